This design comes from an exercise in tuning for small area, a short achievable clock period and few clock cycles per item on the open sky130 flow, not from production work. Where RTL was checked, it was by simulation tests only, not by an equivalence proof against the original. The runs stand in the order in which they began. Some may have run side by side, so a run need not build on the results above it, and the first need not be the original design. The series may have gaps, and a smaller design here may also do less where the tests do not look. Only the layout flow was run in runs 1, 6 to 8, 11 and 12; the RTL was not checked for function there. No activity file was given, so power comes from the tool's default toggle rates.

## design/flow/config.mk

```make
export PLATFORM = sky130hd
export DESIGN_NAME = rsfv_top
export DESIGN_NICKNAME = rsfv_top
export VERILOG_FILES = /design/flow/design.v
export SDC_FILE = /design/flow/constraint.sdc
export NUM_CORES = 4
export LEC_CHECK = 0
export CAP_MARGIN = 20
export CORE_MARGIN = 2
export CORE_UTILIZATION = 40
export SLEW_MARGIN = 20
```

## design/flow/constraint.sdc

```tcl
create_clock -name core_clock -period 6.0 [get_ports {clock}]
set_input_delay 1.2000 -clock core_clock [delete_from_list [all_inputs] [get_ports {clock}]]
set_output_delay 1.2000 -clock core_clock [all_outputs]
set_load 0.01 [all_outputs]
```

## design/flow/design.v

```verilog
`timescale 1ns / 1ps
package rsfv_pkg;
   localparam int NUM_SRC     = 3;
   localparam int VALUE_WIDTH = 64;
   localparam int SEQ_WIDTH   = 64;
   localparam int AGE_WIDTH   = 8;
   localparam int CSR_INDEX_W = 2;
   localparam int CSR_DATA_W  = 8;
   localparam int Q_DEPTH = 2;
   localparam int Q_PTR_W = $clog2(Q_DEPTH);
   localparam int Q_CNT_W = $clog2(Q_DEPTH + 1);
   localparam logic [1:0] FUNC_TICK    = 2'd0;
   localparam logic [1:0] FUNC_COMPARE = 2'd1;
   localparam logic [1:0] FUNC_COMBINE = 2'd2;
   localparam logic [CSR_INDEX_W-1:0] CSR_SOURCE_COUNT = 2'd0;
   localparam logic [CSR_INDEX_W-1:0] CSR_STALE_LIMIT  = 2'd1;
   localparam logic [CSR_INDEX_W-1:0] CSR_DOWNSELECT   = 2'd2;
   localparam logic [SEQ_WIDTH-1:0] SEQ_INVALID = {1'b1, {(SEQ_WIDTH-1){1'b0}}};
   localparam logic [63:0] VAL_EXT_MASK = ~({64{1'b1}} >> (64 - VALUE_WIDTH));
   typedef struct packed {
      logic [1:0]         func;
      logic signed [63:0] fresh_a;
      logic signed [63:0] fresh_b;
      logic signed [63:0] fresh_c;
      logic               use_sequence;
      logic signed [63:0] accepted_seq;
      logic [63:0]        value_a;
      logic [63:0]        value_b;
      logic [63:0]        value_c;
      logic               is_signed;
   } req_type;
   typedef struct packed {
      logic [2:0]  connected_mask;
      logic        any_connected;
      logic [63:0] result_value;
      logic        value_written;
      logic        b_c_agree;
   } rsp_type;
   typedef struct packed {
      logic [1:0]           source_count;
      logic [AGE_WIDTH-1:0] stale_limit;
      logic                 downselect_mode;
   } cfg_type;
   typedef struct packed {
      logic [1:0]             func;
      logic [NUM_SRC-1:0]     live_mask;
      logic                   b_c_equal;
      logic [VALUE_WIDTH-1:0] val_a;
      logic [VALUE_WIDTH-1:0] val_b;
      logic [VALUE_WIDTH-1:0] val_c;
      logic                   is_signed;
   } q_entry_type;
endpackage
`timescale 1ns / 1ps
module rsfv_top (
   input  logic        clock,
   input  logic        reset,
   input  logic        csr_we,
   input  logic [1:0]  csr_index,
   input  logic [7:0]  csr_wdata,
   input  logic        req_valid,
   output logic        req_stall,
   input  logic [1:0]  req_func,
   input  logic [63:0] req_fresh_a,
   input  logic [63:0] req_fresh_b,
   input  logic [63:0] req_fresh_c,
   input  logic        req_use_sequence,
   input  logic [63:0] req_accepted_seq,
   input  logic [63:0] req_value_a,
   input  logic [63:0] req_value_b,
   input  logic [63:0] req_value_c,
   input  logic        req_is_signed,
   output logic        rsp_valid,
   input  logic        rsp_stall,
   output logic [2:0]  rsp_connected_mask,
   output logic        rsp_any_connected,
   output logic [63:0] rsp_result_value,
   output logic        rsp_value_written,
   output logic        rsp_b_c_agree
);
   localparam logic [63:0] SEQ_INVALID = 64'h8000_0000_0000_0000;
   logic [1:0]  src_cnt_ff;
   logic [7:0]  stale_ff;
   logic        ds_ff;
   logic [63:0] last_ff [0:2];
   logic [7:0]  age_ff  [0:2];
   logic [2:0]  mask_ff;
   logic        bc_ff;
   logic        ov_ff;
   logic [2:0]  o_mask_ff;
   logic        o_bc_ff;
   logic        o_wr_ff;
   logic [63:0] o_val_ff;
   logic        load;
   logic        accept;
   logic        is_tick;
   logic        is_cmp;
   logic        is_comb;
   logic [63:0] fresh [0:2];
   logic [2:0]  in_range;
   logic [2:0]  updated;
   logic [2:0]  age_inc;
   logic [2:0]  live_upd;
   logic [2:0]  live_keep;
   logic [2:0]  mask_in;
   logic        bc_in;
   assign req_stall = ov_ff & rsp_stall;
   assign load      = ~req_stall;
   assign accept    = req_valid & load;
   assign is_tick   = req_func == 2'd0;
   assign is_cmp    = req_func == 2'd1;
   assign is_comb   = req_func == 2'd2;
   assign fresh[0] = req_fresh_a;
   assign fresh[1] = req_fresh_b;
   assign fresh[2] = req_fresh_c;
   always_comb begin
      for (int i = 0; i < 3; i++) begin
         in_range[i] = 2'(i) < src_cnt_ff;
         updated[i]  = in_range[i] && fresh[i][62:0] != 63'd0 &&
                       (req_use_sequence ? fresh[i] == req_accepted_seq
                                         : fresh[i] != last_ff[i]);
         age_inc[i]  = age_ff[i] < stale_ff;
         live_upd[i]  = in_range[i] && stale_ff != 8'd0;
         live_keep[i] = in_range[i] && (age_inc[i] ? (age_ff[i] + 8'd1) < stale_ff : 1'b0);
         mask_in[i]   = updated[i] ? live_upd[i] : live_keep[i];
      end
      bc_in = is_tick ? 1'b1 :
              is_cmp  ? bc_ff & (req_value_b == req_value_c) : bc_ff;
   end
   function automatic logic val_less(input logic [63:0] a, input logic [63:0] b,
                                     input logic sgn);
      logic [63:0] flip;
      flip = {sgn, 63'd0};
      val_less = ((a ^ flip) < (b ^ flip));
   endfunction
   logic a_lt_b;
   logic b_lt_c;
   logic a_lt_c;
   logic med_b;
   logic med_c;
   logic sel_a;
   logic sel_b;
   logic sel_c;
   logic wr_in;
   always_comb begin
      a_lt_b = val_less(req_value_a, req_value_b, req_is_signed);
      b_lt_c = val_less(req_value_b, req_value_c, req_is_signed);
      a_lt_c = val_less(req_value_a, req_value_c, req_is_signed);
      med_b  = a_lt_b == b_lt_c;
      med_c  = !med_b && (a_lt_c != b_lt_c);
      sel_a  = 1'b0;
      sel_b  = 1'b0;
      sel_c  = 1'b0;
      unique case (mask_ff)
         3'b001: sel_a = 1'b1;
         3'b010: sel_b = 1'b1;
         3'b100: sel_c = 1'b1;
         3'b011: begin
            sel_b = !ds_ff && a_lt_b;
            sel_a = !sel_b;
         end
         3'b101: begin
            sel_c = !ds_ff && a_lt_c;
            sel_a = !sel_c;
         end
         3'b110: begin
            sel_c = !ds_ff && b_lt_c;
            sel_b = !sel_c;
         end
         3'b111: begin
            if (ds_ff) begin
               sel_b = bc_ff;
               sel_a = !bc_ff;
            end else begin
               sel_b = med_b;
               sel_c = med_c;
               sel_a = !med_b && !med_c;
            end
         end
         default: begin
         end
      endcase
      wr_in = is_comb && mask_ff != 3'b000;
   end
   always_ff @(posedge clock) begin
      if (reset) begin
         src_cnt_ff <= 2'd3;
         stale_ff   <= 8'd1;
         ds_ff      <= 1'b0;
         mask_ff    <= 3'b000;
         bc_ff      <= 1'b1;
         for (int i = 0; i < 3; i++) begin
            last_ff[i] <= SEQ_INVALID;
            age_ff[i]  <= 8'd1;
         end
      end else begin
         if (csr_we) begin
            case (csr_index)
               2'd0: src_cnt_ff <= csr_wdata[1:0];
               2'd1: stale_ff   <= csr_wdata;
               2'd2: ds_ff      <= csr_wdata[0];
               default: begin
               end
            endcase
         end
         if (accept) begin
            bc_ff <= bc_in;
            if (is_tick) begin
               mask_ff <= mask_in;
               for (int i = 0; i < 3; i++) begin
                  if (updated[i]) begin
                     last_ff[i] <= fresh[i];
                     age_ff[i]  <= 8'd0;
                  end else if (in_range[i] && age_inc[i]) begin
                     age_ff[i]  <= age_ff[i] + 8'd1;
                  end
               end
            end
         end
      end
   end
   always_ff @(posedge clock) begin
      if (reset)
         ov_ff <= 1'b0;
      else if (load)
         ov_ff <= req_valid;
   end
   always_ff @(posedge clock) begin
      if (load) begin
         o_mask_ff <= is_tick ? mask_in : mask_ff;
         o_bc_ff   <= bc_in;
         o_wr_ff   <= wr_in;
         o_val_ff  <= ({64{wr_in & sel_a}} & req_value_a) |
                      ({64{wr_in & sel_b}} & req_value_b) |
                      ({64{wr_in & sel_c}} & req_value_c);
      end
   end
   assign rsp_valid          = ov_ff;
   assign rsp_connected_mask = o_mask_ff;
   assign rsp_any_connected  = |o_mask_ff;
   assign rsp_b_c_agree      = o_bc_ff;
   assign rsp_value_written  = o_wr_ff;
   assign rsp_result_value   = o_val_ff;
endmodule
```

## design/flow/run.sh

```bash
#!/bin/bash
# synth_recipe.tcl (not shown) runs the flow's synth.tcl, then flattens the netlist and writes it again
# the make line also repeats each setting of config.mk as NAME=value (left out here)
make -C /OpenROAD-flow-scripts/flow DESIGN_CONFIG=/design/flow/config.mk WORK_HOME=/design/flow/orfs CLKGATE_MAP_FILE= SYNTH_SCRIPT=/design/flow/synth_recipe.tcl finish
```

==> results of run 1 <==
==> worst register-to-register path, cell delays in order, from the launching register on <==
cell and delay (ns):
dfxtp_1 0.32, nor2b_1 0.13, a2111o_1 0.41, a2111oi_0 0.47, nand4_1 0.16, or4_1 0.60
and3_1 0.29, nor3_1 0.78, o21ai_0 0.23, a21oi_1 0.17
==> state kept, by name, indices dropped and copies added, names as in the netlist, 2 cells and up <==
name and flops:
o_mask_ff 3, stale_ff 8, src_cnt_ff 2, age_ff 24, last_ff 192, o_val_ff 64, mask_ff 3
==> power by group through the flow <==
| stage | Sequential [uW] | Combinational [uW] | Clock [uW] |
|---|---|---|---|
| floorplan | 2280 | 664 | 0 |
| global placement | 2260 | 1570 | 0 |
| detailed placement | 2260 | 1590 | 0 |
| CTS | 2220 | 1590 | 2550 |
| global route | 2230 | 1720 | 2630 |
| finish | 2220 | 1620 | 2510 |
==> kinds of logic after synthesis <==
kind of cell | after synthesis
mux | 206
fa+ha+maj | 233
flops | 301
xor+xnor | 337
compound gates | 462
simple gates | 753
buf+inv | 287
==> metal layers <==
layer  vias up  GRT usage, %  part of all wire [%]
met5         -             0                 0.022
li1      10400             -                     -
met1     11000          42.2                    40
met2      1219          57.0                    46
met4         4          16.6                   5.3
met3       274          6.95                   8.3
==> cells in the final DEF (no fill, tap or decap), drive strengths merged, types with 103 or more instances in the layout <==
cell type,synthesis,final
clkdlybuf4s50,0,537
mux2i,205,205
nor2,251,251
dfxtp,232,232
o21ai,119,119
xnor2,215,215
inv,202,205
ha,232,232
nand4,104,104
xor2,122,122
a21oi,103,103
==> worst max path at each step <==
| stage | end | startpoint | slack [ns] |
|---|---|---|---|
| 2_1_floorplan | last_ff[1][63] | rsp_stall | 1.17 |
| 3_3_place_gp | o_val_ff[46] | req_value_c[27] | 0.61 |
| 3_5_place_dp | o_val_ff[52] | req_value_c[51] | 0.54 |
| 4_1_cts | o_val_ff[52] | req_value_c[27] | 1.12 |
| 5_1_grt | o_val_ff[45] | req_value_c[51] | 0.82 |
| 6_report | o_val_ff[52] | req_value_c[50] | 1.03 |
==> per-stage QoR <==
stage               std cells  cell area [sq um]
finish                   3903              30400
global route             3900              30400
CTS                      3889              30300
detailed placement       3818              29000
global placement         3818              29000
floorplan                2579              22600
==> area by class of cell <==
type / count / area share [%]
Clock inverter: 17 / 0.614
Clock buffer: 54 / 3.84
Tap cell: 756 / 3.11
Multi-Input combinational cell: 1991 / 48.9
Sequential cell: 301 / 22.1
Timing Repair Buffer: 568 / 18.8
Antenna cell: 14 / 0.115
Inverter: 202 / 2.50
==> notes.md, run 1 <==
worst hold slack=0.499 ns; Max Root-Sink Buffers=3; asr flop ratio synth=0%; Setup WS pre-CTS=0.538 ns; initial antenna violation count=16; Synth area leaders=dfxtp_1, ha_1, edfxtp_1; Ports=539; row count=87; gpl congestion=1.02; Yosys top cell by area=dfxtp_1; sw frac=30.4%; share of layout cells above drive strength 1=3.80%; WP data required=6.39 ns; PortBufs=538; Final Max Tran Viols=0; Largest delay share family, worst path=compound AO/OA/AOI/OAI gates; count leader, synth=nor2_1; via count of the first global-routing pass=22,600; RSZ-0062 raised after global routing=no; remaining antenna violation count=0; first-pass GRT wire length=150,000 microns; Clock Root Buffer=clkbuf_16; crit path kind=input port to flip-flop; xor/xnor cell area share of the yosys netlist=13.1%; Adder-Cell Fraction of Synth Area=12.9%; Seq/Total Area, Yosys=29.7%; drt via density=5.87; CTS tree=done; Hold Path Depth=2; Synthesis Warnings=4; period utilization=82.8%; Synth Flop Type=dfxtp_1; status=no timing/DRC/antenna violations; multi-input logic area=14,900 sq um; Worst Hold Class=flip-flop to flip-flop; WP buf/inv=3; mean post-synth cell area=8.76 sq um; fill cell count=5,216; Sequential Area=6720 sq um; crit-path max cell delay=0.94 ns; Yosys top cell area share=20.6%; final number of setup-violating endpoints=0; sw power=1930 uW; CP max-delay cell=o221ai_4; number of synthesized flops with an enable pin=69; final net count=3,802; synthesized cell area=22,600 sq um; Max FO, Critical Path=35; P per Cell Area=209 nW/um^2; power consumption=6340 uW; proportion of synthesized area in mux cells=9.13%; main combinational cell family by area after synthesis=simple AND/OR/NAND/NOR gates; Comb pwr share=25.5%; clock latency on the worst-skew pair=0.58 ns; Inserted Clock Buffers=39; Residual DRC=0; Critical R2R Launch=last_ff[2][39]; syn_nets=3,278; worst slew pin tran=1.16 ns; die width=242 microns; CP Depth=13; Hold Path Origin=last_ff[2][46]; CP cell instances=clkdlybuf4s50_1, inv_1, ha_1, and4_1, nor4b_1, a221oi_1, o21ai_0, a221oi_1, o211ai_1, o221ai_4, buf_4, nand3_1, o211ai_1; post_cts resized=0; Worst R2R Path Depth=9; Synth-to-Final Area Change=34.4%; Max-Cap Viols=0; final WL=104,000 microns; detailed-route wire length per cell=26.5 microns; routed vias=22,900; Cells after Synth=2,579; R2R Path End=age_ff[2][4]; Crit. End Element=flip-flop; Compound-Gate Fraction of Synth Area=13.3%; synth unique cells=70; fmax=201 MHz; r2r setup slk=2.37 ns; Clock power frac=39.5%; flops & latches, synth=301; Int Pwr=4420 uW; endpoints failing hold=0; sequential share of power=35.0%; die area=58,400 sq um; GRT overflow=0; DR iter-0 viols=2,028; CTS clk-pin slew, worst paths=0.06 ns; HPWL Detailed=84,000 microns; final worst slack=1.03 ns; synth cell count leaders=nor2_1, dfxtp_1, ha_1, xnor2_1, mux2i_1; Startpoint Class=input port; Sink Count=301; Post-CTS Setup Bufs=0; drt pass-1 iters=6; IR drop worst, VDD=0.163 mV; Starting Density=40.2%; Final Util=54.1%; Leak=0.0118 uW; GRT Total Usage=34.2%; Worst Hold Endpoint=last_ff[2][46]; die height=242 microns; hold buffers post-CTS=0; Simple-Gate Fraction of Synth Area=16.9%; post-layout min period=4.97 ns; worst path arrival time=5.36 ns; TNS Setup=0 ns; area of the core=56,200 sq um; Clock Skew=0.0219 ns; Slew Limit Headroom=22.8%; largest net degree at the start of global routing=147; htree depth=2
==> inputs of run 2 (changes only) <==
--- a/design/flow/design.v
+++ b/design/flow/design.v
@@ -78,11 +78,11 @@
    output logic        rsp_value_written,
    output logic        rsp_b_c_agree
 );
-   localparam logic [63:0] SEQ_INVALID = 64'h8000_0000_0000_0000;
    logic [1:0]  src_cnt_ff;
    logic [7:0]  stale_ff;
    logic        ds_ff;
    logic [63:0] last_ff [0:2];
+   logic [2:0]  seen_ff;
    logic [7:0]  age_ff  [0:2];
    logic [2:0]  mask_ff;
    logic        bc_ff;
@@ -118,7 +118,7 @@
          in_range[i] = 2'(i) < src_cnt_ff;
          updated[i]  = in_range[i] && fresh[i][62:0] != 63'd0 &&
                        (req_use_sequence ? fresh[i] == req_accepted_seq
-                                         : fresh[i] != last_ff[i]);
+                                         : !seen_ff[i] || fresh[i] != last_ff[i]);
          age_inc[i]  = age_ff[i] < stale_ff;
          live_upd[i]  = in_range[i] && stale_ff != 8'd0;
          live_keep[i] = in_range[i] && (age_inc[i] ? (age_ff[i] + 8'd1) < stale_ff : 1'b0);
@@ -189,10 +189,9 @@
          ds_ff      <= 1'b0;
          mask_ff    <= 3'b000;
          bc_ff      <= 1'b1;
-         for (int i = 0; i < 3; i++) begin
-            last_ff[i] <= SEQ_INVALID;
+         seen_ff    <= 3'b000;
+         for (int i = 0; i < 3; i++)
             age_ff[i]  <= 8'd1;
-         end
       end else begin
          if (csr_we) begin
             case (csr_index)
@@ -209,7 +208,7 @@
                mask_ff <= mask_in;
                for (int i = 0; i < 3; i++) begin
                   if (updated[i]) begin
-                     last_ff[i] <= fresh[i];
+                     seen_ff[i] <= 1'b1;
                      age_ff[i]  <= 8'd0;
                   end else if (in_range[i] && age_inc[i]) begin
                      age_ff[i]  <= age_ff[i] + 8'd1;
@@ -218,6 +217,11 @@
             end
          end
       end
+   end
+   always_ff @(posedge clock) begin
+      for (int i = 0; i < 3; i++)
+         if (accept && is_tick && updated[i])
+            last_ff[i] <= fresh[i];
    end
    always_ff @(posedge clock) begin
       if (reset)
==> design/flow/flow/run.sh (new file) <==
#!/bin/bash
# Standard layout, with the port buffers made of buf_1 cells.
export BUFFER_PORTS_ARGS="-buffer_cell sky130_fd_sc_hd__buf_1"
bash standard.sh > standard.log 2>&1
==> design/flow/standard.sh (new file) <==
#!/bin/bash
# synth_recipe.tcl (not shown) runs the flow's synth.tcl, then flattens the netlist and writes it again
# the make line also repeats each setting of config.mk as NAME=value (left out here)
make -C /OpenROAD-flow-scripts/flow DESIGN_CONFIG=/design/flow/config.mk WORK_HOME=/design/flow/orfs CLKGATE_MAP_FILE= SYNTH_SCRIPT=/design/flow/synth_recipe.tcl "${@:-finish}"
--- a/design/flow/config.mk
+++ b/design/flow/config.mk
@@ -5,7 +5,9 @@
 export SDC_FILE = /design/flow/constraint.sdc
 export NUM_CORES = 4
 export LEC_CHECK = 0
+export ABC_CLOCK_PERIOD_IN_PS = 3000
 export CAP_MARGIN = 20
 export CORE_MARGIN = 2
 export CORE_UTILIZATION = 40
+export SETUP_SLACK_MARGIN = 2.5
 export SLEW_MARGIN = 20
removed: design/flow/run.sh
==> notes.md, run 2 <==
CP cell instances=buf_1, inv_1, ha_1, a2111oi_2, nand2_1, a31oi_1, o31ai_2, a2111o_1, or2_0, and4_4, a311oi_4, buf_6, buf_6, buf_16, o221ai_1 (was clkdlybuf4s50_1, inv_1, ha_1, and4_1, nor4b_1, a221oi_1, o21ai_0, a221oi_1, o211ai_1, o221ai_4, buf_4, nand3_1, o211ai_1); crit-path max cell delay=0.45 ns (was 0.94 ns); Worst Hold Endpoint=seen_ff[0] (was last_ff[2][46]); die area=56,400 sq um (was 58,400 sq um); GRT Total Usage=31.2% (was 34.2%); Hold Path Origin=seen_ff[0] (was last_ff[2][46]); detailed-route wire length per cell=26.3 microns (was 26.5 microns); CP max-delay cell=a2111o_1 (was o221ai_4); Inserted Clock Buffers=37 (was 39); Final Max Tran Viols=0 (unchanged); sw frac=30.0% (was 30.4%); P per Cell Area=213 nW/um^2 (was 209 nW/um^2); DR iter-0 viols=1,918 (was 2,028); area of the core=53,900 sq um (was 56,200 sq um); worst path arrival time=4.36 ns (was 5.36 ns); fmax=245 MHz (was 201 MHz); Clock Skew=0.0312 ns (was 0.0219 ns); asr flop ratio synth=0% (unchanged); syn_nets=2,833 (was 3,278); synth unique cells=77 (was 70); drt pass-1 iters=5 (was 6); Largest delay share family, worst path=compound AO/OA/AOI/OAI gates (unchanged); Largest regs=last_ff: 192 flops, o_val_ff: 64 flops, age_ff: 24 flops (unchanged); share of layout cells above drive strength 1=13.4% (was 3.80%); most flop-heavy register=last_ff (unchanged); RSZ-0062 raised after global routing=yes (was no); Synth-to-Final Area Change=26.6% (was 34.4%); synth cell count leaders=xnor2_1, edfxtp_1, inv_1, ha_1, nand4_1 (was nor2_1, dfxtp_1, ha_1, xnor2_1, mux2i_1); Seq/Total Area, Yosys=39.9% (was 29.7%); r2r setup slk=3.16 ns (was 2.37 ns); largest net degree at the start of global routing=73 (was 147); period utilization=67.9% (was 82.8%); Worst R2R Path Depth=9 (unchanged); Critical R2R Launch=last_ff[2][0] (was last_ff[2][39]); drt via density=5.93 (was 5.87); PortBufs=538 (unchanged); Non-Filler Instances=3,460 (was 3,903); WP buf/inv=5 (was 3); first-pass GRT wire length=130,000 microns (was 150,000 microns); count leader, synth=xnor2_1 (was nor2_1); die width=238 microns (was 242 microns); initial antenna violation count=8 (was 16); Synth area leaders=edfxtp_1, ha_1, xnor2_1 (was dfxtp_1, ha_1, edfxtp_1); clock latency on the worst-skew pair=0.56 ns (was 0.58 ns); htree depth=2 (unchanged); routed vias=20,500 (was 22,900); Synthesis Warnings=4 (unchanged); WP data required=6.29 ns (was 6.39 ns); sw power=1760 uW (was 1930 uW); crit path kind=input port to flip-flop (unchanged); remaining antenna violation count=0 (unchanged); CTS tree=done (unchanged); Residual DRC=0 (unchanged); R2R Path End=age_ff[2][0] (was age_ff[2][4]); Slew Limit Headroom=30.4% (was 22.8%); Worst Hold Class=flip-flop to flip-flop (unchanged); fill cell count=4,993 (was 5,216); power consumption=5880 uW (was 6340 uW); Int Pwr=4120 uW (was 4420 uW); CP Launch Point=req_value_c[36] (was req_value_c[50]); Cells after DPL=3,344 (was 3,818); status=no timing/DRC/antenna violations (unchanged); flops & latches, synth=304 (was 301); number of synthesized flops with an enable pin=261 (was 69); final WL=90,900 microns (was 104,000 microns); Starting Density=40.5% (was 40.2%); TNS Setup=0 ns (unchanged); post-layout min period=4.07 ns (was 4.97 ns); Yosys top cell area share=35.9% (was 20.6%); Crit. End Element=flip-flop (unchanged); Max Root-Sink Buffers=3 (unchanged); Comb pwr share=21.2% (was 25.5%); Leak=0.0106 uW (was 0.0118 uW); Synth Flop Type=edfxtp_1 (was dfxtp_1); final number of setup-violating endpoints=0 (unchanged); Hold Path Depth=1 (was 2); GRT overflow=0 (unchanged); Yosys top cell by area=edfxtp_1 (was dfxtp_1); Clock power frac=38.0% (was 39.5%); final net count=3,435 (was 3,802); IR drop worst, VDD=0.242 mV (was 0.163 mV); Ports=539 (unchanged); Clock Root Buffer=clkbuf_16 (unchanged); CTS clk-pin slew, worst paths=0.06 ns (about the same); mean post-synth cell area=10.2 sq um (was 8.76 sq um); Max FO, Critical Path=5 (was 35); Sink Count=304 (was 301); sequential share of power=40.8% (was 35.0%); via count of the first global-routing pass=19,900 (was 22,600); gpl congestion=1.03 (was 1.02); HPWL Detailed=70,600 microns (was 84,000 microns); synthesized cell area=21,800 sq um (was 22,600 sq um); crit-path most repeated cell=buf_6; endpoints failing hold=0 (unchanged); worst slew pin tran=1.04 ns (was 1.16 ns); most frequent cells in the layout=buf_1, xnor2_1, edfxtp_1 (was clkdlybuf4s50_1, nor2_1, ha_1, dfxtp_1, xnor2_1); Startpoint Class=input port (unchanged); max FFs per register=192 (unchanged); commonest non-fill, non-tap cell in the layout=buf_1 (was clkdlybuf4s50_1); Cells after Synth=2,134 (was 2,579); die height=238 microns (was 242 microns); Max-Cap Viols=0 (unchanged); row count=85 (was 87)
==> run 2: cell types whose count changed in the layout (fill, tap and decap cells not counted), moves of 174 or more <==
cell and delta:
clkdlybuf4s50_1 -537, buf_1 +450, mux2i_1 -196, edfxtp_1 +192, dfxtp_1 -189, nor2_1 -174
==> run 2: power by group through the flow <==
| stage | sequential, uW | combinational, uW | clock (uW) |
|---|---|---|---|
| after global routing | 2400 | 1340 | 2350 |
| final | 2400 | 1250 | 2230 |
| after floorplan | 2450 | 573 | 0 |
| after global placement | 2440 | 1100 | 0 |
| after CTS | 2400 | 1180 | 2280 |
| after detailed placement | 2440 | 1120 | 0 |
==> run 2: through the flow <==
stage	cell area, sq um	utilization (%)	worst slack (ns)	hold WS [ns]
5_1_grt	27600	51.2	1.85	0.526
3_5_place_dp	24900	46.2	0.991	0.473
4_1_cts	26900	49.9	2.03	0.487
2_1_floorplan	22100	-	1.92	0.432
6_report	27600	51.2	1.93	0.489
3_3_place_gp	24900	46.2	1.07	0.455
==> run 2: worst reg2reg max path: stages (launching register included) <==
cell and delay [ns]:
edfxtp_1 0.38, a22o_1 0.26, nor4_1 0.25, nand4_1 0.12, or4_1 0.55, o311a_4 0.39
a211oi_4 0.39, buf_4 0.19, nor2b_1 0.12, a211o_1 0.11
==> run 2: per-layer routing <==
layer / vias up / track usage, % / wire length (microns)
met3: 340 / 7.13 / 8520
met5: - / 0 / 58
met4: 8 / 16.2 / 5780
met2: 1170 / 51.3 / 41800
li1: 9185 / - / -
met1: 9831 / 38.2 / 34700
==> run 2: worst max-delay path by stage <==
| stage | end | slack [ns] | depth (start not counted) |
|---|---|---|---|
| 4_1_cts | o_val_ff[40] | 2.03 | 15 |
| 3_5_place_dp | o_val_ff[5] | 0.99 | 13 |
| 6_report | o_val_ff[42] | 1.93 | 15 |
| 5_1_grt | o_val_ff[29] | 1.85 | 15 |
| 2_1_floorplan | o_val_ff[10] | 1.92 | 11 |
| 3_3_place_gp | o_val_ff[16] | 1.07 | 13 |
==> run 2: repair_timing <==
item | CTS | global route
setup endpoints to repair | 250 | 153
resized for setup | 103 | 132
pin swaps | 28 | 27
gates cloned | 13 | 8
setup buffers | 22 | 6
hold buffers | 0 | 0
==> run 2: cells by family after synthesis <==
family	share of synthesized area, %
AOI/OAI and AO/OA	12.8
xor gates and xnor gates	14.1
adders and majority gates	13.3
buffers and inverters	5.25
DFF	39.9
muxes	0.465
and+or+nand+nor	14.3
==> run 2: final cells by class <==
cell class	count	area, sq um	area share (%)
well taps	696	871	3.15
clock inverters	18	164	0.593
flip-flops and latches	304	8700	31.5
clock buffers	46	1010	3.66
multi-input cells	1544	12900	46.7
repair buffers	592	2980	10.8
inverters	257	990	3.58
diodes	3	7.51	0.0272
Testbench counts for the RTL of run 2, summed over its fixed seeds: cycles 8,208, items 8,192.
==> inputs of run 3 (changes only) <==
--- a/design/flow/config.mk
+++ b/design/flow/config.mk
@@ -5,9 +5,10 @@
 export SDC_FILE = /design/flow/constraint.sdc
 export NUM_CORES = 4
 export LEC_CHECK = 0
-export ABC_CLOCK_PERIOD_IN_PS = 3000
 export CAP_MARGIN = 20
 export CORE_MARGIN = 2
 export CORE_UTILIZATION = 40
+export CTS_BUF_LIST = sky130_fd_sc_hd__clkbuf_4 sky130_fd_sc_hd__clkbuf_8
 export SETUP_SLACK_MARGIN = 2.5
 export SLEW_MARGIN = 20
+export TNS_END_PERCENT = 5
==> notes.md, run 3 <==
fmax=258 MHz (was 245 MHz); synthesized cell area=21,800 sq um (unchanged); Int Pwr=3890 uW (was 4120 uW); Residual DRC=0 (unchanged); Leak=0.0105 uW (was 0.0106 uW); initial antenna violation count=11 (was 8); share of layout cells above drive strength 1=12.5% (was 13.4%); RSZ-0062 raised after global routing=yes (unchanged); Max Root-Sink Buffers=3 (unchanged); Hold Path Depth=2 (was 1); DR iter-0 viols=1,620 (was 1,918); Largest regs=last_ff: 192 flops, o_val_ff: 64 flops, age_ff: 24 flops (unchanged); Worst Hold Class=flip-flop to flip-flop (unchanged); sw frac=31.3% (was 30.0%); mean post-synth cell area=10.2 sq um (unchanged); Ports=539 (unchanged); Inserted Clock Buffers=56 (was 37); crit-path max cell delay=0.47 ns (was 0.45 ns); Max FO, Critical Path=5 (unchanged); asr flop ratio synth=0% (unchanged); final number of setup-violating endpoints=0 (unchanged); area of the core=53,900 sq um (unchanged); via count of the first global-routing pass=20,200 (was 19,900); Cells after DPL=3,343 (was 3,344); CTS tree=done (unchanged); WP data required=6.39 ns (was 6.29 ns); CTS clk-pin slew, worst paths=0.06 ns (about the same); final WL=92,300 microns (was 90,900 microns); r2r setup slk=2.75 ns (was 3.16 ns); Slew Limit Headroom=30.4% (about the same); Clock Root Buffer=clkbuf_8 (was clkbuf_16); Seq/Total Area, Yosys=39.9% (unchanged); post-layout min period=3.87 ns (was 4.07 ns); most flop-heavy register=last_ff (unchanged); sw power=1770 uW (was 1760 uW); Sequential Area=8700 sq um (unchanged); hold buffers post-CTS=0 (unchanged); Critical R2R Launch=last_ff[1][55] (was last_ff[2][0]); worst hold slack=0.461 ns (was 0.489 ns); Cells after Synth=2,134 (unchanged); die area=56,400 sq um (unchanged); P per Cell Area=207 nW/um^2 (was 213 nW/um^2); Yosys top cell area share=35.9% (unchanged); Yosys top cell by area=edfxtp_1 (unchanged); die height=238 microns (unchanged); WP buf/inv=5 (unchanged); sequential share of power=42.3% (was 40.8%); count leader, synth=xnor2_1 (unchanged); Clock Skew=0.0403 ns (was 0.0312 ns); crit path kind=input port to flip-flop (unchanged); power consumption=5670 uW (was 5880 uW); worst slew pin tran=1.04 ns (about the same); most frequent cells in the layout=buf_1, xnor2_1, edfxtp_1 (unchanged); endpoints failing hold=0 (unchanged); worst path arrival time=4.27 ns (was 4.36 ns); Clock power frac=35.5% (was 38.0%); drt pass-1 iters=7 (was 5); drt via density=5.86 (was 5.93); Synth Flop Type=edfxtp_1 (unchanged); Synth area leaders=edfxtp_1, ha_1, xnor2_1 (unchanged); syn_nets=2,833 (unchanged); period utilization=64.5% (was 67.9%); largest net degree at the start of global routing=73 (unchanged); detailed-route wire length per cell=26.3 microns (about the same); PortBufs=538 (unchanged); Final Max Tran Viols=0 (unchanged); HPWL Detailed=71,200 microns (was 70,600 microns); Hold Path Origin=seen_ff[1] (was seen_ff[0]); design area=27,400 sq um (was 27,600 sq um); Non-Filler Instances=3,508 (was 3,460); Largest delay share family, worst path=compound AO/OA/AOI/OAI gates (unchanged); R2R Path End=age_ff[1][3] (was age_ff[2][0]); Worst R2R Path Depth=9 (unchanged); crit-path most repeated cell=buf_6 (unchanged); Worst Hold Endpoint=seen_ff[1] (was seen_ff[0]); number of synthesized flops with an enable pin=261 (unchanged); routed vias=20,600 (was 20,500); Crit. End Element=flip-flop (unchanged); Sink Count=304 (unchanged); commonest non-fill, non-tap cell in the layout=buf_1 (unchanged); first-pass GRT wire length=132,000 microns (was 130,000 microns); synth cell count leaders=xnor2_1, edfxtp_1, inv_1, ha_1, nand4_1 (unchanged); final net count=3,456 (was 3,435); Comb pwr share=22.2% (was 21.2%); Synthesis Warnings=4 (unchanged); GRT Total Usage=31.7% (was 31.2%); gpl congestion=0.997 (was 1.03); Max-Cap Viols=0 (unchanged); die width=238 microns (unchanged); TNS Setup=0 ns (unchanged); htree depth=2 (unchanged); synth unique cells=77 (unchanged); fill cell count=5,038 (was 4,993); Starting Density=40.5% (unchanged); row count=85 (unchanged); GRT overflow=0 (unchanged); flops & latches, synth=304 (unchanged); CP cell instances=buf_1, ha_1, o21a_1, nor2_1, a2111oi_2, o41a_1, o311a_4, nor3_4, buf_6, a311oi_4, a311oi_4, buf_6, buf_6, buf_16, o221ai_2 (was buf_1, inv_1, ha_1, a2111oi_2, nand2_1, a31oi_1, o31ai_2, a2111o_1, or2_0, and4_4, a311oi_4, buf_6, buf_6, buf_16, o221ai_1); status=no timing/DRC/antenna violations (unchanged); remaining antenna violation count=0 (unchanged); Synth-to-Final Area Change=25.4% (was 26.6%); CP max-delay cell=o41a_1 (was a2111o_1); max FFs per register=192 (unchanged); multi-input logic area=12,700 sq um (was 12,900 sq um); clock latency on the worst-skew pair=0.68 ns (was 0.56 ns); Startpoint Class=input port (unchanged); IR drop worst, VDD=0.156 mV (was 0.242 mV); Post-Place Cell Area=24,900 sq um (about the same)
[run 3: cell count changes in the layout (fill, tap and decap cells not counted), moves of 13 or more]
cell       change
clkbuf_8      +55
clkbuf_16     -40
buf_1         +28
clkbuf_2      -22
o221ai_1      +22
o221ai_2      -21
clkbuf_4      +19
buf_2         -13
[run 3: worst max path at each step]
stage	end	cells after the start	start
after floorplan	o_val_ff[10]	12	req_value_b[30]
after global placement	o_val_ff[51]	13	req_value_c[62]
after detailed placement	o_val_ff[40]	13	req_value_b[33]
after CTS	age_ff[1][3]	10	req_fresh_b[55]
after global routing	o_val_ff[33]	15	req_value_a[2]
final	o_val_ff[58]	15	req_value_a[2]
[run 3: power by group through the flow]
stage          Sequential, uW  Clock (uW)  Combinational (uW)
5_1_grt                  2400        2130                1350
4_1_cts                  2400        2050                1190
3_3_place_gp             2440           0                1110
6_report                 2400        2010                1260
3_5_place_dp             2440           0                1120
2_1_floorplan            2450           0                 567
[run 3: worst min-delay path: cells and delay by family (launching register included)]
kind | cells | cell delay (ns)
DFF | 1 | 0.32
and+or+nand+nor | 2 | 0.11
[run 3: metrics by stage]
stage                     worst slack, ns  utilization [%]
after floorplan                      1.91                -
after global placement              0.986             46.2
after detailed placement            0.940             46.2
after CTS                            2.16             49.6
after global routing                 2.05             50.7
final                                2.13             50.7
[run 3: cell type report]
class / count / share of cell area (%)
well taps: 696 / 3.18
repair buffers: 597 / 10.9
inverters: 257 / 3.56
flip-flops and latches: 304 / 31.8
clock inverters: 26 / 0.521
multi-input cells: 1541 / 46.5
diodes: 10 / 0.0915
clock buffers: 77 / 3.44
[run 3: layer usage]
layer  global-route usage, %  share of wire (%)  vias up
met5                       0              0.026        -
met1                    36.7                 37     9920
li1                        -                  -     9236
met2                    53.7                 47     1058
met3                    7.77                9.1      338
met4                    18.0                6.3        4
[run 3: timing repair]
item / in CTS / in global routing
setup buffers: 27 / 11
pin swaps: 29 / 35
gates resized for setup: 70 / 107
cloned: 10 / 4
endpoints found under the setup margin: 215 / 287
[run 3: cell families (layout without fill, tap and decap cells)]
group / after synthesis / after routing / synth area share [%]
muxes: 10 / 10 / 0.465
AOI/OAI and AO/OA: 368 / 370 / 12.8
and+or+nand+nor: 579 / 579 / 14.3
other: 0 / 10 / 0
DFF: 304 / 304 / 39.9
adders and majority gates: 232 / 232 / 13.3
xor gates and xnor gates: 350 / 350 / 14.1
buffers and inverters: 291 / 957 / 5.25
==> inputs of run 4 (changes only) <==
--- a/design/flow/config.mk
+++ b/design/flow/config.mk
@@ -9,6 +9,4 @@
 export CORE_MARGIN = 2
 export CORE_UTILIZATION = 40
 export CTS_BUF_LIST = sky130_fd_sc_hd__clkbuf_4 sky130_fd_sc_hd__clkbuf_8
-export SETUP_SLACK_MARGIN = 2.5
 export SLEW_MARGIN = 20
-export TNS_END_PERCENT = 5
==> notes.md, run 4 <==
CTS tree=done (unchanged); Startpoint Class=input port (unchanged); Setup WS pre-CTS=1.10 ns (was 0.940 ns); Sink Count=304 (unchanged); Critical R2R Launch=last_ff[1][17] (was last_ff[1][55]); GRT Total Usage=30.8% (was 31.7%); TNS Setup=0 ns (unchanged); max FFs per register=192 (unchanged); post_cts resized=0 (was 70); RSZ-0062 raised after global routing=no (was yes); share of layout cells above drive strength 1=5.95% (was 12.5%); mean post-synth cell area=10.2 sq um (unchanged); Synth-to-Final Area Change=18.8% (was 25.4%); Starting Density=40.5% (unchanged); Synthesis Warnings=4 (unchanged); Residual DRC=0 (unchanged); WP data required=6.36 ns (was 6.39 ns); Post-CTS Setup Bufs=0 (was 27); remaining antenna violation count=0 (unchanged); Critical Path Sink=o_val_ff[40] (was o_val_ff[58]); Final Max Tran Viols=0 (unchanged); design area=25,900 sq um (was 27,400 sq um); first-pass GRT wire length=129,000 microns (was 132,000 microns); worst slew pin tran=1.12 ns (was 1.04 ns); period utilization=71.2% (was 64.5%); Worst Hold Class=flip-flop to flip-flop (unchanged); Post-Place Cell Area=24,700 sq um (was 24,900 sq um); hold buffers post-CTS=0 (unchanged); most frequent cells in the layout=buf_1, xnor2_1, edfxtp_1 (unchanged); Yosys top cell area share=35.9% (unchanged); Max FO, Critical Path=64 (was 5); final WL=88,800 microns (was 92,300 microns); Synth Flop Type=edfxtp_1 (unchanged); GRT overflow=0 (unchanged); Clock Root Buffer=clkbuf_8 (unchanged); synthesized cell area=21,800 sq um (unchanged); Final Util=48.0% (was 50.7%); Clock Skew=0.0407 ns (was 0.0403 ns); status=no timing/DRC/antenna violations (unchanged); asr flop ratio synth=0% (unchanged); Slew Limit Headroom=25.1% (was 30.4%); Max Root-Sink Buffers=3 (unchanged); flops & latches, synth=304 (unchanged); number of synthesized flops with an enable pin=261 (unchanged); die width=238 microns (unchanged); gpl congestion=1.10 (was 0.997); CTS clk-pin slew, worst paths=0.05 ns (was 0.06 ns); post-layout min period=4.27 ns (was 3.87 ns); Worst R2R Path Depth=9 (unchanged); worst hold slack=0.483 ns (was 0.461 ns); htree depth=2 (unchanged); fmax=234 MHz (was 258 MHz); routed vias=20,100 (was 20,600); Yosys top cell by area=edfxtp_1 (unchanged); Synth area leaders=edfxtp_1, ha_1, xnor2_1 (unchanged); Cells after Synth=2,134 (unchanged); Inserted Clock Buffers=58 (was 56); HPWL Detailed=72,400 microns (was 71,200 microns); via count of the first global-routing pass=19,700 (was 20,200); Hold Path Depth=1 (was 2); worst path arrival time=4.63 ns (was 4.27 ns); endpoints failing hold=0 (unchanged); CP Launch Point=req_value_c[43] (was req_value_a[2]); crit path kind=input port to flip-flop (unchanged); clock latency on the worst-skew pair=0.68 ns (about the same); P per Cell Area=220 nW/um^2 (was 207 nW/um^2); synth unique cells=77 (unchanged); Ports=539 (unchanged); synth cell count leaders=xnor2_1, edfxtp_1, inv_1, ha_1, nand4_1 (unchanged); initial antenna violation count=10 (was 11); count leader, synth=xnor2_1 (unchanged); Largest regs=last_ff: 192 flops, o_val_ff: 64 flops, age_ff: 24 flops (unchanged); final net count=3,409 (was 3,456); final worst slack=1.73 ns (was 2.13 ns); largest net degree at the start of global routing=66 (was 73); detailed-route wire length per cell=25.7 microns (was 26.3 microns); drt pass-1 iters=7 (unchanged); syn_nets=2,833 (unchanged); r2r setup slk=2.45 ns (was 2.75 ns); Crit. End Element=flip-flop (unchanged); Seq/Total Area, Yosys=39.9% (unchanged); Max-Cap Viols=0 (unchanged); most flop-heavy register=last_ff (unchanged); commonest non-fill, non-tap cell in the layout=buf_1 (unchanged); Leak=0.00992 uW (was 0.0105 uW); PortBufs=538 (unchanged); R2R Path End=age_ff[1][4] (was age_ff[1][3]); drt via density=5.82 (was 5.86); area of the core=53,900 sq um (unchanged); IR drop worst, VDD=0.204 mV (was 0.156 mV); final number of setup-violating endpoints=0 (unchanged); die area=56,400 sq um (unchanged); row count=85 (unchanged); DR iter-0 viols=1,598 (was 1,620); die height=238 microns (unchanged)
-- run 4: cell counts after synthesis --
No cell type changed its count.
-- run 4: how the worst min path moves through the flow --
stage                           from    endpoint  slack, ns
final                     seen_ff[0]  seen_ff[0]       0.48
after global routing      seen_ff[2]  seen_ff[2]       0.49
after CTS                 seen_ff[2]  seen_ff[2]       0.48
after detailed placement  seen_ff[1]  seen_ff[1]       0.46
after global placement    seen_ff[1]  seen_ff[1]       0.45
after floorplan           seen_ff[1]  seen_ff[1]       0.43
-- run 4: power by group --
part	internal (uW)	total, uW	switching (uW)	leakage, uW
Combinational	403	1140	733	0.00639
Clock	1210	2160	947	0.000638
Sequential	2360	2400	37.0	0.00288
Total	3980	5700	1720	0.00992
-- run 4: final cells by class --
type                            instances  area [sq um]
Sequential cell                       304          8700
Fill cell                            5197         28000
Tap cell                              696           871
Multi-Input combinational cell       1539         12000
Inverter                              257           965
Clock buffer                           85          1020
Timing Repair Buffer                  550          2150
Clock inverter                         20           179
Antenna cell                            6          15.0
-- run 4: stage by stage --
stage | std cells | power (uW)
6_report | 3457 | 5700
3_5_place_dp | 3346 | 3560
5_1_grt | 3455 | 5920
4_1_cts | 3451 | 5720
3_3_place_gp | 3346 | 3540
2_1_floorplan | 2134 | 3000
-- run 4: worst max-delay path, cell delays in order --
cell and delay [ns]:
buf_1 0.09, inv_1 0.09, ha_1 0.33, a2111oi_2 0.35, o21ai_1 0.14, a221oi_2 0.41, o31ai_1 0.14, a2111o_1 0.49
or2_0 0.25, and4_4 0.19, a311oi_4 0.31, buf_12 0.38, o221ai_1 0.21
-- run 4: metal layers --
layer	wire length [microns]	global-route usage (%)	vias up
li1	-	-	9124
met3	7580	7.08	297
met5	40	0	-
met1	34600	37.2	9629
met2	41300	51.0	1060
met4	5260	16.9	6
-- run 4: kinds of logic (layout without fill, tap and decap cells) --
| group | count (synthesis) | after routing | synth area share [%] |
|---|---|---|---|
| flip-flops | 304 | 304 | 39.9 |
| other | 0 | 6 | 0 |
| XOR/XNOR | 350 | 350 | 14.1 |
| buffers and inverters | 291 | 912 | 5.25 |
| AO/OA/AOI/OAI | 368 | 368 | 12.8 |
| adder cells (fa/ha/maj) | 232 | 232 | 13.3 |
| AND/OR/NAND/NOR | 579 | 579 | 14.3 |
| multiplexers | 10 | 10 | 0.465 |
==> inputs of run 5 (changes only) <==
--- a/design/flow/config.mk
+++ b/design/flow/config.mk
@@ -9,4 +9,6 @@
 export CORE_MARGIN = 2
 export CORE_UTILIZATION = 40
 export CTS_BUF_LIST = sky130_fd_sc_hd__clkbuf_4 sky130_fd_sc_hd__clkbuf_8
+export SETUP_SLACK_MARGIN = 3.0
 export SLEW_MARGIN = 20
+export TNS_END_PERCENT = 5
==> notes.md, run 5 <==
Startpoint Class=input port (unchanged); Max FO, Critical Path=8 (was 64); initial antenna violation count=12 (was 10); M1 wire length=34,900 microns (was 34,600 microns); WP data required=6.40 ns (was 6.36 ns); fmax=264 MHz (was 234 MHz); area of the core=53,900 sq um (unchanged); Final Util=51.0% (was 48.0%); mean post-synth cell area=10.2 sq um (unchanged); P per Cell Area=209 nW/um^2 (was 220 nW/um^2); asr flop ratio synth=0% (unchanged); die height=238 microns (unchanged); number of synthesized flops with an enable pin=261 (unchanged); htree depth=2 (unchanged); period utilization=63.2% (was 71.2%); Max-Cap Viols=0 (unchanged); crit path kind=input port to flip-flop (unchanged); Final Max Tran Viols=0 (unchanged); routed vias=20,300 (was 20,100); synthesized cell area=21,800 sq um (unchanged); Leak=0.0105 uW (was 0.00992 uW); commonest non-fill, non-tap cell in the layout=buf_1 (unchanged); flops & latches, synth=304 (unchanged); max layer used=met5 (unchanged); GRT Total Usage=31.4% (was 30.8%); Yosys top cell area share=35.9% (unchanged); Inserted Clock Buffers=57 (was 58); Crit. End Element=flip-flop (unchanged); Max Root-Sink Buffers=3 (unchanged); GRT overflow=0 (unchanged); row count=85 (unchanged); Yosys top cell by area=edfxtp_1 (unchanged); Cells after Synth=2,134 (unchanged); final net count=3,448 (was 3,409); drt via density=5.80 (was 5.82); status=no timing/DRC/antenna violations (unchanged); worst path arrival time=4.19 ns (was 4.63 ns); post-layout min period=3.79 ns (was 4.27 ns); Synthesis Warnings=4 (unchanged); drt pass-1 iters=5 (was 7); final WL=90,700 microns (was 88,800 microns); DR iter-0 viols=1,595 (was 1,598); Worst Hold Class=flip-flop to flip-flop (unchanged); first-pass GRT wire length=131,000 microns (was 129,000 microns); CTS tree=done (unchanged); RSZ-0062 raised after global routing=yes (was no); Residual DRC=0 (unchanged); remaining antenna violation count=0 (unchanged); Synth Flop Type=edfxtp_1 (unchanged); worst slew pin tran=0.996 ns (was 1.12 ns); Synth area leaders=edfxtp_1, ha_1, xnor2_1 (unchanged); Seq/Total Area, Yosys=39.9% (unchanged); Slew Limit Headroom=33.6% (was 25.1%); final number of setup-violating endpoints=0 (unchanged); Sink Count=304 (unchanged); sw power=1760 uW (was 1720 uW); synth unique cells=77 (unchanged); Non-Filler Instances=3,498 (was 3,457); most frequent cells in the layout=buf_1, xnor2_1, edfxtp_1 (unchanged); endpoints failing hold=0 (unchanged); fill cell count=5,030 (was 5,197); PortBufs=538 (unchanged); share of layout cells above drive strength 1=13.5% (was 5.95%); gpl congestion=1.04 (was 1.10); most flop-heavy register=last_ff (unchanged); Ports=539 (unchanged); max FFs per register=192 (unchanged); syn_nets=2,833 (unchanged); Clock Root Buffer=clkbuf_8 (unchanged); Cells after DPL=3,343 (was 3,346); TNS Setup=0 ns (unchanged); die width=238 microns (unchanged); detailed-route wire length per cell=25.9 microns (was 25.7 microns); Largest regs=last_ff: 192 flops, o_val_ff: 64 flops, age_ff: 24 flops (unchanged); sequential share of power=41.8% (was 42.1%); Comb pwr share=21.7% (was 19.9%); power consumption=5750 uW (was 5700 uW); largest net degree at the start of global routing=73 (was 66); sw frac=30.6% (was 30.1%); Int Pwr=3990 uW (was 3980 uW); CTS clk-pin slew, worst paths=0.06 ns (was 0.05 ns); via count of the first global-routing pass=20,300 (was 19,700); synth cell count leaders=xnor2_1, edfxtp_1, inv_1, ha_1, nand4_1 (unchanged); WL met2=43,000 microns (was 41,300 microns); clock latency on the worst-skew pair=0.66 ns (was 0.68 ns); die area=56,400 sq um (unchanged); Clock power frac=36.5% (was 37.9%); IR drop worst, VDD=0.236 mV (was 0.204 mV); HPWL Detailed=70,700 microns (was 72,400 microns); Clock Skew=0.0295 ns (was 0.0407 ns); Synth-to-Final Area Change=26.0% (was 18.8%); count leader, synth=xnor2_1 (unchanged); Starting Density=40.5% (unchanged); metal3 WL=7230 microns (was 7580 microns)
[run 5: changes by cell type in the layout (fill, tap and decap cells not counted), moves of 9 or more]
cell / delta
buf_2: +38
buf_4: +29
inv_1: -26
ha_4: +25
buf_1: -60
xnor2_1: -9
o221ai_1: -16
buf_16: +10
ha_1: -26
o221ai_2: +16
inv_2: +18
xnor2_2: +9
[run 5: kinds of logic after synthesis]
kind of cell / share of synthesized area [%]
simple gates: 14.3
fa+ha+maj: 13.3
xor+xnor: 14.1
flops: 39.9
buf+inv: 5.25
compound gates: 12.8
mux: 0.465
[run 5: per-layer routing]
layer | vias up | track usage, %
met5 | - | 0
met2 | 997 | 52.9
met1 | 9810 | 37.6
met4 | 8 | 17.3
li1 | 9191 | -
met3 | 287 | 6.45
[run 5: worst paths after layout]
path | startpoint | to | slack (ns) | cells past startpoint
setup / recovery | req_value_c[35] | o_val_ff[18] | 2.21 | 16
hold / removal | seen_ff[1] | seen_ff[1] | 0.49 | 2
setup reg to reg | last_ff[2][16] | o_mask_ff[2] | 2.87 | 9
hold reg to reg | seen_ff[1] | seen_ff[1] | 0.49 | 2
[run 5: final cells by class]
| cell class | count | area [sq um] | share of cell area, % |
|---|---|---|---|
| tap | 696 | 871 | 3.17 |
| clock inverter | 24 | 163 | 0.592 |
| timing repair buffer | 588 | 2890 | 10.5 |
| inverter | 257 | 985 | 3.58 |
| multi-input combinational | 1541 | 12900 | 46.8 |
| antenna | 8 | 20.0 | 0.0728 |
| sequential | 304 | 8700 | 31.7 |
| clock buffer | 80 | 995 | 3.62 |
[run 5: repair_timing]
item | in CTS | in global routing
setup endpoints to repair | 275 | 282
resized for setup | 168 | 43
gates cloned | 11 | 1
hold buffers | 0 | 0
pin swaps | 42 | 10
setup buffers | 28 | 3
[run 5: power by group through the flow]
stage / Combinational, uW / Sequential (uW) / Clock, uW
6_report: 1250 / 2400 / 2100
5_1_grt: 1340 / 2400 / 2230
4_1_cts: 1210 / 2400 / 2140
3_5_place_dp: 1120 / 2440 / 0
3_3_place_gp: 1100 / 2440 / 0
2_1_floorplan: 571 / 2450 / 0
[run 5: stage by stage]
step                      cell area, sq um  setup slack [ns]  hold slack (ns)
after floorplan                      22100              1.91            0.432
after global placement               25000              1.18            0.450
after detailed placement             25000              1.16            0.461
after CTS                            27200              2.39            0.484
after global routing                 27500              2.18            0.508
final                                27500              2.21            0.485
[run 5: critical path, stage by stage]
cell and delay [ns]:
buf_1 0.19, inv_1 0.12, ha_1 0.30, a21oi_1 0.11, o21ai_0 0.14, a221oi_2 0.32, o21ai_1 0.11, a211oi_2 0.36
nand2_2 0.11, buf_4 0.17, and4_4 0.18, a311oi_4 0.30, buf_6 0.19, buf_12 0.13, buf_16 0.15, o221ai_2 0.10
==> inputs of run 6 (changes only) <==
--- a/design/flow/design.v
+++ b/design/flow/design.v
@@ -52,6 +52,173 @@
    } q_entry_type;
 endpackage
 `timescale 1ns / 1ps
+module rsfv_inv (input logic a, output logic y);
+   assign y = ~a;
+endmodule
+module rsfv_nand2 (input logic a, input logic b, output logic y);
+   assign y = ~(a & b);
+endmodule
+module rsfv_nand3 (input logic a, input logic b, input logic c, output logic y);
+   assign y = ~(a & b & c);
+endmodule
+module rsfv_nand4 (input logic a, input logic b, input logic c, input logic d,
+                   output logic y);
+   assign y = ~(a & b & c & d);
+endmodule
+module rsfv_nor2 (input logic a, input logic b, output logic y);
+   assign y = ~(a | b);
+endmodule
+module rsfv_and2 (input logic a, input logic b, output logic y);
+   assign y = a & b;
+endmodule
+module rsfv_xor2 (input logic a, input logic b, output logic y);
+   assign y = a ^ b;
+endmodule
+module rsfv_xnor2 (input logic a, input logic b, output logic y);
+   assign y = ~(a ^ b);
+endmodule
+module rsfv_nor2b (input logic a, input logic b_n, output logic y);
+   assign y = ~(a | ~b_n);
+endmodule
+module rsfv_nand2b (input logic a_n, input logic b, output logic y);
+   assign y = ~(~a_n & b);
+endmodule
+module rsfv_a21oi (input logic a1, input logic a2, input logic b1, output logic y);
+   assign y = ~((a1 & a2) | b1);
+endmodule
+module rsfv_o21ai (input logic a1, input logic a2, input logic b1, output logic y);
+   assign y = ~((a1 | a2) & b1);
+endmodule
+module rsfv_a22oi (input logic a1, input logic a2, input logic b1, input logic b2,
+                   output logic y);
+   assign y = ~((a1 & a2) | (b1 & b2));
+endmodule
+module rsfv_a31oi (input logic a1, input logic a2, input logic a3, input logic b1,
+                   output logic y);
+   assign y = ~((a1 & a2 & a3) | b1);
+endmodule
+module rsfv_gp_top (
+   input  logic [1:0] a,
+   input  logic [1:0] b,
+   input  logic       sgn,
+   output logic       ng,
+   output logic       np
+);
+   logic g1;
+   logic p1;
+   assign g1 = sgn ? (a[1] & ~b[1]) : (~a[1] & b[1]);
+   assign p1 = sgn ? (a[1] | ~b[1]) : (~a[1] | b[1]);
+   assign ng = ~(g1 | (p1 & ~a[0] & b[0]));
+   assign np = ~(p1 & (~a[0] | b[0]));
+endmodule
+module rsfv_less64 (
+   input  logic [63:0] a,
+   input  logic [63:0] b,
+   input  logic        sgn,
+   output logic        lt
+);
+   logic [61:0] g0, p0;
+   logic [31:0] g1, p1;
+   logic [15:0] g2, p2;
+   logic [7:0]  g3, p3;
+   logic [3:0]  g4, p4;
+   logic [1:0]  g5, p5;
+   for (genvar i = 0; i < 62; i++) begin : gl0
+      rsfv_nor2b  u_g (.a(a[i]), .b_n(b[i]), .y(g0[i]));
+      if (i > 0) begin : gp
+         rsfv_nand2b u_p (.a_n(b[i]), .b(a[i]), .y(p0[i]));
+      end
+   end
+   assign p0[0] = 1'b0;
+   for (genvar i = 0; i < 31; i++) begin : gl1
+      rsfv_a21oi u_g (.a1(p0[2*i+1]), .a2(g0[2*i]), .b1(g0[2*i+1]), .y(g1[i]));
+      if (i > 0) begin : gp
+         rsfv_nand2 u_p (.a(p0[2*i+1]), .b(p0[2*i]), .y(p1[i]));
+      end
+   end
+   assign p1[0] = 1'b1;
+   rsfv_gp_top u_top (.a(a[63:62]), .b(b[63:62]), .sgn(sgn), .ng(g1[31]), .np(p1[31]));
+   for (genvar i = 0; i < 16; i++) begin : gl2
+      rsfv_o21ai u_g (.a1(p1[2*i+1]), .a2(g1[2*i]), .b1(g1[2*i+1]), .y(g2[i]));
+      if (i > 0) begin : gp
+         rsfv_nor2 u_p (.a(p1[2*i+1]), .b(p1[2*i]), .y(p2[i]));
+      end
+   end
+   assign p2[0] = 1'b0;
+   for (genvar i = 0; i < 8; i++) begin : gl3
+      rsfv_a21oi u_g (.a1(p2[2*i+1]), .a2(g2[2*i]), .b1(g2[2*i+1]), .y(g3[i]));
+      if (i > 0) begin : gp
+         rsfv_nand2 u_p (.a(p2[2*i+1]), .b(p2[2*i]), .y(p3[i]));
+      end
+   end
+   assign p3[0] = 1'b1;
+   for (genvar i = 0; i < 4; i++) begin : gl4
+      rsfv_o21ai u_g (.a1(p3[2*i+1]), .a2(g3[2*i]), .b1(g3[2*i+1]), .y(g4[i]));
+      if (i > 0) begin : gp
+         rsfv_nor2 u_p (.a(p3[2*i+1]), .b(p3[2*i]), .y(p4[i]));
+      end
+   end
+   assign p4[0] = 1'b0;
+   for (genvar i = 0; i < 2; i++) begin : gl5
+      rsfv_a21oi u_g (.a1(p4[2*i+1]), .a2(g4[2*i]), .b1(g4[2*i+1]), .y(g5[i]));
+      if (i > 0) begin : gp
+         rsfv_nand2 u_p (.a(p4[2*i+1]), .b(p4[2*i]), .y(p5[i]));
+      end
+   end
+   assign p5[0] = 1'b1;
+   rsfv_o21ai u_g6 (.a1(p5[1]), .a2(g5[0]), .b1(g5[1]), .y(lt));
+endmodule
+module rsfv_ne64 (
+   input  logic [63:0] a,
+   input  logic [63:0] b,
+   output logic        ne
+);
+   logic [63:0] e0;
+   logic [15:0] n1;
+   logic [7:0]  e2;
+   logic [3:0]  n3;
+   logic [1:0]  e4;
+   for (genvar i = 0; i < 64; i++) begin : gx
+      rsfv_xnor2 u_x (.a(a[i]), .b(b[i]), .y(e0[i]));
+   end
+   for (genvar i = 0; i < 16; i++) begin : g1
+      rsfv_nand4 u_n (.a(e0[4*i]), .b(e0[4*i+1]), .c(e0[4*i+2]), .d(e0[4*i+3]), .y(n1[i]));
+   end
+   for (genvar i = 0; i < 8; i++) begin : g2
+      rsfv_nor2 u_n (.a(n1[2*i]), .b(n1[2*i+1]), .y(e2[i]));
+   end
+   for (genvar i = 0; i < 4; i++) begin : g3
+      rsfv_nand2 u_n (.a(e2[2*i]), .b(e2[2*i+1]), .y(n3[i]));
+   end
+   for (genvar i = 0; i < 2; i++) begin : g4
+      rsfv_nor2 u_n (.a(n3[2*i]), .b(n3[2*i+1]), .y(e4[i]));
+   end
+   rsfv_nand2 u_top (.a(e4[0]), .b(e4[1]), .y(ne));
+endmodule
+module rsfv_z63 (
+   input  logic [62:0] a,
+   output logic        z
+);
+   logic [31:0] z1;
+   logic [7:0]  n2;
+   logic [3:0]  z3;
+   logic [1:0]  n4;
+   for (genvar i = 0; i < 31; i++) begin : g1
+      rsfv_nor2 u_n (.a(a[2*i]), .b(a[2*i+1]), .y(z1[i]));
+   end
+   rsfv_inv u_n62 (.a(a[62]), .y(z1[31]));
+   for (genvar i = 0; i < 8; i++) begin : g2
+      rsfv_nand4 u_n (.a(z1[4*i]), .b(z1[4*i+1]), .c(z1[4*i+2]), .d(z1[4*i+3]), .y(n2[i]));
+   end
+   for (genvar i = 0; i < 4; i++) begin : g3
+      rsfv_nor2 u_n (.a(n2[2*i]), .b(n2[2*i+1]), .y(z3[i]));
+   end
+   for (genvar i = 0; i < 2; i++) begin : g4
+      rsfv_nand2 u_n (.a(z3[2*i]), .b(z3[2*i+1]), .y(n4[i]));
+   end
+   rsfv_nor2 u_top (.a(n4[0]), .b(n4[1]), .y(z));
+endmodule
+`timescale 1ns / 1ps
 module rsfv_top (
    input  logic        clock,
    input  logic        reset,
@@ -96,91 +263,49 @@
    logic        is_tick;
    logic        is_cmp;
    logic        is_comb;
+   rsfv_and2  u_stall (.a(ov_ff), .b(rsp_stall), .y(req_stall));
+   rsfv_nand2 u_load  (.a(ov_ff), .b(rsp_stall), .y(load));
+   assign accept  = req_valid & load;
+   assign is_tick = req_func == 2'd0;
+   assign is_cmp  = req_func == 2'd1;
+   assign is_comb = req_func == 2'd2;
    logic [63:0] fresh [0:2];
+   logic [2:0]  ne_seq;
+   logic [2:0]  ne_last;
+   logic [2:0]  zero;
    logic [2:0]  in_range;
+   logic [2:0]  valid_f;
    logic [2:0]  updated;
+   logic [2:0]  take;
    logic [2:0]  age_inc;
    logic [2:0]  live_upd;
    logic [2:0]  live_keep;
    logic [2:0]  mask_in;
    logic        bc_in;
-   assign req_stall = ov_ff & rsp_stall;
-   assign load      = ~req_stall;
-   assign accept    = req_valid & load;
-   assign is_tick   = req_func == 2'd0;
-   assign is_cmp    = req_func == 2'd1;
-   assign is_comb   = req_func == 2'd2;
+   logic        ne_bc;
    assign fresh[0] = req_fresh_a;
    assign fresh[1] = req_fresh_b;
    assign fresh[2] = req_fresh_c;
+   for (genvar i = 0; i < 3; i++) begin : g_src
+      rsfv_ne64 u_seq  (.a(fresh[i]), .b(req_accepted_seq), .ne(ne_seq[i]));
+      rsfv_ne64 u_last (.a(fresh[i]), .b(last_ff[i]), .ne(ne_last[i]));
+      rsfv_z63  u_zero (.a(fresh[i][62:0]), .z(zero[i]));
+   end
+   rsfv_ne64 u_bc (.a(req_value_b), .b(req_value_c), .ne(ne_bc));
    always_comb begin
       for (int i = 0; i < 3; i++) begin
          in_range[i] = 2'(i) < src_cnt_ff;
-         updated[i]  = in_range[i] && fresh[i][62:0] != 63'd0 &&
-                       (req_use_sequence ? fresh[i] == req_accepted_seq
-                                         : !seen_ff[i] || fresh[i] != last_ff[i]);
+         valid_f[i]  = in_range[i] & ~zero[i];
+         updated[i]  = valid_f[i] & (req_use_sequence ? ~ne_seq[i]
+                                                      : ne_last[i] | ~seen_ff[i]);
+         take[i]     = accept & is_tick & valid_f[i] & (~req_use_sequence | ~ne_seq[i]);
          age_inc[i]  = age_ff[i] < stale_ff;
          live_upd[i]  = in_range[i] && stale_ff != 8'd0;
          live_keep[i] = in_range[i] && (age_inc[i] ? (age_ff[i] + 8'd1) < stale_ff : 1'b0);
          mask_in[i]   = updated[i] ? live_upd[i] : live_keep[i];
       end
       bc_in = is_tick ? 1'b1 :
-              is_cmp  ? bc_ff & (req_value_b == req_value_c) : bc_ff;
-   end
-   function automatic logic val_less(input logic [63:0] a, input logic [63:0] b,
-                                     input logic sgn);
-      logic [63:0] flip;
-      flip = {sgn, 63'd0};
-      val_less = ((a ^ flip) < (b ^ flip));
-   endfunction
-   logic a_lt_b;
-   logic b_lt_c;
-   logic a_lt_c;
-   logic med_b;
-   logic med_c;
-   logic sel_a;
-   logic sel_b;
-   logic sel_c;
-   logic wr_in;
-   always_comb begin
-      a_lt_b = val_less(req_value_a, req_value_b, req_is_signed);
-      b_lt_c = val_less(req_value_b, req_value_c, req_is_signed);
-      a_lt_c = val_less(req_value_a, req_value_c, req_is_signed);
-      med_b  = a_lt_b == b_lt_c;
-      med_c  = !med_b && (a_lt_c != b_lt_c);
-      sel_a  = 1'b0;
-      sel_b  = 1'b0;
-      sel_c  = 1'b0;
-      unique case (mask_ff)
-         3'b001: sel_a = 1'b1;
-         3'b010: sel_b = 1'b1;
-         3'b100: sel_c = 1'b1;
-         3'b011: begin
-            sel_b = !ds_ff && a_lt_b;
-            sel_a = !sel_b;
-         end
-         3'b101: begin
-            sel_c = !ds_ff && a_lt_c;
-            sel_a = !sel_c;
-         end
-         3'b110: begin
-            sel_c = !ds_ff && b_lt_c;
-            sel_b = !sel_c;
-         end
-         3'b111: begin
-            if (ds_ff) begin
-               sel_b = bc_ff;
-               sel_a = !bc_ff;
-            end else begin
-               sel_b = med_b;
-               sel_c = med_c;
-               sel_a = !med_b && !med_c;
-            end
-         end
-         default: begin
-         end
-      endcase
-      wr_in = is_comb && mask_ff != 3'b000;
+              is_cmp  ? bc_ff & ~ne_bc : bc_ff;
    end
    always_ff @(posedge clock) begin
       if (reset) begin
@@ -191,7 +316,7 @@
          bc_ff      <= 1'b1;
          seen_ff    <= 3'b000;
          for (int i = 0; i < 3; i++)
-            age_ff[i]  <= 8'd1;
+            age_ff[i] <= 8'd1;
       end else begin
          if (csr_we) begin
             case (csr_index)
@@ -220,9 +345,73 @@
    end
    always_ff @(posedge clock) begin
       for (int i = 0; i < 3; i++)
-         if (accept && is_tick && updated[i])
+         if (take[i])
             last_ff[i] <= fresh[i];
    end
+   logic l_ab;
+   logic l_bc;
+   logic l_ac;
+   rsfv_less64 u_ab (.a(req_value_a), .b(req_value_b), .sgn(req_is_signed), .lt(l_ab));
+   rsfv_less64 u_bcl (.a(req_value_b), .b(req_value_c), .sgn(req_is_signed), .lt(l_bc));
+   rsfv_less64 u_ac (.a(req_value_a), .b(req_value_c), .sgn(req_is_signed), .lt(l_ac));
+   logic wr_in;
+   logic k_a;
+   logic k_b;
+   logic k_c;
+   logic m_ab;
+   logic m_ac;
+   logic m_bc;
+   logic m3;
+   always_comb begin
+      wr_in = is_comb && mask_ff != 3'b000;
+      k_a   = wr_in && (mask_ff == 3'b001 ||
+                        (ds_ff && (mask_ff == 3'b011 || mask_ff == 3'b101)) ||
+                        (ds_ff && mask_ff == 3'b111 && !bc_ff));
+      k_b   = wr_in && (mask_ff == 3'b010 || (ds_ff && mask_ff == 3'b110) ||
+                        (ds_ff && mask_ff == 3'b111 && bc_ff));
+      k_c   = wr_in && mask_ff == 3'b100;
+      m_ab  = wr_in && !ds_ff && mask_ff == 3'b011;
+      m_ac  = wr_in && !ds_ff && mask_ff == 3'b101;
+      m_bc  = wr_in && !ds_ff && mask_ff == 3'b110;
+      m3    = wr_in && !ds_ff && mask_ff == 3'b111;
+   end
+   logic nl_ab;
+   logic nl_bc;
+   logic nl_ac;
+   logic x12;
+   logic nx12;
+   logic x32;
+   logic nx32;
+   logic ya1, ya2, yb1, yb2, yc1, yc2;
+   logic sel_a;
+   logic sel_b;
+   logic sel_c;
+   rsfv_inv   u_i1 (.a(l_ab), .y(nl_ab));
+   rsfv_inv   u_i2 (.a(l_bc), .y(nl_bc));
+   rsfv_inv   u_i3 (.a(l_ac), .y(nl_ac));
+   rsfv_xor2  u_x1 (.a(l_ab), .b(l_bc), .y(x12));
+   rsfv_xnor2 u_x2 (.a(l_ab), .b(l_bc), .y(nx12));
+   rsfv_xor2  u_x3 (.a(l_ac), .b(l_bc), .y(x32));
+   rsfv_xnor2 u_x4 (.a(l_ac), .b(l_bc), .y(nx32));
+   rsfv_a22oi u_sa1 (.a1(m_ab), .a2(nl_ab), .b1(m_ac), .b2(nl_ac), .y(ya1));
+   rsfv_a31oi u_sa2 (.a1(m3), .a2(x12), .a3(nx32), .b1(k_a), .y(ya2));
+   rsfv_nand2 u_sa  (.a(ya1), .b(ya2), .y(sel_a));
+   rsfv_a22oi u_sb1 (.a1(m_ab), .a2(l_ab), .b1(m3), .b2(nx12), .y(yb1));
+   rsfv_a22oi u_sb2 (.a1(m_bc), .a2(nl_bc), .b1(k_b), .b2(1'b1), .y(yb2));
+   rsfv_nand2 u_sb  (.a(yb1), .b(yb2), .y(sel_b));
+   rsfv_a22oi u_sc1 (.a1(m_ac), .a2(l_ac), .b1(m_bc), .b2(l_bc), .y(yc1));
+   rsfv_a31oi u_sc2 (.a1(m3), .a2(x12), .a3(x32), .b1(k_c), .y(yc2));
+   rsfv_nand2 u_sc  (.a(yc1), .b(yc2), .y(sel_c));
+   logic [63:0] na;
+   logic [63:0] nb;
+   logic [63:0] nc;
+   logic [63:0] val_in;
+   for (genvar i = 0; i < 64; i++) begin : g_val
+      rsfv_nand2 u_a (.a(sel_a), .b(req_value_a[i]), .y(na[i]));
+      rsfv_nand2 u_b (.a(sel_b), .b(req_value_b[i]), .y(nb[i]));
+      rsfv_nand2 u_c (.a(sel_c), .b(req_value_c[i]), .y(nc[i]));
+      rsfv_nand3 u_o (.a(na[i]), .b(nb[i]), .c(nc[i]), .y(val_in[i]));
+   end
    always_ff @(posedge clock) begin
       if (reset)
          ov_ff <= 1'b0;
@@ -234,9 +423,7 @@
          o_mask_ff <= is_tick ? mask_in : mask_ff;
          o_bc_ff   <= bc_in;
          o_wr_ff   <= wr_in;
-         o_val_ff  <= ({64{wr_in & sel_a}} & req_value_a) |
-                      ({64{wr_in & sel_b}} & req_value_b) |
-                      ({64{wr_in & sel_c}} & req_value_c);
+         o_val_ff  <= val_in;
       end
    end
    assign rsp_valid          = ov_ff;
--- a/design/flow/config.mk
+++ b/design/flow/config.mk
@@ -9,6 +9,8 @@
 export CORE_MARGIN = 2
 export CORE_UTILIZATION = 40
 export CTS_BUF_LIST = sky130_fd_sc_hd__clkbuf_4 sky130_fd_sc_hd__clkbuf_8
-export SETUP_SLACK_MARGIN = 3.0
+export SETUP_SLACK_MARGIN = 3.5
 export SLEW_MARGIN = 20
+export SYNTH_HIERARCHICAL = 1
+export SYNTH_MINIMUM_KEEP_SIZE = 0
 export TNS_END_PERCENT = 5
==> notes.md, run 6 <==
status=no timing/DRC/antenna violations (unchanged); IR drop worst, VDD=0.177 mV (was 0.236 mV); first-pass GRT wire length=115,000 microns (was 131,000 microns); GRT overflow=0 (unchanged); max FFs per register=192 (unchanged); synthesized cell area=23,800 sq um (was 21,800 sq um); period utilization=51.7% (was 63.2%); Clock Root Buffer=clkbuf_8 (unchanged); initial antenna violation count=17 (was 12); fmax=322 MHz (was 264 MHz); Final Max Tran Viols=0 (unchanged); P per Cell Area=192 nW/um^2 (was 209 nW/um^2); gpl congestion=0.900 (was 1.04); Residual DRC=0 (unchanged); CTS clk-pin slew, worst paths=0.06 ns (about the same); Final Util=52.3% (was 51.0%); DR iter-0 viols=1,180 (was 1,595); crit path kind=input port to flip-flop (unchanged); Yosys top cell by area=edfxtp_1 (unchanged); worst path arrival time=3.52 ns (was 4.19 ns); clock latency on the worst-skew pair=0.71 ns (was 0.66 ns); mean post-synth cell area=9.53 sq um (was 10.2 sq um); die area=61,500 sq um (was 56,400 sq um); final net count=3,648 (was 3,448); share of layout cells above drive strength 1=31.5% (was 13.5%); final WL=81,700 microns (was 90,700 microns); Clock Skew=0.0381 ns (was 0.0295 ns); Starting Density=40.4% (was 40.5%); Largest regs=last_ff: 192 flops, o_val_ff: 64 flops, age_ff: 24 flops (unchanged); Synth Flop Type=edfxtp_1 (unchanged); Ports=539 (unchanged); remaining antenna violation count=0 (unchanged); die height=248 microns (was 238 microns); R2R Path End=age_ff[0][7] (was o_mask_ff[2]); Max-Cap Viols=0 (unchanged); htree depth=2 (unchanged); Max FO, Critical Path=11 (was 8); die width=248 microns (was 238 microns); routed vias=20,800 (was 20,300); drt pass-1 iters=5 (unchanged); final number of setup-violating endpoints=0 (unchanged); Critical R2R Launch=ov_ff (was last_ff[2][16]); Hold Path Depth=1 (was 2); worst slew pin tran=0.894 ns (was 0.996 ns); Yosys top cell area share=32.9% (was 35.9%); endpoints failing hold=0 (unchanged); most flop-heavy register=last_ff (unchanged); synth unique cells=66 (was 77); area of the core=58,900 sq um (was 53,900 sq um); GRT Total Usage=24.1% (was 31.4%); RSZ-0062 raised after global routing=yes (unchanged); Startpoint Class=input port (unchanged); synth cell count leaders=xnor2_1, nand2_1, nor2_1, edfxtp_1, nand2b_1 (was xnor2_1, edfxtp_1, inv_1, ha_1, nand4_1); most frequent cells in the layout=xnor2_1, nand2_1, edfxtp_1 (was buf_1, xnor2_1, edfxtp_1); CP Launch Point=req_value_a[50] (was req_value_c[35]); Cells after Synth=2,499 (was 2,134); via count of the first global-routing pass=20,400 (was 20,300); syn_nets=3,011 (was 2,833); post-layout min period=3.10 ns (was 3.79 ns); largest net degree at the start of global routing=74 (was 73); Worst Hold Class=flip-flop to flip-flop (unchanged); TNS Setup=0 ns (unchanged); Crit. End Element=flip-flop (unchanged); detailed-route wire length per cell=20.6 microns (was 25.9 microns); number of synthesized flops with an enable pin=261 (unchanged); Slew Limit Headroom=40.0% (was 33.6%); Synthesis Warnings=13 (was 4); flops & latches, synth=304 (unchanged); CTS tree=done (unchanged); Sink Count=304 (unchanged); HPWL Detailed=59,500 microns (was 70,700 microns); Max Root-Sink Buffers=3 (unchanged); Inserted Clock Buffers=58 (was 57); Worst R2R Path Depth=6 (was 9); r2r setup slk=3.28 ns (was 2.87 ns); row count=89 (was 85); Synth-to-Final Area Change=29.3% (was 26.0%); count leader, synth=xnor2_1 (unchanged); Leak=0.0118 uW (was 0.0105 uW); drt via density=5.25 (was 5.80); asr flop ratio synth=0% (unchanged); WP data required=6.41 ns (was 6.40 ns); Critical Path Sink=o_val_ff[20] (was o_val_ff[18]); PortBufs=538 (unchanged); Seq/Total Area, Yosys=36.5% (was 39.9%); commonest non-fill, non-tap cell in the layout=xnor2_1 (was buf_1); Synth area leaders=edfxtp_1, xnor2_1, nor2b_4 (was edfxtp_1, ha_1, xnor2_1); worst hold slack=0.480 ns (was 0.485 ns)
==> run 6: changes by cell type in the layout (fill, tap and decap cells not counted), sizes merged, moves of 187 or more <==
cell,delta
clkbuf,+223
nor2,+188
ha,-187
xnor2,+188
inv,-217
buf,-224
nand2,+313
==> run 6: stage by stage <==
stage	total power (uW)	cells	worst slack [ns]	instance area, sq um
after detailed placement	3650	3808	1.28	27000
final	5920	3969	2.90	30800
after global routing	6190	3962	2.81	30800
after CTS	5790	3925	2.91	28400
after floorplan	3140	2499	2.02	23900
after global placement	3610	3808	1.42	27000
==> run 6: logic make-up after synthesis <==
kind of cell	synth area share, %
other cells	0.0157
buf+inv	0.793
fa+ha+maj	2.36
compound gates	9.59
xor+xnor	17.2
mux	0.462
flops	36.5
simple gates	33.0
==> run 6: critical path, cell delays in order <==
cell,delay [ns]
buf_1,0.33
nand2b_1,0.12
nand2_1,0.11
o21ai_1,0.08
a21oi_2,0.14
o21ai_2,0.08
a21oi_2,0.19
o21ai_4,0.12
xor2_1,0.20
a31oi_2,0.26
nand2_4,0.17
buf_12,0.18
buf_6,0.17
nand2_1,0.08
nand3_1,0.07
==> run 6: worst min path at each step <==
stage / startpoint / to / slack (ns)
after global placement: seen_ff[2] / seen_ff[2] / 0.45
after global routing: seen_ff[2] / seen_ff[2] / 0.51
after floorplan: seen_ff[0] / seen_ff[0] / 0.44
final: seen_ff[0] / seen_ff[0] / 0.48
after CTS: seen_ff[0] / seen_ff[0] / 0.48
after detailed placement: seen_ff[0] / seen_ff[0] / 0.46
==> run 6: modules after synthesis (local to each module, per instance), excerpt <==
module       flip-flops and latches  times used
rsfv_o21ai                        0          63
rsfv_nor2                         0         232
rsfv_nand2b                       0         183
rsfv_and2                         0           1
rsfv_a22oi                        0           4
rsfv_nand3                        0          64
rsfv_xor2                         0           2
rsfv_nand2                        0         351
rsfv_xnor2                        0         450
rsfv_inv                          0           6
rsfv_gp_top                       0           3
==> run 6: area by class of cell <==
cell class	instances	area (sq um)
Antenna cell	16	40.0
Clock inverter	22	158
Fill cell	5381	28100
Multi-Input combinational cell	2148	16400
Timing Repair Buffer	585	3350
Sequential cell	304	8700
Tap cell	773	967
Clock buffer	82	991
Inverter	39	151
==> run 6: routing by layer <==
metal	routed length, microns	vias up	part of all wire [%]	track usage, %
li1	-	9974	-	-
met1	33900	9959	41	30.6
met2	39200	722	48	41.0
met3	6100	173	7.5	4.62
met4	2440	14	3.0	8.17
met5	85	-	0.10	0
==> run 6: what timing repair did <==
item	CTS	global route
setup endpoints to repair	305	304
hold buffers	0	0
gates cloned	3	18
setup buffers	10	10
pin swaps	11	119
resized for setup	45	752
==> run 6: report_power, final <==
part,total [uW],internal [uW],switching [uW]
registers,2390,2360,33.0
clock network,2100,1120,986
logic,1420,636,785
==> inputs of run 7 (changes only) <==
--- a/design/flow/design.v
+++ b/design/flow/design.v
@@ -68,6 +68,9 @@
 module rsfv_nor2 (input logic a, input logic b, output logic y);
    assign y = ~(a | b);
 endmodule
+module rsfv_and3 (input logic a, input logic b, input logic c, output logic y);
+   assign y = a & b & c;
+endmodule
 module rsfv_and2 (input logic a, input logic b, output logic y);
    assign y = a & b;
 endmodule
@@ -97,6 +100,15 @@
                    output logic y);
    assign y = ~((a1 & a2 & a3) | b1);
 endmodule
+module rsfv_gp2 (
+   input  logic [1:0] a,
+   input  logic [1:0] b,
+   output logic       ng,
+   output logic       np
+);
+   assign ng = ~((~a[1] & b[1]) | ((~a[1] | b[1]) & ~a[0] & b[0]));
+   assign np = ~((~a[1] | b[1]) & (~a[0] | b[0]));
+endmodule
 module rsfv_gp_top (
    input  logic [1:0] a,
    input  logic [1:0] b,
@@ -117,26 +129,14 @@
    input  logic        sgn,
    output logic        lt
 );
-   logic [61:0] g0, p0;
    logic [31:0] g1, p1;
    logic [15:0] g2, p2;
    logic [7:0]  g3, p3;
    logic [3:0]  g4, p4;
    logic [1:0]  g5, p5;
-   for (genvar i = 0; i < 62; i++) begin : gl0
-      rsfv_nor2b  u_g (.a(a[i]), .b_n(b[i]), .y(g0[i]));
-      if (i > 0) begin : gp
-         rsfv_nand2b u_p (.a_n(b[i]), .b(a[i]), .y(p0[i]));
-      end
-   end
-   assign p0[0] = 1'b0;
    for (genvar i = 0; i < 31; i++) begin : gl1
-      rsfv_a21oi u_g (.a1(p0[2*i+1]), .a2(g0[2*i]), .b1(g0[2*i+1]), .y(g1[i]));
-      if (i > 0) begin : gp
-         rsfv_nand2 u_p (.a(p0[2*i+1]), .b(p0[2*i]), .y(p1[i]));
-      end
+      rsfv_gp2 u_gp (.a(a[2*i+1:2*i]), .b(b[2*i+1:2*i]), .ng(g1[i]), .np(p1[i]));
    end
-   assign p1[0] = 1'b1;
    rsfv_gp_top u_top (.a(a[63:62]), .b(b[63:62]), .sgn(sgn), .ng(g1[31]), .np(p1[31]));
    for (genvar i = 0; i < 16; i++) begin : gl2
       rsfv_o21ai u_g (.a1(p1[2*i+1]), .a2(g1[2*i]), .b1(g1[2*i+1]), .y(g2[i]));
@@ -171,7 +171,8 @@
 module rsfv_ne64 (
    input  logic [63:0] a,
    input  logic [63:0] b,
-   output logic        ne
+   output logic        ne,
+   output logic        eq
 );
    logic [63:0] e0;
    logic [15:0] n1;
@@ -194,6 +195,7 @@
       rsfv_nor2 u_n (.a(n3[2*i]), .b(n3[2*i+1]), .y(e4[i]));
    end
    rsfv_nand2 u_top (.a(e4[0]), .b(e4[1]), .y(ne));
+   rsfv_and2  u_eq  (.a(e4[0]), .b(e4[1]), .y(eq));
 endmodule
 module rsfv_z63 (
    input  logic [62:0] a,
@@ -255,6 +257,7 @@
    logic        bc_ff;
    logic        ov_ff;
    logic [2:0]  o_mask_ff;
+   logic        o_any_ff;
    logic        o_bc_ff;
    logic        o_wr_ff;
    logic [63:0] o_val_ff;
@@ -271,42 +274,76 @@
    assign is_comb = req_func == 2'd2;
    logic [63:0] fresh [0:2];
    logic [2:0]  ne_seq;
+   logic [2:0]  eq_seq;
    logic [2:0]  ne_last;
+   logic [2:0]  eq_last_unused;
    logic [2:0]  zero;
    logic [2:0]  in_range;
    logic [2:0]  valid_f;
+   logic [2:0]  t_seq;
+   logic [2:0]  t_last;
+   logic [2:0]  t_new;
+   logic [2:0]  e_take;
+   logic [2:0]  n_seq;
+   logic [2:0]  n_upd_seq;
+   logic [2:0]  n_upd_last;
    logic [2:0]  updated;
+   logic [2:0]  n_updated;
    logic [2:0]  take;
    logic [2:0]  age_inc;
    logic [2:0]  live_upd;
    logic [2:0]  live_keep;
+   logic [2:0]  r_upd;
+   logic [2:0]  r_keep;
+   logic [2:0]  n_r1;
+   logic [2:0]  n_r0;
+   logic [2:0]  rsp_mask;
+   logic [2:0]  s_upd;
+   logic [2:0]  s_keep;
+   logic [2:0]  n_s1;
+   logic [2:0]  n_s0;
    logic [2:0]  mask_in;
    logic        bc_in;
    logic        ne_bc;
+   logic        eq_bc_unused;
    assign fresh[0] = req_fresh_a;
    assign fresh[1] = req_fresh_b;
    assign fresh[2] = req_fresh_c;
-   for (genvar i = 0; i < 3; i++) begin : g_src
-      rsfv_ne64 u_seq  (.a(fresh[i]), .b(req_accepted_seq), .ne(ne_seq[i]));
-      rsfv_ne64 u_last (.a(fresh[i]), .b(last_ff[i]), .ne(ne_last[i]));
-      rsfv_z63  u_zero (.a(fresh[i][62:0]), .z(zero[i]));
-   end
-   rsfv_ne64 u_bc (.a(req_value_b), .b(req_value_c), .ne(ne_bc));
+   rsfv_ne64 u_bc (.a(req_value_b), .b(req_value_c), .ne(ne_bc), .eq(eq_bc_unused));
    always_comb begin
       for (int i = 0; i < 3; i++) begin
          in_range[i] = 2'(i) < src_cnt_ff;
          valid_f[i]  = in_range[i] & ~zero[i];
-         updated[i]  = valid_f[i] & (req_use_sequence ? ~ne_seq[i]
-                                                      : ne_last[i] | ~seen_ff[i]);
-         take[i]     = accept & is_tick & valid_f[i] & (~req_use_sequence | ~ne_seq[i]);
+         t_seq[i]    = valid_f[i] & req_use_sequence;
+         t_last[i]   = valid_f[i] & ~req_use_sequence;
+         t_new[i]    = valid_f[i] & ~req_use_sequence & ~seen_ff[i];
+         e_take[i]   = accept & is_tick & valid_f[i];
          age_inc[i]  = age_ff[i] < stale_ff;
          live_upd[i]  = in_range[i] && stale_ff != 8'd0;
          live_keep[i] = in_range[i] && (age_inc[i] ? (age_ff[i] + 8'd1) < stale_ff : 1'b0);
-         mask_in[i]   = updated[i] ? live_upd[i] : live_keep[i];
+         r_upd[i]     = is_tick ? live_upd[i] : mask_ff[i];
+         r_keep[i]    = is_tick ? live_keep[i] : mask_ff[i];
       end
       bc_in = is_tick ? 1'b1 :
               is_cmp  ? bc_ff & ~ne_bc : bc_ff;
    end
+   for (genvar i = 0; i < 3; i++) begin : g_src
+      rsfv_ne64 u_seq  (.a(fresh[i]), .b(req_accepted_seq), .ne(ne_seq[i]), .eq(eq_seq[i]));
+      rsfv_ne64 u_last (.a(fresh[i]), .b(last_ff[i]), .ne(ne_last[i]), .eq(eq_last_unused[i]));
+      rsfv_z63  u_zero (.a(fresh[i][62:0]), .z(zero[i]));
+      rsfv_nand2 u_us (.a(t_seq[i]), .b(eq_seq[i]), .y(n_upd_seq[i]));
+      rsfv_nand2 u_ul (.a(t_last[i]), .b(ne_last[i]), .y(n_upd_last[i]));
+      rsfv_nand3 u_up (.a(n_upd_seq[i]), .b(n_upd_last[i]), .c(~t_new[i]), .y(updated[i]));
+      rsfv_and3  u_nu (.a(n_upd_seq[i]), .b(n_upd_last[i]), .c(~t_new[i]), .y(n_updated[i]));
+      rsfv_nand2 u_ns (.a(req_use_sequence), .b(ne_seq[i]), .y(n_seq[i]));
+      rsfv_and2  u_tk (.a(e_take[i]), .b(n_seq[i]), .y(take[i]));
+      rsfv_nand2 u_r1 (.a(updated[i]), .b(r_upd[i]), .y(n_r1[i]));
+      rsfv_nand2 u_r0 (.a(n_updated[i]), .b(r_keep[i]), .y(n_r0[i]));
+      rsfv_nand2 u_r  (.a(n_r1[i]), .b(n_r0[i]), .y(rsp_mask[i]));
+      rsfv_nand2 u_s1 (.a(updated[i]), .b(live_upd[i]), .y(n_s1[i]));
+      rsfv_nand2 u_s0 (.a(n_updated[i]), .b(live_keep[i]), .y(n_s0[i]));
+      rsfv_nand2 u_s  (.a(n_s1[i]), .b(n_s0[i]), .y(mask_in[i]));
+   end
    always_ff @(posedge clock) begin
       if (reset) begin
          src_cnt_ff <= 2'd3;
@@ -420,7 +457,8 @@
    end
    always_ff @(posedge clock) begin
       if (load) begin
-         o_mask_ff <= is_tick ? mask_in : mask_ff;
+         o_mask_ff <= rsp_mask;
+         o_any_ff  <= |rsp_mask;
          o_bc_ff   <= bc_in;
          o_wr_ff   <= wr_in;
          o_val_ff  <= val_in;
@@ -428,7 +466,7 @@
    end
    assign rsp_valid          = ov_ff;
    assign rsp_connected_mask = o_mask_ff;
-   assign rsp_any_connected  = |o_mask_ff;
+   assign rsp_any_connected  = o_any_ff;
    assign rsp_b_c_agree      = o_bc_ff;
    assign rsp_value_written  = o_wr_ff;
    assign rsp_result_value   = o_val_ff;
==> design/flow/flow/run.sh (replaced) <==
#!/bin/bash
# Standard layout, with the port buffers made of buf_1 cells, and no second
# timing repair after global routing (the one after clock tree synthesis
# stays).
export BUFFER_PORTS_ARGS="-buffer_cell sky130_fd_sc_hd__buf_1"
bash standard.sh SKIP_INCREMENTAL_REPAIR=1 > standard.log 2>&1
==> notes.md, run 7 <==
final number of setup-violating endpoints=0 (unchanged); via count of the first global-routing pass=20,700 (was 20,400); Hold Path Depth=2 (was 1); Max-Cap Viols=0 (unchanged); Ports=539 (unchanged); GRT Total Usage=26.4% (was 24.1%); Cells after Synth=2,450 (was 2,499); gpl congestion=0.904 (was 0.900); Critical R2R Launch=age_ff[0][0] (was ov_ff); drt via density=5.30 (was 5.25); Clock Skew=0.0359 ns (was 0.0381 ns); TNS Setup=0 ns (unchanged); clock latency on the worst-skew pair=0.68 ns (was 0.71 ns); worst path arrival time=3.63 ns (was 3.52 ns); Worst Hold Class=flip-flop to flip-flop (unchanged); Clock Root Buffer=clkbuf_8 (unchanged); CP Launch Point=req_value_c[16] (was req_value_a[50]); PortBufs=538 (unchanged); DR iter-0 viols=1,218 (was 1,180); crit path kind=input port to flip-flop (unchanged); htree depth=2 (unchanged); detailed-route wire length per cell=20.3 microns (was 20.6 microns); remaining antenna violation count=0 (unchanged); Residual DRC=0 (unchanged); CTS clk-pin slew, worst paths=0.06 ns (about the same); max FFs per register=192 (unchanged); syn_nets=2,962 (was 3,011); die height=241 microns (was 248 microns); HPWL Detailed=58,200 microns (was 59,500 microns); die width=241 microns (was 248 microns); hold buffers post-CTS=0 (unchanged); Final Max Tran Viols=0 (unchanged); Worst R2R Path Depth=11 (was 6); Final Util=49.7% (was 52.3%); post_cts resized=192 (was 45); row count=86 (was 89); Max FO, Critical Path=8 (was 11); most frequent cells in the layout=buf_1, xnor2_1, nand2_1 (was xnor2_1, nand2_1, edfxtp_1); GRT overflow=0 (unchanged); Starting Density=40.6% (was 40.4%); Critical Path Sink=o_val_ff[56] (was o_val_ff[20]); area of the core=55,300 sq um (was 58,900 sq um); r2r setup slk=3.18 ns (was 3.28 ns); IR drop worst, VDD=0.163 mV (was 0.177 mV); first-pass GRT wire length=118,000 microns (was 115,000 microns); final WL=78,300 microns (was 81,700 microns); Slew Limit Headroom=37.6% (was 40.0%); worst slew pin tran=0.937 ns (was 0.894 ns); drt pass-1 iters=5 (unchanged); largest net degree at the start of global routing=75 (was 74); Synth-to-Final Area Change=22.4% (was 29.3%); Post-CTS Setup Bufs=12 (was 10); Synthesis Warnings=13 (unchanged); synthesized cell area=22,500 sq um (was 23,800 sq um); power consumption=5520 uW (was 5920 uW); mean post-synth cell area=9.17 sq um (was 9.53 sq um); Startpoint Class=input port (unchanged); post-layout min period=3.22 ns (was 3.10 ns); Largest regs=last_ff: 192 flops, o_val_ff: 64 flops, age_ff: 24 flops (unchanged); CTS tree=done (unchanged); status=no timing/DRC/antenna violations (unchanged); share of layout cells above drive strength 1=15.9% (was 31.5%); WP data required=6.41 ns (about the same); Crit. End Element=flip-flop (unchanged); period utilization=53.7% (was 51.7%); R2R Path End=o_any_ff (was age_ff[0][7]); final net count=3,572 (was 3,648); endpoints failing hold=0 (unchanged); Max Root-Sink Buffers=3 (unchanged); fmax=311 MHz (was 322 MHz); commonest non-fill, non-tap cell in the layout=buf_1 (was xnor2_1); P per Cell Area=201 nW/um^2 (was 192 nW/um^2); die area=58,100 sq um (was 61,500 sq um); most flop-heavy register=last_ff (unchanged); routed vias=20,500 (was 20,800); Sink Count=305 (was 304); initial antenna violation count=15 (was 17); Leak=0.00996 uW (was 0.0118 uW); Inserted Clock Buffers=56 (was 58)
==> run 7: worst min-delay path by stage <==
stage               start         end  slack, ns
5_1_grt        seen_ff[0]  seen_ff[0]       0.52
4_1_cts        seen_ff[0]  seen_ff[0]       0.47
3_3_place_gp   seen_ff[0]  seen_ff[0]       0.45
3_5_place_dp   seen_ff[0]  seen_ff[0]       0.46
6_report       seen_ff[0]  seen_ff[0]       0.46
2_1_floorplan  seen_ff[0]  seen_ff[0]       0.43
==> run 7: cell type report <==
cell class / instances / area, sq um
Fill cell: 5302 / 27800
Multi-Input combinational cell: 1923 / 13600
Sequential cell: 305 / 8730
Timing Repair Buffer: 551 / 2320
Tap cell: 748 / 936
Clock buffer: 77 / 935
Inverter: 223 / 837
Clock inverter: 21 / 108
Antenna cell: 17 / 42.5
==> run 7: routing by layer <==
layer	share of wire, %	track usage (%)
met3	7.2	5.94
met2	48	45.2
met1	40	31.9
met5	0.086	0
met4	4.0	11.1
==> run 7: power by group <==
group / total [uW] / leakage, uW / internal (uW) / switching [uW]
Clock: 1950 / 0.000553 / 1000 / 945
Sequential: 2400 / 0.00290 / 2370 / 31.2
Combinational: 1170 / 0.00651 / 496 / 677
Total: 5520 / 0.00996 / 3870 / 1650
==> run 7: worst max-delay path, cell delays in order <==
cell,delay (ns)
buf_2,0.18
nand2b_4,0.06
maj3_2,0.30
o21ai_2,0.14
a21oi_2,0.08
o21ai_2,0.19
a21oi_2,0.09
o21ai_4,0.39
xor2_2,0.15
a31oi_4,0.30
buf_12,0.20
nand2_8,0.15
nand2_2,0.11
nand3_2,0.06
==> run 7: through the flow <==
stage	instance area (sq um)	hold slack [ns]	setup WS, ns	std cells
3_5_place_dp	25400	0.455	1.65	3724
3_3_place_gp	25400	0.448	1.78	3724
5_1_grt	27500	0.517	2.61	3853
6_report	27500	0.464	2.78	3865
2_1_floorplan	22500	0.428	2.57	2450
4_1_cts	27500	0.471	2.93	3848
==> inputs of run 8 (changes only) <==
==> design/flow/flow/run.sh (replaced) <==
#!/bin/bash
export BUFFER_PORTS_ARGS="-buffer_cell sky130_fd_sc_hd__buf_1"
bash standard.sh cts > standard_cts.log 2>&1 || exit 1
bash standard.sh SETUP_SLACK_MARGIN=0 > standard.log 2>&1
==> notes.md, run 8 <==
P per Cell Area=201 nW/um^2 (unchanged); final worst slack=2.78 ns (unchanged); mean post-synth cell area=9.17 sq um (unchanged); Starting Density=40.6% (unchanged); Max FO, Critical Path=8 (unchanged); Startpoint Class=input port (unchanged); multi-input logic area=13,600 sq um (unchanged); Leak=0.00996 uW (unchanged); Slew Limit Headroom=37.6% (unchanged); final WL=78,300 microns (unchanged); remaining antenna violation count=0 (unchanged); Inserted Clock Buffers=56 (unchanged); CTS clk-pin slew, worst paths=0.06 ns (about the same); die area=58,100 sq um (unchanged); CTS tree=done (unchanged); GRT overflow=0 (unchanged); max FFs per register=192 (unchanged); crit path kind=input port to flip-flop (unchanged); Sequential Area=8730 sq um (unchanged); fmax=311 MHz (unchanged); Clock Root Buffer=clkbuf_8 (unchanged); final net count=3,572 (unchanged); via count of the first global-routing pass=20,700 (unchanged); gpl congestion=0.904 (unchanged); Synth-to-Final Area Change=22.4% (unchanged); Ports=539 (unchanged); WP data required=6.41 ns (about the same); initial antenna violation count=15 (unchanged); Max-Cap Viols=0 (unchanged); IR drop worst, VDD=0.163 mV (unchanged); Worst Hold Class=flip-flop to flip-flop (unchanged); area of the core=55,300 sq um (unchanged); most flop-heavy register=last_ff (unchanged); die width=241 microns (unchanged); Residual DRC=0 (unchanged); clock latency on the worst-skew pair=0.68 ns (about the same); PortBufs=538 (unchanged); Cells after Synth=2,450 (unchanged); Final Max Tran Viols=0 (unchanged); Clock Skew=0.0359 ns (unchanged); drt via density=5.30 (unchanged); Worst R2R Path Depth=11 (unchanged); DR iter-0 viols=1,218 (unchanged); detailed-route wire length per cell=20.3 microns (unchanged); Sink Count=305 (unchanged); syn_nets=2,962 (unchanged); fill cell count=5,302 (unchanged); status=no timing/DRC/antenna violations (unchanged); Hold Path Depth=2 (unchanged); routed vias=20,500 (unchanged); row count=86 (unchanged); drt pass-1 iters=5 (unchanged); final number of setup-violating endpoints=0 (unchanged); worst path arrival time=3.63 ns (about the same); htree depth=2 (unchanged); first-pass GRT wire length=118,000 microns (unchanged); commonest non-fill, non-tap cell in the layout=buf_1 (unchanged); GRT Total Usage=26.4% (unchanged); worst slew pin tran=0.937 ns (unchanged); period utilization=53.7% (unchanged); synthesized cell area=22,500 sq um (unchanged); Max Root-Sink Buffers=3 (unchanged); Crit. End Element=flip-flop (unchanged); share of layout cells above drive strength 1=15.9% (unchanged); Largest regs=last_ff: 192 flops, o_val_ff: 64 flops, age_ff: 24 flops (unchanged); post-layout min period=3.22 ns (unchanged); endpoints failing hold=0 (unchanged); power consumption=5520 uW (unchanged); RSZ-0062 raised after global routing=no; Synthesis Warnings=13 (unchanged); most frequent cells in the layout=buf_1, xnor2_1, nand2_1 (unchanged); die height=241 microns (unchanged); Setup WS pre-CTS=1.65 ns (unchanged); largest net degree at the start of global routing=75 (unchanged); TNS Setup=0 ns (unchanged); HPWL Detailed=58,200 microns (unchanged)
-- run 8: layout make-up --
type,instances,area share [%]
inverter,223,3.04
antenna,17,0.155
clock inverter,21,0.391
clock buffer,77,3.40
sequential,305,31.7
timing repair buffer,551,8.43
multi-input combinational,1923,49.4
tap,748,3.40
-- run 8: worst paths after layout --
kind	end	from	slack (ns)
worst min register to register	seen_ff[0]	seen_ff[0]	0.46
worst min-delay path	seen_ff[0]	seen_ff[0]	0.46
worst max-delay path	o_val_ff[56]	req_value_c[16]	2.78
worst max register to register	o_any_ff	age_ff[0][0]	3.18
-- run 8: timing repair --
| action | CTS | global route |
|---|---|---|
| gates resized for setup | 192 | 0 |
| hold buffers | 0 | 0 |
| endpoints found under the setup margin | 296 | 0 |
| setup buffers | 12 | 0 |
-- run 8: power breakdown --
part	switching, uW	leakage, uW	internal, uW
registers	31.2	0.00290	2370
logic	677	0.00651	496
clock network	945	0.000553	1000
total	1650	0.00996	3870
-- run 8: worst max-delay path, stage by stage --
cell	delay [ns]
buf_2	0.18
nand2b_4	0.06
maj3_2	0.30
o21ai_2	0.14
a21oi_2	0.08
o21ai_2	0.19
a21oi_2	0.09
o21ai_4	0.39
xor2_2	0.15
a31oi_4	0.30
buf_12	0.20
nand2_8	0.15
nand2_2	0.11
nand3_2	0.06
-- run 8: per-stage QoR --
step	util [%]	cells	hold slack [ns]	instance area, sq um
after floorplan	-	2450	0.428	22500
after detailed placement	46.0	3724	0.455	25400
after global placement	46.0	3724	0.448	25400
after global routing	49.7	3853	0.517	27500
after CTS	49.6	3848	0.471	27500
final	49.7	3865	0.464	27500
-- run 8: layer usage --
| layer | GRT usage [%] | vias to the layer above | wire length (microns) |
|---|---|---|---|
| met3 | 5.94 | 191 | 5620 |
| met1 | 31.9 | 9849 | 31700 |
| met4 | 11.1 | 10 | 3120 |
| li1 | - | 9745 | - |
| met2 | 45.2 | 693 | 37800 |
| met5 | 0 | - | 67 |
==> inputs of run 9 (changes only) <==
--- a/design/flow/design.v
+++ b/design/flow/design.v
@@ -71,6 +71,12 @@
 module rsfv_and3 (input logic a, input logic b, input logic c, output logic y);
    assign y = a & b & c;
 endmodule
+module rsfv_o21a (input logic a1, input logic a2, input logic b1, output logic y);
+   assign y = (a1 | a2) & b1;
+endmodule
+module rsfv_a21o (input logic a1, input logic a2, input logic b1, output logic y);
+   assign y = (a1 & a2) | b1;
+endmodule
 module rsfv_and2 (input logic a, input logic b, output logic y);
    assign y = a & b;
 endmodule
@@ -127,7 +133,8 @@
    input  logic [63:0] a,
    input  logic [63:0] b,
    input  logic        sgn,
-   output logic        lt
+   output logic        lt,
+   output logic        nlt
 );
    logic [31:0] g1, p1;
    logic [15:0] g2, p2;
@@ -167,6 +174,7 @@
    end
    assign p5[0] = 1'b1;
    rsfv_o21ai u_g6 (.a1(p5[1]), .a2(g5[0]), .b1(g5[1]), .y(lt));
+   rsfv_o21a  u_n6 (.a1(p5[1]), .a2(g5[0]), .b1(g5[1]), .y(nlt));
 endmodule
 module rsfv_ne64 (
    input  logic [63:0] a,
@@ -302,7 +310,17 @@
    logic [2:0]  s_keep;
    logic [2:0]  n_s1;
    logic [2:0]  n_s0;
-   logic [2:0]  mask_in;
+   logic [7:0]  age_k   [0:2];
+   logic [7:0]  age_p   [0:2];
+   logic [7:0]  age_q   [0:2];
+   logic [7:0]  age_d   [0:2];
+   logic        seen_p;
+   logic [2:0]  seen_q;
+   logic [2:0]  seen_d;
+   logic [2:0]  mask_pu;
+   logic [2:0]  mask_pk;
+   logic [2:0]  mask_d;
+   logic        e_tick;
    logic        bc_in;
    logic        ne_bc;
    logic        eq_bc_unused;
@@ -324,6 +342,16 @@
          r_upd[i]     = is_tick ? live_upd[i] : mask_ff[i];
          r_keep[i]    = is_tick ? live_keep[i] : mask_ff[i];
       end
+      e_tick = accept & is_tick;
+      seen_p = ~reset & e_tick;
+      for (int i = 0; i < 3; i++) begin
+         age_k[i]   = (in_range[i] && age_inc[i]) ? age_ff[i] + 8'd1 : age_ff[i];
+         age_p[i]   = {8{~reset & e_tick}} & age_k[i];
+         age_q[i]   = reset ? 8'd1 : {8{~e_tick}} & age_ff[i];
+         seen_q[i]  = ~reset & seen_ff[i];
+         mask_pu[i] = ~reset & (e_tick ? live_upd[i] : mask_ff[i]);
+         mask_pk[i] = ~reset & (e_tick ? live_keep[i] : mask_ff[i]);
+      end
       bc_in = is_tick ? 1'b1 :
               is_cmp  ? bc_ff & ~ne_bc : bc_ff;
    end
@@ -340,20 +368,20 @@
       rsfv_nand2 u_r1 (.a(updated[i]), .b(r_upd[i]), .y(n_r1[i]));
       rsfv_nand2 u_r0 (.a(n_updated[i]), .b(r_keep[i]), .y(n_r0[i]));
       rsfv_nand2 u_r  (.a(n_r1[i]), .b(n_r0[i]), .y(rsp_mask[i]));
-      rsfv_nand2 u_s1 (.a(updated[i]), .b(live_upd[i]), .y(n_s1[i]));
-      rsfv_nand2 u_s0 (.a(n_updated[i]), .b(live_keep[i]), .y(n_s0[i]));
-      rsfv_nand2 u_s  (.a(n_s1[i]), .b(n_s0[i]), .y(mask_in[i]));
+      for (genvar b = 0; b < 8; b++) begin : g_age
+         rsfv_a21o u_d (.a1(n_updated[i]), .a2(age_p[i][b]), .b1(age_q[i][b]), .y(age_d[i][b]));
+      end
+      rsfv_a21o  u_seen (.a1(updated[i]), .a2(seen_p), .b1(seen_q[i]), .y(seen_d[i]));
+      rsfv_nand2 u_s1 (.a(updated[i]), .b(mask_pu[i]), .y(n_s1[i]));
+      rsfv_nand2 u_s0 (.a(n_updated[i]), .b(mask_pk[i]), .y(n_s0[i]));
+      rsfv_nand2 u_s  (.a(n_s1[i]), .b(n_s0[i]), .y(mask_d[i]));
    end
    always_ff @(posedge clock) begin
       if (reset) begin
          src_cnt_ff <= 2'd3;
          stale_ff   <= 8'd1;
          ds_ff      <= 1'b0;
-         mask_ff    <= 3'b000;
          bc_ff      <= 1'b1;
-         seen_ff    <= 3'b000;
-         for (int i = 0; i < 3; i++)
-            age_ff[i] <= 8'd1;
       end else begin
          if (csr_we) begin
             case (csr_index)
@@ -364,23 +392,17 @@
                end
             endcase
          end
-         if (accept) begin
+         if (accept)
             bc_ff <= bc_in;
-            if (is_tick) begin
-               mask_ff <= mask_in;
-               for (int i = 0; i < 3; i++) begin
-                  if (updated[i]) begin
-                     seen_ff[i] <= 1'b1;
-                     age_ff[i]  <= 8'd0;
-                  end else if (in_range[i] && age_inc[i]) begin
-                     age_ff[i]  <= age_ff[i] + 8'd1;
-                  end
-               end
-            end
-         end
       end
    end
    always_ff @(posedge clock) begin
+      mask_ff <= mask_d;
+      seen_ff <= seen_d;
+      for (int i = 0; i < 3; i++)
+         age_ff[i] <= age_d[i];
+   end
+   always_ff @(posedge clock) begin
       for (int i = 0; i < 3; i++)
          if (take[i])
             last_ff[i] <= fresh[i];
@@ -388,9 +410,12 @@
    logic l_ab;
    logic l_bc;
    logic l_ac;
-   rsfv_less64 u_ab (.a(req_value_a), .b(req_value_b), .sgn(req_is_signed), .lt(l_ab));
-   rsfv_less64 u_bcl (.a(req_value_b), .b(req_value_c), .sgn(req_is_signed), .lt(l_bc));
-   rsfv_less64 u_ac (.a(req_value_a), .b(req_value_c), .sgn(req_is_signed), .lt(l_ac));
+   logic nl_ab;
+   logic nl_bc;
+   logic nl_ac;
+   rsfv_less64 u_ab  (.a(req_value_a), .b(req_value_b), .sgn(req_is_signed), .lt(l_ab), .nlt(nl_ab));
+   rsfv_less64 u_bcl (.a(req_value_b), .b(req_value_c), .sgn(req_is_signed), .lt(l_bc), .nlt(nl_bc));
+   rsfv_less64 u_ac  (.a(req_value_a), .b(req_value_c), .sgn(req_is_signed), .lt(l_ac), .nlt(nl_ac));
    logic wr_in;
    logic k_a;
    logic k_b;
@@ -412,33 +437,27 @@
       m_bc  = wr_in && !ds_ff && mask_ff == 3'b110;
       m3    = wr_in && !ds_ff && mask_ff == 3'b111;
    end
-   logic nl_ab;
-   logic nl_bc;
-   logic nl_ac;
-   logic x12;
-   logic nx12;
-   logic x32;
-   logic nx32;
-   logic ya1, ya2, yb1, yb2, yc1, yc2;
-   logic sel_a;
-   logic sel_b;
-   logic sel_c;
-   rsfv_inv   u_i1 (.a(l_ab), .y(nl_ab));
-   rsfv_inv   u_i2 (.a(l_bc), .y(nl_bc));
-   rsfv_inv   u_i3 (.a(l_ac), .y(nl_ac));
-   rsfv_xor2  u_x1 (.a(l_ab), .b(l_bc), .y(x12));
-   rsfv_xnor2 u_x2 (.a(l_ab), .b(l_bc), .y(nx12));
-   rsfv_xor2  u_x3 (.a(l_ac), .b(l_bc), .y(x32));
-   rsfv_xnor2 u_x4 (.a(l_ac), .b(l_bc), .y(nx32));
-   rsfv_a22oi u_sa1 (.a1(m_ab), .a2(nl_ab), .b1(m_ac), .b2(nl_ac), .y(ya1));
-   rsfv_a31oi u_sa2 (.a1(m3), .a2(x12), .a3(nx32), .b1(k_a), .y(ya2));
-   rsfv_nand2 u_sa  (.a(ya1), .b(ya2), .y(sel_a));
-   rsfv_a22oi u_sb1 (.a1(m_ab), .a2(l_ab), .b1(m3), .b2(nx12), .y(yb1));
-   rsfv_a22oi u_sb2 (.a1(m_bc), .a2(nl_bc), .b1(k_b), .b2(1'b1), .y(yb2));
-   rsfv_nand2 u_sb  (.a(yb1), .b(yb2), .y(sel_b));
-   rsfv_a22oi u_sc1 (.a1(m_ac), .a2(l_ac), .b1(m_bc), .b2(l_bc), .y(yc1));
-   rsfv_a31oi u_sc2 (.a1(m3), .a2(x12), .a3(x32), .b1(k_c), .y(yc2));
-   rsfv_nand2 u_sc  (.a(yc1), .b(yc2), .y(sel_c));
+   logic [3:0] ta;
+   logic [3:0] tb;
+   logic [3:0] tc;
+   logic       sel_a;
+   logic       sel_b;
+   logic       sel_c;
+   rsfv_a21oi u_ta0 (.a1(m_ab), .a2(nl_ab), .b1(k_a), .y(ta[0]));
+   rsfv_nand2 u_ta1 (.a(m_ac), .b(nl_ac), .y(ta[1]));
+   rsfv_nand4 u_ta2 (.a(m3), .b(nl_ab), .c(l_bc), .d(l_ac), .y(ta[2]));
+   rsfv_nand4 u_ta3 (.a(m3), .b(l_ab), .c(nl_bc), .d(nl_ac), .y(ta[3]));
+   rsfv_nand4 u_sa  (.a(ta[0]), .b(ta[1]), .c(ta[2]), .d(ta[3]), .y(sel_a));
+   rsfv_a21oi u_tb0 (.a1(m_ab), .a2(l_ab), .b1(k_b), .y(tb[0]));
+   rsfv_nand2 u_tb1 (.a(m_bc), .b(nl_bc), .y(tb[1]));
+   rsfv_nand3 u_tb2 (.a(m3), .b(l_ab), .c(l_bc), .y(tb[2]));
+   rsfv_nand3 u_tb3 (.a(m3), .b(nl_ab), .c(nl_bc), .y(tb[3]));
+   rsfv_nand4 u_sb  (.a(tb[0]), .b(tb[1]), .c(tb[2]), .d(tb[3]), .y(sel_b));
+   rsfv_a21oi u_tc0 (.a1(m_ac), .a2(l_ac), .b1(k_c), .y(tc[0]));
+   rsfv_nand2 u_tc1 (.a(m_bc), .b(l_bc), .y(tc[1]));
+   rsfv_nand4 u_tc2 (.a(m3), .b(nl_ab), .c(l_bc), .d(nl_ac), .y(tc[2]));
+   rsfv_nand4 u_tc3 (.a(m3), .b(l_ab), .c(nl_bc), .d(l_ac), .y(tc[3]));
+   rsfv_nand4 u_sc  (.a(tc[0]), .b(tc[1]), .c(tc[2]), .d(tc[3]), .y(sel_c));
    logic [63:0] na;
    logic [63:0] nb;
    logic [63:0] nc;
==> design/flow/flow/run.sh (replaced) <==
#!/bin/bash
export BUFFER_PORTS_ARGS="-buffer_cell sky130_fd_sc_hd__buf_1"
bash standard.sh cts > standard_cts.log 2>&1 || exit 1
bash standard.sh SETUP_SLACK_MARGIN=3.0 > standard.log 2>&1
==> notes.md, run 9 <==
status=no timing/DRC/antenna violations (unchanged); first-pass GRT wire length=116,000 microns (was 118,000 microns); crit-path max cell delay=0.32 ns (was 0.39 ns); WP data required=6.51 ns (was 6.41 ns); Starting Density=40.2% (was 40.6%); endpoints failing hold=0 (unchanged); drt pass-1 iters=5 (unchanged); post-layout min period=2.98 ns (was 3.22 ns); mean post-synth cell area=9.13 sq um (was 9.17 sq um); most flop-heavy register=last_ff (unchanged); Startpoint Class=input port (unchanged); final number of setup-violating endpoints=0 (unchanged); gpl congestion=0.944 (was 0.904); DR iter-0 viols=1,292 (was 1,218); Sink Count=305 (unchanged); Max-Cap Viols=0 (unchanged); share of layout cells above drive strength 1=15.5% (was 15.9%); detailed-route wire length per cell=19.7 microns (was 20.3 microns); clock latency on the worst-skew pair=0.68 ns (about the same); M1 wire length=31,900 microns (was 31,700 microns); RSZ-0062 raised after global routing=yes (was no); HPWL Detailed=57,900 microns (was 58,200 microns); metal3 WL=5170 microns (was 5620 microns); PortBufs=538 (unchanged); WL met2=36,500 microns (was 37,800 microns); IR drop worst, VDD=0.171 mV (was 0.163 mV); most frequent cells in the layout=xnor2_1, buf_1, nand2_1 (was buf_1, xnor2_1, nand2_1); area of the core=56,200 sq um (was 55,300 sq um); via count of the first global-routing pass=20,200 (was 20,700); CP max-delay cell=buf_12 (was o21ai_4); remaining antenna violation count=0 (unchanged); max FFs per register=192 (unchanged); row count=87 (was 86); Synth-to-Final Area Change=21.5% (was 22.4%); Inserted Clock Buffers=57 (was 56); GRT overflow=0 (unchanged); Clock Root Buffer=clkbuf_8 (unchanged); initial antenna violation count=21 (was 15); TNS Setup=0 ns (unchanged); syn_nets=2,987 (was 2,962); Leak=0.0101 uW (was 0.00996 uW); Largest regs=last_ff: 192 flops, o_val_ff: 64 flops, age_ff: 24 flops (unchanged); die height=242 microns (was 241 microns); synthesized cell area=22,600 sq um (was 22,500 sq um); htree depth=2 (unchanged); largest net degree at the start of global routing=65 (was 75); max layer used=met5 (unchanged); final net count=3,591 (was 3,572); Clock Skew=0.0340 ns (was 0.0359 ns); final WL=76,900 microns (was 78,300 microns); period utilization=49.6% (was 53.7%); GRT Total Usage=25.3% (was 26.4%); fmax=336 MHz (was 311 MHz); worst path arrival time=3.49 ns (was 3.63 ns); worst slew pin tran=0.997 ns (was 0.937 ns); design area=27,500 sq um (about the same); commonest non-fill, non-tap cell in the layout=xnor2_1 (was buf_1); Worst Hold Class=flip-flop to flip-flop (unchanged); Max FO, Critical Path=64 (was 8); Crit. End Element=flip-flop (unchanged); Synthesis Warnings=20 (was 13); Final Max Tran Viols=0 (unchanged); die area=58,400 sq um (was 58,100 sq um); routed vias=20,600 (was 20,500); Cells after Synth=2,475 (was 2,450); CP cell instances=buf_1, inv_1, o21a_1, o22ai_1, o21ai_1, a21oi_2, o21ai_1, a21oi_2, o21a_1, nand4_1, nand4_1, buf_12, nand2_1, nand3_1 (was buf_2, nand2b_4, maj3_2, o21ai_2, a21oi_2, o21ai_2, a21oi_2, o21ai_4, xor2_2, a31oi_4, buf_12, nand2_8, nand2_2, nand3_2); die width=242 microns (was 241 microns); Slew Limit Headroom=33.2% (was 37.6%); Post-Place Cell Area=25,600 sq um (was 25,400 sq um); CTS clk-pin slew, worst paths=0.06 ns (about the same); Max Root-Sink Buffers=3 (unchanged); crit path kind=input port to flip-flop (unchanged); drt via density=5.27 (was 5.30); CTS tree=done (unchanged); P per Cell Area=208 nW/um^2 (was 201 nW/um^2); Residual DRC=0 (unchanged); Ports=539 (unchanged)
==> run 9: critical path: cells and delay by family <==
kind | cells | cell delay, ns
compound gates | 7 | 1.21
simple gates | 4 | 0.49
buf+inv | 3 | 0.55
==> run 9: layer usage <==
| metal | up-vias | track usage [%] |
|---|---|---|
| met4 | 4 | 11.1 |
| met2 | 728 | 42.4 |
| met3 | 173 | 4.50 |
| li1 | 9828 | - |
| met1 | 9835 | 32.0 |
| met5 | - | 0 |
==> run 9: stage by stage <==
stage | total power (uW) | hold slack [ns] | std cells | worst slack (ns) | utilization (%)
2_1_floorplan | 3100 | 0.463 | 2475 | 1.63 | -
3_3_place_gp | 3530 | 0.478 | 3760 | 1.76 | 45.5
3_5_place_dp | 3570 | 0.489 | 3760 | 1.63 | 45.5
4_1_cts | 5760 | 0.503 | 3882 | 3.15 | 48.6
5_1_grt | 5960 | 0.534 | 3899 | 2.91 | 48.9
6_report | 5710 | 0.502 | 3905 | 3.02 | 48.9
==> run 9: final cells by class <==
type | count | area, sq um
Sequential cell | 305 | 8730
Fill cell | 5439 | 28700
Inverter | 208 | 781
Timing Repair Buffer | 557 | 2440
Multi-Input combinational cell | 1950 | 13300
Clock buffer | 70 | 895
Antenna cell | 22 | 55.1
Clock inverter | 37 | 277
Tap cell | 756 | 946
==> run 9: final timing paths <==
check                startpoint     endpoint  slack [ns]  depth (start not counted)
setup / recovery  req_is_signed  o_val_ff[6]        3.02                         14
hold / removal      stale_ff[6]  stale_ff[6]        0.50                          2
setup reg to reg   age_ff[0][1]     o_any_ff        3.15                         11
hold reg to reg     stale_ff[6]  stale_ff[6]        0.50                          2
==> run 9: report_power, final <==
group	internal (uW)	switching (uW)	total (uW)
Clock	1130	988	2120
Combinational	495	692	1190
Sequential	2370	32.6	2410
==> run 9: timing repair <==
item / 4_1_cts / 5_1_grt
pin swaps: 16 / 2
setup buffers: 6 / 0
resized for setup: 145 / 28
setup endpoints to repair: 296 / 65
hold buffers: 0 / 0
cloned: 9 / 1
Testbench counts for the RTL of run 9, summed over its fixed seeds: cycles 8,208, items 8,192.
==> inputs of run 10 (changes only) <==
==> design/flow/flow/run.sh (replaced) <==
#!/bin/bash
export BUFFER_PORTS_ARGS="-buffer_cell sky130_fd_sc_hd__buf_1"
bash standard.sh cts > standard_cts.log 2>&1 || exit 1
bash standard.sh SETUP_SLACK_MARGIN=0 > standard.log 2>&1
==> notes.md, run 10 <==
status=no timing/DRC/antenna violations (unchanged); Non-Filler Instances=3,904 (was 3,905); htree depth=2 (unchanged); synthesized cell area=22,600 sq um (unchanged); IR drop worst, VDD=0.171 mV (about the same); Inserted Clock Buffers=57 (unchanged); Cells after Synth=2,475 (unchanged); mean post-synth cell area=9.13 sq um (unchanged); Hold Path Origin=stale_ff[6] (unchanged); crit path kind=input port to flip-flop (unchanged); post-layout min period=2.98 ns (about the same); row count=87 (unchanged); initial antenna violation count=21 (unchanged); Max Root-Sink Buffers=3 (unchanged); Clock Skew=0.0389 ns (was 0.0340 ns); r2r setup slk=3.15 ns (about the same); Starting Density=40.2% (unchanged); worst path arrival time=3.38 ns (was 3.49 ns); remaining antenna violation count=0 (unchanged); via count of the first global-routing pass=20,200 (unchanged); Residual DRC=0 (unchanged); most flop-heavy register=last_ff (unchanged); final net count=3,590 (was 3,591); Synth-to-Final Area Change=21.1% (was 21.5%); gpl congestion=0.944 (unchanged); routed vias=20,600 (about the same); WP data required=6.40 ns (was 6.51 ns); endpoints failing hold=0 (unchanged); die height=242 microns (unchanged); syn_nets=2,987 (unchanged); Critical R2R Launch=age_ff[0][1] (unchanged); Clock Root Buffer=clkbuf_8 (unchanged); clock latency on the worst-skew pair=0.69 ns (was 0.68 ns); GRT Total Usage=25.3% (unchanged); drt pass-1 iters=7 (was 5); hold buffers post-CTS=0 (unchanged); detailed-route wire length per cell=19.6 microns (was 19.7 microns); Leak=0.0100 uW (was 0.0101 uW); final WL=76,500 microns (was 76,900 microns); Worst Hold Class=flip-flop to flip-flop (unchanged); PortBufs=538 (unchanged); Final Max Tran Viols=0 (unchanged); R2R Path End=o_any_ff (unchanged); P per Cell Area=208 nW/um^2 (about the same); Crit. End Element=flip-flop (unchanged); Worst R2R Path Depth=11 (unchanged); Synthesis Warnings=20 (unchanged); Sink Count=305 (unchanged); CTS tree=done (unchanged); Max FO, Critical Path=10 (was 64); share of layout cells above drive strength 1=14.7% (was 15.5%); most frequent cells in the layout=buf_1, xnor2_1, nand2_1 (was xnor2_1, buf_1, nand2_1); die area=58,400 sq um (unchanged); Worst Hold Endpoint=stale_ff[6] (unchanged); largest net degree at the start of global routing=65 (unchanged); area of the core=56,200 sq um (unchanged); CP cell instances=buf_1, xnor2_1, nand4_1, nor2_2, nand2_1, nor2_1, and2_1, nand2_1, and3_2, nand2_1, nand2_1, or3_1 (was buf_1, inv_1, o21a_1, o22ai_1, o21ai_1, a21oi_2, o21ai_1, a21oi_2, o21a_1, nand4_1, nand4_1, buf_12, nand2_1, nand3_1); crit-path max cell delay=0.40 ns (was 0.32 ns); Slew Limit Headroom=31.9% (was 33.2%); DR iter-0 viols=1,276 (was 1,292); Hold Path Depth=2 (unchanged); CP max-delay cell=or3_1 (was buf_12); first-pass GRT wire length=116,000 microns (unchanged); max FFs per register=192 (unchanged); commonest non-fill, non-tap cell in the layout=buf_1 (was xnor2_1); Max-Cap Viols=0 (unchanged); period utilization=49.6% (about the same); RSZ-0062 raised after global routing=no (was yes); die width=242 microns (unchanged); crit-path most repeated cell=nand2_1; Startpoint Class=input port (unchanged); final number of setup-violating endpoints=0 (unchanged); fmax=336 MHz (about the same); drt via density=5.27 (about the same); GRT overflow=0 (unchanged); Ports=539 (unchanged); Largest regs=last_ff: 192 flops, o_val_ff: 64 flops, age_ff: 24 flops (unchanged); Cells after DPL=3,760 (unchanged); power consumption=5700 uW (was 5710 uW); worst slew pin tran=1.02 ns (was 0.997 ns); TNS Setup=0 ns (unchanged); CTS clk-pin slew, worst paths=0.06 ns (about the same); HPWL Detailed=57,900 microns (unchanged)
[run 10: repair_timing]
item / 4_1_cts / 5_1_grt
setup buffers: 6 / 0
resized for setup: 145 / 0
setup endpoints to repair: 296 / 0
[run 10: layer usage]
metal | share of wire [%] | track usage, % | vias up
li1 | - | - | 9834
met1 | 41 | 32.0 | 9790
met2 | 48 | 42.4 | 764
met3 | 7.5 | 4.50 | 164
met4 | 4.0 | 11.1 | 4
met5 | 0.037 | 0 | -
[run 10: how the worst max path moves through the flow]
stage / from / to / slack, ns / cells after the start
after floorplan: req_value_a[0] / o_val_ff[0] / 1.63 / 11
after global placement: rsp_stall / last_ff[1][6] / 1.76 / 6
after detailed placement: rsp_stall / last_ff[2][16] / 1.63 / 6
after CTS: req_value_b[0] / o_val_ff[13] / 3.15 / 14
after global routing: req_is_signed / o_val_ff[13] / 2.84 / 15
final: req_fresh_b[32] / o_any_ff / 3.02 / 12
[run 10: layout make-up]
cell class | count | area, sq um
multi-input combinational | 1950 | 13300
timing repair buffer | 556 | 2390
antenna | 22 | 55.1
clock inverter | 37 | 277
fill | 5440 | 28800
inverter | 208 | 781
tap | 756 | 946
clock buffer | 70 | 895
sequential | 305 | 8730
[run 10: critical path, delay by kind of cell]
family                 cells  cell delay (ns)
XOR/XNOR                   1             0.16
AND/OR/NAND/NOR           10             1.73
buffers and inverters      1             0.26
[run 10: per-stage QoR]
step	setup slack [ns]	util, %	instance area, sq um	hold WS, ns
2_1_floorplan	1.63	-	22600	0.463
3_3_place_gp	1.76	45.5	25600	0.478
3_5_place_dp	1.63	45.5	25600	0.489
4_1_cts	3.15	48.6	27300	0.503
5_1_grt	2.84	48.7	27400	0.534
6_report	3.02	48.7	27400	0.502
[run 10: power breakdown]
part           leakage (uW)  total, uW  switching [uW]  internal (uW)
Sequential          0.00290       2410            32.4           2370
Combinational       0.00652       1180             687            491
Clock              0.000616       2120             989           1130
Total                0.0100       5700            1710           3990
==> inputs of run 11 (changes only) <==
--- a/design/flow/design.v
+++ b/design/flow/design.v
@@ -180,7 +180,7 @@
    input  logic [63:0] a,
    input  logic [63:0] b,
    output logic        ne,
-   output logic        eq
+   output logic [1:0]  eqh
 );
    logic [63:0] e0;
    logic [15:0] n1;
@@ -203,7 +203,7 @@
       rsfv_nor2 u_n (.a(n3[2*i]), .b(n3[2*i+1]), .y(e4[i]));
    end
    rsfv_nand2 u_top (.a(e4[0]), .b(e4[1]), .y(ne));
-   rsfv_and2  u_eq  (.a(e4[0]), .b(e4[1]), .y(eq));
+   assign eqh = e4;
 endmodule
 module rsfv_z63 (
    input  logic [62:0] a,
@@ -282,9 +282,9 @@
    assign is_comb = req_func == 2'd2;
    logic [63:0] fresh [0:2];
    logic [2:0]  ne_seq;
-   logic [2:0]  eq_seq;
+   logic [1:0]  eq_seq [0:2];
    logic [2:0]  ne_last;
-   logic [2:0]  eq_last_unused;
+   logic [1:0]  eq_last_unused [0:2];
    logic [2:0]  zero;
    logic [2:0]  in_range;
    logic [2:0]  valid_f;
@@ -297,7 +297,8 @@
    logic [2:0]  n_upd_last;
    logic [2:0]  updated;
    logic [2:0]  n_updated;
-   logic [2:0]  take;
+   logic [2:0]  n_upd_age;
+   logic [3:0]  take [0:2];
    logic [2:0]  age_inc;
    logic [2:0]  live_upd;
    logic [2:0]  live_keep;
@@ -306,6 +307,8 @@
    logic [2:0]  n_r1;
    logic [2:0]  n_r0;
    logic [2:0]  rsp_mask;
+   logic [2:0]  n_rsp_mask;
+   logic        rsp_any;
    logic [2:0]  s_upd;
    logic [2:0]  s_keep;
    logic [2:0]  n_s1;
@@ -323,11 +326,11 @@
    logic        e_tick;
    logic        bc_in;
    logic        ne_bc;
-   logic        eq_bc_unused;
+   logic [1:0]  eq_bc_unused;
    assign fresh[0] = req_fresh_a;
    assign fresh[1] = req_fresh_b;
    assign fresh[2] = req_fresh_c;
-   rsfv_ne64 u_bc (.a(req_value_b), .b(req_value_c), .ne(ne_bc), .eq(eq_bc_unused));
+   rsfv_ne64 u_bc (.a(req_value_b), .b(req_value_c), .ne(ne_bc), .eqh(eq_bc_unused));
    always_comb begin
       for (int i = 0; i < 3; i++) begin
          in_range[i] = 2'(i) < src_cnt_ff;
@@ -356,20 +359,24 @@
               is_cmp  ? bc_ff & ~ne_bc : bc_ff;
    end
    for (genvar i = 0; i < 3; i++) begin : g_src
-      rsfv_ne64 u_seq  (.a(fresh[i]), .b(req_accepted_seq), .ne(ne_seq[i]), .eq(eq_seq[i]));
-      rsfv_ne64 u_last (.a(fresh[i]), .b(last_ff[i]), .ne(ne_last[i]), .eq(eq_last_unused[i]));
+      rsfv_ne64 u_seq  (.a(fresh[i]), .b(req_accepted_seq), .ne(ne_seq[i]), .eqh(eq_seq[i]));
+      rsfv_ne64 u_last (.a(fresh[i]), .b(last_ff[i]), .ne(ne_last[i]), .eqh(eq_last_unused[i]));
       rsfv_z63  u_zero (.a(fresh[i][62:0]), .z(zero[i]));
-      rsfv_nand2 u_us (.a(t_seq[i]), .b(eq_seq[i]), .y(n_upd_seq[i]));
+      rsfv_nand3 u_us (.a(t_seq[i]), .b(eq_seq[i][0]), .c(eq_seq[i][1]), .y(n_upd_seq[i]));
       rsfv_nand2 u_ul (.a(t_last[i]), .b(ne_last[i]), .y(n_upd_last[i]));
       rsfv_nand3 u_up (.a(n_upd_seq[i]), .b(n_upd_last[i]), .c(~t_new[i]), .y(updated[i]));
       rsfv_and3  u_nu (.a(n_upd_seq[i]), .b(n_upd_last[i]), .c(~t_new[i]), .y(n_updated[i]));
+      rsfv_and3  u_na (.a(n_upd_seq[i]), .b(n_upd_last[i]), .c(~t_new[i]), .y(n_upd_age[i]));
       rsfv_nand2 u_ns (.a(req_use_sequence), .b(ne_seq[i]), .y(n_seq[i]));
-      rsfv_and2  u_tk (.a(e_take[i]), .b(n_seq[i]), .y(take[i]));
+      for (genvar q = 0; q < 4; q++) begin : g_tk
+         rsfv_and2 u_tk (.a(e_take[i]), .b(n_seq[i]), .y(take[i][q]));
+      end
       rsfv_nand2 u_r1 (.a(updated[i]), .b(r_upd[i]), .y(n_r1[i]));
       rsfv_nand2 u_r0 (.a(n_updated[i]), .b(r_keep[i]), .y(n_r0[i]));
       rsfv_nand2 u_r  (.a(n_r1[i]), .b(n_r0[i]), .y(rsp_mask[i]));
+      rsfv_and2  u_nr (.a(n_r1[i]), .b(n_r0[i]), .y(n_rsp_mask[i]));
       for (genvar b = 0; b < 8; b++) begin : g_age
-         rsfv_a21o u_d (.a1(n_updated[i]), .a2(age_p[i][b]), .b1(age_q[i][b]), .y(age_d[i][b]));
+         rsfv_a21o u_d (.a1(n_upd_age[i]), .a2(age_p[i][b]), .b1(age_q[i][b]), .y(age_d[i][b]));
       end
       rsfv_a21o  u_seen (.a1(updated[i]), .a2(seen_p), .b1(seen_q[i]), .y(seen_d[i]));
       rsfv_nand2 u_s1 (.a(updated[i]), .b(mask_pu[i]), .y(n_s1[i]));
@@ -404,8 +411,9 @@
    end
    always_ff @(posedge clock) begin
       for (int i = 0; i < 3; i++)
-         if (take[i])
-            last_ff[i] <= fresh[i];
+         for (int q = 0; q < 4; q++)
+            if (take[i][q])
+               last_ff[i][16*q +: 16] <= fresh[i][16*q +: 16];
    end
    logic l_ab;
    logic l_bc;
@@ -417,6 +425,8 @@
    rsfv_less64 u_bcl (.a(req_value_b), .b(req_value_c), .sgn(req_is_signed), .lt(l_bc), .nlt(nl_bc));
    rsfv_less64 u_ac  (.a(req_value_a), .b(req_value_c), .sgn(req_is_signed), .lt(l_ac), .nlt(nl_ac));
    logic wr_in;
+   logic wr_ld;
+   logic hold;
    logic k_a;
    logic k_b;
    logic k_c;
@@ -426,48 +436,59 @@
    logic m3;
    always_comb begin
       wr_in = is_comb && mask_ff != 3'b000;
-      k_a   = wr_in && (mask_ff == 3'b001 ||
+      wr_ld = wr_in && load;
+      hold  = ~load;
+      k_a   = wr_ld && (mask_ff == 3'b001 ||
                         (ds_ff && (mask_ff == 3'b011 || mask_ff == 3'b101)) ||
                         (ds_ff && mask_ff == 3'b111 && !bc_ff));
-      k_b   = wr_in && (mask_ff == 3'b010 || (ds_ff && mask_ff == 3'b110) ||
+      k_b   = wr_ld && (mask_ff == 3'b010 || (ds_ff && mask_ff == 3'b110) ||
                         (ds_ff && mask_ff == 3'b111 && bc_ff));
-      k_c   = wr_in && mask_ff == 3'b100;
-      m_ab  = wr_in && !ds_ff && mask_ff == 3'b011;
-      m_ac  = wr_in && !ds_ff && mask_ff == 3'b101;
-      m_bc  = wr_in && !ds_ff && mask_ff == 3'b110;
-      m3    = wr_in && !ds_ff && mask_ff == 3'b111;
+      k_c   = wr_ld && mask_ff == 3'b100;
+      m_ab  = wr_ld && !ds_ff && mask_ff == 3'b011;
+      m_ac  = wr_ld && !ds_ff && mask_ff == 3'b101;
+      m_bc  = wr_ld && !ds_ff && mask_ff == 3'b110;
+      m3    = wr_ld && !ds_ff && mask_ff == 3'b111;
    end
    logic [3:0] ta;
    logic [3:0] tb;
    logic [3:0] tc;
-   logic       sel_a;
-   logic       sel_b;
-   logic       sel_c;
+   logic [3:0] sel_a;
+   logic [3:0] sel_b;
+   logic [3:0] sel_c;
    rsfv_a21oi u_ta0 (.a1(m_ab), .a2(nl_ab), .b1(k_a), .y(ta[0]));
    rsfv_nand2 u_ta1 (.a(m_ac), .b(nl_ac), .y(ta[1]));
    rsfv_nand4 u_ta2 (.a(m3), .b(nl_ab), .c(l_bc), .d(l_ac), .y(ta[2]));
    rsfv_nand4 u_ta3 (.a(m3), .b(l_ab), .c(nl_bc), .d(nl_ac), .y(ta[3]));
-   rsfv_nand4 u_sa  (.a(ta[0]), .b(ta[1]), .c(ta[2]), .d(ta[3]), .y(sel_a));
+   for (genvar q = 0; q < 4; q++) begin : g_sa
+      rsfv_nand4 u_s (.a(ta[0]), .b(ta[1]), .c(ta[2]), .d(ta[3]), .y(sel_a[q]));
+   end
    rsfv_a21oi u_tb0 (.a1(m_ab), .a2(l_ab), .b1(k_b), .y(tb[0]));
    rsfv_nand2 u_tb1 (.a(m_bc), .b(nl_bc), .y(tb[1]));
    rsfv_nand3 u_tb2 (.a(m3), .b(l_ab), .c(l_bc), .y(tb[2]));
    rsfv_nand3 u_tb3 (.a(m3), .b(nl_ab), .c(nl_bc), .y(tb[3]));
-   rsfv_nand4 u_sb  (.a(tb[0]), .b(tb[1]), .c(tb[2]), .d(tb[3]), .y(sel_b));
+   for (genvar q = 0; q < 4; q++) begin : g_sb
+      rsfv_nand4 u_s (.a(tb[0]), .b(tb[1]), .c(tb[2]), .d(tb[3]), .y(sel_b[q]));
+   end
    rsfv_a21oi u_tc0 (.a1(m_ac), .a2(l_ac), .b1(k_c), .y(tc[0]));
    rsfv_nand2 u_tc1 (.a(m_bc), .b(l_bc), .y(tc[1]));
    rsfv_nand4 u_tc2 (.a(m3), .b(nl_ab), .c(l_bc), .d(nl_ac), .y(tc[2]));
    rsfv_nand4 u_tc3 (.a(m3), .b(l_ab), .c(nl_bc), .d(l_ac), .y(tc[3]));
-   rsfv_nand4 u_sc  (.a(tc[0]), .b(tc[1]), .c(tc[2]), .d(tc[3]), .y(sel_c));
+   for (genvar q = 0; q < 4; q++) begin : g_sc
+      rsfv_nand4 u_s (.a(tc[0]), .b(tc[1]), .c(tc[2]), .d(tc[3]), .y(sel_c[q]));
+   end
    logic [63:0] na;
    logic [63:0] nb;
    logic [63:0] nc;
-   logic [63:0] val_in;
+   logic [63:0] nq;
+   logic [63:0] val_d;
    for (genvar i = 0; i < 64; i++) begin : g_val
-      rsfv_nand2 u_a (.a(sel_a), .b(req_value_a[i]), .y(na[i]));
-      rsfv_nand2 u_b (.a(sel_b), .b(req_value_b[i]), .y(nb[i]));
-      rsfv_nand2 u_c (.a(sel_c), .b(req_value_c[i]), .y(nc[i]));
-      rsfv_nand3 u_o (.a(na[i]), .b(nb[i]), .c(nc[i]), .y(val_in[i]));
+      rsfv_nand2 u_a (.a(sel_a[i/16]), .b(req_value_a[i]), .y(na[i]));
+      rsfv_nand2 u_b (.a(sel_b[i/16]), .b(req_value_b[i]), .y(nb[i]));
+      rsfv_nand2 u_c (.a(sel_c[i/16]), .b(req_value_c[i]), .y(nc[i]));
+      rsfv_nand2 u_q (.a(hold), .b(o_val_ff[i]), .y(nq[i]));
+      rsfv_nand4 u_o (.a(na[i]), .b(nb[i]), .c(nc[i]), .d(nq[i]), .y(val_d[i]));
    end
+   rsfv_nand3 u_any (.a(n_rsp_mask[0]), .b(n_rsp_mask[1]), .c(n_rsp_mask[2]), .y(rsp_any));
    always_ff @(posedge clock) begin
       if (reset)
          ov_ff <= 1'b0;
@@ -477,12 +498,13 @@
    always_ff @(posedge clock) begin
       if (load) begin
          o_mask_ff <= rsp_mask;
-         o_any_ff  <= |rsp_mask;
+         o_any_ff  <= rsp_any;
          o_bc_ff   <= bc_in;
          o_wr_ff   <= wr_in;
-         o_val_ff  <= val_in;
       end
    end
+   always_ff @(posedge clock)
+      o_val_ff <= val_d;
    assign rsp_valid          = ov_ff;
    assign rsp_connected_mask = o_mask_ff;
    assign rsp_any_connected  = o_any_ff;
--- a/design/flow/config.mk
+++ b/design/flow/config.mk
@@ -7,8 +7,10 @@
 export LEC_CHECK = 0
 export CAP_MARGIN = 20
 export CORE_MARGIN = 2
-export CORE_UTILIZATION = 40
-export CTS_BUF_LIST = sky130_fd_sc_hd__clkbuf_4 sky130_fd_sc_hd__clkbuf_8
+export CORE_UTILIZATION = 60
+export CTS_BUF_LIST = sky130_fd_sc_hd__clkbuf_16
+export CTS_CLUSTER_DIAMETER = 80
+export CTS_CLUSTER_SIZE = 30
 export SETUP_SLACK_MARGIN = 3.5
 export SLEW_MARGIN = 20
 export SYNTH_HIERARCHICAL = 1
==> notes.md, run 11 <==
Clock Root Buffer=clkbuf_16 (was clkbuf_8); GRT Total Usage=34.7% (was 25.3%); synthesized cell area=22,400 sq um (was 22,600 sq um); syn_nets=3,080 (was 2,987); via count of the first global-routing pass=20,400 (was 20,200); gpl congestion=0.931 (was 0.944); multi-input logic area=13,600 sq um (was 13,300 sq um); final WL=69,900 microns (was 76,500 microns); GRT overflow=0 (unchanged); drt pass-1 iters=8 (was 7); initial antenna violation count=18 (was 21); drt via density=5.82 (was 5.27); fmax=330 MHz (was 336 MHz); first-pass GRT wire length=107,000 microns (was 116,000 microns); worst slew pin tran=1.05 ns (was 1.02 ns); WP data required=6.44 ns (was 6.40 ns); row count=70 (was 87); Worst R2R Path Depth=10 (was 11); TNS Setup=0 ns (unchanged); sw power=1610 uW (was 1710 uW); status=no timing/DRC/antenna violations (unchanged); Max-Cap Viols=0 (unchanged); clock latency on the worst-skew pair=0.57 ns (was 0.69 ns); IR drop worst, VDD=0.213 mV (was 0.171 mV); final number of setup-violating endpoints=0 (unchanged); Synth-to-Final Area Change=16.5% (was 21.1%); Int Pwr=3530 uW (was 3990 uW); most flop-heavy register=last_ff (unchanged); Residual DRC=0 (unchanged); Largest regs=last_ff: 192 flops, o_val_ff: 64 flops, age_ff: 24 flops (unchanged); HPWL Detailed=55,000 microns (was 57,900 microns); Ports=539 (unchanged); htree depth=1 (was 2); crit path kind=input port to flip-flop (unchanged); Clock power frac=34.0% (was 37.1%); Inserted Clock Buffers=23 (was 57); commonest non-fill, non-tap cell in the layout=buf_1 (unchanged); Synthesis Warnings=23 (was 20); most frequent cells in the layout=buf_1, xnor2_1, nand2_1 (unchanged); final net count=3,645 (was 3,590); Sequential Area=8090 sq um (was 8730 sq um); endpoints failing hold=0 (unchanged); CTS clk-pin slew, worst paths=0.10 ns (was 0.06 ns); Cells after Synth=2,568 (was 2,475); Worst Hold Class=flip-flop to flip-flop (unchanged); Slew Limit Headroom=30.0% (was 31.9%); Max FO, Critical Path=16 (was 10); remaining antenna violation count=0 (unchanged); sw frac=31.3% (was 30.0%); mean post-synth cell area=8.73 sq um (was 9.13 sq um); Leak=0.00949 uW (was 0.0100 uW); Comb pwr share=21.3% (was 20.7%); die width=197 microns (was 242 microns); largest net degree at the start of global routing=56 (was 65); die height=197 microns (was 242 microns); routed vias=21,200 (was 20,600); Starting Density=61.1% (was 40.2%); post-layout min period=3.03 ns (was 2.98 ns); PortBufs=538 (unchanged); sequential share of power=44.7% (was 42.2%); share of layout cells above drive strength 1=10.5% (was 14.7%); area of the core=36,700 sq um (was 56,200 sq um); CTS tree=done (unchanged); Hold Path Depth=2 (unchanged); Clock Skew=0.0328 ns (was 0.0389 ns); period utilization=50.4% (was 49.6%); detailed-route wire length per cell=19.2 microns (was 19.6 microns); Sink Count=305 (unchanged); P per Cell Area=197 nW/um^2 (was 208 nW/um^2); Startpoint Class=input port (unchanged); die area=38,900 sq um (was 58,400 sq um); Final Max Tran Viols=0 (unchanged); power consumption=5140 uW (was 5700 uW); fill cell count=3,030 (was 5,440); Max Root-Sink Buffers=3 (unchanged); worst path arrival time=3.46 ns (was 3.38 ns); Crit. End Element=flip-flop (unchanged); DR iter-0 viols=1,486 (was 1,276); RSZ-0062 raised after global routing=no (unchanged); max FFs per register=192 (unchanged)
-- run 11: final cells by class --
type	count	area share, %
Inverter	206	2.96
Tap cell	468	2.24
Sequential cell	305	31.0
Clock inverter	18	1.11
Timing Repair Buffer	556	8.43
Clock buffer	23	2.20
Multi-Input combinational cell	2041	51.9
Antenna cell	17	0.163
-- run 11: path summary, 6_finish.rpt --
kind / start / end / slack [ns]
worst max register to register: stale_ff[2] / o_any_ff / 3.19
worst max-delay path: req_is_signed / o_val_ff[56] / 2.97
worst min register to register: o_val_ff[47] / o_val_ff[47] / 0.48
worst min-delay path: o_val_ff[47] / o_val_ff[47] / 0.48
-- run 11: worst max-delay path: stages --
cell and delay, ns:
buf_1 0.14, inv_1 0.07, a21oi_1 0.21, o22ai_1 0.14, nor2_1 0.19, nand2_1 0.14
nor2_2 0.14, nand2_1 0.13, o21a_1 0.27, a21oi_2 0.25, nand4_1 0.18, buf_6 0.22
nand2_1 0.07, nand4_1 0.10
-- run 11: per-stage QoR --
step	std cells	util, %	instance area [sq um]	setup slack, ns	hold WS (ns)
after detailed placement	3561	68.1	25000	1.87	0.462
final	3634	71.2	26100	2.97	0.482
after CTS	3617	71.0	26100	3.20	0.485
after global routing	3631	71.1	26100	2.78	0.518
after floorplan	2568	-	22400	2.86	0.463
after global placement	3561	68.1	25000	1.94	0.460
-- run 11: power groups by stage --
stage,clock network [uW],registers [uW],logic (uW)
after CTS,1780,2300,1080
after global routing,1850,2300,1190
final,1750,2300,1100
after floorplan,0,2340,633
after detailed placement,0,2350,1070
after global placement,0,2340,1030
-- run 11: layer usage --
layer	wire length, microns	track usage (%)
met1	27300	42.4
met2	34100	60.3
met3	5410	6.27
met4	3040	15.1
met5	46	0
-- run 11: repair_timing --
| item | CTS | global route |
|---|---|---|
| gates resized for setup | 43 | 0 |
| endpoints found under the hold margin | 0 | 0 |
| endpoints found under the setup margin | 292 | 0 |
| hold buffers | 0 | 0 |
| setup buffers | 15 | 0 |
==> inputs of run 12 (changes only) <==
--- a/design/flow/config.mk
+++ b/design/flow/config.mk
@@ -8,9 +8,7 @@
 export CAP_MARGIN = 20
 export CORE_MARGIN = 2
 export CORE_UTILIZATION = 60
-export CTS_BUF_LIST = sky130_fd_sc_hd__clkbuf_16
-export CTS_CLUSTER_DIAMETER = 80
-export CTS_CLUSTER_SIZE = 30
+export CTS_BUF_LIST = sky130_fd_sc_hd__clkbuf_4 sky130_fd_sc_hd__clkbuf_8
 export SETUP_SLACK_MARGIN = 3.5
 export SLEW_MARGIN = 20
 export SYNTH_HIERARCHICAL = 1
==> notes.md, run 12 <==
Residual DRC=0 (unchanged); commonest non-fill, non-tap cell in the layout=buf_1 (unchanged); die height=197 microns (unchanged); Clock Root Buffer=clkbuf_8 (was clkbuf_16); Starting Density=61.1% (unchanged); detailed-route wire length per cell=19.1 microns (was 19.2 microns); CP cell instances=buf_8, nand2_1, nand2_1, or3_1, nor2_1, nand4_1, buf_4, nand4_1, buf_6, nand2_1, nand4_1 (was buf_1, inv_1, a21oi_1, o22ai_1, nor2_1, nand2_1, nor2_2, nand2_1, o21a_1, a21oi_2, nand4_1, buf_6, nand2_1, nand4_1); clock latency on the worst-skew pair=0.67 ns (was 0.57 ns); Largest regs=last_ff: 192 flops, o_val_ff: 64 flops, age_ff: 24 flops (unchanged); GRT Total Usage=35.5% (was 34.7%); GRT overflow=0 (unchanged); worst hold slack=0.473 ns (was 0.482 ns); status=no timing/DRC/antenna violations (unchanged); crit-path max cell delay=0.39 ns (was 0.27 ns); largest net degree at the start of global routing=56 (unchanged); PortBufs=538 (unchanged); CTS tree=done (unchanged); final WL=70,700 microns (was 69,900 microns); Clock Skew=0.0463 ns (was 0.0328 ns); Startpoint Class=input port (unchanged); WP data required=6.57 ns (was 6.44 ns); Max-Cap Viols=0 (unchanged); first-pass GRT wire length=109,000 microns (was 107,000 microns); row count=70 (unchanged); P per Cell Area=207 nW/um^2 (was 197 nW/um^2); hold buffers post-CTS=0 (unchanged); mean post-synth cell area=8.73 sq um (unchanged); HPWL Detailed=55,000 microns (unchanged); Worst Hold Class=flip-flop to flip-flop (unchanged); Sink Count=305 (unchanged); Ports=539 (unchanged); most frequent cells in the layout=buf_1, xnor2_1, nand2_1 (unchanged); Synthesis Warnings=23 (unchanged); final net count=3,681 (was 3,645); die width=197 microns (unchanged); DR iter-0 viols=1,469 (was 1,486); htree depth=2 (was 1); IR drop worst, VDD=0.232 mV (was 0.213 mV); post-layout min period=2.92 ns (was 3.03 ns); Max Root-Sink Buffers=3 (unchanged); share of layout cells above drive strength 1=14.8% (was 10.5%); Slew Limit Headroom=52.2% (was 30.0%); die area=38,900 sq um (unchanged); drt via density=5.76 (was 5.82); TNS Setup=0 ns (unchanged); most flop-heavy register=last_ff (unchanged); via count of the first global-routing pass=20,800 (was 20,400); Inserted Clock Buffers=54 (was 23); Crit. End Element=flip-flop (unchanged); CTS clk-pin slew, worst paths=0.06 ns (was 0.10 ns); RSZ-0062 raised after global routing=no (unchanged); gpl congestion=0.931 (unchanged); initial antenna violation count=21 (was 18); synthesized cell area=22,400 sq um (unchanged); drt pass-1 iters=8 (unchanged); max FFs per register=192 (unchanged); routed vias=21,300 (was 21,200); Max FO, Critical Path=16 (unchanged); worst path arrival time=3.49 ns (was 3.46 ns); final number of setup-violating endpoints=0 (unchanged); Synth-to-Final Area Change=18.9% (was 16.5%); period utilization=48.7% (was 50.4%); fmax=342 MHz (was 330 MHz); Final Max Tran Viols=0 (unchanged); worst slew pin tran=0.716 ns (was 1.05 ns); remaining antenna violation count=0 (unchanged); endpoints failing hold=0 (unchanged); crit path kind=input port to flip-flop (unchanged); syn_nets=3,080 (unchanged); CP max-delay cell=or3_1 (was o21a_1); power consumption=5510 uW (was 5140 uW); Leak=0.00993 uW (was 0.00949 uW); Cells after Synth=2,568 (unchanged); area of the core=36,700 sq um (unchanged)
## run 12: changes by cell type in the layout (fill, tap and decap cells not counted), moves of 13 or more
cell       delta
clkbuf_16    -23
clkbuf_8     +64
buf_1        -60
clkbuf_4     +13
buf_2        +57
## run 12: critical path: cells and delay by family
| kind | cells | cell delay (ns) |
|---|---|---|
| simple gates | 8 | 1.76 |
| buf+inv | 3 | 0.51 |
## run 12: power by group
part	internal, uW	leakage, uW	switching [uW]
Sequential	2280	0.00267	22.5
Combinational	473	0.00663	642
Clock	1180	0.000622	916
Total	3930	0.00993	1580
## run 12: final timing paths
| path | start | end | slack [ns] | cells after the start |
|---|---|---|---|---|
| worst min register to register | o_val_ff[47] | o_val_ff[47] | 0.47 | 2 |
| worst min-delay path | o_val_ff[47] | o_val_ff[47] | 0.47 | 2 |
| worst max register to register | mask_ff[0] | o_val_ff[26] | 3.18 | 11 |
| worst max-delay path | rsp_stall | o_val_ff[26] | 3.08 | 11 |
## run 12: area by class of cell
type                            count  area [sq um]
Timing Repair Buffer              561          2330
Clock buffer                       77           978
Inverter                          206           777
Tap cell                          468           586
Clock inverter                     21           183
Antenna cell                       23          57.6
Sequential cell                   305          8090
Multi-Input combinational cell   2041         13700
Fill cell                        2961         10000
## run 12: metrics by stage
step | worst slack [ns] | area, sq um | util, % | cells
3_3_place_gp | 1.94 | 25000 | 68.1 | 3561
2_1_floorplan | 2.86 | 22400 | - | 2568
6_report | 3.08 | 26700 | 72.6 | 3702
5_1_grt | 2.87 | 26600 | 72.6 | 3698
4_1_cts | 3.25 | 26600 | 72.5 | 3679
3_5_place_dp | 1.87 | 25000 | 68.1 | 3561
## run 12: metal layers
layer | part of all wire, % | global-route usage (%) | vias up | routed length, microns
met5 | 0.027 | 0 | - | 19
li1 | - | - | 10100 | -
met3 | 8.1 | 7.31 | 201 | 5740
met1 | 39 | 43.2 | 10100 | 27800
met4 | 4.6 | 18.5 | 4 | 3270
met2 | 48 | 59.5 | 874 | 33900
## run 12: what timing repair did
action,CTS,global route
setup buffers,19,0
setup endpoints to repair,291,0
gates resized for setup,136,0
==> inputs of run 13 (changes only) <==
--- a/design/flow/design.v
+++ b/design/flow/design.v
@@ -425,7 +425,6 @@
    rsfv_less64 u_bcl (.a(req_value_b), .b(req_value_c), .sgn(req_is_signed), .lt(l_bc), .nlt(nl_bc));
    rsfv_less64 u_ac  (.a(req_value_a), .b(req_value_c), .sgn(req_is_signed), .lt(l_ac), .nlt(nl_ac));
    logic wr_in;
-   logic wr_ld;
    logic hold;
    logic k_a;
    logic k_b;
@@ -434,21 +433,30 @@
    logic m_ac;
    logic m_bc;
    logic m3;
+   logic load_c;
+   logic k_a_w, k_b_w, k_c_w, m_ab_w, m_ac_w, m_bc_w, m3_w;
    always_comb begin
-      wr_in = is_comb && mask_ff != 3'b000;
-      wr_ld = wr_in && load;
-      hold  = ~load;
-      k_a   = wr_ld && (mask_ff == 3'b001 ||
-                        (ds_ff && (mask_ff == 3'b011 || mask_ff == 3'b101)) ||
-                        (ds_ff && mask_ff == 3'b111 && !bc_ff));
-      k_b   = wr_ld && (mask_ff == 3'b010 || (ds_ff && mask_ff == 3'b110) ||
-                        (ds_ff && mask_ff == 3'b111 && bc_ff));
-      k_c   = wr_ld && mask_ff == 3'b100;
-      m_ab  = wr_ld && !ds_ff && mask_ff == 3'b011;
-      m_ac  = wr_ld && !ds_ff && mask_ff == 3'b101;
-      m_bc  = wr_ld && !ds_ff && mask_ff == 3'b110;
-      m3    = wr_ld && !ds_ff && mask_ff == 3'b111;
+      wr_in  = is_comb && mask_ff != 3'b000;
+      k_a_w  = wr_in && (mask_ff == 3'b001 ||
+                         (ds_ff && (mask_ff == 3'b011 || mask_ff == 3'b101)) ||
+                         (ds_ff && mask_ff == 3'b111 && !bc_ff));
+      k_b_w  = wr_in && (mask_ff == 3'b010 || (ds_ff && mask_ff == 3'b110) ||
+                         (ds_ff && mask_ff == 3'b111 && bc_ff));
+      k_c_w  = wr_in && mask_ff == 3'b100;
+      m_ab_w = wr_in && !ds_ff && mask_ff == 3'b011;
+      m_ac_w = wr_in && !ds_ff && mask_ff == 3'b101;
+      m_bc_w = wr_in && !ds_ff && mask_ff == 3'b110;
+      m3_w   = wr_in && !ds_ff && mask_ff == 3'b111;
    end
+   rsfv_nand2 u_load_c (.a(ov_ff), .b(rsp_stall), .y(load_c));
+   rsfv_and2  u_hold   (.a(ov_ff), .b(rsp_stall), .y(hold));
+   rsfv_and2  u_ka  (.a(load_c), .b(k_a_w),  .y(k_a));
+   rsfv_and2  u_kb  (.a(load_c), .b(k_b_w),  .y(k_b));
+   rsfv_and2  u_kc  (.a(load_c), .b(k_c_w),  .y(k_c));
+   rsfv_and2  u_mab (.a(load_c), .b(m_ab_w), .y(m_ab));
+   rsfv_and2  u_mac (.a(load_c), .b(m_ac_w), .y(m_ac));
+   rsfv_and2  u_mbc (.a(load_c), .b(m_bc_w), .y(m_bc));
+   rsfv_and2  u_m3  (.a(load_c), .b(m3_w),   .y(m3));
    logic [3:0] ta;
    logic [3:0] tb;
    logic [3:0] tc;
--- a/design/flow/config.mk
+++ b/design/flow/config.mk
@@ -8,7 +8,9 @@
 export CAP_MARGIN = 20
 export CORE_MARGIN = 2
 export CORE_UTILIZATION = 60
-export CTS_BUF_LIST = sky130_fd_sc_hd__clkbuf_4 sky130_fd_sc_hd__clkbuf_8
+export CTS_BUF_LIST = sky130_fd_sc_hd__clkbuf_16
+export CTS_CLUSTER_DIAMETER = 80
+export CTS_CLUSTER_SIZE = 30
 export SETUP_SLACK_MARGIN = 3.5
 export SLEW_MARGIN = 20
 export SYNTH_HIERARCHICAL = 1
==> notes.md, run 13 <==
Sink Count=305 (unchanged); worst path arrival time=3.42 ns (was 3.49 ns); area of the core=36,800 sq um (was 36,700 sq um); PortBufs=538 (unchanged); drt pass-1 iters=6 (was 8); Critical R2R Launch=age_ff[1][0] (was mask_ff[0]); synthesized cell area=22,500 sq um (was 22,400 sq um); Worst R2R Path Depth=12 (was 11); Sequential Area=8090 sq um (unchanged); fmax=335 MHz (was 342 MHz); post-layout min period=2.98 ns (was 2.92 ns); Hold Path Origin=o_val_ff[59] (was o_val_ff[47]); die width=198 microns (was 197 microns); final worst slack=3.02 ns (was 3.08 ns); Max-Cap Viols=0 (unchanged); final net count=3,651 (was 3,681); share of layout cells above drive strength 1=13.5% (was 14.8%); design area=26,500 sq um (was 26,700 sq um); clock latency on the worst-skew pair=0.57 ns (was 0.67 ns); commonest non-fill, non-tap cell in the layout=buf_1 (unchanged); max FFs per register=192 (unchanged); CTS clk-pin slew, worst paths=0.10 ns (was 0.06 ns); Post-Place Cell Area=25,100 sq um (was 25,000 sq um); Synthesis Warnings=23 (unchanged); Setup WS pre-CTS=1.71 ns (was 1.87 ns); most frequent cells in the layout=buf_1, xnor2_1, nand2_1 (unchanged); WP buf/inv=4 (was 3); GRT overflow=0 (unchanged); DR iter-0 viols=1,553 (was 1,469); row count=70 (unchanged); r2r setup slk=3.20 ns (was 3.18 ns); WP data required=6.44 ns (was 6.57 ns); most flop-heavy register=last_ff (unchanged); via count of the first global-routing pass=20,600 (was 20,800); routed vias=21,100 (was 21,300); Inserted Clock Buffers=22 (was 54); crit-path max cell delay=0.28 ns (was 0.39 ns); worst slew pin tran=0.969 ns (was 0.716 ns); Clock Root Buffer=clkbuf_16 (was clkbuf_8); CP cell instances=buf_1, inv_1, a22o_2, nor2_1, nand2_1, nor2_1, nand2_1, o21a_1, nand4_1, nand4_1, buf_6, buf_12, nand2_1, nand4_1 (was buf_8, nand2_1, nand2_1, or3_1, nor2_1, nand4_1, buf_4, nand4_1, buf_6, nand2_1, nand4_1); endpoints failing hold=0 (unchanged); htree depth=1 (was 2); Worst Hold Class=flip-flop to flip-flop (unchanged); Final Max Tran Viols=0 (unchanged); mean post-synth cell area=8.74 sq um (was 8.73 sq um); crit path kind=input port to flip-flop (unchanged); Largest delay share family, worst path=simple AND/OR/NAND/NOR gates (unchanged); Ports=539 (unchanged); TNS Setup=0 ns (unchanged); die height=198 microns (was 197 microns); Residual DRC=0 (unchanged); Clock Skew=0.0361 ns (was 0.0463 ns); multi-input logic area=13,700 sq um (about the same); hold buffers post-CTS=0 (unchanged); R2R Path End=o_any_ff (was o_val_ff[26]); Max FO, Critical Path=8 (was 16); Slew Limit Headroom=35.1% (was 52.2%); detailed-route wire length per cell=19.3 microns (was 19.1 microns); final WL=70,200 microns (was 70,700 microns); Leak=0.00972 uW (was 0.00993 uW); P per Cell Area=199 nW/um^2 (was 207 nW/um^2); HPWL Detailed=54,600 microns (was 55,000 microns); power consumption=5270 uW (was 5510 uW); remaining antenna violation count=0 (unchanged); Cells after Synth=2,570 (was 2,568); Max Root-Sink Buffers=3 (unchanged); CTS tree=done (unchanged); RSZ-0062 raised after global routing=no (unchanged); Synth-to-Final Area Change=17.8% (was 18.9%); initial antenna violation count=14 (was 21); die area=39,000 sq um (was 38,900 sq um); Worst Hold Endpoint=o_val_ff[59] (was o_val_ff[47]); period utilization=49.7% (was 48.7%); Starting Density=61.1% (about the same); Final Util=71.9% (was 72.6%); Startpoint Class=input port (unchanged); Hold Path Depth=2 (unchanged); Crit. End Element=flip-flop (unchanged); fill cell count=2,976 (was 2,961); status=no timing/DRC/antenna violations (unchanged); drt via density=5.79 (was 5.76); largest net degree at the start of global routing=51 (was 56); first-pass GRT wire length=108,000 microns (was 109,000 microns); CP max-delay cell=a22o_2 (was or3_1); gpl congestion=0.938 (was 0.931); syn_nets=3,082 (was 3,080); Largest regs=last_ff: 192 flops, o_val_ff: 64 flops, age_ff: 24 flops (unchanged); GRT Total Usage=35.0% (was 35.5%); IR drop worst, VDD=0.291 mV (was 0.232 mV); final number of setup-violating endpoints=0 (unchanged)
run 13: power breakdown:
part / internal (uW) / switching (uW)
Sequential: 2290 / 28.8
Combinational: 485 / 671
Clock: 832 / 966
run 13: routing by layer:
layer  GRT usage (%)  vias to the layer above  part of all wire (%)
li1                -                    10000                     -
met1            44.0                     9998                    40
met2            59.8                      860                    48
met3            6.01                      184                   8.1
met4            14.6                        6                   4.2
met5               0                        -                 0.051
run 13: area by class of cell:
| type | count | share of cell area (%) |
|---|---|---|
| repair buffers | 560 | 8.83 |
| clock inverters | 16 | 1.10 |
| flip-flops and latches | 305 | 30.6 |
| diodes | 15 | 0.142 |
| multi-input cells | 2042 | 51.9 |
| well taps | 468 | 2.21 |
| clock buffers | 24 | 2.27 |
| inverters | 208 | 2.96 |
run 13: per-stage QoR:
stage               hold WS, ns  instances
CTS                       0.485       3623
global placement          0.459       3563
detailed placement        0.461       3563
finish                    0.486       3638
global route              0.506       3633
floorplan                 0.463       2570
run 13: how the worst max path moves through the flow:
stage,start,endpoint,cells past startpoint
2_1_floorplan,req_value_a[0],o_val_ff[0],11
3_3_place_gp,req_value_b[0],o_val_ff[1],12
3_5_place_dp,req_value_b[0],o_val_ff[8],12
4_1_cts,rsp_stall,last_ff[0][40],5
5_1_grt,age_ff[1][0],o_any_ff,12
6_report,req_value_b[33],o_val_ff[1],14
run 13: repair_timing:
item                                    CTS  global route
endpoints found under the setup margin  292             0
setup buffers                            18             0
gates resized for setup                 145             0
run 13: worst reg2reg max path, cell delays in order (launching register included):
cell	delay, ns
dfxtp_1	0.46
ha_1	0.28
and3_1	0.26
and3_1	0.24
xor2_1	0.17
ha_1	0.26
nor2b_1	0.14
o21ai_0	0.18
nand2_2	0.10
o41ai_1	0.26
nand2_1	0.12
and2_1	0.16
nand3_1	0.06
Testbench counts for the RTL of run 13, summed over its fixed seeds: cycles 8,208, items 8,192.
==> inputs of run 14 (changes only) <==
--- a/design/flow/config.mk
+++ b/design/flow/config.mk
@@ -8,9 +8,7 @@
 export CAP_MARGIN = 20
 export CORE_MARGIN = 2
 export CORE_UTILIZATION = 60
-export CTS_BUF_LIST = sky130_fd_sc_hd__clkbuf_16
-export CTS_CLUSTER_DIAMETER = 80
-export CTS_CLUSTER_SIZE = 30
+export CTS_BUF_LIST = sky130_fd_sc_hd__clkbuf_4 sky130_fd_sc_hd__clkbuf_8
 export SETUP_SLACK_MARGIN = 3.5
 export SLEW_MARGIN = 20
 export SYNTH_HIERARCHICAL = 1
==> notes.md, run 14 <==
commonest non-fill, non-tap cell in the layout=buf_1 (unchanged); routed vias=21,300 (was 21,100); syn_nets=3,082 (unchanged); mean post-synth cell area=8.74 sq um (unchanged); Final Util=72.8% (was 71.9%); Startpoint Class=input port (unchanged); crit path kind=input port to flip-flop (unchanged); most flop-heavy register=last_ff (unchanged); Sink Count=305 (unchanged); DR iter-0 viols=1,590 (was 1,553); RSZ-0062 raised after global routing=no (unchanged); Final Max Tran Viols=0 (unchanged); Residual DRC=0 (unchanged); Leak=0.00993 uW (was 0.00972 uW); HPWL Detailed=54,600 microns (unchanged); worst slew pin tran=0.955 ns (was 0.969 ns); Worst Hold Class=flip-flop to flip-flop (unchanged); status=no timing/DRC/antenna violations (unchanged); largest net degree at the start of global routing=51 (unchanged); TNS Setup=0 ns (unchanged); hold buffers post-CTS=0 (unchanged); Synthesis Warnings=23 (unchanged); Cells after Synth=2,570 (unchanged); Inserted Clock Buffers=53 (was 22); drt via density=5.75 (was 5.79); WP data required=6.50 ns (was 6.44 ns); htree depth=2 (was 1); Clock Root Buffer=clkbuf_8 (was clkbuf_16); final worst slack=3.10 ns (was 3.02 ns); fmax=345 MHz (was 335 MHz); area of the core=36,800 sq um (unchanged); r2r setup slk=3.23 ns (was 3.20 ns); endpoints failing hold=0 (unchanged); Setup WS pre-CTS=1.71 ns (unchanged); final number of setup-violating endpoints=0 (unchanged); Max-Cap Viols=0 (unchanged); share of layout cells above drive strength 1=14.9% (was 13.5%); remaining antenna violation count=0 (unchanged); P per Cell Area=210 nW/um^2 (was 199 nW/um^2); final net count=3,683 (was 3,651); Ports=539 (unchanged); Crit. End Element=flip-flop (unchanged); Max Root-Sink Buffers=3 (unchanged); period utilization=48.3% (was 49.7%); worst path arrival time=3.40 ns (was 3.42 ns); gpl congestion=0.938 (unchanged); die area=39,000 sq um (unchanged); post-layout min period=2.90 ns (was 2.98 ns); initial antenna violation count=20 (was 14); max FFs per register=192 (unchanged); final WL=71,300 microns (was 70,200 microns); IR drop worst, VDD=0.198 mV (was 0.291 mV); die height=198 microns (unchanged); Starting Density=61.1% (unchanged); Clock Skew=0.0579 ns (was 0.0361 ns); detailed-route wire length per cell=19.2 microns (was 19.3 microns); CTS clk-pin slew, worst paths=0.05 ns (was 0.10 ns); synthesized cell area=22,500 sq um (unchanged); GRT Total Usage=35.9% (was 35.0%); Largest regs=last_ff: 192 flops, o_val_ff: 64 flops, age_ff: 24 flops (unchanged); via count of the first global-routing pass=21,000 (was 20,600); most frequent cells in the layout=buf_1, xnor2_1, nand2_1 (unchanged); row count=70 (unchanged); first-pass GRT wire length=110,000 microns (was 108,000 microns); PortBufs=538 (unchanged); Synth-to-Final Area Change=19.2% (was 17.8%); Slew Limit Headroom=36.0% (was 35.1%); CTS tree=done (unchanged); die width=198 microns (unchanged); worst hold slack=0.476 ns (was 0.486 ns); clock latency on the worst-skew pair=0.68 ns (was 0.57 ns); Max FO, Critical Path=8 (unchanged); GRT overflow=0 (unchanged); drt pass-1 iters=6 (unchanged)
==> run 14: power by group <==
group          switching [uW]  leakage (uW)  internal [uW]
sequential               29.0       0.00267           2290
combinational             672       0.00664            487
clock                     913      0.000620           1220
total                    1610       0.00993           4000
==> run 14: final timing paths <==
kind	from	end	cells after the start
setup / recovery	req_value_b[33]	o_val_ff[13]	14
hold / removal	o_val_ff[9]	o_val_ff[9]	2
setup reg to reg	age_ff[0][0]	o_any_ff	11
hold reg to reg	o_val_ff[9]	o_val_ff[9]	2
==> run 14: what timing repair did <==
| action | CTS | global route |
|---|---|---|
| resized for setup | 143 | 0 |
| setup buffers | 20 | 0 |
| setup endpoints to repair | 293 | 0 |
==> run 14: final cells by class <==
type                            count  area, sq um
Multi-Input combinational cell   2041        13700
Timing Repair Buffer              562         2350
Clock buffer                       76          940
Inverter                          208          785
Fill cell                        2954        10000
Tap cell                          468          586
Clock inverter                     22          239
Sequential cell                   305         8090
Antenna cell                       23         57.6
==> run 14: routing by layer <==
metal | vias up | GRT usage, % | routed length, microns
met2 | 840 | 58.5 | 33700
li1 | 10100 | - | -
met4 | 6 | 19.7 | 3130
met1 | 10200 | 44.4 | 28600
met5 | - | 0 | 45
met3 | 173 | 7.73 | 5920
==> run 14: metrics by stage <==
stage                     instance area [sq um]  total power [uW]  instances
after global placement                    25100              3420       3563
after floorplan                           22500              3010       2570
final                                     26800              5620       3705
after global routing                      26800              5850       3699
after CTS                                 26700              5630       3682
after detailed placement                  25100              3460       3563
==> run 14: worst max-delay path: stages <==
cell and delay (ns):
buf_1 0.25, inv_1 0.12, maj3_2 0.30, o21ai_1 0.18, a21oi_2 0.08, o21ai_2 0.18
a21oi_2 0.09, o21a_1 0.16, nand4_1 0.23, nand4_1 0.14, buf_6 0.17, buf_8 0.15
nand2_2 0.06, nand4_1 0.08
==> inputs of run 15 (changes only) <==
--- a/design/flow/config.mk
+++ b/design/flow/config.mk
@@ -7,7 +7,7 @@
 export LEC_CHECK = 0
 export CAP_MARGIN = 20
 export CORE_MARGIN = 2
-export CORE_UTILIZATION = 60
+export CORE_UTILIZATION = 75
 export CTS_BUF_LIST = sky130_fd_sc_hd__clkbuf_4 sky130_fd_sc_hd__clkbuf_8
 export SETUP_SLACK_MARGIN = 3.5
 export SLEW_MARGIN = 20
==> notes.md, run 15 <==
status=no timing/DRC/antenna violations (unchanged); gpl congestion=0.965 (was 0.938); row count=63 (was 70); M1 wire length=25,600 microns (was 28,600 microns); die height=177 microns (was 198 microns); metal3 WL=9470 microns (was 5920 microns); HPWL Detailed=54,400 microns (was 54,600 microns); first-pass GRT wire length=117,000 microns (was 110,000 microns); Max Root-Sink Buffers=3 (unchanged); mean post-synth cell area=8.74 sq um (unchanged); worst hold slack=0.474 ns (was 0.476 ns); post-layout min period=3.00 ns (was 2.90 ns); syn_nets=3,082 (unchanged); RSZ-0062 raised after global routing=no (unchanged); die area=31,400 sq um (was 39,000 sq um); most flop-heavy register=last_ff (unchanged); TNS Setup=0 ns (unchanged); IR drop worst, VDD=0.198 mV (about the same); Sink Count=305 (unchanged); Worst Hold Class=flip-flop to flip-flop (unchanged); WP data required=6.47 ns (was 6.50 ns); clock latency on the worst-skew pair=0.64 ns (was 0.68 ns); Ports=539 (unchanged); Crit. End Element=flip-flop (unchanged); Max FO, Critical Path=16 (was 8); fmax=333 MHz (was 345 MHz); max layer used=met5 (unchanged); Clock Skew=0.0387 ns (was 0.0579 ns); Starting Density=76.0% (was 61.1%); Clock Root Buffer=clkbuf_8 (unchanged); Largest regs=last_ff: 192 flops, o_val_ff: 64 flops, age_ff: 24 flops (unchanged); max FFs per register=192 (unchanged); Residual DRC=0 (unchanged); Startpoint Class=input port (unchanged); most frequent cells in the layout=buf_1, xnor2_1, nand2_1 (unchanged); design area=26,300 sq um (was 26,800 sq um); worst slew pin tran=0.730 ns (was 0.955 ns); period utilization=50.1% (was 48.3%); CTS tree=done (unchanged); Synth-to-Final Area Change=17.0% (was 19.2%); Cells after Synth=2,570 (unchanged); DR iter-0 viols=2,592 (was 1,590); Leak=0.00966 uW (was 0.00993 uW); commonest non-fill, non-tap cell in the layout=buf_1 (unchanged); share of layout cells above drive strength 1=12.5% (was 14.9%); P per Cell Area=206 nW/um^2 (was 210 nW/um^2); area of the core=29,600 sq um (was 36,800 sq um); endpoints failing hold=0 (unchanged); remaining antenna violation count=0 (unchanged); Post-Place Cell Area=25,000 sq um (was 25,100 sq um); die width=177 microns (was 198 microns); drt pass-1 iters=6 (unchanged); drt via density=6.39 (was 5.75); final WL=76,600 microns (was 71,300 microns); Inserted Clock Buffers=51 (was 53); worst path arrival time=3.48 ns (was 3.40 ns); largest net degree at the start of global routing=38 (was 51); Synthesis Warnings=23 (unchanged); fill cell count=1,478 (was 2,954); GRT Total Usage=47.5% (was 35.9%); synthesized cell area=22,500 sq um (unchanged); Final Max Tran Viols=0 (unchanged); WL met2=35,600 microns (was 33,700 microns); hold buffers post-CTS=0 (unchanged); Max-Cap Viols=0 (unchanged); Slew Limit Headroom=50.1% (was 36.0%); GRT overflow=0 (unchanged); Final Util=89.0% (was 72.8%); CTS clk-pin slew, worst paths=0.06 ns (was 0.05 ns); crit path kind=input port to flip-flop (unchanged); via count of the first global-routing pass=23,000 (was 21,000); r2r setup slk=3.11 ns (was 3.23 ns); final number of setup-violating endpoints=0 (unchanged); final net count=3,679 (was 3,683); detailed-route wire length per cell=21.2 microns (was 19.2 microns); PortBufs=538 (unchanged); htree depth=2 (unchanged); routed vias=23,100 (was 21,300); initial antenna violation count=16 (was 20)
==> run 15: area by class of cell <==
cell class | count | area (sq um) | share of cell area (%)
clock buffers | 69 | 875 | 3.33
diodes | 13 | 32.5 | 0.124
flip-flops and latches | 305 | 8090 | 30.8
inverters | 208 | 785 | 2.98
clock inverters | 25 | 155 | 0.590
repair buffers | 560 | 2230 | 8.48
multi-input cells | 2041 | 13600 | 51.9
well taps | 390 | 488 | 1.86
==> run 15: where the power goes <==
group | total (uW) | internal (uW) | switching (uW)
registers | 2320 | 2290 | 32.6
logic | 1170 | 476 | 695
clock network | 1920 | 996 | 923
total | 5410 | 3760 | 1650
==> run 15: path summary, 6_finish.rpt <==
path / startpoint / endpoint / depth (start not counted)
min: o_val_ff[62] / o_val_ff[62] / 2
max reg2reg: age_ff[1][1] / o_any_ff / 12
min reg2reg: o_val_ff[62] / o_val_ff[62] / 2
max: req_value_c[49] / o_val_ff[1] / 13
==> run 15: routing by layer <==
metal	vias up	GRT usage (%)
met3	511	15.0
met5	-	0
met4	6	34.6
met2	1744	77.4
met1	10700	52.2
li1	10100	-
==> run 15: worst max-delay path, stage by stage <==
cell     delay [ns]
buf_1          0.25
inv_1          0.14
a22o_2         0.28
nor2_1         0.14
nand2_1        0.06
nor2_1         0.18
nand2_1        0.16
o21a_1         0.26
nand3_1        0.18
nand4_1        0.14
buf_4          0.25
nand2_1        0.11
nand4_1        0.11
==> run 15: metrics by stage <==
| stage | std cells | setup WS (ns) | total power (uW) |
|---|---|---|---|
| 2_1_floorplan | 2570 | 2.86 | 3010 |
| 3_3_place_gp | 3485 | 2.02 | 3400 |
| 3_5_place_dp | 3485 | 1.89 | 3450 |
| 4_1_cts | 3597 | 3.23 | 5350 |
| 5_1_grt | 3608 | 2.80 | 5590 |
| 6_report | 3611 | 3.00 | 5410 |
==> run 15: what timing repair did <==
item | 4_1_cts | 5_1_grt
setup buffers | 18 | 0
gates resized for setup | 65 | 0
endpoints found under the setup margin | 291 | 0
endpoints found under the hold margin | 0 | 0
==> inputs of run 16 (changes only) <==
--- a/design/flow/config.mk
+++ b/design/flow/config.mk
@@ -7,10 +7,10 @@
 export LEC_CHECK = 0
 export CAP_MARGIN = 20
 export CORE_MARGIN = 2
-export CORE_UTILIZATION = 75
+export CORE_UTILIZATION = 60
 export CTS_BUF_LIST = sky130_fd_sc_hd__clkbuf_4 sky130_fd_sc_hd__clkbuf_8
 export SETUP_SLACK_MARGIN = 3.5
 export SLEW_MARGIN = 20
 export SYNTH_HIERARCHICAL = 1
 export SYNTH_MINIMUM_KEEP_SIZE = 0
-export TNS_END_PERCENT = 5
+export TNS_END_PERCENT = 1
==> notes.md, run 16 <==
endpoints failing hold=0 (unchanged); sw frac=28.7% (was 30.5%); final net count=3,682 (was 3,679); Clock Skew=0.0560 ns (was 0.0387 ns); worst path arrival time=3.54 ns (was 3.48 ns); fmax=337 MHz (was 333 MHz); power consumption=5600 uW (was 5410 uW); Ports=539 (unchanged); final WL=70,900 microns (was 76,600 microns); Most Crowded Layer GR=met2 (unchanged); htree depth=2 (unchanged); commonest non-fill, non-tap cell in the layout=buf_1 (unchanged); Final Max Tran Viols=0 (unchanged); Int Pwr=3990 uW (was 3760 uW); global routing usage on met2=58.3% (was 77.4%); status=no timing/DRC/antenna violations (unchanged); Startpoint Class=input port (unchanged); drt pass-1 iters=6 (unchanged); Cells after Synth=2,570 (unchanged); Starting Density=61.1% (was 76.0%); Residual DRC=0 (unchanged); Slew Limit Headroom=34.9% (was 50.1%); crit-path max cell delay=0.28 ns (about the same); Max FO, Critical Path=8 (was 16); gpl congestion=0.938 (was 0.965); die width=198 microns (was 177 microns); row count=70 (was 63); period utilization=49.5% (was 50.1%); Hold Path Depth=2 (unchanged); detailed-route wire length per cell=19.1 microns (was 21.2 microns); met1 Usage GRT=43.9% (was 52.2%); Synth-to-Final Area Change=18.6% (was 17.0%); CTS tree=done (unchanged); area of the core=36,800 sq um (was 29,600 sq um); Max Root-Sink Buffers=3 (unchanged); TNS Setup=0 ns (unchanged); Worst R2R Path Depth=12 (unchanged); crit path kind=input port to flip-flop (unchanged); most frequent cells in the layout=buf_1, xnor2_1, nand2_1 (unchanged); worst slew pin tran=0.972 ns (was 0.730 ns); drt via density=5.73 (was 6.39); clock latency on the worst-skew pair=0.67 ns (was 0.64 ns); P per Cell Area=210 nW/um^2 (was 206 nW/um^2); final number of setup-violating endpoints=0 (unchanged); sequential share of power=41.4% (was 42.9%); share of layout cells above drive strength 1=13.3% (was 12.5%); DR iter-0 viols=1,623 (was 2,592); sw power=1610 uW (was 1650 uW); synthesized cell area=22,500 sq um (unchanged); via count of the first global-routing pass=20,900 (was 23,000); die area=39,000 sq um (was 31,400 sq um); worst hold slack=0.474 ns (about the same); Crit. End Element=flip-flop (unchanged); routed vias=21,200 (was 23,100); CTS clk-pin slew, worst paths=0.06 ns (about the same); GR Layer Usage met3=7.89% (was 15.0%); HPWL Detailed=54,600 microns (was 54,400 microns); Clock power frac=38.2% (was 35.5%); CP max-delay cell=nor2_1 (was a22o_2); PortBufs=538 (unchanged); post-layout min period=2.97 ns (was 3.00 ns); Max-Cap Viols=0 (unchanged); Leak=0.00982 uW (was 0.00966 uW); Sink Count=305 (unchanged); most flop-heavy register=last_ff (unchanged); WP data required=6.57 ns (was 6.47 ns); first-pass GRT wire length=110,000 microns (was 117,000 microns); largest net degree at the start of global routing=51 (was 38); die height=198 microns (was 177 microns); GRT Total Usage=35.7% (was 47.5%); RSZ-0062 raised after global routing=no (unchanged); Synthesis Warnings=23 (unchanged); initial antenna violation count=19 (was 16); syn_nets=3,082 (unchanged); GRT overflow=0 (unchanged); remaining antenna violation count=0 (unchanged); mean post-synth cell area=8.74 sq um (unchanged); max FFs per register=192 (unchanged); CP cell instances=buf_1, inv_1, a22o_2, nor2_1, nand2_1, nor2_1, nand2_1, o21ai_2, nand4_1, nand4_1, buf_6, buf_12, nand2_1, nand4_1 (was buf_1, inv_1, a22o_2, nor2_1, nand2_1, nor2_1, nand2_1, o21a_1, nand3_1, nand4_1, buf_4, nand2_1, nand4_1); Worst Hold Class=flip-flop to flip-flop (unchanged); Clock Root Buffer=clkbuf_8 (unchanged); Comb pwr share=20.4% (was 21.6%); Inserted Clock Buffers=53 (was 51); IR drop worst, VDD=0.198 mV (about the same); r2r setup slk=3.25 ns (was 3.11 ns); Largest regs=last_ff: 192 flops, o_val_ff: 64 flops, age_ff: 24 flops (unchanged)
run 16: cell types whose count changed in the layout (fill, tap and decap cells not counted), sizes merged, moves of 2 or more:
cell and change:
clkbuf +6, diode +8, bufinv +4, buf +2, clkinv -7
run 16: area by class of cell:
class	instances	area (sq um)
clock buffer	76	940
timing repair buffer	561	2300
tap	468	586
antenna	21	52.6
fill	2964	10100
inverter	208	785
clock inverter	22	239
sequential	305	8090
multi-input combinational	2041	13600
run 16: worst paths after layout:
path | startpoint | end
hold reg to reg | o_val_ff[9] | o_val_ff[9]
hold / removal | o_val_ff[9] | o_val_ff[9]
setup reg to reg | age_ff[0][0] | o_any_ff
setup / recovery | req_value_c[37] | o_val_ff[7]
run 16: routing by layer:
layer | wire [microns] | up-vias
met3 | 6140 | 185
met4 | 3220 | 4
li1 | - | 10100
met1 | 28200 | 10000
met2 | 33300 | 892
met5 | 32 | -
run 16: through the flow:
| step | utilization [%] | cell area [sq um] | setup WS [ns] | std cells |
|---|---|---|---|---|
| 2_1_floorplan | - | 22500 | 2.86 | 2570 |
| 3_3_place_gp | 68.1 | 25100 | 1.79 | 3563 |
| 3_5_place_dp | 68.1 | 25100 | 1.71 | 3563 |
| 4_1_cts | 72.3 | 26600 | 3.26 | 3681 |
| 5_1_grt | 72.4 | 26600 | 2.89 | 3698 |
| 6_report | 72.4 | 26600 | 3.03 | 3702 |
run 16: worst max-delay path: cells and delay by family:
family	cells	cell delay, ns
simple gates	8	1.24
compound gates	2	0.51
buf+inv	4	0.57
run 16: what timing repair did:
item / CTS / global route
setup buffers: 19 / 0
gates resized for setup: 89 / 0
hold buffers: 0 / 0
endpoints found under the setup margin: 293 / 0
run 16: power groups by stage:
| stage | clock [uW] | sequential (uW) | combinational [uW] |
|---|---|---|---|
| 2_1_floorplan | 0 | 2370 | 645 |
| 6_report | 2140 | 2320 | 1140 |
| 3_3_place_gp | 0 | 2360 | 1060 |
| 3_5_place_dp | 0 | 2360 | 1100 |
| 4_1_cts | 2170 | 2320 | 1130 |
| 5_1_grt | 2260 | 2320 | 1250 |
==> inputs of run 17 (changes only) <==
==> design/flow/flow/run.sh (replaced) <==
#!/bin/bash
export BUFFER_PORTS_ARGS="-buffer_cell sky130_fd_sc_hd__buf_1"
bash standard.sh cts > standard_cts.log 2>&1 || exit 1
bash standard.sh SETUP_SLACK_MARGIN=3.4 > standard.log 2>&1
--- a/design/flow/config.mk
+++ b/design/flow/config.mk
@@ -13,4 +13,4 @@
 export SLEW_MARGIN = 20
 export SYNTH_HIERARCHICAL = 1
 export SYNTH_MINIMUM_KEEP_SIZE = 0
-export TNS_END_PERCENT = 1
+export TNS_END_PERCENT = 5
==> notes.md, run 17 <==
status=no timing/DRC/antenna violations (unchanged); Startpoint Class=input port (unchanged); die area=39,000 sq um (unchanged); design area=27,500 sq um (was 26,600 sq um); Cells after Synth=2,570 (unchanged); Synthesis Warnings=23 (unchanged); DR iter-0 viols=1,729 (was 1,623); Leak=0.0104 uW (was 0.00982 uW); synthesized cell area=22,500 sq um (unchanged); sw power=1650 uW (was 1610 uW); Hold Path Depth=2 (unchanged); GRT overflow=0 (unchanged); Post-Place Cell Area=25,100 sq um (unchanged); Max Root-Sink Buffers=3 (unchanged); htree depth=2 (unchanged); fill cell count=2,839 (was 2,964); Worst R2R Path Depth=8 (was 12); final net count=3,706 (was 3,682); HPWL Detailed=54,600 microns (unchanged); final worst slack=3.05 ns (was 3.03 ns); Comb pwr share=21.6% (was 20.4%); Setup WS pre-CTS=1.71 ns (unchanged); Clock Skew=0.0526 ns (was 0.0560 ns); Slew Limit Headroom=33.8% (was 34.9%); period utilization=49.2% (was 49.5%); Inserted Clock Buffers=53 (unchanged); die height=198 microns (unchanged); mean post-synth cell area=8.74 sq um (unchanged); Ports=539 (unchanged); most flop-heavy register=last_ff (unchanged); sw frac=29.0% (was 28.7%); clock latency on the worst-skew pair=0.67 ns (about the same); Int Pwr=4040 uW (was 3990 uW); commonest non-fill, non-tap cell in the layout=xnor2_1 (was buf_1); CTS clk-pin slew, worst paths=0.06 ns (about the same); GRT Total Usage=35.9% (was 35.7%); worst path arrival time=3.55 ns (was 3.54 ns); area of the core=36,800 sq um (unchanged); Worst Hold Endpoint=o_val_ff[62] (was o_val_ff[9]); endpoints failing hold=0 (unchanged); detailed-route wire length per cell=19.6 microns (was 19.1 microns); post-layout min period=2.95 ns (was 2.97 ns); sequential share of power=40.8% (was 41.4%); Sink Count=305 (unchanged); Hold Path Origin=o_val_ff[62] (was o_val_ff[9]); RSZ-0062 raised after global routing=yes (was no); Starting Density=61.1% (unchanged); final number of setup-violating endpoints=0 (unchanged); syn_nets=3,082 (unchanged); Clock power frac=37.6% (was 38.2%); r2r setup slk=3.27 ns (was 3.25 ns); drt via density=5.79 (was 5.73); initial antenna violation count=19 (unchanged); final WL=73,100 microns (was 70,900 microns); die width=198 microns (unchanged); fmax=339 MHz (was 337 MHz); crit path kind=input port to flip-flop (unchanged); worst slew pin tran=0.989 ns (was 0.972 ns); Final Max Tran Viols=0 (unchanged); P per Cell Area=206 nW/um^2 (was 210 nW/um^2); via count of the first global-routing pass=21,000 (was 20,900); largest net degree at the start of global routing=51 (unchanged); row count=70 (unchanged); share of layout cells above drive strength 1=19.5% (was 13.3%); Critical R2R Launch=ov_ff (was age_ff[0][0]); PortBufs=538 (unchanged); Largest regs=last_ff: 192 flops, o_val_ff: 64 flops, age_ff: 24 flops (unchanged); first-pass GRT wire length=110,000 microns (about the same); power consumption=5690 uW (was 5600 uW); Crit. End Element=flip-flop (unchanged); gpl congestion=0.938 (unchanged); Max-Cap Viols=0 (unchanged); drt pass-1 iters=8 (was 6); max FFs per register=192 (unchanged); Clock Root Buffer=clkbuf_8 (unchanged); Worst Hold Class=flip-flop to flip-flop (unchanged); most frequent cells in the layout=xnor2_1, buf_1, nand2_1 (was buf_1, xnor2_1, nand2_1); CTS tree=done (unchanged); routed vias=21,600 (was 21,200); R2R Path End=age_ff[0][4] (was o_any_ff); remaining antenna violation count=0 (unchanged); hold buffers post-CTS=0 (unchanged); Synth-to-Final Area Change=22.6% (was 18.6%); Max FO, Critical Path=16 (was 8); TNS Setup=0 ns (unchanged); IR drop worst, VDD=0.198 mV (about the same); Residual DRC=0 (unchanged); WP data required=6.60 ns (was 6.57 ns)
## run 17: critical path, cell delays in order
cell and delay, ns:
buf_1 0.20, nand2b_1 0.17, maj3_2 0.20, o21ai_1 0.09
a21oi_2 0.15, o21ai_2 0.11, a21oi_4 0.25, o21a_1 0.23
nand4_1 0.23, buf_4 0.21, nand4_1 0.08, buf_4 0.24
nand2_1 0.09, nand4_1 0.09
## run 17: power groups by stage
stage	combinational (uW)	sequential, uW	clock, uW
final	1230	2320	2140
after global routing	1330	2320	2270
after CTS	1140	2320	2170
after detailed placement	1100	2360	0
after global placement	1060	2360	0
after floorplan	645	2370	0
## run 17: worst max-delay path by stage
stage | cells past startpoint | end | slack, ns | from
2_1_floorplan | 11 | o_val_ff[0] | 2.86 | req_value_a[0]
3_3_place_gp | 12 | o_val_ff[1] | 1.79 | req_value_b[0]
3_5_place_dp | 12 | o_val_ff[8] | 1.71 | req_value_b[0]
4_1_cts | 3 | req_stall | 3.26 | rsp_stall
5_1_grt | 14 | o_val_ff[48] | 2.97 | req_value_c[47]
6_report | 14 | o_val_ff[39] | 3.05 | req_value_a[8]
## run 17: what timing repair did
item,CTS,global route
cloned,1,2
setup buffers,20,21
gates resized for setup,143,186
pin swaps,36,44
setup endpoints to repair,293,282
## run 17: through the flow
| step | hold WS (ns) | cells | util, % |
|---|---|---|---|
| 2_1_floorplan | 0.463 | 2570 | - |
| 3_3_place_gp | 0.459 | 3563 | 68.1 |
| 3_5_place_dp | 0.461 | 3563 | 68.1 |
| 4_1_cts | 0.479 | 3682 | 72.7 |
| 5_1_grt | 0.498 | 3721 | 74.8 |
| 6_report | 0.479 | 3727 | 74.9 |
## run 17: metal layers
metal	GRT usage (%)	share of wire (%)	wire, microns	vias to the layer above
li1	-	-	-	10200
met1	44.4	40	29000	10300
met2	58.5	47	34600	929
met3	7.73	8.4	6180	191
met4	19.7	4.6	3330	4
met5	0	0.041	30	-
## run 17: final cells by class
class	instances	area [sq um]	area share (%)
antenna	22	55.1	0.200
clock buffer	76	940	3.41
multi-input combinational	2041	14200	51.4
tap	468	586	2.13
timing repair buffer	585	2660	9.67
clock inverter	22	239	0.868
inverter	208	785	2.85
sequential	305	8110	29.4
==> inputs of run 18 (changes only) <==
==> design/flow/flow/run.sh (replaced) <==
#!/bin/bash
export BUFFER_PORTS_ARGS="-buffer_cell sky130_fd_sc_hd__buf_1"
bash standard.sh cts > standard_cts.log 2>&1 || exit 1
bash standard.sh SETUP_SLACK_MARGIN=0 > standard.log 2>&1
--- a/design/flow/config.mk
+++ b/design/flow/config.mk
@@ -8,7 +8,9 @@
 export CAP_MARGIN = 20
 export CORE_MARGIN = 2
 export CORE_UTILIZATION = 60
-export CTS_BUF_LIST = sky130_fd_sc_hd__clkbuf_4 sky130_fd_sc_hd__clkbuf_8
+export CTS_BUF_LIST = sky130_fd_sc_hd__clkbuf_8
+export CTS_CLUSTER_DIAMETER = 50
+export CTS_CLUSTER_SIZE = 15
 export SETUP_SLACK_MARGIN = 3.5
 export SLEW_MARGIN = 20
 export SYNTH_HIERARCHICAL = 1
==> notes.md, run 18 <==
status=no timing/DRC/antenna violations (unchanged); CP Launch Point=req_value_c[13] (was req_value_a[8]); detailed-route wire length per cell=19.3 microns (was 19.6 microns); routed vias=21,200 (was 21,600); die area=39,000 sq um (unchanged); Clock Skew=0.0316 ns (was 0.0526 ns); Synth-to-Final Area Change=18.2% (was 22.6%); crit path kind=input port to flip-flop (unchanged); Max FO, Critical Path=8 (was 16); Residual DRC=0 (unchanged); max FFs per register=192 (unchanged); hold buffers post-CTS=0 (unchanged); Inserted Clock Buffers=41 (was 53); via count of the first global-routing pass=20,800 (was 21,000); r2r setup slk=3.26 ns (was 3.27 ns); Worst Hold Class=flip-flop to flip-flop (unchanged); Hold Path Depth=2 (unchanged); CTS clk-pin slew, worst paths=0.07 ns (was 0.06 ns); worst slew pin tran=1.01 ns (was 0.989 ns); Slew Limit Headroom=32.5% (was 33.8%); die width=198 microns (unchanged); mean post-synth cell area=8.74 sq um (unchanged); PortBufs=538 (unchanged); Cells after Synth=2,570 (unchanged); synthesized cell area=22,500 sq um (unchanged); Ports=539 (unchanged); Max-Cap Viols=0 (unchanged); Startpoint Class=input port (unchanged); final number of setup-violating endpoints=0 (unchanged); fmax=331 MHz (was 339 MHz); syn_nets=3,082 (unchanged); WP data required=6.56 ns (was 6.60 ns); commonest non-fill, non-tap cell in the layout=buf_1 (was xnor2_1); drt pass-1 iters=5 (was 8); first-pass GRT wire length=110,000 microns (about the same); Sink Count=305 (unchanged); Critical Path Sink=o_val_ff[8] (was o_val_ff[39]); share of layout cells above drive strength 1=14.5% (was 19.5%); CTS tree=done (unchanged); remaining antenna violation count=0 (unchanged); most flop-heavy register=last_ff (unchanged); design area=26,500 sq um (was 27,500 sq um); Starting Density=61.1% (unchanged); final WL=70,800 microns (was 73,100 microns); area of the core=36,800 sq um (unchanged); initial antenna violation count=16 (was 19); Leak=0.00980 uW (was 0.0104 uW); period utilization=50.4% (was 49.2%); Worst R2R Path Depth=12 (was 8); Final Max Tran Viols=0 (unchanged); worst path arrival time=3.58 ns (was 3.55 ns); GRT overflow=0 (unchanged); Post-Place Cell Area=25,100 sq um (unchanged); largest net degree at the start of global routing=51 (unchanged); DR iter-0 viols=1,602 (was 1,729); Largest regs=last_ff: 192 flops, o_val_ff: 64 flops, age_ff: 24 flops (unchanged); Synthesis Warnings=23 (unchanged); Critical R2R Launch=age_ff[1][1] (was ov_ff); drt via density=5.77 (was 5.79); P per Cell Area=200 nW/um^2 (was 206 nW/um^2); clock latency on the worst-skew pair=0.64 ns (was 0.67 ns); most frequent cells in the layout=buf_1, xnor2_1, nand2_1 (was xnor2_1, buf_1, nand2_1); row count=70 (unchanged); final worst slack=2.98 ns (was 3.05 ns); IR drop worst, VDD=0.229 mV (was 0.198 mV); Clock Root Buffer=clkbuf_8 (unchanged); gpl congestion=0.938 (unchanged); TNS Setup=0 ns (unchanged); RSZ-0062 raised after global routing=no (was yes); Max Root-Sink Buffers=3 (unchanged); R2R Path End=o_any_ff (was age_ff[0][4]); post-layout min period=3.02 ns (was 2.95 ns); final net count=3,670 (was 3,706); Crit. End Element=flip-flop (unchanged); HPWL Detailed=54,600 microns (unchanged); die height=198 microns (unchanged); endpoints failing hold=0 (unchanged); Setup WS pre-CTS=1.71 ns (unchanged); GRT Total Usage=35.7% (was 35.9%); htree depth=2 (unchanged)
## run 18: cell count changes in the layout (fill, tap and decap cells not counted), moves of 10 or more
cell / change
clkbuf_4: -20
buf_4: -23
clkbuf_2: -47
nor2_2: -17
clkbuf_8: -17
buf_1: +46
nand2_4: -10
nor2_1: +19
## run 18: routing by layer
metal	share of wire (%)	global-route usage [%]
met3	8.4	7.10
met5	0.042	0
met4	4.7	18.1
met2	47	59.4
met1	40	44.2
## run 18: what timing repair did
item / CTS / global route
setup buffers: 19 / 0
endpoints found under the setup margin: 293 / 0
endpoints found under the hold margin: 0 / 0
gates resized for setup: 150 / 0
## run 18: final cells by class
class,count,area (sq um)
fillers,2951,10200
inverters,208,785
well taps,468,586
diodes,17,42.5
flip-flops and latches,305,8090
repair buffers,561,2370
clock buffers,42,578
multi-input cells,2041,13700
clock inverters,34,368
## run 18: worst max-delay path, stage by stage
cell and delay [ns]:
buf_1 0.18, inv_1 0.09, a22o_2 0.26, nor2_1 0.26
nand2_1 0.14, o21ai_2 0.21, a21oi_2 0.12, o21ai_2 0.23
nand4_1 0.25, nand4_1 0.18, buf_6 0.16, buf_12 0.15
nand2_1 0.06, nand4_1 0.08
## run 18: worst min path at each step
stage / from / endpoint / slack [ns]
floorplan: stale_ff[3] / stale_ff[3] / 0.46
global placement: o_val_ff[53] / o_val_ff[53] / 0.46
detailed placement: o_val_ff[3] / o_val_ff[3] / 0.46
CTS: o_val_ff[62] / o_val_ff[62] / 0.48
global route: o_val_ff[36] / o_val_ff[36] / 0.50
finish: o_val_ff[62] / o_val_ff[62] / 0.48
## run 18: through the flow
step / hold slack, ns / total power [uW] / util (%) / instances
global placement: 0.459 / 3420 / 68.1 / 3563
CTS: 0.478 / 5330 / 72.1 / 3659
finish: 0.478 / 5310 / 72.2 / 3676
global route: 0.499 / 5540 / 72.1 / 3673
detailed placement: 0.461 / 3460 / 68.1 / 3563
floorplan: 0.463 / 3010 / - / 2570
## run 18: power by group
| part | total [uW] | internal (uW) | switching [uW] |
|---|---|---|---|
| Combinational | 1160 | 486 | 671 |
| Clock | 1840 | 888 | 952 |
| Sequential | 2320 | 2290 | 28.9 |
| Total | 5310 | 3660 | 1650 |
==> inputs of run 19 (changes only) <==
--- a/design/flow/config.mk
+++ b/design/flow/config.mk
@@ -15,4 +15,4 @@
 export SLEW_MARGIN = 20
 export SYNTH_HIERARCHICAL = 1
 export SYNTH_MINIMUM_KEEP_SIZE = 0
-export TNS_END_PERCENT = 5
+export TNS_END_PERCENT = 1
==> notes.md, run 19 <==
CP Launch Point=req_value_c[13] (unchanged); clock latency on the worst-skew pair=0.64 ns (about the same); Residual DRC=0 (unchanged); CTS tree=done (unchanged); most flop-heavy register=last_ff (unchanged); Clock Skew=0.0364 ns (was 0.0316 ns); Sink Count=305 (unchanged); Worst Hold Class=flip-flop to flip-flop (unchanged); Inserted Clock Buffers=41 (unchanged); Largest regs=last_ff: 192 flops, o_val_ff: 64 flops, age_ff: 24 flops (unchanged); GRT overflow=0 (unchanged); P per Cell Area=200 nW/um^2 (about the same); die height=198 microns (unchanged); die width=198 microns (unchanged); Post-Place Cell Area=25,100 sq um (unchanged); R2R Path End=o_any_ff (unchanged); Critical R2R Launch=age_ff[1][1] (unchanged); post-layout min period=3.03 ns (was 3.02 ns); sw frac=31.0% (was 31.1%); Max FO, Critical Path=8 (unchanged); Starting Density=61.1% (unchanged); Startpoint Class=input port (unchanged); CTS clk-pin slew, worst paths=0.08 ns (was 0.07 ns); routed vias=21,300 (was 21,200); Ports=539 (unchanged); Worst R2R Path Depth=12 (unchanged); gpl congestion=0.938 (unchanged); final net count=3,670 (unchanged); synthesized cell area=22,500 sq um (unchanged); Clock power frac=34.6% (about the same); remaining antenna violation count=0 (unchanged); share of layout cells above drive strength 1=14.0% (was 14.5%); r2r setup slk=3.25 ns (was 3.26 ns); via count of the first global-routing pass=20,800 (about the same); largest net degree at the start of global routing=51 (unchanged); drt via density=5.79 (was 5.77); Max Root-Sink Buffers=3 (unchanged); WP data required=6.56 ns (about the same); final WL=70,900 microns (was 70,800 microns); Sequential Area=8090 sq um (unchanged); fill cell count=2,965 (was 2,951); DR iter-0 viols=1,613 (was 1,602); crit path kind=input port to flip-flop (unchanged); area of the core=36,800 sq um (unchanged); initial antenna violation count=16 (unchanged); crit-path max cell delay=0.27 ns (was 0.26 ns); Critical Path Sink=o_val_ff[7] (was o_val_ff[8]); worst hold slack=0.478 ns (about the same); Slew Limit Headroom=34.2% (was 32.5%); Synthesis Warnings=23 (unchanged); GRT Total Usage=35.7% (about the same); htree depth=2 (unchanged); crit-path most repeated cell=nand4_1 (unchanged); Leak=0.00979 uW (was 0.00980 uW); multi-input logic area=13,700 sq um (about the same); detailed-route wire length per cell=19.3 microns (about the same); syn_nets=3,082 (unchanged); mean post-synth cell area=8.74 sq um (unchanged); period utilization=50.5% (was 50.4%); die area=39,000 sq um (unchanged); drt pass-1 iters=6 (was 5); RSZ-0062 raised after global routing=no (unchanged); HPWL Detailed=54,600 microns (unchanged); Crit. End Element=flip-flop (unchanged); Comb pwr share=21.8% (about the same); design area=26,500 sq um (about the same); fmax=330 MHz (was 331 MHz); Cells after Synth=2,570 (unchanged); PortBufs=538 (unchanged); max FFs per register=192 (unchanged); CP max-delay cell=a22o_2 (unchanged); sequential share of power=43.6% (about the same); commonest non-fill, non-tap cell in the layout=buf_1 (unchanged); status=no timing/DRC/antenna violations (unchanged); Clock Root Buffer=clkbuf_8 (unchanged); worst path arrival time=3.58 ns (about the same); worst slew pin tran=0.983 ns (was 1.01 ns); row count=70 (unchanged); Final Max Tran Viols=0 (unchanged); TNS Setup=0 ns (unchanged); IR drop worst, VDD=0.229 mV (about the same); CP cell instances=buf_1, inv_1, a22o_2, nor2_1, nand2_1, o21ai_2, a21oi_2, o21ai_2, nand4_1, nand4_1, buf_6, buf_12, nand2_1, nand4_1 (unchanged); endpoints failing hold=0 (unchanged); Final Util=72.1% (was 72.2%); sw power=1650 uW (about the same); Max-Cap Viols=0 (unchanged); final number of setup-violating endpoints=0 (unchanged); most frequent cells in the layout=buf_1, xnor2_1, nand2_1 (unchanged); first-pass GRT wire length=109,000 microns (was 110,000 microns); Int Pwr=3660 uW (about the same); Synth-to-Final Area Change=18.0% (was 18.2%)
==> run 19: changes by cell type in the layout (fill, tap and decap cells not counted), sizes merged <==
cell	delta
diode	+2
==> run 19: metal layers <==
layer	share of wire (%)	up-vias	global-route usage (%)
met5	0.042	-	0
met1	40	10100	44.2
met4	4.6	4	18.2
met2	47	900	59.2
li1	-	10100	-
met3	8.4	199	7.14
==> run 19: worst min path at each step <==
stage	end	cells after the start	startpoint	slack, ns
floorplan	stale_ff[3]	2	stale_ff[3]	0.46
global placement	o_val_ff[53]	2	o_val_ff[53]	0.46
detailed placement	o_val_ff[3]	2	o_val_ff[3]	0.46
CTS	o_val_ff[62]	2	o_val_ff[62]	0.48
global route	o_val_ff[36]	2	o_val_ff[36]	0.50
finish	o_val_ff[62]	2	o_val_ff[62]	0.48
==> run 19: metrics by stage <==
step                      cells  worst slack (ns)  total power (uW)
after global routing       3673              2.92              5540
final                      3678              2.97              5310
after CTS                  3659              3.26              5330
after floorplan            2570              2.86              3010
after global placement     3563              1.79              3420
after detailed placement   3563              1.71              3460
==> run 19: timing repair <==
action / in CTS / in global routing
endpoints found under the setup margin: 293 / 0
hold endpoints to repair: 0 / 0
hold buffers: 0 / 0
setup buffers: 19 / 0
gates resized for setup: 133 / 0
==> run 19: power by group through the flow <==
| stage | clock [uW] | sequential (uW) | combinational, uW |
|---|---|---|---|
| after floorplan | 0 | 2370 | 645 |
| after global placement | 0 | 2360 | 1060 |
| after detailed placement | 0 | 2360 | 1100 |
| after CTS | 1880 | 2320 | 1140 |
| after global routing | 1960 | 2320 | 1260 |
| final | 1840 | 2320 | 1160 |
==> run 19: cell type report <==
class | count | share of cell area [%]
Sequential cell | 305 | 30.5
Multi-Input combinational cell | 2041 | 51.7
Clock inverter | 34 | 1.39
Antenna cell | 19 | 0.179
Timing Repair Buffer | 561 | 8.89
Tap cell | 468 | 2.21
Clock buffer | 42 | 2.18
Inverter | 208 | 2.96
==> run 19: worst max-delay path: cells and delay by family <==
kind	cells	cell delay, ns
simple gates	6	0.97
compound gates	4	0.85
buf+inv	4	0.55
==> inputs of run 20 (changes only) <==
--- a/design/flow/design.v
+++ b/design/flow/design.v
@@ -460,28 +460,28 @@
    logic [3:0] ta;
    logic [3:0] tb;
    logic [3:0] tc;
-   logic [3:0] sel_a;
-   logic [3:0] sel_b;
-   logic [3:0] sel_c;
+   logic [7:0] sel_a;
+   logic [7:0] sel_b;
+   logic [7:0] sel_c;
    rsfv_a21oi u_ta0 (.a1(m_ab), .a2(nl_ab), .b1(k_a), .y(ta[0]));
    rsfv_nand2 u_ta1 (.a(m_ac), .b(nl_ac), .y(ta[1]));
    rsfv_nand4 u_ta2 (.a(m3), .b(nl_ab), .c(l_bc), .d(l_ac), .y(ta[2]));
    rsfv_nand4 u_ta3 (.a(m3), .b(l_ab), .c(nl_bc), .d(nl_ac), .y(ta[3]));
-   for (genvar q = 0; q < 4; q++) begin : g_sa
+   for (genvar q = 0; q < 8; q++) begin : g_sa
       rsfv_nand4 u_s (.a(ta[0]), .b(ta[1]), .c(ta[2]), .d(ta[3]), .y(sel_a[q]));
    end
    rsfv_a21oi u_tb0 (.a1(m_ab), .a2(l_ab), .b1(k_b), .y(tb[0]));
    rsfv_nand2 u_tb1 (.a(m_bc), .b(nl_bc), .y(tb[1]));
    rsfv_nand3 u_tb2 (.a(m3), .b(l_ab), .c(l_bc), .y(tb[2]));
    rsfv_nand3 u_tb3 (.a(m3), .b(nl_ab), .c(nl_bc), .y(tb[3]));
-   for (genvar q = 0; q < 4; q++) begin : g_sb
+   for (genvar q = 0; q < 8; q++) begin : g_sb
       rsfv_nand4 u_s (.a(tb[0]), .b(tb[1]), .c(tb[2]), .d(tb[3]), .y(sel_b[q]));
    end
    rsfv_a21oi u_tc0 (.a1(m_ac), .a2(l_ac), .b1(k_c), .y(tc[0]));
    rsfv_nand2 u_tc1 (.a(m_bc), .b(l_bc), .y(tc[1]));
    rsfv_nand4 u_tc2 (.a(m3), .b(nl_ab), .c(l_bc), .d(nl_ac), .y(tc[2]));
    rsfv_nand4 u_tc3 (.a(m3), .b(l_ab), .c(nl_bc), .d(l_ac), .y(tc[3]));
-   for (genvar q = 0; q < 4; q++) begin : g_sc
+   for (genvar q = 0; q < 8; q++) begin : g_sc
       rsfv_nand4 u_s (.a(tc[0]), .b(tc[1]), .c(tc[2]), .d(tc[3]), .y(sel_c[q]));
    end
    logic [63:0] na;
@@ -490,9 +490,9 @@
    logic [63:0] nq;
    logic [63:0] val_d;
    for (genvar i = 0; i < 64; i++) begin : g_val
-      rsfv_nand2 u_a (.a(sel_a[i/16]), .b(req_value_a[i]), .y(na[i]));
-      rsfv_nand2 u_b (.a(sel_b[i/16]), .b(req_value_b[i]), .y(nb[i]));
-      rsfv_nand2 u_c (.a(sel_c[i/16]), .b(req_value_c[i]), .y(nc[i]));
+      rsfv_nand2 u_a (.a(sel_a[i/8]), .b(req_value_a[i]), .y(na[i]));
+      rsfv_nand2 u_b (.a(sel_b[i/8]), .b(req_value_b[i]), .y(nb[i]));
+      rsfv_nand2 u_c (.a(sel_c[i/8]), .b(req_value_c[i]), .y(nc[i]));
       rsfv_nand2 u_q (.a(hold), .b(o_val_ff[i]), .y(nq[i]));
       rsfv_nand4 u_o (.a(na[i]), .b(nb[i]), .c(nc[i]), .d(nq[i]), .y(val_d[i]));
    end
--- a/design/flow/config.mk
+++ b/design/flow/config.mk
@@ -8,11 +8,9 @@
 export CAP_MARGIN = 20
 export CORE_MARGIN = 2
 export CORE_UTILIZATION = 60
-export CTS_BUF_LIST = sky130_fd_sc_hd__clkbuf_8
-export CTS_CLUSTER_DIAMETER = 50
-export CTS_CLUSTER_SIZE = 15
+export CTS_BUF_LIST = sky130_fd_sc_hd__clkbuf_4 sky130_fd_sc_hd__clkbuf_8
 export SETUP_SLACK_MARGIN = 3.5
 export SLEW_MARGIN = 20
 export SYNTH_HIERARCHICAL = 1
 export SYNTH_MINIMUM_KEEP_SIZE = 0
-export TNS_END_PERCENT = 1
+export TNS_END_PERCENT = 5
==> notes.md, run 20 <==
mean post-synth cell area=8.73 sq um (was 8.74 sq um); Hold Path Depth=2 (unchanged); fill cell count=2,928 (was 2,965); RSZ-0062 raised after global routing=no (unchanged); Startpoint Class=input port (unchanged); Setup WS pre-CTS=2.07 ns (was 1.71 ns); Synthesis Warnings=23 (unchanged); WP data required=6.57 ns (was 6.56 ns); IR drop worst, VDD=0.195 mV (was 0.229 mV); period utilization=48.1% (was 50.5%); Max FO, Critical Path=8 (unchanged); fmax=346 MHz (was 330 MHz); endpoints failing hold=0 (unchanged); remaining antenna violation count=0 (unchanged); largest net degree at the start of global routing=54 (was 51); Crit. End Element=flip-flop (unchanged); Final Max Tran Viols=0 (unchanged); CTS tree=done (unchanged); crit path kind=input port to flip-flop (unchanged); via count of the first global-routing pass=20,900 (was 20,800); Clock Skew=0.0304 ns (was 0.0364 ns); GRT overflow=0 (unchanged); detailed-route wire length per cell=19.7 microns (was 19.3 microns); Ports=539 (unchanged); worst path arrival time=3.45 ns (was 3.58 ns); drt via density=5.81 (was 5.79); post-layout min period=2.89 ns (was 3.03 ns); P per Cell Area=207 nW/um^2 (was 200 nW/um^2); initial antenna violation count=36 (was 16); share of layout cells above drive strength 1=14.9% (was 14.0%); die width=198 microns (about the same); multi-input logic area=13,800 sq um (was 13,700 sq um); routed vias=21,700 (was 21,300); first-pass GRT wire length=112,000 microns (was 109,000 microns); PortBufs=538 (unchanged); status=no timing/DRC/antenna violations (unchanged); final number of setup-violating endpoints=0 (unchanged); drt pass-1 iters=6 (unchanged); most frequent cells in the layout=buf_1, xnor2_1, nand2_1 (unchanged); Max-Cap Viols=0 (unchanged); commonest non-fill, non-tap cell in the layout=buf_1 (unchanged); final WL=73,600 microns (was 70,900 microns); Worst R2R Path Depth=11 (was 12); Worst Hold Class=flip-flop to flip-flop (unchanged); final worst slack=3.11 ns (was 2.97 ns); Slew Limit Headroom=31.8% (was 34.2%); worst slew pin tran=1.02 ns (was 0.983 ns); hold buffers post-CTS=0 (unchanged); area of the core=36,800 sq um (unchanged); Sequential Area=8090 sq um (about the same); htree depth=2 (unchanged); Max Root-Sink Buffers=3 (unchanged); Synth-to-Final Area Change=19.5% (was 18.0%); most flop-heavy register=last_ff (unchanged); Cells after Synth=2,582 (was 2,570); synthesized cell area=22,500 sq um (about the same); row count=70 (unchanged); die height=198 microns (about the same); CTS clk-pin slew, worst paths=0.06 ns (was 0.08 ns); HPWL Detailed=57,800 microns (was 54,600 microns); max FFs per register=192 (unchanged); Inserted Clock Buffers=54 (was 41); DR iter-0 viols=1,455 (was 1,613); die area=39,100 sq um (was 39,000 sq um); Sink Count=305 (unchanged); Leak=0.0100 uW (was 0.00979 uW); GRT Total Usage=36.6% (was 35.7%); Largest regs=last_ff: 192 flops, o_val_ff: 64 flops, age_ff: 24 flops (unchanged); gpl congestion=0.997 (was 0.938); syn_nets=3,094 (was 3,082); Starting Density=61.3% (was 61.1%); Residual DRC=0 (unchanged); clock latency on the worst-skew pair=0.66 ns (was 0.64 ns); TNS Setup=0 ns (unchanged); final net count=3,711 (was 3,670); Clock Root Buffer=clkbuf_8 (unchanged)
[run 20: path summary, 6_finish.rpt]
kind,from,endpoint,slack (ns)
setup / recovery,req_value_b[26],o_val_ff[38],3.11
hold / removal,o_val_ff[16],o_val_ff[16],0.47
setup reg to reg,age_ff[2][0],o_any_ff,3.22
hold reg to reg,o_val_ff[16],o_val_ff[16],0.47
[run 20: layout make-up]
type | instances | area share (%)
multi-input cells | 2053 | 51.3
flip-flops and latches | 305 | 30.0
repair buffers | 577 | 8.94
clock buffers | 89 | 3.99
inverters | 208 | 2.91
well taps | 468 | 2.17
clock inverters | 8 | 0.362
diodes | 32 | 0.297
[run 20: repair_timing]
action | in CTS | in global routing
resized for setup | 117 | 0
setup buffers | 36 | 0
endpoints found under the setup margin | 293 | 0
[run 20: worst max-delay path, cell delays in order]
cell and delay [ns]:
buf_1 0.28, nand2b_1 0.17, maj3_2 0.20, o21ai_1 0.07, a21oi_2 0.19, o21ai_1 0.12
a21oi_2 0.22, o21a_1 0.23, nand4_1 0.13, buf_4 0.20, nand4_1 0.09, buf_4 0.18
nand2_1 0.06, nand4_1 0.11
[run 20: power by group]
group          internal (uW)  total, uW  switching, uW
registers               2290       2320           30.7
clock network           1210       2110            902
logic                    488       1150            666
[run 20: through the flow]
stage | hold WS, ns | utilization [%] | std cells | cell area [sq um] | power [uW]
global route | 0.499 | 73.2 | 3732 | 26900 | 5810
global placement | 0.457 | 68.4 | 3575 | 25200 | 3420
detailed placement | 0.464 | 68.4 | 3575 | 25200 | 3460
floorplan | 0.463 | - | 2582 | 22600 | 3020
CTS | 0.476 | 73.0 | 3708 | 26900 | 5600
finish | 0.474 | 73.2 | 3740 | 26900 | 5590
[run 20: per-layer routing]
| metal | up-vias | global-route usage (%) | share of wire, % |
|---|---|---|---|
| li1 | 10200 | - | - |
| met1 | 10300 | 43.8 | 39 |
| met2 | 973 | 60.1 | 46 |
| met3 | 249 | 8.75 | 9.1 |
| met4 | 18 | 21.8 | 6.0 |
| met5 | - | 0 | 0.17 |
Testbench counts for the RTL of run 20, summed over its fixed seeds: cycles 8,208, items 8,192.
==> inputs of run 21 (changes only) <==
==> design/flow/flow/run.sh (replaced) <==
#!/bin/bash
export BUFFER_PORTS_ARGS="-buffer_cell sky130_fd_sc_hd__buf_2"
bash standard.sh cts > standard_cts.log 2>&1 || exit 1
bash standard.sh SETUP_SLACK_MARGIN=0 > standard.log 2>&1
==> notes.md, run 21 <==
Worst Hold Class=flip-flop to flip-flop (unchanged); Inserted Clock Buffers=53 (was 54); CP cell instances=buf_2, nand2b_1, maj3_2, o21ai_1, a21oi_2, o21ai_1, a21oi_2, o21a_1, nand4_1, buf_6, nand4_1, buf_4, nand2_1, nand4_1 (was buf_1, nand2b_1, maj3_2, o21ai_1, a21oi_2, o21ai_1, a21oi_2, o21a_1, nand4_1, buf_4, nand4_1, buf_4, nand2_1, nand4_1); Synthesis Warnings=23 (unchanged); GRT Total Usage=37.0% (was 36.6%); Slew Limit Headroom=32.7% (was 31.8%); detailed-route wire length per cell=19.9 microns (was 19.7 microns); crit-path most repeated cell=nand4_1 (unchanged); Final Max Tran Viols=0 (unchanged); remaining antenna violation count=0 (unchanged); power consumption=5370 uW (was 5590 uW); Synth-to-Final Area Change=21.3% (was 19.5%); PortBufs=538 (unchanged); worst slew pin tran=1.01 ns (was 1.02 ns); IR drop worst, VDD=0.221 mV (was 0.195 mV); GRT overflow=0 (unchanged); endpoints failing hold=0 (unchanged); Residual DRC=0 (unchanged); Hold Path Depth=2 (unchanged); initial antenna violation count=44 (was 36); CP Depth=14 (unchanged); status=no timing/DRC/antenna violations (unchanged); final number of setup-violating endpoints=0 (unchanged); htree depth=2 (unchanged); crit-path max cell delay=0.33 ns (was 0.28 ns); worst path arrival time=3.37 ns (was 3.45 ns); post-layout min period=2.86 ns (was 2.89 ns); HPWL Detailed=58,500 microns (was 57,800 microns); syn_nets=3,094 (unchanged); share of layout cells above drive strength 1=29.3% (was 14.9%); die height=198 microns (unchanged); clock latency on the worst-skew pair=0.64 ns (was 0.66 ns); Crit. End Element=flip-flop (unchanged); largest net degree at the start of global routing=34 (was 54); die width=198 microns (unchanged); TNS Setup=0 ns (unchanged); Startpoint Class=input port (unchanged); crit path kind=input port to flip-flop (unchanged); max FFs per register=192 (unchanged); Clock Root Buffer=clkbuf_8 (unchanged); worst hold slack=0.470 ns (was 0.474 ns); P per Cell Area=196 nW/um^2 (was 207 nW/um^2); drt via density=5.84 (was 5.81); WP data required=6.52 ns (was 6.57 ns); Clock Skew=0.0275 ns (was 0.0304 ns); row count=70 (unchanged); WP buf/inv=3 (unchanged); Post-Place Cell Area=25,800 sq um (was 25,200 sq um); die area=39,100 sq um (unchanged); CP max-delay cell=maj3_2 (was buf_1); fmax=350 MHz (was 346 MHz); first-pass GRT wire length=113,000 microns (was 112,000 microns); CTS clk-pin slew, worst paths=0.06 ns (about the same); Largest delay share family, worst path=compound AO/OA/AOI/OAI gates (unchanged); gpl congestion=0.981 (was 0.997); mean post-synth cell area=8.73 sq um (unchanged); Ports=539 (unchanged); design area=27,300 sq um (was 26,900 sq um); drt pass-1 iters=5 (was 6); Worst R2R Path Depth=12 (was 11); final WL=74,600 microns (was 73,600 microns); Max Root-Sink Buffers=3 (unchanged); most frequent cells in the layout=buf_2, xnor2_1, nand2_1 (was buf_1, xnor2_1, nand2_1); Max-Cap Viols=0 (unchanged); Leak=0.0114 uW (was 0.0100 uW); routed vias=21,800 (was 21,700); Starting Density=61.3% (unchanged); commonest non-fill, non-tap cell in the layout=buf_2 (was buf_1); period utilization=47.6% (was 48.1%); synthesized cell area=22,500 sq um (unchanged); most flop-heavy register=last_ff (unchanged); Cells after Synth=2,582 (unchanged); RSZ-0062 raised after global routing=no (unchanged); CTS tree=done (unchanged); Sink Count=305 (unchanged); hold buffers post-CTS=0 (unchanged); Max FO, Critical Path=8 (unchanged); via count of the first global-routing pass=21,300 (was 20,900); area of the core=36,800 sq um (unchanged); DR iter-0 viols=1,396 (was 1,455); final net count=3,712 (was 3,711); Largest regs=last_ff: 192 flops, o_val_ff: 64 flops, age_ff: 24 flops (unchanged)
[run 21: per-layer routing]
| layer | part of all wire [%] | vias up | GRT usage (%) |
|---|---|---|---|
| met5 | 0.17 | - | 0 |
| met4 | 5.8 | 18 | 20.7 |
| met3 | 9.3 | 247 | 9.30 |
| met2 | 46 | 1006 | 60.6 |
| met1 | 39 | 10300 | 44.5 |
| li1 | - | 10300 | - |
[run 21: final timing paths]
kind                   start           end  slack [ns]
max          req_value_b[52]  o_val_ff[40]        3.14
max reg2reg     age_ff[0][0]      o_any_ff        3.22
min reg2reg     o_val_ff[27]  o_val_ff[27]        0.47
min             o_val_ff[27]  o_val_ff[27]        0.47
[run 21: through the flow]
step | util [%] | setup WS, ns | instances
floorplan | - | 2.97 | 2582
global placement | 70.2 | 2.22 | 3573
detailed placement | 70.2 | 2.17 | 3573
CTS | 74.1 | 3.26 | 3705
global route | 74.3 | 2.93 | 3738
finish | 74.3 | 3.14 | 3744
[run 21: what timing repair did]
action / 4_1_cts / 5_1_grt
setup endpoints to repair: 292 / 0
setup buffers: 38 / 0
resized for setup: 56 / 0
[run 21: report_power, final]
| group | leakage [uW] | internal, uW | total, uW | switching, uW |
|---|---|---|---|---|
| logic | 0.00818 | 533 | 1200 | 667 |
| clock network | 0.000530 | 962 | 1850 | 885 |
| registers | 0.00267 | 2290 | 2320 | 30.9 |
[run 21: layout make-up]
type / instances / area, sq um
Clock buffer: 75 / 901
Clock inverter: 18 / 81.3
Timing Repair Buffer: 578 / 3030
Fill cell: 2886 / 9440
Sequential cell: 305 / 8090
Tap cell: 468 / 586
Antenna cell: 38 / 95.1
Inverter: 208 / 785
Multi-Input combinational cell: 2054 / 13800
[run 21: worst min-delay path, stage by stage (launching register included)]
cell and delay [ns]:
dfxtp_1 0.32, nand2_1 0.05, nand4_1 0.07

[re-timing with driven ports]
Ports are ideal in the flow. The routed layouts listed here were re-timed in OpenROAD. Step 1: set_driving_cell puts a clkbuf_16 on clock and a buf_2 on each other input, an assumption about the parent block. Step 2, shift: input delay + t, output delay - t, t = (earliest + latest rising clock arrival at the registers) / 2. This alone moves slack from input paths to output paths. Three values: ideal, step 1, step 2; two values: the first two.
| run | shift t [ns] | setup WS [ns] | slew at the worst register clock pin (ns) |
|---|---|---|---|
| run 1 | 0.626 | 1.031 / 1.018 / 0.392 | 0.06 / 0.06 |
| run 2 | 0.605 | 1.926 / 1.952 / 1.347 | 0.07 / 0.07 |
| run 3 | 0.710 | 2.127 / 2.075 / 1.365 | 0.07 / 0.07 |
| run 4 | 0.709 | 1.730 / 1.753 / 1.044 | 0.07 / 0.07 |
| run 5 | 0.698 | 2.206 / 2.232 / 1.535 | 0.07 / 0.07 |
| run 6 | 0.737 | 2.896 / 2.883 / 2.146 | 0.07 / 0.07 |
| run 7 | 0.712 | 2.780 / 2.719 / 2.007 | 0.07 / 0.07 |
| run 8 | 0.712 | 2.780 / 2.719 / 2.007 | 0.07 / 0.07 |
| run 9 | 0.717 | 3.022 / 3.021 / 2.304 | 0.07 / 0.07 |
| run 10 | 0.722 | 3.024 / 3.013 / 2.291 | 0.07 / 0.07 |
| run 11 | 0.609 | 2.973 / 2.977 / 2.367 | 0.10 / 0.10 |
| run 12 | 0.701 | 3.078 / 3.054 / 2.353 | 0.07 / 0.07 |
| run 13 | 0.613 | 3.015 / 2.975 / 2.362 | 0.11 / 0.11 |
| run 14 | 0.702 | 3.100 / 3.059 / 2.357 | 0.08 / 0.08 |
| run 15 | 0.676 | 2.996 / 3.017 / 2.340 | 0.08 / 0.08 |
| run 16 | 0.696 | 3.029 / 2.958 / 2.262 | 0.08 / 0.08 |
| run 17 | 0.699 | 3.047 / 3.041 / 2.343 | 0.08 / 0.08 |
| run 18 | 0.681 | 2.975 / 2.999 / 2.318 | 0.10 / 0.10 |
| run 19 | 0.676 | 2.972 / 2.999 / 2.323 | 0.10 / 0.10 |
| run 20 | 0.695 | 3.111 / 3.077 / 2.382 | 0.07 / 0.07 |
| run 21 | 0.677 | 3.144 / 3.090 / 2.412 | 0.07 / 0.07 |
After both steps setup and hold are still met in every run listed.
